This design comes from an exercise in tuning for small area, a short achievable clock period and few clock cycles per item on the open sky130 flow, not from production work.
In this exercise RTL edits were held to simulation tests only and were not proved equivalent to the original.
The runs stand in the order in which they began. Some may have run side by side, so a run need not build on the results above it, and the first need not be the original design.
The series may have gaps, and a smaller design here may also do less where the tests do not look.
Power and IR drop assume default switching activity.

**flow/design.v**
```verilog
package vtlru_pkg;
    localparam int MAX_SLOTS_DEF  = 64;
    localparam int COORD_BITS_DEF = 8;
    localparam int MIP_W  = 4;
    localparam int SIDE_W = 4;
    localparam int SLOT_W = 3;
    localparam logic [SIDE_W-1:0] SIDE_RESET = 4'd8;
    localparam logic [SIDE_W-1:0] SIDE_MAX   = 4'd8;
    localparam logic OP_TOUCH   = 1'b0;
    localparam logic OP_REQUEST = 1'b1;
    typedef struct packed {
        logic load;          
        logic scan_step;     
        logic decide;        
        logic update_step;   
    } cmd_t;
    typedef struct packed {
        logic sweep_done;    
        logic need_update;   
    } status_t;
endpackage
module vt_lru_page_cache #(
    parameter int MAX_SLOTS  = vtlru_pkg::MAX_SLOTS_DEF,
    parameter int COORD_BITS = vtlru_pkg::COORD_BITS_DEF
) (
    input  logic                          aclk,
    input  logic                          aresetn,
    input  logic                          cfg_wr_en,
    input  logic [vtlru_pkg::SIDE_W-1:0]  cfg_wr_data,
    input  logic                          s_valid,
    output logic                          s_ready,
    input  logic                          s_operation,
    input  logic [COORD_BITS-1:0]         s_page_x,
    input  logic [COORD_BITS-1:0]         s_page_y,
    input  logic [vtlru_pkg::MIP_W-1:0]   s_page_mip,
    output logic                          m_valid,
    input  logic                          m_ready,
    output logic                          m_was_resident,
    output logic                          m_loaded,
    output logic [vtlru_pkg::SLOT_W-1:0]  m_slot_col,
    output logic [vtlru_pkg::SLOT_W-1:0]  m_slot_row,
    output logic                          m_evicted,
    output logic [COORD_BITS-1:0]         m_victim_x,
    output logic [COORD_BITS-1:0]         m_victim_y,
    output logic [vtlru_pkg::MIP_W-1:0]   m_victim_mip
);
    localparam int N     = 64;
    localparam int IW    = 6;
    localparam int TW    = 2 * COORD_BITS + vtlru_pkg::MIP_W;
    localparam int SW    = vtlru_pkg::SLOT_W;
    localparam int RW    = 3 + 2 * SW + TW;
    logic [TW-1:0] stk_tag [N];
    logic [IW-1:0] stk_idx [N];
    logic [6:0]    count_q;
    logic [3:0]    side_q;
    logic [5:0]    wait_q;
    logic          a_valid;
    logic          a_op;
    logic [TW-1:0] a_tag;
    logic          hv, tv;
    logic [RW-1:0] hd, td;
    logic [3:0] eff_s;
    logic [6:0] cap;
    logic       full;
    logic       cnt64;
    always_comb begin
        if (side_q == 4'd0)      eff_s = 4'd1;
        else if (side_q > 4'd8)  eff_s = 4'd8;
        else                     eff_s = side_q;
    end
    assign cap   = 7'(eff_s) * 7'(eff_s);
    assign cnt64 = count_q[6];
    assign full  = (count_q >= cap);
    logic slow_wait;
    logic go;
    assign slow_wait = a_op && full && !cnt64 && (wait_q != 6'd63);
    assign go        = a_valid && !(hv && tv) && !slow_wait;
    assign s_ready   = !a_valid || go;
    logic [N-1:0]  m;
    logic [N-1:0]  ge;
    logic [N-1:0]  tail;
    logic          hit;
    logic [IW-1:0] hit_idx;
    always_comb begin
        for (int k = 0; k < N; k++) begin
            tail[k] = (7'(k) >= count_q);
            m[k]    = !tail[k] && (stk_tag[k] == a_tag);
        end
        hit = |m;
        ge[N-1] = m[N-1];
        for (int k = N - 2; k >= 0; k--) begin
            ge[k] = ge[k+1] | m[k];
        end
        hit_idx = '0;
        for (int k = 0; k < N; k++) begin
            hit_idx = hit_idx | (m[k] ? stk_idx[k] : '0);
        end
    end
    logic          ins;
    logic          evict;
    logic [IW-1:0] new_idx;
    logic [N-1:0]  en;
    assign ins     = a_op && !hit;
    assign evict   = ins && full;
    assign new_idx = a_op ? (full ? stk_idx[N-1] : count_q[IW-1:0]) : hit_idx;
    always_comb begin
        for (int k = 0; k < N; k++) begin
            en[k] = tail[k] || (go && (a_op ? !hit : ge[k]));
        end
    end
    always_ff @(posedge aclk) begin
        if (en[0]) begin
            stk_tag[0] <= a_tag;
            stk_idx[0] <= new_idx;
        end
        for (int k = 1; k < N; k++) begin
            if (en[k]) begin
                stk_tag[k] <= stk_tag[k-1];
                stk_idx[k] <= stk_idx[k-1];
            end
        end
    end
    function automatic logic [2*SW-1:0] slot_of(input logic [IW-1:0] i, input logic [3:0] s);
        logic [IW-1:0] q;
        logic [IW-1:0] r;
        case (s)
            4'd1: begin q = i;           r = '0;          end
            4'd2: begin q = i >> 1;      r = i & 6'd1;    end
            4'd3: begin q = i / 6'd3;    r = i % 6'd3;    end
            4'd4: begin q = i >> 2;      r = i & 6'd3;    end
            4'd5: begin q = i / 6'd5;    r = i % 6'd5;    end
            4'd6: begin q = i / 6'd6;    r = i % 6'd6;    end
            4'd7: begin q = i / 6'd7;    r = i % 6'd7;    end
            default: begin q = i >> 3;   r = i & 6'd7;    end
        endcase
        slot_of = {r[SW-1:0], q[SW-1:0]};
    endfunction
    logic [2*SW-1:0] slot;
    assign slot = slot_of(full ? stk_idx[N-1] : count_q[IW-1:0], eff_s);
    logic [RW-1:0] res;
    assign res = {hit, ins, ins ? slot : {2*SW{1'b0}}, evict,
                  evict ? stk_tag[N-1] : {TW{1'b0}}};
    logic pop;
    assign pop = hv && m_ready;
    always_ff @(posedge aclk) begin
        if (!aresetn) begin
            count_q <= '0;
            side_q  <= vtlru_pkg::SIDE_RESET;
            wait_q  <= '0;
            a_valid <= 1'b0;
            hv      <= 1'b0;
            tv      <= 1'b0;
        end else begin
            if (cfg_wr_en) begin
                side_q <= cfg_wr_data;
            end
            if (go && ins && !full) begin
                count_q <= count_q + 7'd1;
            end
            if (go) begin
                wait_q <= '0;
            end else if (wait_q != 6'd63) begin
                wait_q <= wait_q + 6'd1;
            end
            if (s_valid && s_ready) begin
                a_valid <= 1'b1;
            end else if (go) begin
                a_valid <= 1'b0;
            end
            if (!hv || pop) begin
                hv <= tv || go;
                tv <= tv && go;
            end else if (go) begin
                tv <= 1'b1;
            end
        end
    end
    always_ff @(posedge aclk) begin
        if (s_valid && s_ready) begin
            a_op  <= s_operation;
            a_tag <= {s_page_mip, s_page_y, s_page_x};
        end
        if (!hv || pop) begin
            if (tv) begin
                hd <= td;
            end else if (go) begin
                hd <= res;
            end
            if (tv && go) begin
                td <= res;
            end
        end else if (go) begin
            td <= res;
        end
    end
    assign m_valid        = hv;
    assign m_was_resident = hd[RW-1];
    assign m_loaded       = hd[RW-2];
    assign m_slot_col     = hd[RW-3 -: SW];
    assign m_slot_row     = hd[RW-3-SW -: SW];
    assign m_evicted      = hd[TW];
    assign m_victim_x     = hd[COORD_BITS-1:0];
    assign m_victim_y     = hd[2*COORD_BITS-1:COORD_BITS];
    assign m_victim_mip   = hd[TW-1:2*COORD_BITS];
endmodule
```
**flow/run.sh**
```bash
#!/bin/bash
# synth_recipe.tcl (not shown) runs the flow's synth.tcl, then flattens the netlist and writes it again
# the make line also repeats each setting of config.mk as NAME=value (left out here)
make -C /OpenROAD-flow-scripts/flow DESIGN_CONFIG=/design/flow/config.mk WORK_HOME=/design/flow/orfs CLKGATE_MAP_FILE= SYNTH_SCRIPT=/design/flow/synth_recipe.tcl finish
```
**flow/config.mk**
```make
export PLATFORM = sky130hd
export DESIGN_NAME = vt_lru_page_cache
export DESIGN_NICKNAME = vt_lru_page_cache
export VERILOG_FILES = /design/flow/design.v
export SDC_FILE = /design/flow/constraint.sdc
export NUM_CORES = 4
export LEC_CHECK = 0
export CAP_MARGIN = 20
export CORE_MARGIN = 2
export CORE_UTILIZATION = 40
export SLEW_MARGIN = 20
```
**flow/constraint.sdc**
```tcl
create_clock -name core_clock -period 8.0 [get_ports {aclk}]
set_input_delay 1.6000 -clock core_clock [delete_from_list [all_inputs] [get_ports {aclk}]]
set_output_delay 1.6000 -clock core_clock [all_outputs]
set_load 0.01 [all_outputs]
```
==> results of run 1 <==
-- metrics by stage --
step	instances	hold slack [ns]
after floorplan	4643	0.425
after detailed placement	7240	0.433
after global routing	7612	0.420
after CTS	7605	0.407
final	7614	0.416
after global placement	7240	0.432
-- per-layer routing --
metal	routed length (um)	vias up
met4	7870	4
met2	106000	1929
li1	-	18300
met1	96800	22100
met5	33	-
met3	18200	388
-- worst max-delay path, delay by kind of cell (launching register included) --
family / cells / cell delay [ns]
buffers and inverters: 19 / 2.45
AO/OA/AOI/OAI: 14 / 2.11
adder cells (fa/ha/maj): 5 / 1.21
AND/OR/NAND/NOR: 6 / 1.12
multiplexers: 2 / 0.57
flip-flops: 1 / 0.34
-- cells by family (layout without fill, tap and decap cells) --
group | Yosys count | in the layout | synth area share
simple gates | 870 | 870 | 0.0657
xor+xnor | 1288 | 1288 | 0.151
buf+inv | 233 | 722 | 0.0232
compound gates | 434 | 434 | 0.0449
other cells | 1 | 4 | 0.0000502
flops | 1763 | 1763 | 0.707
mux | 20 | 20 | 0.00278
fa+ha+maj | 33 | 33 | 0.00570
-- power by group through the flow --
stage               Clock [uW]  Sequential, uW  Combinational, uW
floorplan                    0           11800               1060
global placement             0           12300               1400
detailed placement           0           12200               1420
CTS                       8760           12100               1440
global route              9110           12200               1570
finish                    8640           12100               1440
-- sequential cells by signal, summed over array words and instances, names as in the netlist --
signal	cells
stk_tag	1280
stk_idx	384
hd	29
td	29
a_tag	20
count_q	7
wait_q	6
side_q	4
a_op	1
a_valid	1
hv	1
tv	1
-- synth_stat cells, types with 12 or more instances --
master / n
edfxtp_1: 1743
xor2_1: 931
xnor2_1: 357
nor4_1: 253
nand4_1: 122
nor3_1: 108
nand2_1: 102
nor2_1: 93
buf_4: 82
buf_6: 70
a22oi_1: 64
a221oi_1: 58
nand3_1: 56
a22o_1: 54
and2_1: 47
a21oi_1: 33
o21ai_1: 32
clkbuf_1: 31
ha_1: 30
inv_1: 29
a21o_1: 23
a31o_1: 22
dfxtp_1: 20
o21ai_0: 20
o21bai_1: 20
and3_1: 17
mux2i_1: 14
a222oi_1: 13
o22ai_1: 13
buf_2: 12
-- layout make-up --
class,instances,area [um2]
fill,16100,99300
sequential,1763,52700
multi-input combinational,2647,20900
clock buffer,228,4850
timing repair buffer,351,3200
tap,2480,3100
clock inverter,111,1160
inverter,32,124
antenna,2,5.00
-- worst paths after layout --
check | start | to | slack, ns | cells past startpoint
max | side_q[3]$_SDFFE_PN1P_ | hd[26]$_DFFE_PP_ | -0.09 | 46
min reg2reg | stk_idx[61][1]$_DFFE_PP_ | stk_idx[62][1]$_DFFE_PP_ | 0.42 | 0
min | stk_idx[61][1]$_DFFE_PP_ | stk_idx[62][1]$_DFFE_PP_ | 0.42 | 0
max reg2reg | side_q[3]$_SDFFE_PN1P_ | hd[26]$_DFFE_PP_ | -0.09 | 46
-- what timing repair did --
action                     in CTS  in global routing
hold endpoints to repair        0                  0
setup endpoints to repair       8                  8
gates resized for setup        23                 15
setup buffers                  26                  6
pin swaps                      25                 10
==> summary.txt, run 1 <==
Synth area leader edfxtp_1; Syn Inst Count 4,642; Setup Viol. Count Final 6; Yosys top cell area share 0.701; Critical Path RT 8.54 ns; Detailed Route Iter0 Violations 4,769; register share of total power 0.545; M1 GR Usage 0.325; Initial Utilization 0.403; status failed layout checks; Reg clk slew, reported paths 0.06 ns; clock latency (worst-skew pair) 0.85 ns; Post-synth EDFFs 1,743; endpoints failing hold 0; placer congestion estimate between 1 and 1.5; RSZ-0062 raised after global routing true; share of synthesized flip-flops with an asynchronous set or reset 0; Die ar. between 0.15 and 0.2 mm2; Slew Limit Fails 0; GRT Total Usage 0.237; Routed wire per std cell 30.1 um; critical path start-end classification reg -> reg; Seq/Total Area, Yosys 0.707; H-tree depth 4; DRC errors left 0; Pwr per Cell Area 258 mW/mm2; die span in y ~440 um; peak supply drop 0.232 mV; Routed WL roughly 230 mm; Synth area leaders edfxtp_1 (70%), xor2_1 (11%), xnor2_1 (4.2%); Setup crit start kind flop; Worst Hold Class reg -> reg; minimum clock period 8.09 ns; I/O Buffers 60; Net Sw Frac 0.240; post-layout util 0.464; SO Faults negative setup slack; final net count about 5,000; Yosys cell types 95; Max Cap Viol 0; CP max stage cell dfxtp_2; Worst Setup End Kind flop; Die Wd 436 um; CP max stage delay 0.34 ns; P_sw 5330 uW; final worst path period share 1.01; Setup TNS Final -0.365 ns; most frequent CP cell buf_4; Slew HR 0.133; mapped cell area 0.0747 mm2; most frequent cells in the layout edfxtp_1 (1,743), xor2_1 (931), xnor2_1 (357); Final Total Pwr 22,200 uW; Comb power frac 0.065; share of layout cells above drive strength 1 0.143; Least-Margin Pin Slew 1.29 ns; syn avg cell area around 16 um2; Clock Path Buffers 3; synthesized flop and latch total 1,763; Ports 61; met3 Resource Use GR 0.0459; CTS root buf clkbuf_16; busiest grt layer met2; # hold bufs at CTS 0; Area Overhead vs Synth 15.4%; Clk pwr share 0.389; TritonCTS Buffers between 150 and 200; worst-path maximum fanout 4; DR pass1 iterations 7; Sinks on Clock Net 1,763; antenna-violating nets left 0; met2 usage 0.378; FMAX 124 MHz; first-pass GRT wire length 323 mm; leading cell type in the layout, fill and taps excluded edfxtp_1; Post-DP Area 0.0796 mm2; P_int 16,900 uW; largest net degree at the start of global routing between 60 and 70; P_leak roughly 0.03 uW; Final Cell Area 0.0861 mm2; DP Worst Slack -0.423 ns; HPWL after DPL 164 mm; core area 0.185 mm2; CTS tree done; Site Rows around 160; total number of vias ~43,000; drt via density 5.62; YS warnings 3; ys flop type edfxtp_1; CP arrival 8.63 ns; GRT overflow 0; Setup WS post-layout -0.0926 ns; number of global-route vias before repair 42,600; final clock skew 0.0731 ns; initial antenna violation count 5
Testbench counts, summed over its fixed seeds: cycles 12,012, requests 12,000.
==> run 2, diff against run 1 <==
--- a/flow/design.v
+++ b/flow/design.v
@@ -52,44 +52,61 @@
     logic [TW-1:0] stk_tag [N];
     logic [IW-1:0] stk_idx [N];
     logic [6:0]    count_q;
-    logic [3:0]    side_q;
+    logic [2:0]    side1_q;    
+    logic [6:0]    cap_q;      
     logic [5:0]    wait_q;
     logic          a_valid;
     logic          a_op;
     logic [TW-1:0] a_tag;
+    logic          b_valid;
+    logic          b_op;
+    logic [TW-1:0] b_tag;
+    logic [N-1:0]  b_m;        
+    logic          b_same;     
+    logic [N-1:0]  en_q;       
     logic          hv, tv;
     logic [RW-1:0] hd, td;
-    logic [3:0] eff_s;
-    logic [6:0] cap;
+    logic [3:0] wr_s;
     logic       full;
     logic       cnt64;
+    logic [N-1:0] tail;
     always_comb begin
-        if (side_q == 4'd0)      eff_s = 4'd1;
-        else if (side_q > 4'd8)  eff_s = 4'd8;
-        else                     eff_s = side_q;
+        if (cfg_wr_data == 4'd0)      wr_s = 4'd1;
+        else if (cfg_wr_data > 4'd8)  wr_s = 4'd8;
+        else                          wr_s = cfg_wr_data;
     end
-    assign cap   = 7'(eff_s) * 7'(eff_s);
     assign cnt64 = count_q[6];
-    assign full  = (count_q >= cap);
+    assign full  = (count_q >= cap_q);
+    always_comb begin
+        for (int k = 0; k < N; k++) begin
+            tail[k] = (7'(k) >= count_q);
+        end
+    end
     logic slow_wait;
     logic go;
-    assign slow_wait = a_op && full && !cnt64 && (wait_q != 6'd63);
-    assign go        = a_valid && !(hv && tv) && !slow_wait;
-    assign s_ready   = !a_valid || go;
+    logic adv;
+    assign slow_wait = b_op && full && !cnt64 && (wait_q != 6'd63);
+    assign go        = b_valid && !(hv && tv) && !slow_wait;
+    assign adv       = !b_valid || go;
+    assign s_ready   = !a_valid || adv;
+    logic [N-1:0] a_m;
+    always_comb begin
+        for (int k = 0; k < N; k++) begin
+            a_m[k] = (stk_tag[k] == a_tag);
+        end
+    end
     logic [N-1:0]  m;
     logic [N-1:0]  ge;
-    logic [N-1:0]  tail;
     logic          hit;
     logic [IW-1:0] hit_idx;
     always_comb begin
-        for (int k = 0; k < N; k++) begin
-            tail[k] = (7'(k) >= count_q);
-            m[k]    = !tail[k] && (stk_tag[k] == a_tag);
+        m[0] = (en_q[0] ? b_same : b_m[0]) && !tail[0];
+        for (int k = 1; k < N; k++) begin
+            m[k] = (en_q[k] ? b_m[k-1] : b_m[k]) && !tail[k];
         end
         hit = |m;
-        ge[N-1] = m[N-1];
-        for (int k = N - 2; k >= 0; k--) begin
-            ge[k] = ge[k+1] | m[k];
+        for (int k = 0; k < N; k++) begin
+            ge[k] = |(m >> k);
         end
         hit_idx = '0;
         for (int k = 0; k < N; k++) begin
@@ -100,17 +117,17 @@
     logic          evict;
     logic [IW-1:0] new_idx;
     logic [N-1:0]  en;
-    assign ins     = a_op && !hit;
+    assign ins     = b_op && !hit;
     assign evict   = ins && full;
-    assign new_idx = a_op ? (full ? stk_idx[N-1] : count_q[IW-1:0]) : hit_idx;
+    assign new_idx = b_op ? (full ? stk_idx[N-1] : count_q[IW-1:0]) : hit_idx;
     always_comb begin
         for (int k = 0; k < N; k++) begin
-            en[k] = tail[k] || (go && (a_op ? !hit : ge[k]));
+            en[k] = tail[k] || (go && (b_op ? !hit : ge[k]));
         end
     end
     always_ff @(posedge aclk) begin
         if (en[0]) begin
-            stk_tag[0] <= a_tag;
+            stk_tag[0] <= b_tag;
             stk_idx[0] <= new_idx;
         end
         for (int k = 1; k < N; k++) begin
@@ -120,23 +137,525 @@
             end
         end
     end
-    function automatic logic [2*SW-1:0] slot_of(input logic [IW-1:0] i, input logic [3:0] s);
-        logic [IW-1:0] q;
-        logic [IW-1:0] r;
-        case (s)
-            4'd1: begin q = i;           r = '0;          end
-            4'd2: begin q = i >> 1;      r = i & 6'd1;    end
-            4'd3: begin q = i / 6'd3;    r = i % 6'd3;    end
-            4'd4: begin q = i >> 2;      r = i & 6'd3;    end
-            4'd5: begin q = i / 6'd5;    r = i % 6'd5;    end
-            4'd6: begin q = i / 6'd6;    r = i % 6'd6;    end
-            4'd7: begin q = i / 6'd7;    r = i % 6'd7;    end
-            default: begin q = i >> 3;   r = i & 6'd7;    end
+    function automatic logic [5:0] slot_of(input logic [5:0] i, input logic [2:0] s1);
+        case ({s1, i})
+            9'd0: slot_of = 6'd0;
+            9'd1: slot_of = 6'd1;
+            9'd2: slot_of = 6'd2;
+            9'd3: slot_of = 6'd3;
+            9'd4: slot_of = 6'd4;
+            9'd5: slot_of = 6'd5;
+            9'd6: slot_of = 6'd6;
+            9'd7: slot_of = 6'd7;
+            9'd8: slot_of = 6'd0;
+            9'd9: slot_of = 6'd1;
+            9'd10: slot_of = 6'd2;
+            9'd11: slot_of = 6'd3;
+            9'd12: slot_of = 6'd4;
+            9'd13: slot_of = 6'd5;
+            9'd14: slot_of = 6'd6;
+            9'd15: slot_of = 6'd7;
+            9'd16: slot_of = 6'd0;
+            9'd17: slot_of = 6'd1;
+            9'd18: slot_of = 6'd2;
+            9'd19: slot_of = 6'd3;
+            9'd20: slot_of = 6'd4;
+            9'd21: slot_of = 6'd5;
+            9'd22: slot_of = 6'd6;
+            9'd23: slot_of = 6'd7;
+            9'd24: slot_of = 6'd0;
+            9'd25: slot_of = 6'd1;
+            9'd26: slot_of = 6'd2;
+            9'd27: slot_of = 6'd3;
+            9'd28: slot_of = 6'd4;
+            9'd29: slot_of = 6'd5;
+            9'd30: slot_of = 6'd6;
+            9'd31: slot_of = 6'd7;
+            9'd32: slot_of = 6'd0;
+            9'd33: slot_of = 6'd1;
+            9'd34: slot_of = 6'd2;
+            9'd35: slot_of = 6'd3;
+            9'd36: slot_of = 6'd4;
+            9'd37: slot_of = 6'd5;
+            9'd38: slot_of = 6'd6;
+            9'd39: slot_of = 6'd7;
+            9'd40: slot_of = 6'd0;
+            9'd41: slot_of = 6'd1;
+            9'd42: slot_of = 6'd2;
+            9'd43: slot_of = 6'd3;
+            9'd44: slot_of = 6'd4;
+            9'd45: slot_of = 6'd5;
+            9'd46: slot_of = 6'd6;
+            9'd47: slot_of = 6'd7;
+            9'd48: slot_of = 6'd0;
+            9'd49: slot_of = 6'd1;
+            9'd50: slot_of = 6'd2;
+            9'd51: slot_of = 6'd3;
+            9'd52: slot_of = 6'd4;
+            9'd53: slot_of = 6'd5;
+            9'd54: slot_of = 6'd6;
+            9'd55: slot_of = 6'd7;
+            9'd56: slot_of = 6'd0;
+            9'd57: slot_of = 6'd1;
+            9'd58: slot_of = 6'd2;
+            9'd59: slot_of = 6'd3;
+            9'd60: slot_of = 6'd4;
+            9'd61: slot_of = 6'd5;
+            9'd62: slot_of = 6'd6;
+            9'd63: slot_of = 6'd7;
+            9'd64: slot_of = 6'd0;
+            9'd65: slot_of = 6'd8;
+            9'd66: slot_of = 6'd1;
+            9'd67: slot_of = 6'd9;
+            9'd68: slot_of = 6'd2;
+            9'd69: slot_of = 6'd10;
+            9'd70: slot_of = 6'd3;
+            9'd71: slot_of = 6'd11;
+            9'd72: slot_of = 6'd4;
+            9'd73: slot_of = 6'd12;
+            9'd74: slot_of = 6'd5;
+            9'd75: slot_of = 6'd13;
+            9'd76: slot_of = 6'd6;
+            9'd77: slot_of = 6'd14;
+            9'd78: slot_of = 6'd7;
+            9'd79: slot_of = 6'd15;
+            9'd80: slot_of = 6'd0;
+            9'd81: slot_of = 6'd8;
+            9'd82: slot_of = 6'd1;
+            9'd83: slot_of = 6'd9;
+            9'd84: slot_of = 6'd2;
+            9'd85: slot_of = 6'd10;
+            9'd86: slot_of = 6'd3;
+            9'd87: slot_of = 6'd11;
+            9'd88: slot_of = 6'd4;
+            9'd89: slot_of = 6'd12;
+            9'd90: slot_of = 6'd5;
+            9'd91: slot_of = 6'd13;
+            9'd92: slot_of = 6'd6;
+            9'd93: slot_of = 6'd14;
+            9'd94: slot_of = 6'd7;
+            9'd95: slot_of = 6'd15;
+            9'd96: slot_of = 6'd0;
+            9'd97: slot_of = 6'd8;
+            9'd98: slot_of = 6'd1;
+            9'd99: slot_of = 6'd9;
+            9'd100: slot_of = 6'd2;
+            9'd101: slot_of = 6'd10;
+            9'd102: slot_of = 6'd3;
+            9'd103: slot_of = 6'd11;
+            9'd104: slot_of = 6'd4;
+            9'd105: slot_of = 6'd12;
+            9'd106: slot_of = 6'd5;
+            9'd107: slot_of = 6'd13;
+            9'd108: slot_of = 6'd6;
+            9'd109: slot_of = 6'd14;
+            9'd110: slot_of = 6'd7;
+            9'd111: slot_of = 6'd15;
+            9'd112: slot_of = 6'd0;
+            9'd113: slot_of = 6'd8;
+            9'd114: slot_of = 6'd1;
+            9'd115: slot_of = 6'd9;
+            9'd116: slot_of = 6'd2;
+            9'd117: slot_of = 6'd10;
+            9'd118: slot_of = 6'd3;
+            9'd119: slot_of = 6'd11;
+            9'd120: slot_of = 6'd4;
+            9'd121: slot_of = 6'd12;
+            9'd122: slot_of = 6'd5;
+            9'd123: slot_of = 6'd13;
+            9'd124: slot_of = 6'd6;
+            9'd125: slot_of = 6'd14;
+            9'd126: slot_of = 6'd7;
+            9'd127: slot_of = 6'd15;
+            9'd128: slot_of = 6'd0;
+            9'd129: slot_of = 6'd8;
+            9'd130: slot_of = 6'd16;
+            9'd131: slot_of = 6'd1;
+            9'd132: slot_of = 6'd9;
+            9'd133: slot_of = 6'd17;
+            9'd134: slot_of = 6'd2;
+            9'd135: slot_of = 6'd10;
+            9'd136: slot_of = 6'd18;
+            9'd137: slot_of = 6'd3;
+            9'd138: slot_of = 6'd11;
+            9'd139: slot_of = 6'd19;
+            9'd140: slot_of = 6'd4;
+            9'd141: slot_of = 6'd12;
+            9'd142: slot_of = 6'd20;
+            9'd143: slot_of = 6'd5;
+            9'd144: slot_of = 6'd13;
+            9'd145: slot_of = 6'd21;
+            9'd146: slot_of = 6'd6;
+            9'd147: slot_of = 6'd14;
+            9'd148: slot_of = 6'd22;
+            9'd149: slot_of = 6'd7;
+            9'd150: slot_of = 6'd15;
+            9'd151: slot_of = 6'd23;
+            9'd152: slot_of = 6'd0;
+            9'd153: slot_of = 6'd8;
+            9'd154: slot_of = 6'd16;
+            9'd155: slot_of = 6'd1;
+            9'd156: slot_of = 6'd9;
+            9'd157: slot_of = 6'd17;
+            9'd158: slot_of = 6'd2;
+            9'd159: slot_of = 6'd10;
+            9'd160: slot_of = 6'd18;
+            9'd161: slot_of = 6'd3;
+            9'd162: slot_of = 6'd11;
+            9'd163: slot_of = 6'd19;
+            9'd164: slot_of = 6'd4;
+            9'd165: slot_of = 6'd12;
+            9'd166: slot_of = 6'd20;
+            9'd167: slot_of = 6'd5;
+            9'd168: slot_of = 6'd13;
+            9'd169: slot_of = 6'd21;
+            9'd170: slot_of = 6'd6;
+            9'd171: slot_of = 6'd14;
+            9'd172: slot_of = 6'd22;
+            9'd173: slot_of = 6'd7;
+            9'd174: slot_of = 6'd15;
+            9'd175: slot_of = 6'd23;
+            9'd176: slot_of = 6'd0;
+            9'd177: slot_of = 6'd8;
+            9'd178: slot_of = 6'd16;
+            9'd179: slot_of = 6'd1;
+            9'd180: slot_of = 6'd9;
+            9'd181: slot_of = 6'd17;
+            9'd182: slot_of = 6'd2;
+            9'd183: slot_of = 6'd10;
+            9'd184: slot_of = 6'd18;
+            9'd185: slot_of = 6'd3;
+            9'd186: slot_of = 6'd11;
+            9'd187: slot_of = 6'd19;
+            9'd188: slot_of = 6'd4;
+            9'd189: slot_of = 6'd12;
+            9'd190: slot_of = 6'd20;
+            9'd191: slot_of = 6'd5;
+            9'd192: slot_of = 6'd0;
+            9'd193: slot_of = 6'd8;
+            9'd194: slot_of = 6'd16;
+            9'd195: slot_of = 6'd24;
+            9'd196: slot_of = 6'd1;
+            9'd197: slot_of = 6'd9;
+            9'd198: slot_of = 6'd17;
+            9'd199: slot_of = 6'd25;
+            9'd200: slot_of = 6'd2;
+            9'd201: slot_of = 6'd10;
+            9'd202: slot_of = 6'd18;
+            9'd203: slot_of = 6'd26;
+            9'd204: slot_of = 6'd3;
+            9'd205: slot_of = 6'd11;
+            9'd206: slot_of = 6'd19;
+            9'd207: slot_of = 6'd27;
+            9'd208: slot_of = 6'd4;
+            9'd209: slot_of = 6'd12;
+            9'd210: slot_of = 6'd20;
+            9'd211: slot_of = 6'd28;
+            9'd212: slot_of = 6'd5;
+            9'd213: slot_of = 6'd13;
+            9'd214: slot_of = 6'd21;
+            9'd215: slot_of = 6'd29;
+            9'd216: slot_of = 6'd6;
+            9'd217: slot_of = 6'd14;
+            9'd218: slot_of = 6'd22;
+            9'd219: slot_of = 6'd30;
+            9'd220: slot_of = 6'd7;
+            9'd221: slot_of = 6'd15;
+            9'd222: slot_of = 6'd23;
+            9'd223: slot_of = 6'd31;
+            9'd224: slot_of = 6'd0;
+            9'd225: slot_of = 6'd8;
+            9'd226: slot_of = 6'd16;
+            9'd227: slot_of = 6'd24;
+            9'd228: slot_of = 6'd1;
+            9'd229: slot_of = 6'd9;
+            9'd230: slot_of = 6'd17;
+            9'd231: slot_of = 6'd25;
+            9'd232: slot_of = 6'd2;
+            9'd233: slot_of = 6'd10;
+            9'd234: slot_of = 6'd18;
+            9'd235: slot_of = 6'd26;
+            9'd236: slot_of = 6'd3;
+            9'd237: slot_of = 6'd11;
+            9'd238: slot_of = 6'd19;
+            9'd239: slot_of = 6'd27;
+            9'd240: slot_of = 6'd4;
+            9'd241: slot_of = 6'd12;
+            9'd242: slot_of = 6'd20;
+            9'd243: slot_of = 6'd28;
+            9'd244: slot_of = 6'd5;
+            9'd245: slot_of = 6'd13;
+            9'd246: slot_of = 6'd21;
+            9'd247: slot_of = 6'd29;
+            9'd248: slot_of = 6'd6;
+            9'd249: slot_of = 6'd14;
+            9'd250: slot_of = 6'd22;
+            9'd251: slot_of = 6'd30;
+            9'd252: slot_of = 6'd7;
+            9'd253: slot_of = 6'd15;
+            9'd254: slot_of = 6'd23;
+            9'd255: slot_of = 6'd31;
+            9'd256: slot_of = 6'd0;
+            9'd257: slot_of = 6'd8;
+            9'd258: slot_of = 6'd16;
+            9'd259: slot_of = 6'd24;
+            9'd260: slot_of = 6'd32;
+            9'd261: slot_of = 6'd1;
+            9'd262: slot_of = 6'd9;
+            9'd263: slot_of = 6'd17;
+            9'd264: slot_of = 6'd25;
+            9'd265: slot_of = 6'd33;
+            9'd266: slot_of = 6'd2;
+            9'd267: slot_of = 6'd10;
+            9'd268: slot_of = 6'd18;
+            9'd269: slot_of = 6'd26;
+            9'd270: slot_of = 6'd34;
+            9'd271: slot_of = 6'd3;
+            9'd272: slot_of = 6'd11;
+            9'd273: slot_of = 6'd19;
+            9'd274: slot_of = 6'd27;
+            9'd275: slot_of = 6'd35;
+            9'd276: slot_of = 6'd4;
+            9'd277: slot_of = 6'd12;
+            9'd278: slot_of = 6'd20;
+            9'd279: slot_of = 6'd28;
+            9'd280: slot_of = 6'd36;
+            9'd281: slot_of = 6'd5;
+            9'd282: slot_of = 6'd13;
+            9'd283: slot_of = 6'd21;
+            9'd284: slot_of = 6'd29;
+            9'd285: slot_of = 6'd37;
+            9'd286: slot_of = 6'd6;
+            9'd287: slot_of = 6'd14;
+            9'd288: slot_of = 6'd22;
+            9'd289: slot_of = 6'd30;
+            9'd290: slot_of = 6'd38;
+            9'd291: slot_of = 6'd7;
+            9'd292: slot_of = 6'd15;
+            9'd293: slot_of = 6'd23;
+            9'd294: slot_of = 6'd31;
+            9'd295: slot_of = 6'd39;
+            9'd296: slot_of = 6'd0;
+            9'd297: slot_of = 6'd8;
+            9'd298: slot_of = 6'd16;
+            9'd299: slot_of = 6'd24;
+            9'd300: slot_of = 6'd32;
+            9'd301: slot_of = 6'd1;
+            9'd302: slot_of = 6'd9;
+            9'd303: slot_of = 6'd17;
+            9'd304: slot_of = 6'd25;
+            9'd305: slot_of = 6'd33;
+            9'd306: slot_of = 6'd2;
+            9'd307: slot_of = 6'd10;
+            9'd308: slot_of = 6'd18;
+            9'd309: slot_of = 6'd26;
+            9'd310: slot_of = 6'd34;
+            9'd311: slot_of = 6'd3;
+            9'd312: slot_of = 6'd11;
+            9'd313: slot_of = 6'd19;
+            9'd314: slot_of = 6'd27;
+            9'd315: slot_of = 6'd35;
+            9'd316: slot_of = 6'd4;
+            9'd317: slot_of = 6'd12;
+            9'd318: slot_of = 6'd20;
+            9'd319: slot_of = 6'd28;
+            9'd320: slot_of = 6'd0;
+            9'd321: slot_of = 6'd8;
+            9'd322: slot_of = 6'd16;
+            9'd323: slot_of = 6'd24;
+            9'd324: slot_of = 6'd32;
+            9'd325: slot_of = 6'd40;
+            9'd326: slot_of = 6'd1;
+            9'd327: slot_of = 6'd9;
+            9'd328: slot_of = 6'd17;
+            9'd329: slot_of = 6'd25;
+            9'd330: slot_of = 6'd33;
+            9'd331: slot_of = 6'd41;
+            9'd332: slot_of = 6'd2;
+            9'd333: slot_of = 6'd10;
+            9'd334: slot_of = 6'd18;
+            9'd335: slot_of = 6'd26;
+            9'd336: slot_of = 6'd34;
+            9'd337: slot_of = 6'd42;
+            9'd338: slot_of = 6'd3;
+            9'd339: slot_of = 6'd11;
+            9'd340: slot_of = 6'd19;
+            9'd341: slot_of = 6'd27;
+            9'd342: slot_of = 6'd35;
+            9'd343: slot_of = 6'd43;
+            9'd344: slot_of = 6'd4;
+            9'd345: slot_of = 6'd12;
+            9'd346: slot_of = 6'd20;
+            9'd347: slot_of = 6'd28;
+            9'd348: slot_of = 6'd36;
+            9'd349: slot_of = 6'd44;
+            9'd350: slot_of = 6'd5;
+            9'd351: slot_of = 6'd13;
+            9'd352: slot_of = 6'd21;
+            9'd353: slot_of = 6'd29;
+            9'd354: slot_of = 6'd37;
+            9'd355: slot_of = 6'd45;
+            9'd356: slot_of = 6'd6;
+            9'd357: slot_of = 6'd14;
+            9'd358: slot_of = 6'd22;
+            9'd359: slot_of = 6'd30;
+            9'd360: slot_of = 6'd38;
+            9'd361: slot_of = 6'd46;
+            9'd362: slot_of = 6'd7;
+            9'd363: slot_of = 6'd15;
+            9'd364: slot_of = 6'd23;
+            9'd365: slot_of = 6'd31;
+            9'd366: slot_of = 6'd39;
+            9'd367: slot_of = 6'd47;
+            9'd368: slot_of = 6'd0;
+            9'd369: slot_of = 6'd8;
+            9'd370: slot_of = 6'd16;
+            9'd371: slot_of = 6'd24;
+            9'd372: slot_of = 6'd32;
+            9'd373: slot_of = 6'd40;
+            9'd374: slot_of = 6'd1;
+            9'd375: slot_of = 6'd9;
+            9'd376: slot_of = 6'd17;
+            9'd377: slot_of = 6'd25;
+            9'd378: slot_of = 6'd33;
+            9'd379: slot_of = 6'd41;
+            9'd380: slot_of = 6'd2;
+            9'd381: slot_of = 6'd10;
+            9'd382: slot_of = 6'd18;
+            9'd383: slot_of = 6'd26;
+            9'd384: slot_of = 6'd0;
+            9'd385: slot_of = 6'd8;
+            9'd386: slot_of = 6'd16;
+            9'd387: slot_of = 6'd24;
+            9'd388: slot_of = 6'd32;
+            9'd389: slot_of = 6'd40;
+            9'd390: slot_of = 6'd48;
+            9'd391: slot_of = 6'd1;
+            9'd392: slot_of = 6'd9;
+            9'd393: slot_of = 6'd17;
+            9'd394: slot_of = 6'd25;
+            9'd395: slot_of = 6'd33;
+            9'd396: slot_of = 6'd41;
+            9'd397: slot_of = 6'd49;
+            9'd398: slot_of = 6'd2;
+            9'd399: slot_of = 6'd10;
+            9'd400: slot_of = 6'd18;
+            9'd401: slot_of = 6'd26;
+            9'd402: slot_of = 6'd34;
+            9'd403: slot_of = 6'd42;
+            9'd404: slot_of = 6'd50;
+            9'd405: slot_of = 6'd3;
+            9'd406: slot_of = 6'd11;
+            9'd407: slot_of = 6'd19;
+            9'd408: slot_of = 6'd27;
+            9'd409: slot_of = 6'd35;
+            9'd410: slot_of = 6'd43;
+            9'd411: slot_of = 6'd51;
+            9'd412: slot_of = 6'd4;
+            9'd413: slot_of = 6'd12;
+            9'd414: slot_of = 6'd20;
+            9'd415: slot_of = 6'd28;
+            9'd416: slot_of = 6'd36;
+            9'd417: slot_of = 6'd44;
+            9'd418: slot_of = 6'd52;
+            9'd419: slot_of = 6'd5;
+            9'd420: slot_of = 6'd13;
+            9'd421: slot_of = 6'd21;
+            9'd422: slot_of = 6'd29;
+            9'd423: slot_of = 6'd37;
+            9'd424: slot_of = 6'd45;
+            9'd425: slot_of = 6'd53;
+            9'd426: slot_of = 6'd6;
+            9'd427: slot_of = 6'd14;
+            9'd428: slot_of = 6'd22;
+            9'd429: slot_of = 6'd30;
+            9'd430: slot_of = 6'd38;
+            9'd431: slot_of = 6'd46;
+            9'd432: slot_of = 6'd54;
+            9'd433: slot_of = 6'd7;
+            9'd434: slot_of = 6'd15;
+            9'd435: slot_of = 6'd23;
+            9'd436: slot_of = 6'd31;
+            9'd437: slot_of = 6'd39;
+            9'd438: slot_of = 6'd47;
+            9'd439: slot_of = 6'd55;
+            9'd440: slot_of = 6'd0;
+            9'd441: slot_of = 6'd8;
+            9'd442: slot_of = 6'd16;
+            9'd443: slot_of = 6'd24;
+            9'd444: slot_of = 6'd32;
+            9'd445: slot_of = 6'd40;
+            9'd446: slot_of = 6'd48;
+            9'd447: slot_of = 6'd1;
+            9'd448: slot_of = 6'd0;
+            9'd449: slot_of = 6'd8;
+            9'd450: slot_of = 6'd16;
+            9'd451: slot_of = 6'd24;
+            9'd452: slot_of = 6'd32;
+            9'd453: slot_of = 6'd40;
+            9'd454: slot_of = 6'd48;
+            9'd455: slot_of = 6'd56;
+            9'd456: slot_of = 6'd1;
+            9'd457: slot_of = 6'd9;
+            9'd458: slot_of = 6'd17;
+            9'd459: slot_of = 6'd25;
+            9'd460: slot_of = 6'd33;
+            9'd461: slot_of = 6'd41;
+            9'd462: slot_of = 6'd49;
+            9'd463: slot_of = 6'd57;
+            9'd464: slot_of = 6'd2;
+            9'd465: slot_of = 6'd10;
+            9'd466: slot_of = 6'd18;
+            9'd467: slot_of = 6'd26;
+            9'd468: slot_of = 6'd34;
+            9'd469: slot_of = 6'd42;
+            9'd470: slot_of = 6'd50;
+            9'd471: slot_of = 6'd58;
+            9'd472: slot_of = 6'd3;
+            9'd473: slot_of = 6'd11;
+            9'd474: slot_of = 6'd19;
+            9'd475: slot_of = 6'd27;
+            9'd476: slot_of = 6'd35;
+            9'd477: slot_of = 6'd43;
+            9'd478: slot_of = 6'd51;
+            9'd479: slot_of = 6'd59;
+            9'd480: slot_of = 6'd4;
+            9'd481: slot_of = 6'd12;
+            9'd482: slot_of = 6'd20;
+            9'd483: slot_of = 6'd28;
+            9'd484: slot_of = 6'd36;
+            9'd485: slot_of = 6'd44;
+            9'd486: slot_of = 6'd52;
+            9'd487: slot_of = 6'd60;
+            9'd488: slot_of = 6'd5;
+            9'd489: slot_of = 6'd13;
+            9'd490: slot_of = 6'd21;
+            9'd491: slot_of = 6'd29;
+            9'd492: slot_of = 6'd37;
+            9'd493: slot_of = 6'd45;
+            9'd494: slot_of = 6'd53;
+            9'd495: slot_of = 6'd61;
+            9'd496: slot_of = 6'd6;
+            9'd497: slot_of = 6'd14;
+            9'd498: slot_of = 6'd22;
+            9'd499: slot_of = 6'd30;
+            9'd500: slot_of = 6'd38;
+            9'd501: slot_of = 6'd46;
+            9'd502: slot_of = 6'd54;
+            9'd503: slot_of = 6'd62;
+            9'd504: slot_of = 6'd7;
+            9'd505: slot_of = 6'd15;
+            9'd506: slot_of = 6'd23;
+            9'd507: slot_of = 6'd31;
+            9'd508: slot_of = 6'd39;
+            9'd509: slot_of = 6'd47;
+            9'd510: slot_of = 6'd55;
+            9'd511: slot_of = 6'd63;
+            default: slot_of = 6'd0;
         endcase
-        slot_of = {r[SW-1:0], q[SW-1:0]};
     endfunction
     logic [2*SW-1:0] slot;
-    assign slot = slot_of(full ? stk_idx[N-1] : count_q[IW-1:0], eff_s);
+    assign slot = slot_of(full ? stk_idx[N-1] : count_q[IW-1:0], side1_q);
     logic [RW-1:0] res;
     assign res = {hit, ins, ins ? slot : {2*SW{1'b0}}, evict,
                   evict ? stk_tag[N-1] : {TW{1'b0}}};
@@ -145,14 +664,17 @@
     always_ff @(posedge aclk) begin
         if (!aresetn) begin
             count_q <= '0;
-            side_q  <= vtlru_pkg::SIDE_RESET;
+            side1_q <= 3'(vtlru_pkg::SIDE_RESET - 4'd1);
+            cap_q   <= 7'(vtlru_pkg::SIDE_RESET) * 7'(vtlru_pkg::SIDE_RESET);
             wait_q  <= '0;
             a_valid <= 1'b0;
+            b_valid <= 1'b0;
             hv      <= 1'b0;
             tv      <= 1'b0;
         end else begin
             if (cfg_wr_en) begin
-                side_q <= cfg_wr_data;
+                side1_q <= 3'(wr_s - 4'd1);
+                cap_q   <= 7'(wr_s) * 7'(wr_s);
             end
             if (go && ins && !full) begin
                 count_q <= count_q + 7'd1;
@@ -164,9 +686,12 @@
             end
             if (s_valid && s_ready) begin
                 a_valid <= 1'b1;
-            end else if (go) begin
+            end else if (adv) begin
                 a_valid <= 1'b0;
             end
+            if (adv) begin
+                b_valid <= a_valid;
+            end
             if (!hv || pop) begin
                 hv <= tv || go;
                 tv <= tv && go;
@@ -180,6 +705,16 @@
             a_op  <= s_operation;
             a_tag <= {s_page_mip, s_page_y, s_page_x};
         end
+        en_q <= en;
+        if (adv) begin
+            b_op   <= a_op;
+            b_tag  <= a_tag;
+            b_m    <= a_m;
+            b_same <= (a_tag == b_tag);
+        end else begin
+            b_m    <= m;
+            b_same <= 1'b0;
+        end
         if (!hv || pop) begin
             if (tv) begin
                 hd <= td;
==> run 2 against run 1 <==
  * The run now finishes clean
  * Maximum frequency up 22%
  * Final cell count up 8.8%
  * Sequential power up 7%
  * Clock skew up 0.034 ns
  * Hold slack worse by 0.053 ns
  * Non-clock buffer count down 123
  * First-iteration DRC count up 3.6%
  * Core utilization down 0.42 points
  * Register-to-register slack better by 2.0 ns
  * Setup slack better by 1.5 ns
  * Largest power group unchanged
==> summary.txt, run 2 <==
Slew Limit Fails 0 (unchanged); CP max stage cell o41ai_1; mapped cell area 0.0804 mm2 (+7.7%); Clock Path Buffers 3 (unchanged); YS warnings 3 (unchanged); Adder-Cell Fraction of Synth Area 0.00489 (-0.000812); antenna-violating nets left 0 (unchanged); Initial Utilization 0.403 (about the same); Sinks on Clock Net 1,919 (+8.8%); core area 0.200 mm2 (+7.7%); R2R depth 14 (-70%); peak supply drop 0.208 mV (-10%); Site Rows 164 (+3.8%); Routed wire per std cell 31.4 um (+4.3%); DP Worst Slack 1.96 ns (+2.38 ns); DRC errors left 0 (unchanged); Multi-input gate area 0.0233 mm2 (+12%); fill cell count 17,400 (+8.0%); Max Cap Viol 0 (unchanged); # resized after CTS 0 (-100%); post-layout util 0.460 (-0.00417); Compound-Gate Fraction of Synth Area 0.0601 (+0.0151); die span in y 452 um (+3.7%); worst reg2reg path startpoint count_q[1]$_SDFFE_PN0P_; Detailed Route Iter0 Violations 4,941 (+3.6%); Die ar. 0.205 mm2 (+7.6%); final worst path period share 0.828 (-0.184); final net count 5,508 (+9.2%); synthesized flop and latch total 1,919 (+8.8%); Setup crit start kind flop; Setup Viol. Count Final 0 (-6); critical path start-end classification reg -> out; Critical Path RT 6.40 ns (-2.14 ns); Ports 61 (unchanged); placed cell count 7,902 (+9.1%); CTS root buf clkbuf_16; status finished clean; Routed WL 260 mm (+14%); Yosys top cell area share 0.659 (-0.0423); largest net degree at the start of global routing 130 (+97%); Worst path depth 9 (-80%); Cell Count, Final, Fillers Out 8,285 (+8.8%); drt via density 5.70 (+1.5%); number of global-route vias before repair 47,100 (+10%); CTS tree done; Commonest cells post-synth edfxtp_1 (1,764), xor2_1 (780), xnor2_1 (538); HPWL after DPL 190 mm (+16%); DR pass1 iterations 8 (+1); crit path from count_q[3]$_SDFFE_PN0P_; Setup WS post-layout 1.38 ns (+1.47 ns); RSZ-0062 raised after global routing false; top-count cell post-synth edfxtp_1; Simple-Gate Fraction of Synth Area 0.0650 (-0.000680); Syn Inst Count 5,279 (+14%); Top Registers stk_tag (1280), stk_idx (384); Final Total Pwr 24,300 uW (+9.5%); Post-CTS Setup Bufs 0 (-100%); # hold bufs at CTS 0 (unchanged); Critical Path, Cell by Cell buf_4, ha_1, o21ai_1, o211a_2, o41ai_1, a21o_1, and2_4, nand2_1, clkdlybuf4s50_1; CP arrival 5.02 ns (-3.61 ns); clock latency (worst-skew pair) 0.88 ns (+0.03 ns); syn avg cell area 15.2 um2 (-5.3%); Slew HR 0.156 (+0.0229); Die Wd 452 um (+3.7%); Synth area leaders edfxtp_1 (66%), xor2_1 (8.5%), xnor2_1 (5.9%); Least-Margin Pin Slew 1.26 ns (-0.0222 ns); initial antenna violation count 15 (+10); P_leak 0.0327 uW (+6.2%); Yosys cell types 96 (+1.1%); CP max stage delay 0.87 ns (+0.53 ns); xor/xnor cell area share of the yosys netlist 0.144 (-0.00754); share of synthesized flip-flops with an asynchronous set or reset 0 (unchanged); max FFs per register 1,280 (unchanged); Seq. cell area 0.0561 mm2 (+6.3%); Setup TNS Final 0 ns (+0.365 ns); Seq/Total Area, Yosys 0.697 (-0.00905); GRT Total Usage 0.251 (+0.0135); largest family of logic cells by synthesized area XOR/XNOR gates; ys flop type edfxtp_1; most frequent cells in the layout edfxtp_1 (1,764), xor2_1 (780), xnor2_1 (538); FMAX 151 MHz (+22%); multiplexer share of the synthesized area 0.0136 (+0.0108); Reg with most FFs stk_tag; H-tree depth 4 (unchanged); I/O Buffers 60 (unchanged); total number of vias 47,200 (+10%); critical path's top delay family compound AO/OA/AOI/OAI gates; Hold Crit Start stk_idx[26][1]$_DFFE_PP_; GRT overflow 0 (unchanged); Worst Hold Class reg -> reg; Area Overhead vs Synth 14.3%; Reg clk slew, reported paths 0.06 ns (about the same); Hold Path Depth 0 (unchanged); Buf+Inv Stages, Crit Path 2 (-17); Synth area leader edfxtp_1; share of layout cells above drive strength 1 0.112 (-0.0310); minimum clock period 6.62 ns (-1.47 ns); worst-path maximum fanout 34 (+30); placer congestion estimate 1.03 (-0.12%); TritonCTS Buffers 200 (+8.1%); Worst Setup End Kind primary output; Pwr per Cell Area 264 mW/mm2 (+2.6%); endpoints failing hold 0 (unchanged); Post-synth EDFFs 1,764 (+1.2%); leading cell type in the layout, fill and taps excluded edfxtp_1; final clock skew 0.107 ns (+0.0340 ns); first-pass GRT wire length 362 mm (+12%)
==> run 2: cell count changes after synthesis, sizes merged, moves of 44 or more <==
cell    previous run  this run
nand4            123       167
xnor2            357       538
nand2            102       168
dfxtp             20       155
nor4             259       208
nand3             56       115
mux2i             14        65
clkbuf            32       164
buf              169        98
a21oi             38       103
nor3             110        44
o41ai              3        66
xor2             931       780
==> run 2: cells by family after synthesis <==
group	after synthesis
AOI/OAI and AO/OA	656
xor gates and xnor gates	1318
adders and majority gates	31
buffers and inverters	300
DFF	1919
muxes	104
other	1
and+or+nand+nor	950
==> run 2: final timing paths <==
kind                                    to  slack [ns]
setup reg to reg   count_q[6]$_SDFFE_PN0P_        1.87
hold / removal    stk_idx[27][1]$_DFFE_PP_        0.36
setup / recovery                   s_ready        1.38
hold reg to reg   stk_idx[27][1]$_DFFE_PP_        0.36
==> run 2: metrics by stage <==
stage / hold WS [ns] / instance area [um2]
global route: 0.369 / 91900
finish: 0.362 / 91900
global placement: 0.431 / 84800
detailed placement: 0.436 / 84800
CTS: 0.355 / 91900
floorplan: 0.400 / 80400
==> run 2: power breakdown <==
group / leakage, uW / internal, uW / total, uW / switching [uW]
sequential: 0.0200 / 12100 / 13000 / 921
combinational: 0.00920 / 668 / 1540 / 872
clock: 0.00344 / 5720 / 9780 / 4060
total: 0.0327 / 18400 / 24300 / 5850
==> run 2: area by class of cell <==
| cell class | count | area share |
|---|---|---|
| clock buffers | 272 | 0.0613 |
| well taps | 2656 | 0.0362 |
| multi-input cells | 3061 | 0.254 |
| diodes | 3 | 0.0000817 |
| clock inverters | 108 | 0.0153 |
| repair buffers | 228 | 0.0214 |
| flip-flops and latches | 1919 | 0.610 |
| inverters | 38 | 0.00155 |
==> run 2: metal layers <==
layer / global-route usage / share of wire / vias up
li1: - / - / 20400
met1: 0.350 / 0.44 / 24500
met2: 0.394 / 0.46 / 1927
met3: 0.0517 / 0.076 / 393
met4: 0.0767 / 0.032 / 8
met5: 0 / 0.00015 / -
Testbench counts for the RTL of run 2, summed over its fixed seeds: cycles 12,018, requests 12,000.
==> run 3, diff against run 2 <==
==> flow/design.v (replaced) <==
package vtlru_pkg;
    localparam int MAX_SLOTS_DEF  = 64;
    localparam int COORD_BITS_DEF = 8;
    localparam int MIP_W  = 4;
    localparam int SIDE_W = 4;
    localparam int SLOT_W = 3;
    localparam logic [SIDE_W-1:0] SIDE_RESET = 4'd8;
    localparam logic [SIDE_W-1:0] SIDE_MAX   = 4'd8;
    localparam logic OP_TOUCH   = 1'b0;
    localparam logic OP_REQUEST = 1'b1;
    typedef struct packed {
        logic load;          
        logic scan_step;     
        logic decide;        
        logic update_step;   
    } cmd_t;
    typedef struct packed {
        logic sweep_done;    
        logic need_update;   
    } status_t;
endpackage
module vt_lru_page_cache #(
    parameter int MAX_SLOTS  = vtlru_pkg::MAX_SLOTS_DEF,
    parameter int COORD_BITS = vtlru_pkg::COORD_BITS_DEF
) (
    input  logic                          aclk,
    input  logic                          aresetn,
    input  logic                          cfg_wr_en,
    input  logic [vtlru_pkg::SIDE_W-1:0]  cfg_wr_data,
    input  logic                          s_valid,
    output logic                          s_ready,
    input  logic                          s_operation,
    input  logic [COORD_BITS-1:0]         s_page_x,
    input  logic [COORD_BITS-1:0]         s_page_y,
    input  logic [vtlru_pkg::MIP_W-1:0]   s_page_mip,
    output logic                          m_valid,
    input  logic                          m_ready,
    output logic                          m_was_resident,
    output logic                          m_loaded,
    output logic [vtlru_pkg::SLOT_W-1:0]  m_slot_col,
    output logic [vtlru_pkg::SLOT_W-1:0]  m_slot_row,
    output logic                          m_evicted,
    output logic [COORD_BITS-1:0]         m_victim_x,
    output logic [COORD_BITS-1:0]         m_victim_y,
    output logic [vtlru_pkg::MIP_W-1:0]   m_victim_mip
);
    localparam int N     = 64;
    localparam int IW    = 6;
    localparam int TW    = 2 * COORD_BITS + vtlru_pkg::MIP_W;
    localparam int SW    = vtlru_pkg::SLOT_W;
    localparam int RW    = 3 + 2 * SW + TW;
    logic [TW-1:0] stk_tag [N];
    logic [IW-1:0] stk_idx [N];
    logic [6:0]    count_q;
    logic [6:0]    count1_q;   
    logic [N-1:0]  vld_q;      
    logic [2:0]    side1_q;    
    logic [6:0]    cap_q;      
    logic [5:0]    wait_q;
    logic          a_valid;
    logic          a_op;
    logic [TW-1:0] a_tag;
    logic          b_valid;
    logic          b_op;
    logic [TW-1:0] b_tag;
    logic [N-1:0]  b_m;        
    logic          b_same;     
    logic [N-1:0]  en_q;       
    logic          hv, tv;
    logic [RW-1:0] hd, td;
    logic [3:0] wr_s;
    logic       full;
    logic       cnt64;
    logic [N-1:0] tail;
    always_comb begin
        if (cfg_wr_data == 4'd0)      wr_s = 4'd1;
        else if (cfg_wr_data > 4'd8)  wr_s = 4'd8;
        else                          wr_s = cfg_wr_data;
    end
    assign cnt64 = count_q[6];
    assign full  = (count_q >= cap_q);
    assign tail = ~vld_q;
    logic slow_wait;
    logic go;
    logic adv;
    assign slow_wait = b_op && full && !cnt64 && (wait_q != 6'd63);
    assign go        = b_valid && !(hv && tv) && !slow_wait;
    assign adv       = !b_valid || go;
    logic       s_ready_q;
    logic       acc;
    logic       small_cap;
    logic       a_valid_d, b_valid_d, b_op_d, hv_d, tv_d;
    logic [5:0] wait_d;
    assign s_ready   = s_ready_q;
    assign acc       = s_valid && s_ready_q;
    assign small_cap = !cap_q[6];
    assign a_valid_d = acc || (a_valid && !adv);
    assign b_valid_d = adv ? a_valid : b_valid;
    assign b_op_d    = adv ? a_op : b_op;
    assign wait_d    = go ? 6'd0 : ((wait_q == 6'd63) ? wait_q : wait_q + 6'd1);
    logic [N-1:0] a_m;
    always_comb begin
        for (int k = 0; k < N; k++) begin
            a_m[k] = (stk_tag[k] == a_tag);
        end
    end
    logic [N-1:0]  m;
    logic [N-1:0]  ge;
    logic          hit;
    logic [IW-1:0] hit_idx;
    always_comb begin
        m[0] = (en_q[0] ? b_same : b_m[0]) && !tail[0];
        for (int k = 1; k < N; k++) begin
            m[k] = (en_q[k] ? b_m[k-1] : b_m[k]) && !tail[k];
        end
        hit = |m;
        for (int k = 0; k < N; k++) begin
            ge[k] = |(m >> k);
        end
        hit_idx = '0;
        for (int k = 0; k < N; k++) begin
            hit_idx = hit_idx | (m[k] ? stk_idx[k] : '0);
        end
    end
    logic          ins;
    logic          evict;
    logic [IW-1:0] new_idx;
    logic [N-1:0]  en;
    assign ins     = b_op && !hit;
    assign evict   = ins && full;
    assign new_idx = b_op ? (full ? stk_idx[N-1] : count_q[IW-1:0]) : hit_idx;
    always_comb begin
        for (int k = 0; k < N; k++) begin
            en[k] = tail[k] || (go && (b_op ? !hit : ge[k]));
        end
    end
    always_ff @(posedge aclk) begin
        if (en[0]) begin
            stk_tag[0] <= b_tag;
            stk_idx[0] <= new_idx;
        end
        for (int k = 1; k < N; k++) begin
            if (en[k]) begin
                stk_tag[k] <= stk_tag[k-1];
                stk_idx[k] <= stk_idx[k-1];
            end
        end
    end
    function automatic logic [5:0] slot_of(input logic [5:0] i, input logic [2:0] s1);
        logic [5:0] t3, t5, t6, t7;
        case (i)
            6'd0: t3 = 6'd0;
            6'd1: t3 = 6'd8;
            6'd2: t3 = 6'd16;
            6'd3: t3 = 6'd1;
            6'd4: t3 = 6'd9;
            6'd5: t3 = 6'd17;
            6'd6: t3 = 6'd2;
            6'd7: t3 = 6'd10;
            6'd8: t3 = 6'd18;
            6'd9: t3 = 6'd3;
            6'd10: t3 = 6'd11;
            6'd11: t3 = 6'd19;
            6'd12: t3 = 6'd4;
            6'd13: t3 = 6'd12;
            6'd14: t3 = 6'd20;
            6'd15: t3 = 6'd5;
            6'd16: t3 = 6'd13;
            6'd17: t3 = 6'd21;
            6'd18: t3 = 6'd6;
            6'd19: t3 = 6'd14;
            6'd20: t3 = 6'd22;
            6'd21: t3 = 6'd7;
            6'd22: t3 = 6'd15;
            6'd23: t3 = 6'd23;
            6'd24: t3 = 6'd0;
            6'd25: t3 = 6'd8;
            6'd26: t3 = 6'd16;
            6'd27: t3 = 6'd1;
            6'd28: t3 = 6'd9;
            6'd29: t3 = 6'd17;
            6'd30: t3 = 6'd2;
            6'd31: t3 = 6'd10;
            6'd32: t3 = 6'd18;
            6'd33: t3 = 6'd3;
            6'd34: t3 = 6'd11;
            6'd35: t3 = 6'd19;
            6'd36: t3 = 6'd4;
            6'd37: t3 = 6'd12;
            6'd38: t3 = 6'd20;
            6'd39: t3 = 6'd5;
            6'd40: t3 = 6'd13;
            6'd41: t3 = 6'd21;
            6'd42: t3 = 6'd6;
            6'd43: t3 = 6'd14;
            6'd44: t3 = 6'd22;
            6'd45: t3 = 6'd7;
            6'd46: t3 = 6'd15;
            6'd47: t3 = 6'd23;
            6'd48: t3 = 6'd0;
            6'd49: t3 = 6'd8;
            6'd50: t3 = 6'd16;
            6'd51: t3 = 6'd1;
            6'd52: t3 = 6'd9;
            6'd53: t3 = 6'd17;
            6'd54: t3 = 6'd2;
            6'd55: t3 = 6'd10;
            6'd56: t3 = 6'd18;
            6'd57: t3 = 6'd3;
            6'd58: t3 = 6'd11;
            6'd59: t3 = 6'd19;
            6'd60: t3 = 6'd4;
            6'd61: t3 = 6'd12;
            6'd62: t3 = 6'd20;
            6'd63: t3 = 6'd5;
            default: t3 = 6'd0;
        endcase
        case (i)
            6'd0: t5 = 6'd0;
            6'd1: t5 = 6'd8;
            6'd2: t5 = 6'd16;
            6'd3: t5 = 6'd24;
            6'd4: t5 = 6'd32;
            6'd5: t5 = 6'd1;
            6'd6: t5 = 6'd9;
            6'd7: t5 = 6'd17;
            6'd8: t5 = 6'd25;
            6'd9: t5 = 6'd33;
            6'd10: t5 = 6'd2;
            6'd11: t5 = 6'd10;
            6'd12: t5 = 6'd18;
            6'd13: t5 = 6'd26;
            6'd14: t5 = 6'd34;
            6'd15: t5 = 6'd3;
            6'd16: t5 = 6'd11;
            6'd17: t5 = 6'd19;
            6'd18: t5 = 6'd27;
            6'd19: t5 = 6'd35;
            6'd20: t5 = 6'd4;
            6'd21: t5 = 6'd12;
            6'd22: t5 = 6'd20;
            6'd23: t5 = 6'd28;
            6'd24: t5 = 6'd36;
            6'd25: t5 = 6'd5;
            6'd26: t5 = 6'd13;
            6'd27: t5 = 6'd21;
            6'd28: t5 = 6'd29;
            6'd29: t5 = 6'd37;
            6'd30: t5 = 6'd6;
            6'd31: t5 = 6'd14;
            6'd32: t5 = 6'd22;
            6'd33: t5 = 6'd30;
            6'd34: t5 = 6'd38;
            6'd35: t5 = 6'd7;
            6'd36: t5 = 6'd15;
            6'd37: t5 = 6'd23;
            6'd38: t5 = 6'd31;
            6'd39: t5 = 6'd39;
            6'd40: t5 = 6'd0;
            6'd41: t5 = 6'd8;
            6'd42: t5 = 6'd16;
            6'd43: t5 = 6'd24;
            6'd44: t5 = 6'd32;
            6'd45: t5 = 6'd1;
            6'd46: t5 = 6'd9;
            6'd47: t5 = 6'd17;
            6'd48: t5 = 6'd25;
            6'd49: t5 = 6'd33;
            6'd50: t5 = 6'd2;
            6'd51: t5 = 6'd10;
            6'd52: t5 = 6'd18;
            6'd53: t5 = 6'd26;
            6'd54: t5 = 6'd34;
            6'd55: t5 = 6'd3;
            6'd56: t5 = 6'd11;
            6'd57: t5 = 6'd19;
            6'd58: t5 = 6'd27;
            6'd59: t5 = 6'd35;
            6'd60: t5 = 6'd4;
            6'd61: t5 = 6'd12;
            6'd62: t5 = 6'd20;
            6'd63: t5 = 6'd28;
            default: t5 = 6'd0;
        endcase
        case (i)
            6'd0: t6 = 6'd0;
            6'd1: t6 = 6'd8;
            6'd2: t6 = 6'd16;
            6'd3: t6 = 6'd24;
            6'd4: t6 = 6'd32;
            6'd5: t6 = 6'd40;
            6'd6: t6 = 6'd1;
            6'd7: t6 = 6'd9;
            6'd8: t6 = 6'd17;
            6'd9: t6 = 6'd25;
            6'd10: t6 = 6'd33;
            6'd11: t6 = 6'd41;
            6'd12: t6 = 6'd2;
            6'd13: t6 = 6'd10;
            6'd14: t6 = 6'd18;
            6'd15: t6 = 6'd26;
            6'd16: t6 = 6'd34;
            6'd17: t6 = 6'd42;
            6'd18: t6 = 6'd3;
            6'd19: t6 = 6'd11;
            6'd20: t6 = 6'd19;
            6'd21: t6 = 6'd27;
            6'd22: t6 = 6'd35;
            6'd23: t6 = 6'd43;
            6'd24: t6 = 6'd4;
            6'd25: t6 = 6'd12;
            6'd26: t6 = 6'd20;
            6'd27: t6 = 6'd28;
            6'd28: t6 = 6'd36;
            6'd29: t6 = 6'd44;
            6'd30: t6 = 6'd5;
            6'd31: t6 = 6'd13;
            6'd32: t6 = 6'd21;
            6'd33: t6 = 6'd29;
            6'd34: t6 = 6'd37;
            6'd35: t6 = 6'd45;
            6'd36: t6 = 6'd6;
            6'd37: t6 = 6'd14;
            6'd38: t6 = 6'd22;
            6'd39: t6 = 6'd30;
            6'd40: t6 = 6'd38;
            6'd41: t6 = 6'd46;
            6'd42: t6 = 6'd7;
            6'd43: t6 = 6'd15;
            6'd44: t6 = 6'd23;
            6'd45: t6 = 6'd31;
            6'd46: t6 = 6'd39;
            6'd47: t6 = 6'd47;
            6'd48: t6 = 6'd0;
            6'd49: t6 = 6'd8;
            6'd50: t6 = 6'd16;
            6'd51: t6 = 6'd24;
            6'd52: t6 = 6'd32;
            6'd53: t6 = 6'd40;
            6'd54: t6 = 6'd1;
            6'd55: t6 = 6'd9;
            6'd56: t6 = 6'd17;
            6'd57: t6 = 6'd25;
            6'd58: t6 = 6'd33;
            6'd59: t6 = 6'd41;
            6'd60: t6 = 6'd2;
            6'd61: t6 = 6'd10;
            6'd62: t6 = 6'd18;
            6'd63: t6 = 6'd26;
            default: t6 = 6'd0;
        endcase
        case (i)
            6'd0: t7 = 6'd0;
            6'd1: t7 = 6'd8;
            6'd2: t7 = 6'd16;
            6'd3: t7 = 6'd24;
            6'd4: t7 = 6'd32;
            6'd5: t7 = 6'd40;
            6'd6: t7 = 6'd48;
            6'd7: t7 = 6'd1;
            6'd8: t7 = 6'd9;
            6'd9: t7 = 6'd17;
            6'd10: t7 = 6'd25;
            6'd11: t7 = 6'd33;
            6'd12: t7 = 6'd41;
            6'd13: t7 = 6'd49;
            6'd14: t7 = 6'd2;
            6'd15: t7 = 6'd10;
            6'd16: t7 = 6'd18;
            6'd17: t7 = 6'd26;
            6'd18: t7 = 6'd34;
            6'd19: t7 = 6'd42;
            6'd20: t7 = 6'd50;
            6'd21: t7 = 6'd3;
            6'd22: t7 = 6'd11;
            6'd23: t7 = 6'd19;
            6'd24: t7 = 6'd27;
            6'd25: t7 = 6'd35;
            6'd26: t7 = 6'd43;
            6'd27: t7 = 6'd51;
            6'd28: t7 = 6'd4;
            6'd29: t7 = 6'd12;
            6'd30: t7 = 6'd20;
            6'd31: t7 = 6'd28;
            6'd32: t7 = 6'd36;
            6'd33: t7 = 6'd44;
            6'd34: t7 = 6'd52;
            6'd35: t7 = 6'd5;
            6'd36: t7 = 6'd13;
            6'd37: t7 = 6'd21;
            6'd38: t7 = 6'd29;
            6'd39: t7 = 6'd37;
            6'd40: t7 = 6'd45;
            6'd41: t7 = 6'd53;
            6'd42: t7 = 6'd6;
            6'd43: t7 = 6'd14;
            6'd44: t7 = 6'd22;
            6'd45: t7 = 6'd30;
            6'd46: t7 = 6'd38;
            6'd47: t7 = 6'd46;
            6'd48: t7 = 6'd54;
            6'd49: t7 = 6'd7;
            6'd50: t7 = 6'd15;
            6'd51: t7 = 6'd23;
            6'd52: t7 = 6'd31;
            6'd53: t7 = 6'd39;
            6'd54: t7 = 6'd47;
            6'd55: t7 = 6'd55;
            6'd56: t7 = 6'd0;
            6'd57: t7 = 6'd8;
            6'd58: t7 = 6'd16;
            6'd59: t7 = 6'd24;
            6'd60: t7 = 6'd32;
            6'd61: t7 = 6'd40;
            6'd62: t7 = 6'd48;
            6'd63: t7 = 6'd1;
            default: t7 = 6'd0;
        endcase
        case (s1)
            3'd0: slot_of = {3'd0, i[2:0]};
            3'd1: slot_of = {2'd0, i[0], i[3:1]};
            3'd2: slot_of = t3;
            3'd3: slot_of = {1'b0, i[1:0], i[4:2]};
            3'd4: slot_of = t5;
            3'd5: slot_of = t6;
            3'd6: slot_of = t7;
            default: slot_of = {i[2:0], i[5:3]};
        endcase
    endfunction
    logic [2*SW-1:0] slot;
    logic [2*SW-1:0] slot_ev;
    logic [2*SW-1:0] slot_fill;
    assign slot_ev   = slot_of(stk_idx[N-1], side1_q);
    assign slot_fill = slot_of(count_q[IW-1:0], side1_q);
    assign slot      = full ? slot_ev : slot_fill;
    logic [RW-1:0] res;
    assign res = {hit, ins, ins ? slot : {2*SW{1'b0}}, evict,
                  evict ? stk_tag[N-1] : {TW{1'b0}}};
    logic pop;
    assign pop  = hv && m_ready;
    assign hv_d = (!hv || pop) ? (tv || go) : hv;
    assign tv_d = (!hv || pop) ? (tv && go) : (tv || go);
    always_ff @(posedge aclk) begin
        if (!aresetn) begin
            count_q <= '0;
            count1_q <= 7'd1;
            vld_q   <= '0;
            side1_q <= 3'(vtlru_pkg::SIDE_RESET - 4'd1);
            cap_q   <= 7'(vtlru_pkg::SIDE_RESET) * 7'(vtlru_pkg::SIDE_RESET);
            wait_q  <= '0;
            a_valid <= 1'b0;
            b_valid <= 1'b0;
            hv      <= 1'b0;
            tv      <= 1'b0;
            s_ready_q <= 1'b1;
        end else begin
            if (cfg_wr_en) begin
                side1_q <= 3'(wr_s - 4'd1);
                cap_q   <= 7'(wr_s) * 7'(wr_s);
            end
            if (go && ins && !full) begin
                count_q  <= count1_q;
                count1_q <= count1_q + 7'd1;
                vld_q    <= {vld_q[N-2:0], 1'b1};
            end
            wait_q    <= wait_d;
            a_valid   <= a_valid_d;
            b_valid   <= b_valid_d;
            hv        <= hv_d;
            tv        <= tv_d;
            s_ready_q <= !a_valid_d || !b_valid_d ||
                         (!(hv_d && tv_d) &&
                          !(b_op_d && small_cap && (count1_q >= cap_q) && (wait_d != 6'd63)));
        end
    end
    always_ff @(posedge aclk) begin
        if (acc) begin
            a_op  <= s_operation;
            a_tag <= {s_page_mip, s_page_y, s_page_x};
        end
        en_q <= en;
        if (adv) begin
            b_op   <= a_op;
            b_tag  <= a_tag;
            b_m    <= a_m;
            b_same <= (a_tag == b_tag);
        end else begin
            b_m    <= m;
            b_same <= 1'b0;
        end
        if (!hv || pop) begin
            if (tv) begin
                hd <= td;
            end else if (go) begin
                hd <= res;
            end
            if (tv && go) begin
                td <= res;
            end
        end else if (go) begin
            td <= res;
        end
    end
    assign m_valid        = hv;
    assign m_was_resident = hd[RW-1];
    assign m_loaded       = hd[RW-2];
    assign m_slot_col     = hd[RW-3 -: SW];
    assign m_slot_row     = hd[RW-3-SW -: SW];
    assign m_evicted      = hd[TW];
    assign m_victim_x     = hd[COORD_BITS-1:0];
    assign m_victim_y     = hd[2*COORD_BITS-1:COORD_BITS];
    assign m_victim_mip   = hd[TW-1:2*COORD_BITS];
endmodule
--- a/flow/config.mk
+++ b/flow/config.mk
@@ -8,4 +8,6 @@
 export CAP_MARGIN = 20
 export CORE_MARGIN = 2
 export CORE_UTILIZATION = 40
+export SETUP_SLACK_MARGIN = 4.5
 export SLEW_MARGIN = 20
+export TNS_END_PERCENT = 5
==> run 3 against run 2 <==
  * Still clean on timing, DRC and antenna
  * Register-to-register slack improved by 1.8 ns
  * Routed wire length increased by 0.75%
  * Maximum frequency increased by 52%
  * Sequential power increased by 9%
  * Synthesized area increased by 5.7%
  * Via count increased by 10%
  * Clock skew decreased by 0.064 ns
  * Total power increased by 6.4%
  * Critical path depth increased by 9
  * Largest cell class unchanged
  * Highest routed layer is now met4
==> summary.txt, run 3 <==
status finished clean; placer congestion estimate 1.03 (+0.26%); I/O Buffers 60 (unchanged); GRT overflow 0 (unchanged); Synth area leaders edfxtp_1 (62%), xor2_1 (7.3%), dfxtp_1 (6.4%); Least-Margin Pin Slew 1.26 ns (-0.00317 ns); Detailed Route Iter0 Violations 5,887 (+19%); first-pass GRT wire length 371 mm (+2.5%); CTS tree done; syn avg cell area 14.5 um2 (-4.9%); Synth area leader edfxtp_1; Reg with most FFs stk_tag; YS warnings 3 (unchanged); Worst Setup End Kind flop; Routed WL 262 mm (+0.75%); Worst Hold End stk_idx[39][0]$_DFFE_PP_; P_sw 6480 uW (+11%); CP max stage cell mux4_2; Net Sw Frac 0.251 (+0.00999); die span in y 465 um (+2.8%); FF-to-FF setup slack 3.66 ns (+1.79 ns); Pwr per Cell Area 262 mW/mm2 (-0.91%); endpoints failing hold 0 (unchanged); fill cell count 18,300 (+5.2%); leading cell type in the layout, fill and taps excluded edfxtp_1; Die ar. 0.216 mm2 (+5.6%); placed cell count 8,562 (+8.4%); TritonCTS Buffers 207 (+3.5%); Slew HR 0.159 (+0.00255); critical path's top delay family simple AND/OR/NAND/NOR gates; clock latency (worst-skew pair) 0.88 ns (about the same); Yosys cell types 87 (-9.4%); drt via density 5.71 (+0.24%); R2R depth 18 (+4); HPWL after DPL 174 mm (-8.4%); final net count 6,182 (+12%); Routed wire per std cell 28.8 um (-8.3%); Site Rows 169 (+3.0%); synthesized flop and latch total 2,033 (+5.9%); ys flop type edfxtp_1; Clk pwr share 0.372 (-0.031); H-tree depth 4 (unchanged); Syn Inst Count 5,867 (+11%); GRT Total Usage 0.236 (-0.0146); largest net degree at the start of global routing 80 (-38%); mapped cell area 0.0849 mm2 (+5.7%); Worst Hold Class reg -> reg; Comb power frac 0.078 (+0.015); P_leak 0.0350 uW (+7.1%); Setup TNS Final 0 ns (unchanged); Cell Count, Final, Fillers Out 9,105 (+9.9%); Top Registers stk_tag (1280), stk_idx (384); DR pass1 iterations 7 (-1); Setup crit start kind flop; share of layout cells above drive strength 1 0.141 (+0.0296); CTS root buf clkbuf_16; share of synthesized flip-flops with an asynchronous set or reset 0 (unchanged); core area 0.212 mm2 (+6.0%); number of global-route vias before repair 51,500 (+9.4%); Area Overhead vs Synth 16.1%; peak supply drop 0.229 mV (+10%); Reg clk slew, reported paths 0.06 ns (about the same); minimum clock period 4.34 ns (-2.28 ns); Critical Path, Cell by Cell mux2_2, a222oi_1, and4_4, and4_4, nand3_4, inv_4, ha_4, nand2_4, a311oi_4, buf_6, buf_6, mux2i_2, nand2b_4, ha_4, mux4_2, nor2_1, a211oi_1, a31o_2; RSZ-0062 raised after global routing true; Ports 61 (unchanged); DRC errors left 0 (unchanged); Final Cell Area 0.0986 mm2 (+7.3%); Sinks on Clock Net 2,033 (+5.9%); Yosys top cell area share 0.623 (-0.0356); max FFs per register 1,280 (unchanged); CP max stage delay 0.46 ns (-0.41 ns); CP arrival 5.10 ns (+0.08 ns); worst reg2reg path startpoint en_q[25]$_DFF_P_; Setup Viol. Count Final 0 (unchanged); Seq/Total Area, Yosys 0.687 (-0.0106); most frequent cells in the layout edfxtp_1 (1,763), xor2_1 (709), xnor2_1 (610); final worst path period share 0.543 (-0.285); worst-path maximum fanout 7 (-79%); top-count cell post-synth edfxtp_1; Critical Path RT 8.76 ns (+2.36 ns); P_int 19,400 uW (+5.0%); post-layout util 0.466 (+0.00575); # hold bufs at CTS 0 (unchanged); Buf+Inv Stages, Crit Path 3 (+1); register share of total power 0.549 (+0.015); initial antenna violation count 5 (-10); Initial Utilization 0.401 (-0.00135); Post-synth EDFFs 1,763 (-0.057%); Max Cap Viol 0 (unchanged); Hold Path Depth 0 (unchanged); FMAX 230 MHz (+52%); critical path start-end classification reg -> reg; Hold Crit Start stk_idx[38][0]$_DFFE_PP_; final clock skew 0.0434 ns (-0.0638 ns); total number of vias 52,000 (+10%); Clock Path Buffers 3 (unchanged); Post-DP Area 0.0894 mm2 (+5.4%); antenna-violating nets left 0 (unchanged); Commonest cells post-synth edfxtp_1 (1,763), xor2_1 (709), xnor2_1 (610); Die Wd 465 um (+2.8%); Slew Limit Fails 0 (unchanged)
## run 3: changes by cell type in the layout (fill, tap and decap cells not counted), sizes merged, moves of 30 or more
cell / delta
and2: +60
xnor2: +72
mux2: +30
buf: +123
nand2: +184
o21ai: +68
nand4: +41
xor2: -71
a22oi: +38
dfxtp: +115
a21oi: +66
## run 3: area by class of cell
type / instances / area [um2] / area share
Timing Repair inverter: 4 / 31.3 / 0.000317
Clock inverter: 101 / 972 / 0.00986
Clock buffer: 282 / 5710 / 0.0579
Sequential cell: 2033 / 58400 / 0.592
Inverter: 53 / 315 / 0.00320
Tap cell: 2821 / 3530 / 0.0358
Antenna cell: 3 / 7.51 / 0.0000761
Multi-Input combinational cell: 3449 / 26200 / 0.266
Timing Repair Buffer: 359 / 3470 / 0.0351
## run 3: how the worst max path moves through the flow
stage	startpoint	endpoint	cells after the start
floorplan	en_q[16]$_DFF_P_	flop	20
global placement	en_q[46]$_DFF_P_	flop	16
detailed placement	en_q[46]$_DFF_P_	flop	16
CTS	en_q[62]$_DFF_P_	flop	19
global route	en_q[55]$_DFF_P_	flop	20
finish	en_q[25]$_DFF_P_	flop	18
## run 3: timing repair
action | CTS | global route
pin swaps | 35 | 33
resized for setup | 200 | 77
endpoints found under the setup margin | 1972 | 1810
cloned | 14 | 4
setup buffers | 105 | 34
## run 3: routing by layer
metal  track usage  wire length [um]
met3        0.0463             21000
met4        0.0707              7910
met2         0.366            118000
met5             0                 0
met1         0.335            114000
## run 3: cells by family after synthesis
kind of cell    after synthesis  share of synthesized area
xor+xnor                   1319                      0.136
flops                      2033                      0.687
simple gates               1166                     0.0716
other cells                   1                  0.0000441
fa+ha+maj                    45                    0.00672
buf+inv                     392                     0.0182
mux                         135                     0.0177
compound gates              776                     0.0629
## run 3: power groups by stage
| stage | clock network (uW) | registers [uW] | logic [uW] |
|---|---|---|---|
| global route | 10200 | 14300 | 2200 |
| global placement | 0 | 14300 | 1870 |
| CTS | 9770 | 14100 | 2010 |
| detailed placement | 0 | 14300 | 1900 |
| floorplan | 0 | 13700 | 1430 |
| finish | 9620 | 14200 | 2030 |
## run 3: worst reg2reg max path, delay by kind of cell (launching register included)
kind / cells / cell delay, ns
adders and majority gates: 2 / 0.40
AOI/OAI and AO/OA: 4 / 0.87
DFF: 1 / 0.32
and+or+nand+nor: 6 / 1.23
muxes: 3 / 1.03
buffers and inverters: 3 / 0.39
## run 3: per-stage QoR
stage          total power (uW)  worst slack (ns)  hold slack (ns)
2_1_floorplan             15200              3.77            0.424
3_3_place_gp              16200              2.03            0.430
3_5_place_dp              16200              2.00            0.432
4_1_cts                   25900              3.66            0.429
5_1_grt                   26600              3.49            0.439
6_report                  25800              3.66            0.426
Testbench counts for the RTL of run 3, summed over its fixed seeds: cycles 12,018, requests 12,000.
==> run 4, diff against run 3 <==
==> flow/design.v (replaced) <==
package vtlru_pkg;
    localparam int MAX_SLOTS_DEF  = 64;
    localparam int COORD_BITS_DEF = 8;
    localparam int MIP_W  = 4;
    localparam int SIDE_W = 4;
    localparam int SLOT_W = 3;
    localparam logic [SIDE_W-1:0] SIDE_RESET = 4'd8;
    localparam logic [SIDE_W-1:0] SIDE_MAX   = 4'd8;
    localparam logic OP_TOUCH   = 1'b0;
    localparam logic OP_REQUEST = 1'b1;
    typedef struct packed {
        logic load;          
        logic scan_step;     
        logic decide;        
        logic update_step;   
    } cmd_t;
    typedef struct packed {
        logic sweep_done;    
        logic need_update;   
    } status_t;
endpackage
module vt_lru_page_cache #(
    parameter int MAX_SLOTS  = vtlru_pkg::MAX_SLOTS_DEF,
    parameter int COORD_BITS = vtlru_pkg::COORD_BITS_DEF
) (
    input  logic                          aclk,
    input  logic                          aresetn,
    input  logic                          cfg_wr_en,
    input  logic [vtlru_pkg::SIDE_W-1:0]  cfg_wr_data,
    input  logic                          s_valid,
    output logic                          s_ready,
    input  logic                          s_operation,
    input  logic [COORD_BITS-1:0]         s_page_x,
    input  logic [COORD_BITS-1:0]         s_page_y,
    input  logic [vtlru_pkg::MIP_W-1:0]   s_page_mip,
    output logic                          m_valid,
    input  logic                          m_ready,
    output logic                          m_was_resident,
    output logic                          m_loaded,
    output logic [vtlru_pkg::SLOT_W-1:0]  m_slot_col,
    output logic [vtlru_pkg::SLOT_W-1:0]  m_slot_row,
    output logic                          m_evicted,
    output logic [COORD_BITS-1:0]         m_victim_x,
    output logic [COORD_BITS-1:0]         m_victim_y,
    output logic [vtlru_pkg::MIP_W-1:0]   m_victim_mip
);
    localparam int N     = 64;
    localparam int IW    = 6;
    localparam int TW    = 2 * COORD_BITS + vtlru_pkg::MIP_W;
    localparam int SW    = vtlru_pkg::SLOT_W;
    localparam int RW    = 3 + 2 * SW + TW;
    logic [TW-1:0] stk_tag [N];
    logic [IW-1:0] stk_idx [N];
    logic [6:0]    count_q;
    logic [6:0]    count1_q;   
    logic [N-1:0]  vld_q;      
    logic [2:0]    side1_q;    
    logic [6:0]    cap_q;      
    logic [5:0]    wait_q;
    logic          a_valid;
    logic          a_op;
    logic [TW-1:0] a_tag;
    logic          b_valid;
    logic          b_op;
    logic [TW-1:0] b_tag;
    logic [N-1:0]  b_ge;       
    logic          b_hit;      
    logic          b_mlru;     
    logic [IW-1:0] b_hit_idx;  
    logic          b_same;     
    logic [N-1:0]  en_q;
    logic          x_ins_q;    
    logic          x_ev_q;     
    logic          x_thit_q;   
    logic [IW-1:0] x_idx_q;    
    logic          hv, tv;
    logic [RW-1:0] hd, td;
    logic [3:0] wr_s;
    logic       full;
    logic       full_q;      
    logic       wdone_q;     
    logic [6:0] wr_cap;
    logic [15:0] wr_dec;
    logic       cnt64;
    logic [N-1:0] tail;
    always_comb begin
        if (cfg_wr_data == 4'd0)      wr_s = 4'd1;
        else if (cfg_wr_data > 4'd8)  wr_s = 4'd8;
        else                          wr_s = cfg_wr_data;
    end
    assign wr_dec = 16'd1 << cfg_wr_data;
    always_comb begin
        for (int b = 0; b < 7; b++) begin
            wr_cap[b] = 1'b0;
            for (int v = 0; v < 16; v++) begin
                if ((((v == 0) ? 1 : ((v > 8) ? 64 : v * v)) >> b) & 1) begin
                    wr_cap[b] = wr_cap[b] | wr_dec[v];
                end
            end
        end
    end
    assign cnt64 = count_q[6];
    assign full  = full_q;
    assign tail = ~vld_q;
    logic slow_wait;
    logic go;
    logic adv;
    assign slow_wait = b_op && full_q && !cnt64 && !wdone_q;
    assign go        = b_valid && !(hv && tv) && !slow_wait;
    assign adv       = !b_valid || go;
    logic       s_ready_q;
    logic       acc;
    logic       small_cap;
    logic       a_valid_d, b_valid_d, b_op_d, hv_d, tv_d;
    logic [5:0] wait_d;
    assign s_ready   = s_ready_q;
    assign acc       = s_valid && s_ready_q;
    assign small_cap = !cap_q[6];
    assign a_valid_d = acc || (a_valid && !adv);
    assign b_valid_d = adv ? a_valid : b_valid;
    assign b_op_d    = adv ? a_op : b_op;
    assign wait_d    = go ? 6'd0 : ((wait_q == 6'd63) ? wait_q : wait_q + 6'd1);
    logic [N-1:0]  a_m;
    logic [N-1:0]  a_ge;
    logic          a_mlru;
    logic [IW-1:0] a_hit_idx;
    always_comb begin
        for (int k = 0; k < N; k++) begin
            a_m[k] = (stk_tag[k] == a_tag) && vld_q[k];
        end
        for (int k = 0; k < N; k++) begin
            a_ge[k] = |(a_m >> k);
        end
        a_mlru = a_m[N-1];
        for (int k = 0; k < N - 1; k++) begin
            a_mlru = a_mlru | (a_m[k] && !vld_q[k+1]);
        end
        a_hit_idx = '0;
        for (int k = 0; k < N; k++) begin
            a_hit_idx = a_hit_idx | (a_m[k] ? stk_idx[k] : '0);
        end
    end
    logic [N-1:0]  ge;
    logic          hit;
    logic [IW-1:0] hit_idx;
    logic          gone;       
    logic          fresh;      
    assign fresh   = b_same && x_ins_q;
    assign gone    = (b_same && x_thit_q) || (b_mlru && x_ev_q);
    assign hit     = fresh || (b_hit && !(b_mlru && x_ev_q));
    assign hit_idx = fresh ? x_idx_q : b_hit_idx;
    always_comb begin
        ge[0] = hit;
        for (int k = 1; k < N; k++) begin
            ge[k] = en_q[k] ? (b_ge[k-1] && !gone) : b_ge[k];
        end
    end
    logic          ins;
    logic          evict;
    logic [IW-1:0] new_idx;
    logic [N-1:0]  en;
    assign ins     = b_op && !hit;
    assign evict   = ins && full;
    assign new_idx = b_op ? (full ? stk_idx[N-1] : count_q[IW-1:0]) : hit_idx;
    always_comb begin
        for (int k = 0; k < N; k++) begin
            en[k] = tail[k] || (go && (b_op ? !hit : ge[k]));
        end
    end
    always_ff @(posedge aclk) begin
        if (en[0]) begin
            stk_tag[0] <= b_tag;
            stk_idx[0] <= new_idx;
        end
        for (int k = 1; k < N; k++) begin
            if (en[k]) begin
                stk_tag[k] <= stk_tag[k-1];
                stk_idx[k] <= stk_idx[k-1];
            end
        end
    end
    function automatic logic [5:0] slot_of(input logic [5:0] i, input logic [2:0] s1);
        logic [63:0] d;
        logic [5:0]  t3, t5, t6, t7;
        d = 64'd1 << i;
        t3[0] = |(d & 64'h8e38e38e38e38e38);
        t3[1] = |(d & 64'h0fc0fc0fc0fc0fc0);
        t3[2] = |(d & 64'hf000fff000fff000);
        t3[3] = |(d & 64'h2492492492492492);
        t3[4] = |(d & 64'h4924924924924924);
        t3[5] = |(d & 64'h0000000000000000);
        t5[0] = |(d & 64'h0f83e0f83e0f83e0);
        t5[1] = |(d & 64'h0ffc00ffc00ffc00);
        t5[2] = |(d & 64'hf00000fffff00000);
        t5[3] = |(d & 64'ha5294a5294a5294a);
        t5[4] = |(d & 64'hc6318c6318c6318c);
        t5[5] = |(d & 64'h0842108421084210);
        t6[0] = |(d & 64'h0fc0fc0fc0fc0fc0);
        t6[1] = |(d & 64'hf000fff000fff000);
        t6[2] = |(d & 64'h0000ffffff000000);
        t6[3] = |(d & 64'haaaaaaaaaaaaaaaa);
        t6[4] = |(d & 64'hc30c30c30c30c30c);
        t6[5] = |(d & 64'h0c30c30c30c30c30);
        t7[0] = |(d & 64'h80fe03f80fe03f80);
        t7[1] = |(d & 64'h00fffc000fffc000);
        t7[2] = |(d & 64'h00fffffff0000000);
        t7[3] = |(d & 64'h2a54a952a54a952a);
        t7[4] = |(d & 64'h4c993264c993264c);
        t7[5] = |(d & 64'h70e1c3870e1c3870);
        case (s1)
            3'd0: slot_of = {3'd0, i[2:0]};
            3'd1: slot_of = {2'd0, i[0], i[3:1]};
            3'd2: slot_of = t3;
            3'd3: slot_of = {1'b0, i[1:0], i[4:2]};
            3'd4: slot_of = t5;
            3'd5: slot_of = t6;
            3'd6: slot_of = t7;
            default: slot_of = {i[2:0], i[5:3]};
        endcase
    endfunction
    logic [2*SW-1:0] slot;
    logic [2*SW-1:0] slot_ev;
    logic [2*SW-1:0] slot_fill;
    assign slot_ev   = slot_of(stk_idx[N-1], side1_q);
    assign slot_fill = slot_of(count_q[IW-1:0], side1_q);
    assign slot      = full ? slot_ev : slot_fill;
    logic [RW-1:0] res;
    assign res = {hit, ins, ins ? slot : {2*SW{1'b0}}, evict,
                  evict ? stk_tag[N-1] : {TW{1'b0}}};
    logic pop;
    assign pop  = hv && m_ready;
    assign hv_d = (!hv || pop) ? (tv || go) : hv;
    assign tv_d = (!hv || pop) ? (tv && go) : (tv || go);
    always_ff @(posedge aclk) begin
        if (!aresetn) begin
            count_q <= '0;
            count1_q <= 7'd1;
            vld_q   <= '0;
            side1_q <= 3'(vtlru_pkg::SIDE_RESET - 4'd1);
            cap_q   <= 7'(vtlru_pkg::SIDE_RESET) * 7'(vtlru_pkg::SIDE_RESET);
            wait_q  <= '0;
            wdone_q <= 1'b0;
            full_q  <= 1'b0;
            a_valid <= 1'b0;
            b_valid <= 1'b0;
            hv      <= 1'b0;
            tv      <= 1'b0;
            s_ready_q <= 1'b1;
        end else begin
            if (cfg_wr_en) begin
                side1_q <= 3'(wr_s - 4'd1);
                cap_q   <= wr_cap;
            end
            if (go && ins && !full) begin
                count_q  <= count1_q;
                count1_q <= count1_q + 7'd1;
                vld_q    <= {vld_q[N-2:0], 1'b1};
            end
            wait_q    <= wait_d;
            wdone_q   <= (wait_d == 6'd63);
            full_q    <= (go && ins && !full_q) ? (count1_q >= cap_q) : (count_q >= cap_q);
            a_valid   <= a_valid_d;
            b_valid   <= b_valid_d;
            hv        <= hv_d;
            tv        <= tv_d;
            s_ready_q <= !a_valid_d || !b_valid_d ||
                         (!(hv_d && tv_d) &&
                          !(b_op_d && small_cap && (count1_q >= cap_q) && (wait_d != 6'd63)));
        end
    end
    always_ff @(posedge aclk) begin
        if (acc) begin
            a_op  <= s_operation;
            a_tag <= {s_page_mip, s_page_y, s_page_x};
        end
        en_q     <= en;
        x_ins_q  <= go && ins;
        x_ev_q   <= go && evict;
        x_thit_q <= go && !b_op && hit;
        x_idx_q  <= new_idx;
        if (adv) begin
            b_op      <= a_op;
            b_tag     <= a_tag;
            b_ge      <= a_ge;
            b_hit     <= a_ge[0];
            b_mlru    <= a_mlru;
            b_hit_idx <= a_hit_idx;
            b_same    <= (a_tag == b_tag);
        end else begin
            b_ge      <= ge;
            b_hit     <= hit;
            b_hit_idx <= hit_idx;
            b_same    <= 1'b0;
        end
        if (!hv || pop) begin
            if (tv) begin
                hd <= td;
            end else if (go) begin
                hd <= res;
            end
            if (tv && go) begin
                td <= res;
            end
        end else if (go) begin
            td <= res;
        end
    end
    assign m_valid        = hv;
    assign m_was_resident = hd[RW-1];
    assign m_loaded       = hd[RW-2];
    assign m_slot_col     = hd[RW-3 -: SW];
    assign m_slot_row     = hd[RW-3-SW -: SW];
    assign m_evicted      = hd[TW];
    assign m_victim_x     = hd[COORD_BITS-1:0];
    assign m_victim_y     = hd[2*COORD_BITS-1:COORD_BITS];
    assign m_victim_mip   = hd[TW-1:2*COORD_BITS];
endmodule
--- a/flow/config.mk
+++ b/flow/config.mk
@@ -8,6 +8,8 @@
 export CAP_MARGIN = 20
 export CORE_MARGIN = 2
 export CORE_UTILIZATION = 40
-export SETUP_SLACK_MARGIN = 4.5
+export CTS_CLUSTER_DIAMETER = 100
+export CTS_CLUSTER_SIZE = 20
+export SETUP_SLACK_MARGIN = 5.0
 export SLEW_MARGIN = 20
 export TNS_END_PERCENT = 5
==> run 4 against run 3 <==
  * Routed wire length up 27%
  * Setup slack better by 0.86 ns
  * Global-route usage up 5.3 points
  * Clock power down 35%
  * Core utilization down 0.79 points
  * Design area up 2.0%
  * Total power down 11%
  * Critical path type unchanged
  * Maximum frequency up 25%
  * Register-to-register slack better by 0.86 ns
  * Still clean
  * Hold slack better by 0.024 ns
==> summary.txt, run 4 <==
Setup crit start kind flop; critical path start-end classification reg -> reg; Critical Path Sink b_hit_idx[2]$_DFF_P_; Setup TNS Final 0 ns (unchanged); worst-path maximum fanout 7 (unchanged); most frequent cells in the layout edfxtp_1 (1,764), xnor2_1 (915), xor2_1 (426); Simple-Gate Fraction of Synth Area 0.110 (+0.0382); Post-synth EDFFs 1,764 (+0.057%); syn avg cell area 13.8 um2 (-4.8%); final net count 6,690 (+8.2%); core area 0.220 mm2 (+3.8%); Critical Path RT 8.70 ns (-0.06 ns); reg-to-reg endpoint b_hit_idx[2]$_DFF_P_; Synth area leaders edfxtp_1 (60%), xnor2_1 (9.2%), dfxtp_1 (5.5%); Worst Setup End Kind flop; Site Rows 172 (+1.8%); Sinks on Clock Net 2,008 (-1.2%); Yosys top cell area share 0.599 (-0.0242); synthesized flop and latch total 2,008 (-1.2%); GRT overflow 0 (unchanged); fill cell count 19,300 (+5.2%); GRT Total Usage 0.289 (+0.0528); share of layout cells above drive strength 1 0.138 (-0.00311); Commonest cells post-synth edfxtp_1 (1,764), xnor2_1 (931), xor2_1 (449); clock latency (worst-skew pair) 0.81 ns (-0.07 ns); Seq. cell area 0.0579 mm2 (-0.83%); Compound-Gate Fraction of Synth Area 0.0572 (-0.00573); ys flop type edfxtp_1; DRC errors left 0 (unchanged); crit path from a_tag[7]$_DFFE_PP_; Die Wd 474 um (+2.0%); post-layout util 0.458 (-0.00794); Max Cap Viol 0 (unchanged); R2R depth 11 (-7); initial antenna violation count 24 (+19); largest family of logic cells by synthesized area XOR/XNOR gates; CP arrival 4.19 ns (-0.91 ns); Area Overhead vs Synth 13.8%; Worst Hold Class reg -> reg; Initial Utilization 0.402 (+0.00110); endpoints failing hold 0 (unchanged); I/O Buffers 60 (unchanged); P_leak 0.0341 uW (-2.5%); Synth area leader edfxtp_1; Critical Path, Cell by Cell buf_12, buf_16, buf_12, xnor2_2, nand4_1, nor4_4, and2_4, a222oi_1, nand4_1, or4bb_1, o31a_1; mapped cell area 0.0884 mm2 (+4.1%); HPWL after DPL 215 mm (+23%); Cell Count, Final, Fillers Out 9,703 (+6.6%); Ports 61 (unchanged); first-pass GRT wire length 455 mm (+23%); Detailed Route Iter0 Violations 8,324 (+41%); Slew Limit Fails 0 (unchanged); Routed WL 334 mm (+27%); Least-Margin Pin Slew 1.09 ns (-0.167 ns); peak supply drop 0.174 mV (-24%); Syn Inst Count 6,414 (+9.3%); Top Registers stk_tag (1280), stk_idx (384); Yosys cell types 94 (+8.0%); multiplexer share of the synthesized area 0.00682 (-0.0109); CTS tree done; number of global-route vias before repair 56,000 (+8.7%); placer congestion estimate 1.07 (+3.7%); FMAX 287 MHz (+25%); TritonCTS Buffers 112 (-46%); leading cell type in the layout, fill and taps excluded edfxtp_1; Hold Crit Start stk_idx[41][1]$_DFFE_PP_; FF-to-FF setup slack 4.51 ns (+0.86 ns); max FFs per register 1,280 (unchanged); H-tree depth 3 (-1); Reg with most FFs stk_tag; Slew HR 0.270 (+0.112); Multi-input gate area 0.0298 mm2 (+14%); total number of vias 59,000 (+13%); xor/xnor cell area share of the yosys netlist 0.137 (+0.000878); minimum clock period 3.49 ns (-0.857 ns); final clock skew 0.0461 ns (+0.00268 ns); die span in y 474 um (+2.0%); Clock Path Buffers 3 (unchanged); CP max stage cell a222oi_1; antenna-violating nets left 0 (unchanged); worst reg2reg path startpoint a_tag[7]$_DFFE_PP_; CP max stage delay 0.79 ns (+0.33 ns); drt via density 6.08 (+6.3%); Routed wire per std cell 34.4 um (+20%); Adder-Cell Fraction of Synth Area 0.00249 (-0.00423); Seq/Total Area, Yosys 0.654 (-0.0326); Pwr per Cell Area 229 mW/mm2 (-13%); status finished clean; Die ar. 0.225 mm2 (+4.1%); Reg clk slew, reported paths 0.09 ns (+0.03 ns); final worst path period share 0.436 (-0.107); CTS root buf clkbuf_16; YS warnings 3 (unchanged); top-count cell post-synth edfxtp_1; Setup Viol. Count Final 0 (unchanged); placed cell count 9,272 (+8.3%); RSZ-0062 raised after global routing true; DR pass1 iterations 8 (+1); largest net degree at the start of global routing 72 (-10%); share of synthesized flip-flops with an asynchronous set or reset 0 (unchanged)
==> run 4: layout make-up <==
cell class              count  share of cell area
clock buffers             201              0.0317
clock inverters            10             0.00121
flip-flops and latches   2008               0.575
repair buffers            451              0.0541
multi-input cells        3957               0.297
diodes                      4           0.0000995
well taps                2958              0.0368
inverters                 114             0.00455
==> run 4: how the worst min path moves through the flow <==
| stage | cells after the start | slack (ns) | end |
|---|---|---|---|
| finish | 0 | 0.45 | stk_idx[42][1]$_DFFE_PP_ |
| global route | 0 | 0.45 | stk_idx[46][4]$_DFFE_PP_ |
| floorplan | 0 | 0.42 | stk_idx[19][2]$_DFFE_PP_ |
| CTS | 0 | 0.44 | stk_idx[46][1]$_DFFE_PP_ |
| global placement | 0 | 0.42 | stk_idx[19][2]$_DFFE_PP_ |
| detailed placement | 0 | 0.43 | stk_idx[47][1]$_DFFE_PP_ |
==> run 4: critical path, delay by kind of cell (launching register included) <==
kind	cells	cell delay (ns)
compound gates	2	1.04
xor+xnor	1	0.17
buf+inv	3	0.53
flops	1	0.43
simple gates	5	1.15
==> run 4: stage by stage <==
step                hold slack [ns]  area, um2  worst slack (ns)  total power, uW
global route                  0.454     101000              4.53            23700
detailed placement            0.434      92100              3.49            16400
CTS                           0.436      99500              4.60            22900
floorplan                     0.417      88400              4.79            15300
finish                        0.451     101000              4.51            23000
global placement              0.424      92100              3.22            16400
==> run 4: kinds of logic (layout without fill, tap and decap cells) <==
kind of cell / Yosys count / count (layout)
mux: 57 / 57
compound gates: 742 / 742
simple gates: 1756 / 1759
fa+ha+maj: 18 / 18
flops: 2008 / 2008
xor+xnor: 1381 / 1381
buf+inv: 452 / 776
other cells: 0 / 4
==> run 4: repair_timing <==
action	4_1_cts	5_1_grt
cloned	36	4
setup endpoints to repair	1037	1407
endpoints found under the hold margin	0	0
hold buffers	0	0
setup buffers	121	55
pin swaps	46	34
resized for setup	408	120
==> run 4: routing by layer <==
| layer | vias up | track usage | wire length (um) | part of all wire |
|---|---|---|---|---|
| met3 | 585 | 0.0449 | 30800 | 0.092 |
| met5 | - | 0 | 105 | 0.00031 |
| met4 | 14 | 0.118 | 15900 | 0.048 |
| met1 | 30600 | 0.403 | 137000 | 0.41 |
| li1 | 24400 | - | - | - |
| met2 | 3322 | 0.451 | 150000 | 0.45 |
==> run 4: where the power goes <==
part	internal (uW)	switching, uW
registers	12800	1190
logic	1150	1610
clock network	2750	3510
Testbench counts for the RTL of run 4, summed over its fixed seeds: cycles 12,018, requests 12,000.
==> run 5, diff against run 4 <==
--- a/flow/config.mk
+++ b/flow/config.mk
@@ -8,8 +8,6 @@
 export CAP_MARGIN = 20
 export CORE_MARGIN = 2
 export CORE_UTILIZATION = 40
-export CTS_CLUSTER_DIAMETER = 100
-export CTS_CLUSTER_SIZE = 20
 export SETUP_SLACK_MARGIN = 5.0
 export SLEW_MARGIN = 20
 export TNS_END_PERCENT = 5
==> run 5 against run 4 <==
  * Hold slack got worse by 0.0084 ns
  * Die area did not move
  * Via count grew 2.0%
  * Clock power grew about 60%
  * Register-to-register slack got worse by 0.04 ns
  * Final cell count rose by 2.0%
  * Flip-flop and latch count stayed put
  * Sequential share of layout area decreased by 2.3 points
  * Maximum frequency decreased by 1.2%
  * Highest routed layer unchanged
  * Setup slack lost 0.041 ns
  * Design area grew 4.2%
  * Synthesized cell count stayed put
==> summary.txt, run 5 <==
Simple-Gate Fraction of Synth Area 0.110 (unchanged); Top Registers stk_tag (1280), stk_idx (384); critical path start-end classification reg -> reg; Seq. cell area 0.0579 mm2 (about the same); Setup crit start kind flop; TritonCTS Buffers 208 (+86%); core area 0.220 mm2 (unchanged); syn avg cell area 13.8 um2 (unchanged); top-count cell post-synth edfxtp_1; busiest grt layer met2; Post-synth EDFFs 1,764 (unchanged); total number of vias 60,100 (+2.0%); Adder-Cell Fraction of Synth Area 0.00249 (unchanged); Clock Path Buffers 3 (unchanged); Worst Setup End Kind flop; Clk pwr share 0.373 (+0.101); YS warnings 3 (unchanged); Critical Path, Cell by Cell buf_12, buf_16, xnor2_4, nand4_1, nor4_1, and4_4, a222oi_1, nand4_1, or4bb_1, o31a_1; FF-to-FF setup slack 4.47 ns (-0.04 ns); Die Wd 474 um (unchanged); Max Cap Viol 0 (unchanged); synthesized flop and latch total 2,008 (unchanged); Initial Utilization 0.402 (unchanged); Synth area leader edfxtp_1; Sinks on Clock Net 2,008 (unchanged); P_sw 7180 uW (+14%); # hold bufs at CTS 0 (unchanged); ys flop type edfxtp_1; Slew HR 0.269 (-0.00120); Reg clk slew, reported paths 0.06 ns (-0.03 ns); max FFs per register 1,280 (unchanged); clock latency (worst-skew pair) 0.90 ns (+0.09 ns); CP max stage delay 0.88 ns (+0.09 ns); Routed wire per std cell 34.5 um (+0.39%); minimum clock period 3.53 ns (+0.0406 ns); Setup WS post-layout 4.47 ns (-0.0406 ns); Multi-input gate area 0.0300 mm2 (+0.44%); H-tree depth 4 (+1); Critical Path RT 8.72 ns (+0.02 ns); die span in y 474 um (unchanged); final net count 6,791 (+1.5%); multiplexer share of the synthesized area 0.00682 (unchanged); DRC errors left 0 (unchanged); I/O Buffers 60 (unchanged); status finished clean; Area Overhead vs Synth 18.6%; final worst path period share 0.441 (+0.00508); endpoints failing hold 0 (unchanged); Die ar. 0.225 mm2 (unchanged); Setup TNS Final 0 ns (unchanged); Comb power frac 0.105 (-0.015); post-layout util 0.477 (+0.0194); CTS tree done; most frequent cells in the layout edfxtp_1 (1,764), xnor2_1 (915), xor2_1 (414); Site Rows 172 (unchanged); Final Cell Area 0.105 mm2 (+4.2%); P_int 19,700 uW (+18%); largest family of logic cells by synthesized area XOR/XNOR gates; fill cell count 18,900 (-2.1%); mapped cell area 0.0884 mm2 (unchanged); Routed WL 342 mm (+2.4%); antenna-violating nets left 0 (unchanged); GRT Total Usage 0.297 (+0.00803); most frequent CP cell nand4_1; Detailed Route Iter0 Violations 8,739 (+5.0%); drt via density 6.08 (about the same); number of global-route vias before repair 57,000 (+1.9%); register share of total power 0.522 (-0.086); share of layout cells above drive strength 1 0.166 (+0.0276); met2 usage 0.454 (+0.00370); worst-path maximum fanout 10 (+3); CP arrival 4.24 ns (+0.05 ns); Buf+Inv Stages, Crit Path 2 (-1); Least-Margin Pin Slew 1.10 ns (+0.00179 ns); Setup Viol. Count Final 0 (unchanged); Pwr per Cell Area 256 mW/mm2 (+12%); Commonest cells post-synth edfxtp_1 (1,764), xnor2_1 (931), xor2_1 (449); P_leak 0.0363 uW (+6.4%); CP max stage cell a222oi_1; Post-DP Area 0.0921 mm2 (unchanged); first-pass GRT wire length 465 mm (+2.3%); M1 GR Usage 0.411 (+0.00879); HPWL after DPL 215 mm (unchanged); xor/xnor cell area share of the yosys netlist 0.137 (unchanged); met3 Resource Use GR 0.0590 (+0.0142); DP Worst Slack 3.49 ns (unchanged); Yosys cell types 94 (unchanged); peak supply drop 0.192 mV (+10%); FMAX 283 MHz (-1.2%); Synth area leaders edfxtp_1 (60%), xnor2_1 (9.2%), dfxtp_1 (5.5%); RSZ-0062 raised after global routing true; Seq/Total Area, Yosys 0.654 (unchanged); leading cell type in the layout, fill and taps excluded edfxtp_1; largest net degree at the start of global routing 72 (unchanged); CTS root buf clkbuf_16; Reg with most FFs stk_tag; Net Sw Frac 0.268 (-0.00676); Worst Hold Class reg -> reg; final clock skew 0.0711 ns (+0.0251 ns); Compound-Gate Fraction of Synth Area 0.0572 (unchanged); Ports 61 (unchanged); placer congestion estimate 1.07 (unchanged); critical path's top delay family compound AO/OA/AOI/OAI gates; GRT overflow 0 (unchanged); share of synthesized flip-flops with an asynchronous set or reset 0 (unchanged); initial antenna violation count 28 (+17%); Yosys top cell area share 0.599 (unchanged); Slew Limit Fails 0 (unchanged); DR pass1 iterations 6 (-2); Syn Inst Count 6,414 (unchanged)
-- run 5: area by class of cell --
class / instances / share of cell area
Multi-Input combinational cell: 3957 / 0.286
Antenna cell: 5 / 0.000119
Tap cell: 2958 / 0.0353
Clock inverter: 96 / 0.00996
Inverter: 114 / 0.00433
Timing Repair Buffer: 456 / 0.0555
Sequential cell: 2008 / 0.552
Clock buffer: 301 / 0.0575
-- run 5: stage by stage --
stage,total power [uW],hold slack (ns),std cells
final,26900,0.442,9895
after global routing,27500,0.448,9892
after CTS,26700,0.432,9836
after floorplan,15300,0.417,6414
after global placement,16400,0.424,9270
after detailed placement,16400,0.434,9272
-- run 5: worst paths after layout --
kind,depth (start not counted),to,from
max,10,b_hit_idx[2]$_DFF_P_,a_tag[6]$_DFFE_PP_
min,0,stk_tag[16][12]$_DFFE_PP_,stk_tag[15][12]$_DFFE_PP_
max reg2reg,10,b_hit_idx[2]$_DFF_P_,a_tag[6]$_DFFE_PP_
min reg2reg,0,stk_tag[16][12]$_DFFE_PP_,stk_tag[15][12]$_DFFE_PP_
-- run 5: layer usage --
layer	vias up	routed length, um
met3	673	34200
li1	24700	-
met2	3593	152000
met4	10	15900
met1	31200	139000
met5	-	89
-- run 5: kinds of logic (layout without fill, tap and decap cells) --
family,Yosys count,in the layout
and+or+nand+nor,1756,1759
AOI/OAI and AO/OA,742,742
adders and majority gates,18,18
xor gates and xnor gates,1381,1381
other,0,5
muxes,57,57
DFF,2008,2008
buffers and inverters,452,967
-- run 5: repair_timing --
item | in CTS | in global routing
pin swaps | 56 | 48
gates cloned | 47 | 4
setup endpoints to repair | 962 | 1137
gates resized for setup | 420 | 146
setup buffers | 120 | 50
-- run 5: power by group through the flow --
stage                     clock, uW  sequential, uW  combinational (uW)
after floorplan                   0           13500                1730
final                         10000           14000                2830
after detailed placement          0           14100                2290
after CTS                     10100           13900                2700
after global placement            0           14100                2280
after global routing          10500           14100                2980
==> run 6, diff against run 5 <==
--- a/flow/design.v
+++ b/flow/design.v
@@ -66,13 +66,11 @@
     logic [N-1:0]  b_ge;       
     logic          b_hit;      
     logic          b_mlru;     
-    logic [IW-1:0] b_hit_idx;  
     logic          b_same;     
     logic [N-1:0]  en_q;
     logic          x_ins_q;    
     logic          x_ev_q;     
     logic          x_thit_q;   
-    logic [IW-1:0] x_idx_q;    
     logic          hv, tv;
     logic [RW-1:0] hd, td;
     logic [3:0] wr_s;
@@ -123,7 +121,6 @@
     logic [N-1:0]  a_m;
     logic [N-1:0]  a_ge;
     logic          a_mlru;
-    logic [IW-1:0] a_hit_idx;
     always_comb begin
         for (int k = 0; k < N; k++) begin
             a_m[k] = (stk_tag[k] == a_tag) && vld_q[k];
@@ -135,10 +132,6 @@
         for (int k = 0; k < N - 1; k++) begin
             a_mlru = a_mlru | (a_m[k] && !vld_q[k+1]);
         end
-        a_hit_idx = '0;
-        for (int k = 0; k < N; k++) begin
-            a_hit_idx = a_hit_idx | (a_m[k] ? stk_idx[k] : '0);
-        end
     end
     logic [N-1:0]  ge;
     logic          hit;
@@ -148,12 +141,17 @@
     assign fresh   = b_same && x_ins_q;
     assign gone    = (b_same && x_thit_q) || (b_mlru && x_ev_q);
     assign hit     = fresh || (b_hit && !(b_mlru && x_ev_q));
-    assign hit_idx = fresh ? x_idx_q : b_hit_idx;
     always_comb begin
         ge[0] = hit;
         for (int k = 1; k < N; k++) begin
             ge[k] = en_q[k] ? (b_ge[k-1] && !gone) : b_ge[k];
         end
+        hit_idx = '0;
+        for (int k = 0; k < N; k++) begin
+            if (ge[k] && ((k == N - 1) || !ge[(k + 1) % N])) begin
+                hit_idx = hit_idx | stk_idx[k];
+            end
+        end
     end
     logic          ins;
     logic          evict;
@@ -277,19 +275,16 @@
         x_ins_q  <= go && ins;
         x_ev_q   <= go && evict;
         x_thit_q <= go && !b_op && hit;
-        x_idx_q  <= new_idx;
         if (adv) begin
             b_op      <= a_op;
             b_tag     <= a_tag;
             b_ge      <= a_ge;
             b_hit     <= a_ge[0];
             b_mlru    <= a_mlru;
-            b_hit_idx <= a_hit_idx;
             b_same    <= (a_tag == b_tag);
         end else begin
             b_ge      <= ge;
             b_hit     <= hit;
-            b_hit_idx <= hit_idx;
             b_same    <= 1'b0;
         end
         if (!hv || pop) begin
--- a/flow/config.mk
+++ b/flow/config.mk
@@ -8,6 +8,8 @@
 export CAP_MARGIN = 20
 export CORE_MARGIN = 2
 export CORE_UTILIZATION = 40
+export CTS_CLUSTER_DIAMETER = 100
+export CTS_CLUSTER_SIZE = 20
 export SETUP_SLACK_MARGIN = 5.0
 export SLEW_MARGIN = 20
 export TNS_END_PERCENT = 5
==> run 6 against run 5 <==
  * Still clean
  * Combinational power up 4%
  * Sequential power about the same
  * Flip-flop and latch count shrank 12
  * Sequential share of layout area up 3.4 points
  * Maximum frequency grew 2.5%
  * Count of clock-buffer cells in the layout shrank 97
  * Non-clock buffer count is 33 lower
  * Core utilization down 2.3 points
  * Global-route usage decreased by 1.0 points
  * Setup slack gained 0.086 ns
  * Critical path depth unchanged
  * Register-to-register slack better by 0.09 ns
  * Critical path type unchanged
==> summary.txt, run 6 <==
status finished clean; Area Overhead vs Synth 13.3%; total number of vias 57,800 (-3.8%); GRT Total Usage 0.287 (-0.0101); crit path from b_mlru$_DFFE_PN_; FMAX 291 MHz (+2.5%); HPWL after DPL 206 mm (-4.0%); Ports 61 (unchanged); register share of total power 0.601 (+0.079); placed cell count 8,968 (-3.3%); Net Sw Frac 0.277 (+0.00981); Routed wire per std cell 34.8 um (+0.84%); leading cell type in the layout, fill and taps excluded edfxtp_1; Die Wd 470 um (-0.84%); Setup Viol. Count Final 0 (unchanged); YS warnings 3 (unchanged); Slew HR 0.151 (-0.118); mapped cell area 0.0869 mm2 (-1.7%); Max Cap Viol 0 (unchanged); top-count cell post-synth edfxtp_1; placer congestion estimate 1.09 (+2.5%); R2R depth 10 (unchanged); FF-to-FF setup slack 4.56 ns (+0.09 ns); Hold Path Depth 0 (unchanged); Top Registers stk_tag (1280), stk_idx (384); busiest grt layer met2; DRC errors left 0 (unchanged); P_sw 6390 uW (-11%); synthesized flop and latch total 1,996 (-0.60%); met3 Resource Use GR 0.0699 (+0.0109); Least-Margin Pin Slew 1.24 ns (+0.141 ns); Clk pwr share 0.271 (-0.102); Worst Hold End stk_idx[51][2]$_DFFE_PP_; Post-synth EDFFs 1,764 (unchanged); share of synthesized flip-flops with an asynchronous set or reset 0 (unchanged); P_leak 0.0329 uW (-9.3%); core area 0.217 mm2 (-1.5%); Syn Inst Count 6,189 (-3.5%); DR pass1 iterations 8 (+2); share of layout cells above drive strength 1 0.124 (-0.0417); I/O Buffers 60 (unchanged); Sinks on Clock Net 1,996 (-0.60%); worst-path maximum fanout 30 (+20); ys flop type edfxtp_1; Synth area leaders edfxtp_1 (61%), xnor2_1 (9.8%), dfxtp_1 (5.3%); max FFs per register 1,280 (unchanged); Slew Limit Fails 0 (unchanged); Worst Setup End Kind flop; reg-to-reg endpoint stk_idx[0][1]$_DFFE_PP_; Reg with most FFs stk_tag; most frequent cells in the layout edfxtp_1 (1,764), xnor2_1 (962), nand4_1 (374); Routed WL 327 mm (-4.4%); Hold Crit Start stk_idx[50][2]$_DFFE_PP_; largest net degree at the start of global routing 72 (unchanged); Site Rows 171 (-0.58%); fill cell count 19,000 (+0.77%); final net count 6,473 (-4.7%); Pwr per Cell Area 234 mW/mm2 (-8.6%); Setup crit start kind flop; Commonest cells post-synth edfxtp_1 (1,764), xnor2_1 (975), nand4_1 (374); Synth area leader edfxtp_1; drt via density 6.16 (+1.4%); endpoints failing hold 0 (unchanged); Post-DP Area 0.0907 mm2 (-1.5%); Seq/Total Area, Yosys 0.663 (+0.00849); critical path start-end classification reg -> reg; Cell Count, Final, Fillers Out 9,383 (-5.2%); number of global-route vias before repair 55,200 (-3.2%); initial antenna violation count 16 (-43%); Reg clk slew, reported paths 0.10 ns (+0.04 ns); Detailed Route Iter0 Violations 8,537 (-2.3%); worst reg2reg path startpoint b_mlru$_DFFE_PN_; CP arrival 4.08 ns (-0.16 ns); Die ar. 0.221 mm2 (-1.7%); Yosys cell types 98 (+4.3%); P_int 16,700 uW (-15%); syn avg cell area 14.0 um2 (+1.9%); Worst Hold Class reg -> reg; Yosys top cell area share 0.609 (+0.0103); met2 usage 0.441 (-0.0131); die span in y 470 um (-0.84%); CTS tree done; TritonCTS Buffers 111 (-47%); peak supply drop 0.192 mV (+0.12%); Initial Utilization 0.401 (-0.000952); minimum clock period 3.44 ns (-0.0857 ns); Critical Path RT 8.64 ns (-0.08 ns); Comb power frac 0.128 (+0.023); first-pass GRT wire length 445 mm (-4.3%); final worst path period share 0.430 (-0.0107); GRT overflow 0 (unchanged); final clock skew 0.0338 ns (-0.0373 ns); Setup TNS Final 0 ns (unchanged); Final Total Pwr 23,100 uW (-14%); M1 GR Usage 0.380 (-0.0310); CTS root buf clkbuf_16; clock latency (worst-skew pair) 0.81 ns (-0.09 ns); H-tree depth 3 (-1); Final Cell Area 0.0985 mm2 (-6.1%); Clock Path Buffers 3 (unchanged); antenna-violating nets left 0 (unchanged); RSZ-0062 raised after global routing true
run 6: layer usage:
layer / share of wire / vias up
met3: 0.11 / 749
li1: - / 23900
met2: 0.45 / 3669
met5: 0.00024 / -
met4: 0.056 / 12
met1: 0.39 / 29500
run 6: power by group through the flow:
stage                     Sequential, uW  Combinational (uW)  Clock (uW)
final                              13900                2950        6240
after global routing               13900                3090        6620
after CTS                          13800                2860        6280
after detailed placement           14000                2490           0
after global placement             14000                2470           0
after floorplan                    13400                1820           0
run 6: through the flow:
stage,setup slack (ns),util,hold slack [ns]
floorplan,4.31,-,0.421
global placement,3.42,0.419,0.430
detailed placement,3.42,0.419,0.433
CTS,4.79,0.453,0.454
global route,4.70,0.455,0.457
finish,4.56,0.455,0.452
run 6: final cells by class:
cell class,instances,area (um2),share of cell area
Sequential cell,1996,57600,0.585
Multi-Input combinational cell,3831,28400,0.289
Timing Repair Buffer,423,5260,0.0534
Tap cell,2854,3570,0.0363
Clock buffer,204,3250,0.0330
Inverter,64,253,0.00257
Clock inverter,6,68.8,0.000699
Antenna cell,5,12.5,0.000127
run 6: worst max-delay path by stage:
stage                                     to  slack, ns  cells past startpoint
detailed placement          b_ge[19]$_DFF_P_       3.42                     10
finish               stk_idx[0][1]$_DFFE_PP_       4.56                     10
floorplan           stk_idx[40][0]$_DFFE_PP_       4.31                      5
CTS                  stk_idx[0][5]$_DFFE_PP_       4.79                     10
global placement            b_ge[10]$_DFF_P_       3.42                     10
global route         stk_idx[0][0]$_DFFE_PP_       4.70                     10
run 6: worst max-delay path: stages, from the launching register on:
cell      delay [ns]
edfxtp_1        0.45
a22oi_2         0.20
buf_6           0.24
buf_8           0.28
a31oi_1         0.15
nor2_1          0.88
a22oi_1         0.42
nand2_1         0.15
nor4_1          0.06
and4_1          0.19
a32oi_1         0.19
run 6: kinds of logic (layout without fill, tap and decap cells):
kind of cell	Yosys count	in the layout	share of synthesized area
xor gates and xnor gates	1330	1330	0.134
muxes	43	43	0.00534
other	0	5	0
buffers and inverters	362	697	0.0273
AOI/OAI and AO/OA	809	809	0.0631
and+or+nand+nor	1630	1630	0.105
DFF	1996	1996	0.663
adders and majority gates	19	19	0.00265
run 6: timing repair:
action | in CTS | in global routing
endpoints found under the setup margin | 1651 | 1435
resized for setup | 375 | 43
pin swaps | 63 | 16
cloned | 46 | 1
hold buffers | 0 | 0
setup buffers | 141 | 11
Testbench counts for the RTL of run 6, summed over its fixed seeds: cycles 12,018, requests 12,000.
==> run 7, diff against run 6 <==
--- a/flow/config.mk
+++ b/flow/config.mk
@@ -8,8 +8,8 @@
 export CAP_MARGIN = 20
 export CORE_MARGIN = 2
 export CORE_UTILIZATION = 40
-export CTS_CLUSTER_DIAMETER = 100
-export CTS_CLUSTER_SIZE = 20
+export CTS_CLUSTER_DIAMETER = 120
+export CTS_CLUSTER_SIZE = 24
 export SETUP_SLACK_MARGIN = 5.0
 export SLEW_MARGIN = 20
-export TNS_END_PERCENT = 5
+export TNS_END_PERCENT = 20
==> run 7 against run 6 <==
  * Flip-flop and latch count stayed put
  * Maximum frequency is 4.1% higher
  * Count of clock-buffer cells in the layout decreased by 37
  * Largest cell class unchanged
  * Still clean
  * Highest routed layer unchanged
  * Register-to-register slack better by 0.13 ns
==> summary.txt, run 7 <==
final clock skew 0.0316 ns (-0.00221 ns); number of global-route vias before repair 54,600 (-1.1%); Routed WL 328 mm (+0.41%); worst-path maximum fanout 6 (-80%); share of layout cells above drive strength 1 0.152 (+0.0277); Initial Utilization 0.401 (unchanged); minimum clock period 3.31 ns (-0.134 ns); YS warnings 3 (unchanged); GRT Total Usage 0.285 (-0.00170); Die Wd 470 um (unchanged); Worst Hold Class reg -> reg; Met1 Wirelength 130 mm (+1.3%); Setup TNS Final 0 ns (unchanged); Top Layer Used met5; post-layout util 0.461 (+0.00591); critical path start-end classification reg -> reg; Critical Path RT 8.70 ns (+0.06 ns); endpoints failing hold 0 (unchanged); Max Cap Viol 0 (unchanged); status finished clean; ys flop type edfxtp_1; Setup Viol. Count Final 0 (unchanged); FMAX 302 MHz (+4.1%); Area Overhead vs Synth 14.7%; top-count cell post-synth edfxtp_1; metal2 WL 149 mm (+2.4%); CTS tree done; Multi-input gate area 0.0295 mm2 (+3.9%); Reg with most FFs stk_tag; GRT overflow 0 (unchanged); Reg clk slew, reported paths 0.09 ns (about the same); initial antenna violation count 6 (-10); RSZ-0062 raised after global routing true; HPWL after DPL 212 mm (+2.8%); DRC errors left 0 (unchanged); Detailed Route Iter0 Violations 7,437 (-13%); Slew Limit Fails 0 (unchanged); synthesized flop and latch total 1,996 (unchanged); antenna-violating nets left 0 (unchanged); Synth area leader edfxtp_1; Yosys top cell area share 0.609 (unchanged); max FFs per register 1,280 (unchanged); TritonCTS Buffers 94 (-15%); Sinks on Clock Net 1,996 (unchanged); Yosys cell types 98 (unchanged); Die ar. 0.221 mm2 (unchanged); most frequent cells in the layout edfxtp_1 (1,764), xnor2_1 (947), nand4_1 (374); Seq. cell area 0.0576 mm2 (about the same); largest net degree at the start of global routing 72 (unchanged); final worst path period share 0.413 (-0.0168); Setup crit start kind flop; placer congestion estimate 1.05 (-4.4%); Top Registers stk_tag (1280), stk_idx (384); Commonest cells post-synth edfxtp_1 (1,764), xnor2_1 (975), nand4_1 (374); DR pass1 iterations 9 (+1); Final Total Pwr 22,700 uW (-1.7%); FF-to-FF setup slack 4.69 ns (+0.13 ns); CP arrival 4.01 ns (-0.07 ns); Seq/Total Area, Yosys 0.663 (unchanged); core area 0.217 mm2 (unchanged); H-tree depth 3 (unchanged); die span in y 470 um (unchanged); Synth area leaders edfxtp_1 (61%), xnor2_1 (9.8%), dfxtp_1 (5.3%); met3 routed WL 31.6 mm (-8.7%); share of synthesized flip-flops with an asynchronous set or reset 0 (unchanged); Post-synth EDFFs 1,764 (unchanged); peak supply drop 0.184 mV (-4.0%); mapped cell area 0.0869 mm2 (unchanged); Final Cell Area 0.0997 mm2 (+1.3%); total number of vias 57,600 (-0.38%); Setup WS post-layout 4.69 ns (+0.134 ns); drt via density 6.13 (-0.52%); DP Worst Slack 3.28 ns (-0.140 ns); leading cell type in the layout, fill and taps excluded edfxtp_1; Pwr per Cell Area 227 mW/mm2 (-2.9%); Post-DP Area 0.0906 mm2 (about the same); fill cell count 19,000 (-0.011%); Routed wire per std cell 34.9 um (+0.27%); CTS root buf clkbuf_16; Clock Path Buffers 3 (unchanged); Least-Margin Pin Slew 1.18 ns (-0.0557 ns); Slew HR 0.189 (+0.0382); Site Rows 171 (unchanged); syn avg cell area 14.0 um2 (unchanged); final net count 6,510 (+0.57%); Syn Inst Count 6,189 (unchanged); P_leak 0.0335 uW (+1.6%); Ports 61 (unchanged); clock latency (worst-skew pair) 0.80 ns (about the same); I/O Buffers 60 (unchanged); first-pass GRT wire length 444 mm (-0.37%); Worst Setup End Kind flop
==> run 7: cell families (layout without fill, tap and decap cells) <==
kind of cell | Yosys count | in the layout | synth area share
flops | 1996 | 1996 | 0.663
other cells | 0 | 2 | 0
xor+xnor | 1330 | 1330 | 0.134
simple gates | 1630 | 1630 | 0.105
compound gates | 809 | 812 | 0.0631
fa+ha+maj | 19 | 19 | 0.00265
buf+inv | 362 | 710 | 0.0273
mux | 43 | 43 | 0.00534
==> run 7: final timing paths <==
kind,from,end,depth (start not counted)
worst max-delay path,a_tag[19]$_DFFE_PP_,b_ge[10]$_DFF_P_,15
worst min-delay path,stk_idx[10][0]$_DFFE_PP_,stk_idx[11][0]$_DFFE_PP_,0
worst max register to register,a_tag[19]$_DFFE_PP_,b_ge[10]$_DFF_P_,15
worst min register to register,stk_idx[10][0]$_DFFE_PP_,stk_idx[11][0]$_DFFE_PP_,0
==> run 7: power by group <==
part           internal, uW  switching (uW)
logic                  1270            1800
registers             12700            1220
clock network          2310            3370
total                 16300            6380
==> run 7: per-stage QoR <==
| step | std cells | hold slack, ns |
|---|---|---|
| 2_1_floorplan | 6189 | 0.421 |
| 3_3_place_gp | 8964 | 0.429 |
| 3_5_place_dp | 8964 | 0.434 |
| 4_1_cts | 9317 | 0.457 |
| 5_1_grt | 9394 | 0.462 |
| 6_report | 9396 | 0.458 |
==> run 7: cell type report <==
| class | count | area share |
|---|---|---|
| Sequential cell | 1996 | 0.578 |
| Multi-Input combinational cell | 3834 | 0.296 |
| Timing Repair Buffer | 474 | 0.0600 |
| Tap cell | 2854 | 0.0358 |
| Clock buffer | 167 | 0.0265 |
| Inverter | 64 | 0.00270 |
| Clock inverter | 5 | 0.000941 |
| Antenna cell | 2 | 0.0000502 |
==> run 7: per-layer routing <==
| metal | GRT usage | vias to the layer above |
|---|---|---|
| met1 | 0.380 | 29800 |
| met4 | 0.126 | 2 |
| met5 | 0 | - |
| li1 | - | 23900 |
| met2 | 0.451 | 3251 |
| met3 | 0.0581 | 616 |
==> run 7: repair_timing <==
action	in CTS	in global routing
setup buffers	142	71
pin swaps	63	96
hold endpoints to repair	0	0
cloned	39	6
endpoints found under the setup margin	1874	960
resized for setup	366	287
hold buffers	0	0
==> run 7: critical path, cell delays in order (launching register included) <==
cell and delay [ns]:
edfxtp_1 0.42, buf_4 0.16, buf_12 0.15, buf_16 0.14
buf_12 0.14, buf_12 0.14, xnor2_1 0.14, nand4_1 0.12
nor4_1 0.39, nand4_1 0.23, and4_2 0.36, nand4_1 0.25
nor4_4 0.07, buf_12 0.16, buf_12 0.15, a32oi_1 0.18
==> run 8, diff against run 7 <==
--- a/flow/design.v
+++ b/flow/design.v
@@ -53,7 +53,7 @@
     logic [IW-1:0] stk_idx [N];
     logic [6:0]    count_q;
     logic [6:0]    count1_q;   
-    logic [N-1:0]  vld_q;      
+    logic [N-1:0]  vld;        
     logic [2:0]    side1_q;    
     logic [6:0]    cap_q;      
     logic [5:0]    wait_q;
@@ -99,7 +99,12 @@
     end
     assign cnt64 = count_q[6];
     assign full  = full_q;
-    assign tail = ~vld_q;
+    always_comb begin
+        for (int k = 0; k < N; k++) begin
+            vld[k] = (count_q > 7'(k));
+        end
+    end
+    assign tail = ~vld;
     logic slow_wait;
     logic go;
     logic adv;
@@ -123,14 +128,14 @@
     logic          a_mlru;
     always_comb begin
         for (int k = 0; k < N; k++) begin
-            a_m[k] = (stk_tag[k] == a_tag) && vld_q[k];
+            a_m[k] = (stk_tag[k] == a_tag) && vld[k];
         end
         for (int k = 0; k < N; k++) begin
             a_ge[k] = |(a_m >> k);
         end
         a_mlru = a_m[N-1];
         for (int k = 0; k < N - 1; k++) begin
-            a_mlru = a_mlru | (a_m[k] && !vld_q[k+1]);
+            a_mlru = a_mlru | (a_m[k] && !vld[k+1]);
         end
     end
     logic [N-1:0]  ge;
@@ -233,7 +238,6 @@
         if (!aresetn) begin
             count_q <= '0;
             count1_q <= 7'd1;
-            vld_q   <= '0;
             side1_q <= 3'(vtlru_pkg::SIDE_RESET - 4'd1);
             cap_q   <= 7'(vtlru_pkg::SIDE_RESET) * 7'(vtlru_pkg::SIDE_RESET);
             wait_q  <= '0;
@@ -252,7 +256,6 @@
             if (go && ins && !full) begin
                 count_q  <= count1_q;
                 count1_q <= count1_q + 7'd1;
-                vld_q    <= {vld_q[N-2:0], 1'b1};
             end
             wait_q    <= wait_d;
             wdone_q   <= (wait_d == 6'd63);
--- a/flow/config.mk
+++ b/flow/config.mk
@@ -12,4 +12,4 @@
 export CTS_CLUSTER_SIZE = 24
 export SETUP_SLACK_MARGIN = 5.0
 export SLEW_MARGIN = 20
-export TNS_END_PERCENT = 20
+export TNS_END_PERCENT = 50
==> run 8 against run 7 <==
  * Critical endpoint is now b_mlru$_DFFE_PN_
  * First-iteration DRC count up 17%
  * Total power shrank 5.2%
  * Still clean on timing, DRC and antenna
  * Sequential power fell by 5%
  * Design area down 1.2%
  * Hold slack worse by 0.0059 ns
  * Critical path type unchanged
  * Synthesized cell count decreased by 2.4%
  * Flip-flop and latch count fell by 64
==> summary.txt, run 8 <==
M1 GR Usage 0.392 (+0.0116); worst-path maximum fanout 10 (+4); TritonCTS Buffers 91 (-3.2%); Critical Path, Cell by Cell buf_4, buf_4, o211ai_1, nand2_1, nand2_1, nor2_1, a22oi_1, o2111ai_1, nor4_1, o2111ai_2; Top Registers stk_tag (1280), stk_idx (384), b_ge (64); Reg with most FFs stk_tag; Ports 61 (unchanged); leading cell type in the layout, fill and taps excluded edfxtp_1; Site Rows 169 (-1.2%); total number of vias 58,000 (+0.72%); Pwr per Cell Area 218 mW/mm2 (-4.1%); CP max stage delay 0.67 ns (+0.25 ns); Comb power frac 0.130 (-0.005); DP Worst Slack 2.49 ns (-0.794 ns); Max Cap Viol 0 (unchanged); HPWL after DPL 211 mm (-0.50%); fill cell count 18,300 (-3.4%); Detailed Route Iter0 Violations 8,730 (+17%); CP max stage cell a22oi_1; Setup crit start kind flop; core area 0.212 mm2 (-2.2%); GRT Total Usage 0.301 (+0.0159); Setup WS post-layout 3.96 ns (-0.734 ns); Yosys cell types 89 (-9.2%); met2 usage 0.444 (-0.00634); mapped cell area 0.0851 mm2 (-2.2%); clock latency (worst-skew pair) 0.83 ns (+0.03 ns); Commonest cells post-synth edfxtp_1 (1,764), xor2_1 (983), nor4_1 (407); antenna-violating nets left 0 (unchanged); Setup Viol. Count Final 0 (unchanged); FMAX 247 MHz (-18%); critical path start-end classification reg -> reg; YS warnings 3 (unchanged); Die Wd 465 um (-1.1%); Die ar. 0.216 mm2 (-2.1%); Clock Path Buffers 3 (unchanged); met3 Resource Use GR 0.0829 (+0.0248); H-tree depth 3 (unchanged); I/O Buffers 60 (unchanged); Clk pwr share 0.255 (+0.005); Critical Path RT 8.50 ns (-0.20 ns); Area Overhead vs Synth 15.9%; Synth area leaders edfxtp_1 (62%), xor2_1 (10%), dfxtp_1 (4.0%); synthesized flop and latch total 1,932 (-3.2%); Initial Utilization 0.402 (about the same); P_int 15,400 uW (-5.2%); Buf+Inv Stages, Crit Path 2 (-5); DR pass1 iterations 8 (-1); minimum clock period 4.04 ns (+0.734 ns); Reg clk slew, reported paths 0.11 ns (+0.02 ns); drt via density 6.26 (+2.0%); RSZ-0062 raised after global routing true; initial antenna violation count 11 (+5); Slew Limit Fails 0 (unchanged); Least-Margin Pin Slew 1.10 ns (-0.0782 ns); Routed wire per std cell 36.8 um (+5.5%); Synth area leader edfxtp_1; share of synthesized flip-flops with an asynchronous set or reset 0 (unchanged); Seq/Total Area, Yosys 0.662 (about the same); final net count 6,436 (-1.1%); Worst Setup End Kind flop; peak supply drop 0.189 mV (+2.6%); Setup TNS Final 0 ns (unchanged); Syn Inst Count 6,041 (-2.4%); Sinks on Clock Net 1,932 (-3.2%); critical path's top delay family compound AO/OA/AOI/OAI gates; final clock skew 0.0602 ns (+0.0286 ns); status finished clean; P_sw 6050 uW (-5.3%); Routed WL 342 mm (+4.2%); final worst path period share 0.505 (+0.0917); syn avg cell area 14.1 um2 (+0.24%); P_leak 0.0338 uW (+0.88%); CTS root buf clkbuf_16; Final Cell Area 0.0986 mm2 (-1.2%); register share of total power 0.615 (about the same); Worst Hold Class reg -> reg; placer congestion estimate 1.10 (+5.5%); Post-synth EDFFs 1,764 (unchanged); first-pass GRT wire length 451 mm (+1.7%); most frequent cells in the layout edfxtp_1 (1,764), xor2_1 (955), nor4_1 (353); number of global-route vias before repair 54,400 (-0.39%); Slew HR 0.261 (+0.0719); share of layout cells above drive strength 1 0.167 (+0.0155); CTS tree done; largest net degree at the start of global routing 55 (-24%); GRT overflow 0 (unchanged); top-count cell post-synth edfxtp_1; CP arrival 4.54 ns (+0.53 ns); Yosys top cell area share 0.623 (+0.0135); endpoints failing hold 0 (unchanged); Post-DP Area 0.0892 mm2 (-1.6%); die span in y 465 um (-1.1%); busiest grt layer met2; DRC errors left 0 (unchanged); max FFs per register 1,280 (unchanged); Net Sw Frac 0.281 (about the same); ys flop type edfxtp_1
==> run 8: cell types whose count changed after synthesis, moves of 106 or more <==
cell and delta:
nor4_1 +222, xnor2_1 -631, nand2_1 -113, xor2_1 +630, nand4_1 -179, nor2_1 +106
==> run 8: area by class of cell <==
| cell class | instances | area [um2] | share of cell area |
|---|---|---|---|
| Clock inverter | 7 | 101 | 0.00103 |
| Inverter | 66 | 262 | 0.00265 |
| Clock buffer | 145 | 2540 | 0.0258 |
| Antenna cell | 8 | 20.0 | 0.000203 |
| Multi-Input combinational cell | 3754 | 29100 | 0.296 |
| Sequential cell | 1932 | 56400 | 0.572 |
| Tap cell | 2821 | 3530 | 0.0358 |
| Timing Repair Buffer | 545 | 6620 | 0.0672 |
==> run 8: per-layer routing <==
layer  vias to the layer above  share of wire
met4                        12          0.077
li1                      23600              -
met2                      4071           0.43
met3                       837           0.12
met1                     29500           0.37
met5                         -        0.00024
==> run 8: per-stage QoR <==
step                instances  hold slack, ns   util  total power (uW)
finish                   9278           0.452  0.466             21500
global route             9271           0.468  0.466             22000
CTS                      9177           0.447  0.457             21200
detailed placement       8823           0.435  0.421             15500
global placement         8818           0.432  0.421             15500
floorplan                6041           0.421      -             14300
==> run 8: repair_timing <==
action | 4_1_cts | 5_1_grt
gates resized for setup | 550 | 214
hold buffers | 0 | 0
pin swaps | 53 | 84
gates cloned | 51 | 10
setup endpoints to repair | 1617 | 451
setup buffers | 151 | 83
endpoints found under the hold margin | 0 | 0
==> run 8: worst paths after layout <==
path | start | end | slack, ns | cells after the start
worst min-delay path | stk_tag[45][14]$_DFFE_PP_ | stk_tag[46][14]$_DFFE_PP_ | 0.45 | 0
worst min register to register | stk_tag[45][14]$_DFFE_PP_ | stk_tag[46][14]$_DFFE_PP_ | 0.45 | 0
worst max-delay path | count_q[1]$_SDFFE_PN0P_ | b_mlru$_DFFE_PN_ | 3.96 | 10
worst max register to register | count_q[1]$_SDFFE_PN0P_ | b_mlru$_DFFE_PN_ | 3.96 | 10
==> run 8: cells by family (layout without fill, tap and decap cells) <==
group / Yosys count / in the layout / synth area share
AOI/OAI and AO/OA: 804 / 804 / 0.0656
xor gates and xnor gates: 1327 / 1327 / 0.137
adders and majority gates: 17 / 17 / 0.00247
buffers and inverters: 356 / 763 / 0.0260
DFF: 1932 / 1932 / 0.662
muxes: 47 / 47 / 0.00597
other: 0 / 8 / 0
and+or+nand+nor: 1558 / 1559 / 0.101
==> run 8: power groups by stage <==
stage / registers [uW] / clock network [uW] / logic [uW]
2_1_floorplan: 12800 / 0 / 1510
3_3_place_gp: 13300 / 0 / 2190
3_5_place_dp: 13300 / 0 / 2200
4_1_cts: 13100 / 5510 / 2580
5_1_grt: 13200 / 5850 / 2880
6_report: 13200 / 5490 / 2790
Testbench counts for the RTL of run 8, summed over its fixed seeds: cycles 12,018, requests 12,000.
==> run 9, diff against run 8 <==
--- a/flow/design.v
+++ b/flow/design.v
@@ -53,7 +53,7 @@
     logic [IW-1:0] stk_idx [N];
     logic [6:0]    count_q;
     logic [6:0]    count1_q;   
-    logic [N-1:0]  vld;        
+    logic [N-1:0]  vld_q;      
     logic [2:0]    side1_q;    
     logic [6:0]    cap_q;      
     logic [5:0]    wait_q;
@@ -99,12 +99,7 @@
     end
     assign cnt64 = count_q[6];
     assign full  = full_q;
-    always_comb begin
-        for (int k = 0; k < N; k++) begin
-            vld[k] = (count_q > 7'(k));
-        end
-    end
-    assign tail = ~vld;
+    assign tail = ~vld_q;
     logic slow_wait;
     logic go;
     logic adv;
@@ -128,14 +123,14 @@
     logic          a_mlru;
     always_comb begin
         for (int k = 0; k < N; k++) begin
-            a_m[k] = (stk_tag[k] == a_tag) && vld[k];
+            a_m[k] = (stk_tag[k] == a_tag) && vld_q[k];
         end
         for (int k = 0; k < N; k++) begin
             a_ge[k] = |(a_m >> k);
         end
         a_mlru = a_m[N-1];
         for (int k = 0; k < N - 1; k++) begin
-            a_mlru = a_mlru | (a_m[k] && !vld[k+1]);
+            a_mlru = a_mlru | (a_m[k] && !vld_q[k+1]);
         end
     end
     logic [N-1:0]  ge;
@@ -238,6 +233,7 @@
         if (!aresetn) begin
             count_q <= '0;
             count1_q <= 7'd1;
+            vld_q   <= '0;
             side1_q <= 3'(vtlru_pkg::SIDE_RESET - 4'd1);
             cap_q   <= 7'(vtlru_pkg::SIDE_RESET) * 7'(vtlru_pkg::SIDE_RESET);
             wait_q  <= '0;
@@ -256,6 +252,7 @@
             if (go && ins && !full) begin
                 count_q  <= count1_q;
                 count1_q <= count1_q + 7'd1;
+                vld_q    <= {vld_q[N-2:0], 1'b1};
             end
             wait_q    <= wait_d;
             wdone_q   <= (wait_d == 6'd63);
--- a/flow/config.mk
+++ b/flow/config.mk
@@ -8,8 +8,8 @@
 export CAP_MARGIN = 20
 export CORE_MARGIN = 2
 export CORE_UTILIZATION = 40
-export CTS_CLUSTER_DIAMETER = 120
-export CTS_CLUSTER_SIZE = 24
+export CTS_CLUSTER_DIAMETER = 100
+export CTS_CLUSTER_SIZE = 20
 export SETUP_SLACK_MARGIN = 5.0
 export SLEW_MARGIN = 20
-export TNS_END_PERCENT = 50
+export TNS_END_PERCENT = 30
==> run 9 against run 8 <==
  * Largest power group unchanged
  * Final cell count rose by 3.1%
  * Clock power rose by 13%
  * Total power rose by 8.8%
  * Setup slack improved by 0.78 ns
  * Non-clock buffer count rose by 52
  * Design area rose by 3.3%
  * Sequential power rose by 5%
  * Combinational power rose by 16%
  * Clock skew fell by 0.0080 ns
==> summary.txt, run 9 <==
Yosys top cell area share 0.609 (-0.0135); P_int 16,700 uW (+8.4%); CP arrival 3.95 ns (-0.59 ns); Slew Limit Fails 0 (unchanged); H-tree depth 3 (unchanged); fill cell count 18,700 (+2.0%); Seq. cell area 0.0576 mm2 (+2.3%); critical path start-end classification reg -> reg; largest net degree at the start of global routing 72 (+31%); DRC errors left 0 (unchanged); Critical Path RT 8.69 ns (+0.19 ns); most frequent CP cell clkbuf_16; Yosys cell types 98 (+10%); core area 0.217 mm2 (+2.3%); Setup Viol. Count Final 0 (unchanged); Clock Path Buffers 3 (unchanged); share of layout cells above drive strength 1 0.177 (+0.00980); placer congestion estimate 1.06 (-3.6%); Least-Margin Pin Slew 1.21 ns (+0.109 ns); Reg clk slew, reported paths 0.09 ns (-0.02 ns); Pwr per Cell Area 230 mW/mm2 (+5.3%); DR pass1 iterations 8 (unchanged); critical path's top delay family simple AND/OR/NAND/NOR gates; placed cell count 8,958 (+1.5%); most frequent cells in the layout edfxtp_1 (1,764), xnor2_1 (934), nand4_1 (374); CTS tree done; Seq/Total Area, Yosys 0.663 (about the same); Final Total Pwr 23,400 uW (+8.8%); I/O Buffers 60 (unchanged); Net Sw Frac 0.284 (+0.00240); leading cell type in the layout, fill and taps excluded edfxtp_1; Sinks on Clock Net 1,996 (+3.3%); Site Rows 171 (+1.2%); number of global-route vias before repair 55,500 (+2.0%); Worst Setup End Kind flop; CP max stage cell or4_4; worst-path maximum fanout 13 (+3); Ports 61 (unchanged); total number of vias 59,000 (+1.6%); peak supply drop 0.173 mV (-8.4%); P_sw 6630 uW (+9.7%); top-count cell post-synth edfxtp_1; initial antenna violation count 16 (+5); Area Overhead vs Synth 17.1%; Slew HR 0.168 (-0.0931); Synth area leader edfxtp_1; final clock skew 0.0522 ns (-0.00797 ns); Syn Inst Count 6,189 (+2.4%); Clk pwr share 0.265 (+0.010); Setup TNS Final 0 ns (unchanged); P_leak 0.0345 uW (+2.2%); Die Wd 470 um (+1.1%); GRT Total Usage 0.294 (-0.00748); Initial Utilization 0.401 (about the same); Detailed Route Iter0 Violations 8,115 (-7.0%); Critical Path, Cell by Cell clkbuf_16, xor2_2, or4_1, nor3b_2, a22oi_2, nand3_4, or4_4, nor4_4, buf_6, clkbuf_16, a32oi_2; Reg with most FFs stk_tag; Synth area leaders edfxtp_1 (61%), xnor2_1 (9.8%), dfxtp_1 (5.3%); endpoints failing hold 0 (unchanged); TritonCTS Buffers 111 (+22%); Die ar. 0.221 mm2 (+2.2%); die span in y 470 um (+1.1%); Routed wire per std cell 36.4 um (-1.1%); Cell Count, Final, Fillers Out 9,561 (+3.1%); Worst Hold Class reg -> reg; Post-synth EDFFs 1,764 (unchanged); clock latency (worst-skew pair) 0.82 ns (about the same); Buf+Inv Stages, Crit Path 3 (+1); FF-to-FF setup slack 4.74 ns (+0.78 ns); Final Cell Area 0.102 mm2 (+3.3%); Commonest cells post-synth edfxtp_1 (1,764), xnor2_1 (975), nand4_1 (374); RSZ-0062 raised after global routing true; max FFs per register 1,280 (unchanged); first-pass GRT wire length 454 mm (+0.54%); GRT overflow 0 (unchanged); FMAX 307 MHz (+24%); minimum clock period 3.26 ns (-0.781 ns); ys flop type edfxtp_1; CTS root buf clkbuf_16; Top Registers stk_tag (1280), stk_idx (384); final worst path period share 0.408 (-0.0977); Routed WL 348 mm (+1.9%); syn avg cell area 14.0 um2 (-0.24%); status finished clean; synthesized flop and latch total 1,996 (+3.3%); final net count 6,649 (+3.3%); antenna-violating nets left 0 (unchanged); Max Cap Viol 0 (unchanged); mapped cell area 0.0869 mm2 (+2.2%); share of synthesized flip-flops with an asynchronous set or reset 0 (unchanged); Setup crit start kind flop; Multi-input gate area 0.0299 mm2 (+2.4%); YS warnings 3 (unchanged); HPWL after DPL 212 mm (+0.43%); CP max stage delay 0.68 ns (about the same); Post-DP Area 0.0906 mm2 (+1.6%); drt via density 6.17 (-1.4%); register share of total power 0.596 (-0.019); Comb power frac 0.138 (+0.008)
-- run 9: cell count changes in the layout (fill, tap and decap cells not counted), sizes merged, moves of 24 or more --
cell | previous run | this run
a21oi | 104 | 157
a22oi | 147 | 180
clkbuf | 155 | 228
dfxtp | 168 | 232
nand2 | 205 | 319
nand3 | 68 | 155
nand4 | 196 | 375
nor2 | 294 | 189
nor3 | 74 | 28
nor3b | 11 | 35
nor4 | 412 | 187
xnor2 | 344 | 976
xor2 | 983 | 354
-- run 9: cell type report --
cell class                      instances  area share
Timing Repair Buffer                  597      0.0704
Inverter                               64     0.00247
Clock inverter                          9     0.00128
Sequential cell                      1996       0.566
Tap cell                             2854      0.0351
Clock buffer                          203      0.0312
Multi-Input combinational cell       3833       0.293
Antenna cell                            5    0.000123
-- run 9: stage by stage --
step | hold WS, ns | util | setup slack, ns
after floorplan | 0.421 | - | 4.34
after CTS | 0.447 | 0.454 | 4.67
final | 0.445 | 0.470 | 4.74
after global routing | 0.463 | 0.470 | 4.67
after detailed placement | 0.434 | 0.419 | 3.35
after global placement | 0.431 | 0.418 | 3.41
-- run 9: final timing paths --
kind / from / end / cells past startpoint
setup reg to reg: a_tag[0]$_DFFE_PP_ / b_ge[2]$_DFF_P_ / 11
hold reg to reg: stk_idx[49][0]$_DFFE_PP_ / stk_idx[50][0]$_DFFE_PP_ / 0
hold / removal: stk_idx[49][0]$_DFFE_PP_ / stk_idx[50][0]$_DFFE_PP_ / 0
setup / recovery: a_tag[0]$_DFFE_PP_ / b_ge[2]$_DFF_P_ / 11
-- run 9: kinds of logic after synthesis --
kind of cell,count (synthesis),share of synthesized area
buf+inv,362,0.0273
fa+ha+maj,19,0.00265
flops,1996,0.663
simple gates,1630,0.105
compound gates,809,0.0631
mux,43,0.00534
xor+xnor,1330,0.134
-- run 9: power groups by stage --
stage / combinational, uW / clock (uW) / sequential, uW
2_1_floorplan: 1820 / 0 / 13400
3_3_place_gp: 2530 / 0 / 14100
3_5_place_dp: 2530 / 0 / 14100
4_1_cts: 2920 / 6260 / 13900
5_1_grt: 3370 / 6610 / 14000
6_report: 3230 / 6200 / 13900
-- run 9: per-layer routing --
metal | track usage | part of all wire | vias to the layer above
li1 | - | - | 24200
met1 | 0.381 | 0.38 | 30300
met2 | 0.465 | 0.45 | 3599
met3 | 0.0663 | 0.10 | 832
met4 | 0.144 | 0.065 | 14
met5 | 0 | 0.00062 | -
-- run 9: repair_timing --
| item | 4_1_cts | 5_1_grt |
|---|---|---|
| pin swaps | 66 | 122 |
| setup buffers | 146 | 180 |
| setup endpoints to repair | 1905 | 1268 |
| hold buffers | 0 | 0 |
| cloned | 42 | 18 |
| gates resized for setup | 416 | 334 |
Testbench counts for the RTL of run 9, summed over its fixed seeds: cycles 12,018, requests 12,000.
==> run 10, diff against run 9 <==
--- a/flow/config.mk
+++ b/flow/config.mk
@@ -7,9 +7,9 @@
 export LEC_CHECK = 0
 export CAP_MARGIN = 20
 export CORE_MARGIN = 2
-export CORE_UTILIZATION = 40
-export CTS_CLUSTER_DIAMETER = 100
-export CTS_CLUSTER_SIZE = 20
+export CORE_UTILIZATION = 50
+export CTS_CLUSTER_DIAMETER = 110
+export CTS_CLUSTER_SIZE = 22
 export SETUP_SLACK_MARGIN = 5.0
 export SLEW_MARGIN = 20
-export TNS_END_PERCENT = 30
+export TNS_END_PERCENT = 20
==> run 10 against run 9 <==
  * Global-route usage grew 8.0 points
  * Flip-flop and latch count unchanged
  * Largest power group unchanged
  * First-iteration DRC count is 1.9% higher
  * Clock skew fell by 0.0045 ns
==> summary.txt, run 10 <==
Sinks on Clock Net 1,996 (unchanged); most frequent CP cell buf_12; Seq. cell area 0.0576 mm2 (about the same); Detailed Route Iter0 Violations 8,269 (+1.9%); endpoints failing hold 0 (unchanged); final worst path period share 0.414 (+0.00673); top-count cell post-synth edfxtp_1; reg-to-reg endpoint b_ge[10]$_DFF_P_; share of layout cells above drive strength 1 0.152 (-0.0245); synthesized flop and latch total 1,996 (unchanged); Setup TNS Final 0 ns (unchanged); worst-path maximum fanout 17 (+4); DRC errors left 0 (unchanged); Seq/Total Area, Yosys 0.663 (unchanged); share of synthesized flip-flops with an asynchronous set or reset 0 (unchanged); Reg with most FFs stk_tag; DR pass1 iterations 6 (-2); RSZ-0062 raised after global routing true; Slew Limit Fails 0 (unchanged); Slew HR 0.139 (-0.0287); FF-to-FF setup slack 4.69 ns (-0.05 ns); most frequent cells in the layout edfxtp_1 (1,764), xnor2_1 (952), nand4_1 (374); P_leak 0.0339 uW (-1.8%); HPWL after DPL 208 mm (-1.6%); Die Wd 421 um (-10%); first-pass GRT wire length 457 mm (+0.62%); CP max stage cell or4_4; Reg clk slew, reported paths 0.10 ns (about the same); Pwr per Cell Area 230 mW/mm2 (+0.34%); CP arrival 3.98 ns (+0.03 ns); final net count 6,557 (-1.4%); Routed WL 343 mm (-1.4%); CP max stage delay 0.63 ns (-0.05 ns); Synth area leaders edfxtp_1 (61%), xnor2_1 (9.8%), dfxtp_1 (5.3%); placer congestion estimate 1.07 (+0.23%); placed cell count 8,444 (-5.7%); Site Rows 153 (-11%); ys flop type edfxtp_1; Synth area leader edfxtp_1; max FFs per register 1,280 (unchanged); fill cell count 13,700 (-27%); Die ar. 0.177 mm2 (-20%); die span in y 421 um (-10%); critical path start-end classification reg -> reg; Commonest cells post-synth edfxtp_1 (1,764), xnor2_1 (975), nand4_1 (374); status finished clean; Post-DP Area 0.0901 mm2 (-0.59%); TritonCTS Buffers 101 (-9.0%); Critical Path RT 8.66 ns (-0.03 ns); core area 0.173 mm2 (-20%); I/O Buffers 60 (unchanged); drt via density 6.57 (+6.5%); Max Cap Viol 0 (unchanged); Top Registers stk_tag (1280), stk_idx (384); Least-Margin Pin Slew 1.25 ns (+0.0418 ns); GRT Total Usage 0.374 (+0.0799); Initial Utilization 0.502 (+0.100); H-tree depth 3 (unchanged); Routed wire per std cell 38.4 um (+5.5%); Critical Path, Cell by Cell buf_4, buf_12, buf_16, xnor2_1, nand4_1, nor4_1, nand4b_1, o2111ai_4, or4_4, nor4_4, buf_6, buf_12, a32oi_1; Area Overhead vs Synth 14.9%; total number of vias 58,700 (-0.51%); Hold Crit Start stk_idx[29][2]$_DFFE_PP_; CTS root buf clkbuf_16; Setup Viol. Count Final 0 (unchanged); Setup crit start kind flop; Final Cell Area 0.0999 mm2 (-1.9%); Hold Path Depth 0 (unchanged); syn avg cell area 14.0 um2 (unchanged); crit path from a_tag[18]$_DFFE_PP_; antenna-violating nets left 0 (unchanged); Multi-input gate area 0.0295 mm2 (-1.3%); Ports 61 (unchanged); clock latency (worst-skew pair) 0.81 ns (about the same); # hold bufs at CTS 0 (unchanged); largest net degree at the start of global routing 72 (unchanged); Worst Hold Class reg -> reg; leading cell type in the layout, fill and taps excluded edfxtp_1; GRT overflow 0 (unchanged); final clock skew 0.0478 ns (-0.00448 ns); Post-synth EDFFs 1,764 (unchanged); R2R depth 13 (+2); Yosys cell types 98 (unchanged); YS warnings 3 (unchanged); Clock Path Buffers 3 (unchanged); worst reg2reg path startpoint a_tag[18]$_DFFE_PP_; Worst Setup End Kind flop; mapped cell area 0.0869 mm2 (unchanged); Worst Hold End stk_idx[30][2]$_DFFE_PP_; Cell Count, Final, Fillers Out 8,930 (-6.6%); minimum clock period 3.31 ns (+0.0538 ns); Yosys top cell area share 0.609 (unchanged); number of global-route vias before repair 55,000 (-0.79%); peak supply drop 0.188 mV (+8.2%); initial antenna violation count 20 (+4); CTS tree done; Syn Inst Count 6,189 (unchanged); FMAX 302 MHz (-1.6%)
## run 10: cell type report
class                   count  share of cell area
well taps                2325              0.0291
multi-input cells        3832               0.295
repair inverters            1           0.0000877
clock buffers             186              0.0296
flip-flops and latches   1996               0.577
repair buffers            515              0.0655
inverters                  64             0.00271
diodes                      7            0.000175
clock inverters             4            0.000727
## run 10: logic make-up (layout without fill, tap and decap cells)
| family | Yosys count | in the layout | share of synthesized area |
|---|---|---|---|
| compound gates | 809 | 809 | 0.0631 |
| xor+xnor | 1330 | 1330 | 0.134 |
| fa+ha+maj | 19 | 19 | 0.00265 |
| buf+inv | 362 | 770 | 0.0273 |
| flops | 1996 | 1996 | 0.663 |
| mux | 43 | 43 | 0.00534 |
| other cells | 0 | 7 | 0 |
| simple gates | 1630 | 1631 | 0.105 |
## run 10: worst max path at each step
stage                                           to  slack [ns]  cells past startpoint
after global routing              b_ge[10]$_DFF_P_        4.70                     13
after global placement             b_ge[0]$_DFF_P_        3.42                     11
final                             b_ge[10]$_DFF_P_        4.69                     13
after detailed placement           b_ge[0]$_DFF_P_        3.34                     11
after CTS                                 m_loaded        4.72                      1
after floorplan           stk_idx[52][0]$_DFFE_PP_        4.34                      7
## run 10: through the flow
step	setup WS [ns]	total power (uW)	util	hold WS [ns]
2_1_floorplan	4.34	15200	-	0.421
3_3_place_gp	3.42	16600	0.520	0.433
3_5_place_dp	3.34	16600	0.520	0.434
4_1_cts	4.72	22700	0.565	0.455
5_1_grt	4.70	23600	0.576	0.466
6_report	4.69	23000	0.576	0.462
## run 10: timing repair
item	4_1_cts	5_1_grt
cloned	45	11
setup endpoints to repair	1831	1233
setup buffers	156	76
gates resized for setup	409	212
pin swaps	103	67
## run 10: worst max-delay path, delay by kind of cell, from the launching register on
family / cells / cell delay [ns]
compound gates: 2 / 0.31
simple gates: 5 / 1.24
buf+inv: 5 / 0.97
flops: 1 / 0.43
xor+xnor: 1 / 0.21
## run 10: routing by layer
metal,global-route usage,wire length (um)
met3,0.0934,36600
met1,0.497,133000
met4,0.205,22700
met2,0.563,151000
met5,0,85
## run 10: report_power, final
group / internal [uW] / switching, uW
Combinational: 1270 / 1860
Sequential: 12700 / 1220
Clock: 2520 / 3430
Total: 16500 / 6500
==> run 11, diff against run 10 <==
--- a/flow/config.mk
+++ b/flow/config.mk
@@ -7,9 +7,9 @@
 export LEC_CHECK = 0
 export CAP_MARGIN = 20
 export CORE_MARGIN = 2
-export CORE_UTILIZATION = 50
-export CTS_CLUSTER_DIAMETER = 110
-export CTS_CLUSTER_SIZE = 22
+export CORE_UTILIZATION = 60
+export CTS_CLUSTER_DIAMETER = 100
+export CTS_CLUSTER_SIZE = 20
 export SETUP_SLACK_MARGIN = 5.0
 export SLEW_MARGIN = 20
-export TNS_END_PERCENT = 20
+export TNS_END_PERCENT = 30
==> run 11 against run 10 <==
  * Still clean
  * Setup slack lost 0.045 ns
  * Final cell count decreased by 4.0%
  * Die area shrank 17%
  * Total power increased by 0.55%
  * Maximum frequency decreased by 1.3%
  * Core utilization up 12 points
  * Synthesized area unchanged
  * Critical path type unchanged
  * Largest cell class unchanged
==> summary.txt, run 11 <==
status finished clean; minimum clock period 3.36 ns (+0.0453 ns); Top Registers stk_tag (1280), stk_idx (384); Critical Path, Cell by Cell buf_4, buf_4, buf_16, xor2_1, nor3b_1, nand4b_1, and3_4, nand3_4, nor4_4, buf_6, buf_6, buf_16, a32oi_1; die span in y 385 um (-8.6%); Setup TNS Final 0 ns (unchanged); largest net degree at the start of global routing 79 (+9.7%); Setup crit start kind flop; Pwr per Cell Area 232 mW/mm2 (+0.55%); Clock Path Buffers 3 (unchanged); CP arrival 4.01 ns (+0.03 ns); Reg clk slew, reported paths 0.10 ns (about the same); ys flop type edfxtp_1; post-layout util 0.695 (+0.119); number of global-route vias before repair 55,300 (+0.45%); Slew HR 0.270 (+0.130); Simple-Gate Fraction of Synth Area 0.105 (unchanged); syn avg cell area 14.0 um2 (unchanged); Adder-Cell Fraction of Synth Area 0.00265 (unchanged); Yosys top cell area share 0.609 (unchanged); most frequent cells in the layout edfxtp_1 (1,764), xnor2_1 (937), nand4_1 (374); HPWL after DPL 207 mm (-0.76%); endpoints failing hold 0 (unchanged); CTS tree done; Die ar. 0.148 mm2 (-17%); Die Wd 385 um (-8.6%); Routed WL 327 mm (-4.7%); drt via density 6.97 (+6.1%); final net count 6,609 (+0.79%); YS warnings 3 (unchanged); Yosys cell types 98 (unchanged); TritonCTS Buffers 110 (+8.9%); FMAX 298 MHz (-1.3%); synthesized flop and latch total 1,996 (unchanged); GRT Total Usage 0.426 (+0.0526); Seq/Total Area, Yosys 0.663 (unchanged); placed cell count 8,020 (-5.0%); final worst path period share 0.420 (+0.00566); Slew Limit Fails 0 (unchanged); Reg with most FFs stk_tag; leading cell type in the layout, fill and taps excluded edfxtp_1; Sinks on Clock Net 1,996 (unchanged); largest family of logic cells by synthesized area XOR/XNOR gates; critical path start-end classification reg -> reg; final clock skew 0.0505 ns (+0.00270 ns); Detailed Route Iter0 Violations 9,473 (+15%); antenna-violating nets left 0 (unchanged); placer congestion estimate 1.08 (+1.5%); H-tree depth 3 (unchanged); Initial Utilization 0.605 (+0.103); first-pass GRT wire length 434 mm (-5.0%); CP max stage cell nor4_4; Hold Path Depth 0 (unchanged); Synth area leader edfxtp_1; Least-Margin Pin Slew 1.06 ns (-0.190 ns); Max Cap Viol 0 (unchanged); DR pass1 iterations 26 (+20); Critical Path RT 8.65 ns (about the same); Setup Viol. Count Final 0 (unchanged); Cell Count, Final, Fillers Out 8,570 (-4.0%); P_leak 0.0343 uW (+1.2%); R2R depth 13 (unchanged); Routed wire per std cell 38.2 um (-0.73%); top-count cell post-synth edfxtp_1; Area Overhead vs Synth 14.9% (about the same); CTS root buf clkbuf_16; total number of vias 59,700 (+1.8%); share of synthesized flip-flops with an asynchronous set or reset 0 (unchanged); Site Rows 139 (-9.2%); peak supply drop 0.239 mV (+27%); mapped cell area 0.0869 mm2 (unchanged); FF-to-FF setup slack 4.64 ns (-0.05 ns); clock latency (worst-skew pair) 0.79 ns (-0.02 ns); initial antenna violation count 22 (+10%); DRC errors left 0 (unchanged); xor/xnor cell area share of the yosys netlist 0.134 (unchanged); Ports 61 (unchanged); share of layout cells above drive strength 1 0.165 (+0.0124); CP max stage delay 0.40 ns (-0.23 ns); GRT overflow 0 (unchanged); max FFs per register 1,280 (unchanged); Commonest cells post-synth edfxtp_1 (1,764), xnor2_1 (975), nand4_1 (374); Worst Setup End Kind flop; Syn Inst Count 6,189 (unchanged); core area 0.144 mm2 (-17%); # hold bufs at CTS 0 (unchanged); Worst Hold Class reg -> reg; Post-synth EDFFs 1,764 (unchanged); Synth area leaders edfxtp_1 (61%), xnor2_1 (9.8%), dfxtp_1 (5.3%); Compound-Gate Fraction of Synth Area 0.0631 (unchanged); worst-path maximum fanout 17 (unchanged); I/O Buffers 60 (unchanged); RSZ-0062 raised after global routing true; multiplexer share of the synthesized area 0.00534 (unchanged)
-- run 11: changes by cell type in the layout (fill, tap and decap cells not counted), moves of 7 or more --
| cell | delta |
|---|---|
| buf_4 | +61 |
| dlymetal6s2s_1 | +17 |
| o21ai_2 | +17 |
| dlygate4sd2_1 | -16 |
| o21ai_4 | -16 |
| xnor2_1 | -15 |
| clkbuf_1 | +10 |
| buf_6 | -9 |
| nor2b_2 | +9 |
| xnor2_4 | +8 |
| xnor2_2 | +7 |
-- run 11: area by class of cell --
type,count,area (um2)
fill,9591,43800
inverter,64,272
timing repair inverter,1,11.3
clock inverter,9,119
tap,1903,2380
antenna,7,17.5
clock buffer,200,3090
sequential,1996,57600
multi-input combinational,3832,29600
timing repair buffer,558,6750
-- run 11: routing by layer --
metal,track usage,wire [um],vias up
met5,0,125,-
met2,0.638,141000,4634
met3,0.123,42700,1053
li1,-,-,24200
met4,0.265,27600,22
met1,0.550,115000,29900
-- run 11: path summary, 6_finish.rpt --
path | to | startpoint
max | b_ge[21]$_DFF_P_ | a_tag[9]$_DFFE_PP_
min | stk_idx[37][1]$_DFFE_PP_ | stk_idx[36][1]$_DFFE_PP_
max reg2reg | b_ge[21]$_DFF_P_ | a_tag[9]$_DFFE_PP_
min reg2reg | stk_idx[37][1]$_DFFE_PP_ | stk_idx[36][1]$_DFFE_PP_
-- run 11: power breakdown --
group          switching, uW  total [uW]  leakage (uW)  internal (uW)
clock network           3420        6060       0.00152           2640
logic                   1860        3150        0.0123           1290
registers               1220       13900        0.0205          12700
total                   6490       23100        0.0343          16600
-- run 11: cells by family after synthesis --
logic type      count (synthesis)
compound gates                809
xor+xnor                     1330
fa+ha+maj                      19
buf+inv                       362
flops                        1996
mux                            43
simple gates                 1630
-- run 11: repair_timing --
item | 4_1_cts | 5_1_grt
setup buffers | 150 | 133
gates cloned | 37 | 14
pin swaps | 69 | 92
endpoints found under the hold margin | 0 | 0
resized for setup | 352 | 335
setup endpoints to repair | 1880 | 778
-- run 11: metrics by stage --
step           power (uW)  hold WS, ns  instance area (um2)  worst slack (ns)
6_report            23100        0.449                99900              4.64
5_1_grt             23600        0.453                99900              4.64
4_1_cts             22700        0.444                96900              4.69
3_5_place_dp        16500        0.432                89500              3.24
3_3_place_gp        16500        0.428                89500              3.28
2_1_floorplan       15200        0.421                87000              4.34
-- run 11: critical path: cells and delay by family, from the launching register on --
| kind | cells | cell delay, ns |
|---|---|---|
| buf+inv | 6 | 1.21 |
| simple gates | 5 | 1.20 |
| flops | 1 | 0.38 |
| xor+xnor | 1 | 0.32 |
| compound gates | 1 | 0.09 |

-- afterwards: timing with drivers on the ports --
The results above use ideal ports. As a check the final layouts listed here were re-extracted and re-timed, cells and wires unchanged.
Step 1 (the two cells are an assumption about what drives the block):
set clk [get_ports {aclk}]
set_driving_cell -lib_cell sky130_fd_sc_hd__clkbuf_16 $clk
set_driving_cell -lib_cell sky130_fd_sc_hd__buf_2 [delete_from_list [all_inputs] $clk]
Step 2 adds t to the input delays and takes it off the output delays; t is the mean of the earliest and latest rising clock arrival at the registers after step 1. Input paths then give back, and output paths get back, about the clock's delay inside the block.
Slacks: no drivers / after step 1 / after step 2; pairs: no drivers / after step 1.
| run | shift t [ns] | setup slack, ns | worst setup path after step 2 | clock arrival spread, ns |
|---|---|---|---|---|
| run 1 | 0.905 | -0.093 / -0.093 / -0.093 | register to register | 0.073 / 0.073 |
| run 2 | 0.915 | 1.377 / 1.286 / 1.871 | register to register | 0.110 / 0.110 |
| run 3 | 0.950 | 3.656 / 3.656 / 3.656 | register to register | 0.051 / 0.051 |
| run 4 | 0.871 | 4.513 / 4.513 / 4.160 | input to register | 0.047 / 0.047 |
| run 5 | 0.957 | 4.472 / 4.472 / 4.115 | input to register | 0.071 / 0.071 |
| run 6 | 0.881 | 4.558 / 4.558 / 4.010 | input to register | 0.034 / 0.034 |
| run 7 | 0.873 | 4.692 / 4.692 / 4.150 | input to register | 0.042 / 0.041 |
| run 8 | 0.885 | 3.958 / 3.958 / 3.958 | register to register | 0.060 / 0.060 |
| run 9 | 0.892 | 4.739 / 4.739 / 4.313 | input to register | 0.054 / 0.054 |
| run 10 | 0.877 | 4.686 / 4.686 / 4.273 | input to register | 0.053 / 0.053 |
| run 11 | 0.861 | 4.640 / 4.640 / 4.180 | input to register | 0.051 / 0.051 |
For run 6, which loses most, drivers alone change the setup slack by 0.000 ns; drivers and shift together by -0.548 ns.
